Background: an optimization exercise with open tools, aiming at small area, a short achievable clock period and few clock cycles. Do not read the settings as production practice. At most, simulation tests tie the RTL to the original design; equivalence was not proved. Order is by start time. A run may have started before the one above it ended, and the first run may already hold edits. Not every run is shown, and edits may drop behaviour that the tests do not exercise. No functional check of the RTL was part of runs 2 to 5, 9, 10, 12 and 22. Power and IR drop assume default switching activity.

===== design/flow/run.sh =====
#!/bin/bash
# synth_recipe.tcl (not shown) runs the flow's synth.tcl, then flattens the netlist and writes it again
# the make line also repeats each setting of config.mk as NAME=value (left out here)
make -C /OpenROAD-flow-scripts/flow DESIGN_CONFIG=/design/flow/config.mk WORK_HOME=/design/flow/orfs CLKGATE_MAP_FILE= SYNTH_SCRIPT=/design/flow/synth_recipe.tcl finish

===== design/flow/config.mk =====
export PLATFORM = sky130hd
export DESIGN_NAME = bp_unit
export DESIGN_NICKNAME = bp_unit
export VERILOG_FILES = /design/flow/design.v
export SDC_FILE = /design/flow/constraint.sdc
export NUM_CORES = 4
export LEC_CHECK = 0
export CAP_MARGIN = 20
export CORE_MARGIN = 2
export CORE_UTILIZATION = 40
export SLEW_MARGIN = 20

===== design/flow/constraint.sdc =====
create_clock -name core_clock -period 5.0 [get_ports {clk}]
set_input_delay 1.0000 -clock core_clock [delete_from_list [all_inputs] [get_ports {clk}]]
set_output_delay 1.0000 -clock core_clock [all_outputs]
set_load 0.01 [all_outputs]

===== design/flow/design.v =====
`default_nettype none
package bp_pkg;
    localparam int PHT_SIZE    = 128;
    localparam int PHT_INDEX_W = $clog2(PHT_SIZE);
    localparam int PC_W = 32;
    localparam int CTR_W = 2;
    localparam logic [CTR_W-1:0] CTR_INIT = 2'd1;
    localparam int STAT_W = 16;
    typedef enum logic [6:0] {
        kind_br   = 7'b1100011,
        kind_jal  = 7'b1101111,
        kind_jalr = 7'b1100111
    } br_kind_t;
    typedef enum logic [1:0] {
        st_idle   = 2'd0,
        st_lookup = 2'd1,
        st_read   = 2'd2,
        st_ack    = 2'd3
    } hs_state_t;
endpackage
`default_nettype wire
`timescale 1ns/1ps
`default_nettype none
import bp_pkg::*;
module bp_index_stage (
    input  logic                           clk,
    input  logic                           rst,
    input  logic                           pred_req,
    input  logic [bp_pkg::PC_W-1:0]        pred_pc,
    input  logic [bp_pkg::PHT_INDEX_W-1:0] ghr,
    input  logic [bp_pkg::CTR_W-1:0]       read_ctr,
    output logic                           pred_ack,
    output logic                           pred_taken,
    output logic [bp_pkg::PHT_INDEX_W-1:0] pred_index,
    output logic [bp_pkg::PHT_INDEX_W-1:0] lookup_index,
    output logic                           lookup_en
);
    bp_pkg::hs_state_t              state;
    logic [PHT_INDEX_W-1:0] index_q;
    logic                   accept;
    assign accept = (state == st_idle) && pred_req;
    always_ff @(posedge clk) begin
        if (rst) begin
            state    <= st_idle;
            pred_ack <= 1'b0;
        end else begin
            case (state)
                st_idle: begin
                    if (pred_req) begin
                        state <= st_lookup;
                    end
                end
                st_lookup: state <= st_read;
                st_read: begin
                    state    <= st_ack;
                    pred_ack <= 1'b1;
                end
                st_ack: begin
                    if (!pred_req) begin
                        state    <= st_idle;
                        pred_ack <= 1'b0;
                    end
                end
                default: state <= st_idle;
            endcase
        end
    end
    always_ff @(posedge clk) begin
        if (accept) begin
            index_q <= pred_pc[PHT_INDEX_W+1:2] ^ ghr;
        end
        if (state == st_read) begin
            pred_taken <= read_ctr[CTR_W-1];
        end
    end
    assign lookup_en    = (state == st_lookup);
    assign lookup_index = index_q;
    assign pred_index   = index_q;
endmodule
`default_nettype wire
`timescale 1ns/1ps
`default_nettype none
import bp_pkg::*;
module pht_table (
    input  logic                           clk,
    input  logic                           rst,
    input  logic                           lookup_en,
    input  logic [bp_pkg::PHT_INDEX_W-1:0] lookup_index,
    input  logic                           upd_en,
    input  logic [bp_pkg::PHT_INDEX_W-1:0] upd_index,
    input  logic                           upd_taken,
    output logic [bp_pkg::CTR_W-1:0]       read_ctr
);
    localparam logic [CTR_W-1:0] CTR_MAX = {CTR_W{1'b1}};
    logic [CTR_W-1:0] ctrs [PHT_SIZE];
    logic [CTR_W-1:0] upd_old;
    logic [CTR_W-1:0] upd_new;
    always_comb begin
        upd_old = ctrs[upd_index];
        upd_new = upd_old;
        if (upd_taken && upd_old != CTR_MAX) begin
            upd_new = upd_old + 1'b1;
        end else if (!upd_taken && upd_old != '0) begin
            upd_new = upd_old - 1'b1;
        end
    end
    always_ff @(posedge clk) begin
        if (rst) begin
            for (int i = 0; i < PHT_SIZE; i++) begin
                ctrs[i] <= CTR_INIT;
            end
        end else if (upd_en) begin
            ctrs[upd_index] <= upd_new;
        end
    end
    always_ff @(posedge clk) begin
        if (lookup_en) begin
            read_ctr <= ctrs[lookup_index];
        end
    end
endmodule
`default_nettype wire
`timescale 1ns/1ps
`default_nettype none
import bp_pkg::*;
module bp_resolve_stage (
    input  logic                           clk,
    input  logic                           rst,
    input  logic                           res_req,
    input  bp_pkg::br_kind_t               res_kind,
    input  logic [bp_pkg::PHT_INDEX_W-1:0] res_index,
    input  logic                           res_taken,
    input  logic                           res_mispred,
    output logic                           res_ack,
    output logic [bp_pkg::PHT_INDEX_W-1:0] ghr,
    output logic                           upd_en,
    output logic [bp_pkg::PHT_INDEX_W-1:0] upd_index,
    output logic                           upd_taken,
    output logic                           stat_en,
    output bp_pkg::br_kind_t               stat_kind,
    output logic                           stat_miss
);
    bp_pkg::hs_state_t state;
    logic      accept;
    logic      is_cond;
    assign accept  = (state == st_idle) && res_req;
    assign is_cond = (res_kind == kind_br);
    always_ff @(posedge clk) begin
        if (rst) begin
            state <= st_idle;
        end else begin
            case (state)
                st_idle: begin
                    if (res_req) begin
                        state <= st_ack;
                    end
                end
                st_ack: begin
                    if (!res_req) begin
                        state <= st_idle;
                    end
                end
                default: state <= st_idle;
            endcase
        end
    end
    assign res_ack = (state == st_ack);
    always_ff @(posedge clk) begin
        if (rst) begin
            ghr <= '0;
        end else if (accept && is_cond) begin
            ghr <= {ghr[PHT_INDEX_W-2:0], res_taken};
        end
    end
    assign upd_en    = accept && is_cond;
    assign upd_index = res_index;
    assign upd_taken = res_taken;
    assign stat_en   = accept;
    assign stat_kind = res_kind;
    assign stat_miss = res_mispred;
endmodule
`default_nettype wire
`timescale 1ns/1ps
`default_nettype none
import bp_pkg::*;
module mispredict_stats (
    input  logic                      clk,
    input  logic                      rst,
    input  logic                      stat_en,
    input  bp_pkg::br_kind_t          stat_kind,
    input  logic                      stat_miss,
    output logic [bp_pkg::STAT_W-1:0] br_total,
    output logic [bp_pkg::STAT_W-1:0] br_missed,
    output logic [bp_pkg::STAT_W-1:0] jal_total,
    output logic [bp_pkg::STAT_W-1:0] jal_missed,
    output logic [bp_pkg::STAT_W-1:0] jalr_total,
    output logic [bp_pkg::STAT_W-1:0] jalr_missed
);
    always_ff @(posedge clk) begin
        if (rst) begin
            br_total    <= '0;
            br_missed   <= '0;
            jal_total   <= '0;
            jal_missed  <= '0;
            jalr_total  <= '0;
            jalr_missed <= '0;
        end else if (stat_en) begin
            case (stat_kind)
                kind_br: begin
                    br_total <= br_total + 1'b1;
                    if (stat_miss) begin
                        br_missed <= br_missed + 1'b1;
                    end
                end
                kind_jal: begin
                    jal_total <= jal_total + 1'b1;
                    if (stat_miss) begin
                        jal_missed <= jal_missed + 1'b1;
                    end
                end
                kind_jalr: begin
                    jalr_total <= jalr_total + 1'b1;
                    if (stat_miss) begin
                        jalr_missed <= jalr_missed + 1'b1;
                    end
                end
                default: ;
            endcase
        end
    end
endmodule
`default_nettype wire
`timescale 1ns/1ps
`default_nettype none
import bp_pkg::*;
module bp_unit (
    input  logic                           clk,
    input  logic                           rst,
    input  logic                           pred_req,
    input  logic [bp_pkg::PC_W-1:0]        pred_pc,
    output logic                           pred_ack,
    output logic                           pred_taken,
    output logic [bp_pkg::PHT_INDEX_W-1:0] pred_index,
    input  logic                           res_req,
    input  bp_pkg::br_kind_t               res_kind,
    input  logic [bp_pkg::PHT_INDEX_W-1:0] res_index,
    input  logic                           res_taken,
    input  logic                           res_mispred,
    output logic                           res_ack,
    output logic [bp_pkg::STAT_W-1:0]      br_total,
    output logic [bp_pkg::STAT_W-1:0]      br_missed,
    output logic [bp_pkg::STAT_W-1:0]      jal_total,
    output logic [bp_pkg::STAT_W-1:0]      jal_missed,
    output logic [bp_pkg::STAT_W-1:0]      jalr_total,
    output logic [bp_pkg::STAT_W-1:0]      jalr_missed
);
    logic [PHT_INDEX_W-1:0] ghr;
    logic [PHT_INDEX_W-1:0] lookup_index;
    logic                   lookup_en;
    logic [CTR_W-1:0]       read_ctr;
    logic                   upd_en;
    logic [PHT_INDEX_W-1:0] upd_index;
    logic                   upd_taken;
    logic                   stat_en;
    bp_pkg::br_kind_t               stat_kind;
    logic                   stat_miss;
    bp_index_stage index_stage (
        .clk          (clk),
        .rst          (rst),
        .pred_req     (pred_req),
        .pred_pc      (pred_pc),
        .ghr          (ghr),
        .read_ctr     (read_ctr),
        .pred_ack     (pred_ack),
        .pred_taken   (pred_taken),
        .pred_index   (pred_index),
        .lookup_index (lookup_index),
        .lookup_en    (lookup_en)
    );
    pht_table pht (
        .clk          (clk),
        .rst          (rst),
        .lookup_en    (lookup_en),
        .lookup_index (lookup_index),
        .upd_en       (upd_en),
        .upd_index    (upd_index),
        .upd_taken    (upd_taken),
        .read_ctr     (read_ctr)
    );
    bp_resolve_stage resolve_stage (
        .clk          (clk),
        .rst          (rst),
        .res_req      (res_req),
        .res_kind     (res_kind),
        .res_index    (res_index),
        .res_taken    (res_taken),
        .res_mispred  (res_mispred),
        .res_ack      (res_ack),
        .ghr          (ghr),
        .upd_en       (upd_en),
        .upd_index    (upd_index),
        .upd_taken    (upd_taken),
        .stat_en      (stat_en),
        .stat_kind    (stat_kind),
        .stat_miss    (stat_miss)
    );
    mispredict_stats stats (
        .clk          (clk),
        .rst          (rst),
        .stat_en      (stat_en),
        .stat_kind    (stat_kind),
        .stat_miss    (stat_miss),
        .br_total     (br_total),
        .br_missed    (br_missed),
        .jal_total    (jal_total),
        .jal_missed   (jal_missed),
        .jalr_total   (jalr_total),
        .jalr_missed  (jalr_missed)
    );
endmodule
`default_nettype wire

==> results.yml, run 1 <==
global_routing:
  globalRouteMet1Util: 0.291
  grt_antenna_before_repair: 0
  use_met2: 0.346
  gr-total-overflow: 0
  grt_pass1_vias: 14400
  grtUsageMet3: 0.0546
  grt_max_degree: 86
  grt-busiest-layer: "met2"
  gr-usage-all-layers: 0.217
  grt_pass1_wl_um: 83600
logic_synthesis:
  yosysMostFrequentCell: "edfxtp_1"
  synth_nets: 1824
  async_flop_share: 0
  seq_area_frac_synth: 0.529
  yosysWarnings: 4
  netlist_instances: 1759
  avgSynthCellArea_um2: 10.9
  synthTopCellsByArea: "edfxtp_1 (42%), dfxtp_1 (11%), mux4_2 (8.7%)"
  synth_area_leader_cell: "edfxtp_1"
  netlist_area_um2: 19100
  synth_edf_count: 265
  ys_types: 51
  synth-main-ff-cell: "edfxtp_1"
  synth-seq-cells: 372
  synth_top_area_share: 0.417
  synth.top_cells.by_count: "edfxtp_1 (265), nand2_1 (198), a21oi_1 (165)"
sta:
  finalCriticalPeriod_ns: 4.25
  finalSetupViolations: 0
  finalWorstSetupSlack_ns: 0.753
  finalCritPeriodShare: 0.849
  max_slew_margin: 0.271
  max_freq_mhz: 235
  finalHoldViolCount: 0
  rsz0062_at_grt: "false"
  final_max_slew_viol_count: 0
  setup_tns_ns: 0
  worst_pin_slew_ns: 1.09
  fin_worst_skew_ns: 0.0362
setup_path:
  crit_chain: "buf_2, buf_4, or2_2, o22ai_1, o21ai_0, nand2_1, o32ai_1, or3_1, inv_1, ha_1, mux2i_1, xnor2_2, buf_12, nand3_1"
  max_stage_delay_ns: 0.47
  slowest_stage: "buf_2"
  crit_cells: 14
  cp.required_ns: 5.28
  critPathCaptureType: "flop"
  critPathArrivalTime_ns: 4.53
  cp_max_fo: 74
  worst-r2r-cell-count: 10
  critPathKind: "in -> reg"
  path_delay_family: "buffers and inverters"
  startpoint_type: "primary input"
  crit_buf_inv: 4
pwr:
  power.leakage_nw: 7.20
  vdd_drop_max_v: 0.000244
  p_int_mw: 5.56
  p_seq_frac: 0.454
  power.switching_mw: 2.04
  combPwrFrac: 0.146
  p_total_mw: 7.60
  p_sw_frac: 0.268
  pwr-share-clk: 0.400
  power_density_nw_per_um2: 337
route:
  wire_per_inst_um: 21.6
  ant_nets: 0
  drc: 0
  wl_um: 53900
  detailroute.via_count: 14400
  via_per_inst: 5.77
  drt_first_pass_iters: 5
  first_iter_violations: 1288
clock_tree:
  htree_levels: 2
  cts-hold-fix-buffers: 0
  cts.repair.resized: 0
  post_cts_buffers: 0
  insertion_delay_ns: 0.59
  cts_tree: "done"
  cts_buffers: 42
  cts_num_sinks: 372
  clockBufferDepth: 3
  clk_transition_reported_paths_ns: 0.06
  cts_root_buf: "clkbuf_16"
floorplan:
  die-width_um: 223
  start_util: 0.403
  ioPinCount: 158
  row_count: 80
  coreArea_um2: 47400
  dieArea_um2: 49500
  dieHeight_um: 223
cells_and_area:
  final_nets: 1914
  multi_input_area_um2: 8280
  fillers: 4366
  utilization: 0.475
  drive_above_1_share: 0.132
  area_growth_pct: 18.1
  seq_area_um2: 10100
  diodes: 0
placement:
  io_buffers: 132
  post-place-ws_ns: 0.169
  place.gp.congestion: 0.827
  hpwl_um: 35100
job:
  maxCapViolCount: 0
min_path:
  holdPathStages: 0
  hold_class: "reg -> reg"
outcome:
  status: "finished clean"
## path summary, 6_finish.rpt
check / slack (ns) / start / end
min reg2reg: 0.42 / pht.read_ctr[1]$_DFFE_PP_ / index_stage.pred_taken$_DFFE_PP_
min: 0.42 / pht.read_ctr[1]$_DFFE_PP_ / index_stage.pred_taken$_DFFE_PP_
max reg2reg: 1.40 / pht.ctrs[3][0]$_SDFFCE_PN1P_ / pht.ctrs[108][0]$_SDFFCE_PN1P_
max: 0.75 / res_index[0] / pht.ctrs[108][0]$_SDFFCE_PN1P_
## layout make-up
cell class | count | area share
sequential | 372 | 0.448
multi-input combinational | 1211 | 0.367
timing repair buffer | 204 | 0.0888
clock buffer | 55 | 0.0506
tap | 615 | 0.0341
clock inverter | 22 | 0.00888
inverter | 18 | 0.00300
## cell usage in the layout, fill, tap and decap left out, drive strengths merged, types with 15 or more instances in the layout
cell type	n
edfxtp	265
nand2	198
a21oi	165
nand3	159
nand2b	140
clkdlybuf4s50	128
nor2	112
dfxtp	107
buf	76
mux4	74
clkbuf	55
xor2	53
mux2i	51
o21ai	35
or3	26
xnor2	25
inv	20
a221oi	19
nand4	19
mux2	16
nor3	16
clkinv	16
and3	15
## sequential cells by signal, summed over array words and instances (netlist names)
name / count
index_stage.index_q: 7
index_stage.pred_ack: 1
index_stage.pred_taken: 1
index_stage.state: 2
pht.ctrs: 256
pht.read_ctr: 1
resolve_stage.ghr: 7
resolve_stage.state: 1
stats.br_missed: 16
stats.br_total: 16
stats.jal_missed: 16
stats.jal_total: 16
stats.jalr_missed: 16
stats.jalr_total: 16
## stage by stage
| stage | cells | instance area [um2] | hold WS, ns |
|---|---|---|---|
| after floorplan | 1759 | 19100 | 0.400 |
| after global placement | 2420 | 21200 | 0.416 |
| after detailed placement | 2420 | 21200 | 0.414 |
| after CTS | 2497 | 22600 | 0.427 |
| after global routing | 2497 | 22600 | 0.447 |
| final | 2497 | 22600 | 0.422 |
## cells by family after synthesis
kind of cell               Yosys count  share of synthesized area
and+or+nand+nor                    724                      0.186
DFF                                372                      0.529
AOI/OAI and AO/OA                  255                     0.0766
buffers and inverters              176                     0.0405
muxes                              141                      0.123
xor gates and xnor gates            78                     0.0358
adders and majority gates           13                    0.00852
## worst register-to-register path, stage by stage, from the launching register on
cell and delay (ns):
edfxtp_1 0.38, mux4_2 0.47, mux2_2 0.34, a22o_1 0.26, a311oi_2 0.32, o2111ai_2 0.24, ha_1 0.28, mux2i_1 0.27
xnor2_2 0.21, buf_12 0.38, nand3_1 0.19
## power by group through the flow
stage | clock (mW) | combinational, mW | sequential (mW)
finish | 3.04 | 1.11 | 3.45
CTS | 3.09 | 1.11 | 3.45
floorplan | 0 | 0.743 | 3.47
detailed placement | 0 | 1.11 | 3.52
global route | 3.21 | 1.18 | 3.46
global placement | 0 | 1.10 | 3.51
## routing by layer
metal  part of all wire  routed length (um)
met5                  0                   0
met4              0.032                1710
met3              0.082                4430
met2               0.47               25400
met1               0.42               22400
Testbench counts, summed over its fixed seeds: cycles 120,000.
==> run 2, diff against run 1 <==
==> design/flow/design.v (replaced) <==
`default_nettype none
package bp_pkg;
    localparam int PHT_SIZE    = 128;
    localparam int PHT_INDEX_W = $clog2(PHT_SIZE);
    localparam int PC_W = 32;
    localparam int CTR_W = 2;
    localparam logic [CTR_W-1:0] CTR_INIT = 2'd1;
    localparam int STAT_W = 16;
    typedef enum logic [6:0] {
        kind_br   = 7'b1100011,
        kind_jal  = 7'b1101111,
        kind_jalr = 7'b1100111
    } br_kind_t;
    typedef enum logic [1:0] {
        st_idle   = 2'd0,
        st_lookup = 2'd1,
        st_read   = 2'd2,
        st_ack    = 2'd3
    } hs_state_t;
endpackage
`default_nettype wire
`timescale 1ns/1ps
`default_nettype none
import bp_pkg::*;
module bp_index_stage (
    input  logic                           clk,
    input  logic                           rst,
    input  logic                           pred_req,
    input  logic [bp_pkg::PC_W-1:0]        pred_pc,
    input  logic [bp_pkg::PHT_INDEX_W-1:0] ghr,
    input  logic [bp_pkg::PHT_SIZE-1:0]    tk_bits,
    output logic                           pred_ack,
    output logic                           pred_taken,
    output logic [bp_pkg::PHT_INDEX_W-1:0] pred_index
);
    logic                   req_q;
    logic [PHT_INDEX_W-1:0] index;
    assign index = pred_pc[PHT_INDEX_W+1:2] ^ ghr;
    always_ff @(posedge clk) begin
        if (rst) begin
            req_q <= 1'b0;
        end else begin
            req_q <= pred_req;
        end
    end
    assign pred_ack = pred_req & req_q;
    always_ff @(posedge clk) begin
        pred_index <= index;
        pred_taken <= tk_bits[index];
    end
endmodule
`default_nettype wire
`timescale 1ns/1ps
`default_nettype none
import bp_pkg::*;
module pht_table (
    input  logic                           clk,
    input  logic                           rst,
    input  logic                           upd_en,
    input  logic [bp_pkg::PHT_INDEX_W-1:0] upd_index,
    input  logic                           upd_taken,
    output logic [bp_pkg::PHT_SIZE-1:0]    tk_bits
);
    localparam logic [CTR_W-1:0] CTR_MAX = {CTR_W{1'b1}};
    logic [CTR_W-1:0] ctrs [PHT_SIZE];
    logic [CTR_W-1:0] upd_old;
    logic [CTR_W-1:0] upd_new;
    always_comb begin
        upd_old = ctrs[upd_index];
        upd_new = upd_old;
        if (upd_taken && upd_old != CTR_MAX) begin
            upd_new = upd_old + 1'b1;
        end else if (!upd_taken && upd_old != '0) begin
            upd_new = upd_old - 1'b1;
        end
    end
    always_ff @(posedge clk) begin
        if (rst) begin
            for (int i = 0; i < PHT_SIZE; i++) begin
                ctrs[i] <= CTR_INIT;
            end
        end else if (upd_en) begin
            ctrs[upd_index] <= upd_new;
        end
    end
    always_comb begin
        for (int i = 0; i < PHT_SIZE; i++) begin
            tk_bits[i] = ctrs[i][CTR_W-1];
        end
    end
endmodule
`default_nettype wire
`timescale 1ns/1ps
`default_nettype none
import bp_pkg::*;
module bp_resolve_stage (
    input  logic                           clk,
    input  logic                           rst,
    input  logic                           res_req,
    input  bp_pkg::br_kind_t               res_kind,
    input  logic [bp_pkg::PHT_INDEX_W-1:0] res_index,
    input  logic                           res_taken,
    output logic                           res_ack,
    output logic [bp_pkg::PHT_INDEX_W-1:0] ghr,
    output logic                           upd_en,
    output logic [bp_pkg::PHT_INDEX_W-1:0] upd_index,
    output logic                           upd_taken,
    output logic                           stat_en,
    output logic                           is_br,
    output logic                           is_jal,
    output logic                           is_jalr
);
    logic rdy;
    logic req_q;
    always_ff @(posedge clk) begin
        if (rst) begin
            rdy   <= 1'b0;
            req_q <= 1'b0;
        end else begin
            rdy   <= 1'b1;
            req_q <= res_req;
        end
    end
    assign res_ack = res_req & rdy;
    assign is_br   = (res_kind == kind_br);
    assign is_jal  = (res_kind == kind_jal);
    assign is_jalr = (res_kind == kind_jalr);
    assign stat_en = res_req & ~req_q;
    always_ff @(posedge clk) begin
        if (rst) begin
            upd_en <= 1'b0;
        end else begin
            upd_en <= stat_en & is_br;
        end
        upd_index <= res_index;
        upd_taken <= res_taken;
    end
    always_ff @(posedge clk) begin
        if (rst) begin
            ghr <= '0;
        end else if (upd_en) begin
            ghr <= {ghr[PHT_INDEX_W-2:0], upd_taken};
        end
    end
endmodule
`default_nettype wire
`timescale 1ns/1ps
`default_nettype none
import bp_pkg::*;
module mispredict_stats (
    input  logic                      clk,
    input  logic                      rst,
    input  logic                      stat_en,
    input  logic                      is_br,
    input  logic                      is_jal,
    input  logic                      is_jalr,
    input  logic                      stat_miss,
    output logic [bp_pkg::STAT_W-1:0] br_total,
    output logic [bp_pkg::STAT_W-1:0] br_missed,
    output logic [bp_pkg::STAT_W-1:0] jal_total,
    output logic [bp_pkg::STAT_W-1:0] jal_missed,
    output logic [bp_pkg::STAT_W-1:0] jalr_total,
    output logic [bp_pkg::STAT_W-1:0] jalr_missed
);
    always_ff @(posedge clk) begin
        if (rst) begin
            br_total    <= '0;
            br_missed   <= '0;
            jal_total   <= '0;
            jal_missed  <= '0;
            jalr_total  <= '0;
            jalr_missed <= '0;
        end else if (stat_en) begin
            if (is_br) begin
                br_total <= br_total + 1'b1;
                if (stat_miss) br_missed <= br_missed + 1'b1;
            end
            if (is_jal) begin
                jal_total <= jal_total + 1'b1;
                if (stat_miss) jal_missed <= jal_missed + 1'b1;
            end
            if (is_jalr) begin
                jalr_total <= jalr_total + 1'b1;
                if (stat_miss) jalr_missed <= jalr_missed + 1'b1;
            end
        end
    end
endmodule
`default_nettype wire
`timescale 1ns/1ps
`default_nettype none
import bp_pkg::*;
module bp_unit (
    input  logic                           clk,
    input  logic                           rst,
    input  logic                           pred_req,
    input  logic [bp_pkg::PC_W-1:0]        pred_pc,
    output logic                           pred_ack,
    output logic                           pred_taken,
    output logic [bp_pkg::PHT_INDEX_W-1:0] pred_index,
    input  logic                           res_req,
    input  bp_pkg::br_kind_t               res_kind,
    input  logic [bp_pkg::PHT_INDEX_W-1:0] res_index,
    input  logic                           res_taken,
    input  logic                           res_mispred,
    output logic                           res_ack,
    output logic [bp_pkg::STAT_W-1:0]      br_total,
    output logic [bp_pkg::STAT_W-1:0]      br_missed,
    output logic [bp_pkg::STAT_W-1:0]      jal_total,
    output logic [bp_pkg::STAT_W-1:0]      jal_missed,
    output logic [bp_pkg::STAT_W-1:0]      jalr_total,
    output logic [bp_pkg::STAT_W-1:0]      jalr_missed
);
    logic [PHT_INDEX_W-1:0] ghr;
    logic                   upd_en;
    logic [PHT_INDEX_W-1:0] upd_index;
    logic                   upd_taken;
    logic                   stat_en;
    logic                   is_br;
    logic                   is_jal;
    logic                   is_jalr;
    logic [PHT_SIZE-1:0]    tk_bits;
    bp_index_stage index_stage (
        .clk          (clk),
        .rst          (rst),
        .pred_req     (pred_req),
        .pred_pc      (pred_pc),
        .ghr          (ghr),
        .tk_bits      (tk_bits),
        .pred_ack     (pred_ack),
        .pred_taken   (pred_taken),
        .pred_index   (pred_index)
    );
    pht_table pht (
        .clk          (clk),
        .rst          (rst),
        .upd_en       (upd_en),
        .upd_index    (upd_index),
        .upd_taken    (upd_taken),
        .tk_bits      (tk_bits)
    );
    bp_resolve_stage resolve_stage (
        .clk          (clk),
        .rst          (rst),
        .res_req      (res_req),
        .res_kind     (res_kind),
        .res_index    (res_index),
        .res_taken    (res_taken),
        .res_ack      (res_ack),
        .ghr          (ghr),
        .upd_en       (upd_en),
        .upd_index    (upd_index),
        .upd_taken    (upd_taken),
        .stat_en      (stat_en),
        .is_br        (is_br),
        .is_jal       (is_jal),
        .is_jalr      (is_jalr)
    );
    mispredict_stats stats (
        .clk          (clk),
        .rst          (rst),
        .stat_en      (stat_en),
        .is_br        (is_br),
        .is_jal       (is_jal),
        .is_jalr      (is_jalr),
        .stat_miss    (res_mispred),
        .br_total     (br_total),
        .br_missed    (br_missed),
        .jal_total    (jal_total),
        .jal_missed   (jal_missed),
        .jalr_total   (jalr_total),
        .jalr_missed  (jalr_missed)
    );
endmodule
`default_nettype wire
==> run 2 against run 1 <==
Critical path depth fell by 2. Still clean on timing, DRC and antenna. Routed wire length rose by 20%. Clock power rose by 7.9%. Non-clock buffer count rose by 3.
==> results.yml, run 2 <==
setup_path:
  critPathCaptureType: "flop"
  startpoint_type: "flop"
  cp.required_ns: 5.28
  critPathKind: "reg -> reg"
  critPathArrivalTime_ns: 4.78
  worst-r2r-cell-count: 12
  max_stage_delay_ns: 0.89
  cp_max_fo: 80
  crit_chain: "and2_1, buf_4, a221oi_1, nor3_1, a2111oi_2, a32oi_1, nand2_1, ha_1, nor2b_1, a311oi_4, buf_12, nor4_1"
  slowest_stage: "dfxtp_4"
cells_and_area:
  area_growth_pct: 17.7
  utilization: 0.477
  drive_above_1_share: 0.109
  final_cell_mix: "edfxtp_1 (256), o21ai_0 (178), nand2_1 (150), nor2_1 (145), nor4_1 (142)"
  final_area_um2: 22800
  final_nets: 1976
  largest_reg_flops: 256
  diodes: 0
  final_cells: 2566
  largest_register: "pht.ctrs"
  layout_commonest_cell: "edfxtp_1"
  fillers: 4325
logic_synthesis:
  synth-compound-area-share: 0.122
  synthAdderAreaFrac: 0.00518
  synthSimpleGateAreaFrac: 0.181
  synth_xor_area_frac: 0.0366
  synth_area_leader_cell: "edfxtp_1"
  synth_nets: 1915
  yosysMostFrequentCell: "edfxtp_1"
  muxShareOfSynthArea: 0.0811
  netlist_instances: 1855
  async_flop_share: 0
  netlist_area_um2: 19300
  synthTopCellsByArea: "edfxtp_1 (40%), dfxtp_1 (13%), nor4_1 (4.6%)"
  ys_types: 61
  synth_comb_area_leader: "simple AND/OR/NAND/NOR gates"
  synth-seq-cells: 379
  seq_area_frac_synth: 0.525
  synth.top_cells.by_count: "edfxtp_1 (256), o21ai_0 (178), nand2_1 (150)"
  yosysWarnings: 4
  synth_top_area_share: 0.398
  avgSynthCellArea_um2: 10.4
  synth_edf_count: 256
  synth-main-ff-cell: "edfxtp_1"
clock_tree:
  clk_transition_reported_paths_ns: 0.06
  cts_num_sinks: 379
  cts-hold-fix-buffers: 0
  cts_root_buf: "clkbuf_16"
  clockBufferDepth: 3
  post_cts_buffers: 0
  cts_tree: "done"
  cts.repair.resized: 0
  cts_buffers: 44
  htree_levels: 2
  insertion_delay_ns: 0.59
global_routing:
  gr-usage-all-layers: 0.254
  grt_pass1_vias: 15900
  grt_pass1_wl_um: 97300
  grt_antenna_before_repair: 0
  grt_max_degree: 99
  gr-total-overflow: 0
pwr:
  vdd_drop_max_v: 0.000245
  p_total_mw: 7.54
  power.leakage_nw: 6.99
  power_density_nw_per_um2: 332
route:
  drc: 0
  first_iter_violations: 2009
  wl_um: 64500
  detailroute.via_count: 16200
  drt_first_pass_iters: 7
  wire_per_inst_um: 25.1
  ant_nets: 0
  via_per_inst: 6.31
job:
  maxCapViolCount: 0
min_path:
  holdPathStages: 2
  hold_class: "reg -> reg"
floorplan:
  ioPinCount: 158
  die-width_um: 224
  start_util: 0.405
  row_count: 80
  dieArea_um2: 50100
  dieHeight_um: 224
  coreArea_um2: 47700
sta:
  finalHoldViolCount: 0
  rsz0062_at_grt: "false"
  worst_pin_slew_ns: 1.18
  final_max_slew_viol_count: 0
  finalSetupViolations: 0
  max_slew_margin: 0.209
  finalCriticalPeriod_ns: 4.49
  timing.hold.ws_ns: 0.490
  setup_tns_ns: 0
  finalCritPeriodShare: 0.899
  fin_worst_skew_ns: 0.0259
  finalWorstSetupSlack_ns: 0.506
  max_freq_mhz: 223
placement:
  post-place-ws_ns: 0.592
  place.gp.congestion: 0.917
  hpwl_um: 41000
  place_area_um2: 21300
  io_buffers: 132
  place_inst: 2484
outcome:
  status: "finished clean"
-- run 2: cell types whose count changed after synthesis, moves of 50 or more --
cell	previous run	this run
o21ai_0	35	178
nor4_1	7	143
a21oi_1	165	76
mux4_2	74	24
nand2b_1	140	9
nand3_1	159	49
-- run 2: cell families (layout without fill, tap and decap cells) --
group	Yosys count	count (layout)
AND/OR/NAND/NOR	665	665
AO/OA/AOI/OAI	392	392
flip-flops	379	379
buffers and inverters	207	303
multiplexers	124	124
XOR/XNOR	80	80
adder cells (fa/ha/maj)	8	8
-- run 2: where the power goes --
part	leakage (nW)	switching [mW]	internal, mW
sequential	3.25	0.0560	3.38
combinational	3.02	0.584	0.237
clock	0.720	1.38	1.90
total	6.99	2.02	5.52
-- run 2: layer usage --
metal	global-route usage	vias up	wire length, um
met5	0	-	0
met3	0.0618	207	6700
met2	0.402	944	29800
met1	0.330	7841	25300
li1	-	7188	-
met4	0.114	0	2780
-- run 2: final cells by class --
cell class	count	area [um2]	share of cell area
well taps	615	769	0.0338
clock buffers	53	1220	0.0536
inverters	15	56.3	0.00247
repair buffers	207	2000	0.0878
multi-input cells	1269	8300	0.365
clock inverters	28	251	0.0111
flip-flops and latches	379	10200	0.447
-- run 2: final timing paths --
path	start	endpoint	slack, ns
min reg2reg	stats.jalr_missed[15]$_SDFFE_PP0P_	stats.jalr_missed[15]$_SDFFE_PP0P_	0.49
max	resolve_stage.upd_index[1]$_DFF_P_	pht.ctrs[66][1]$_SDFFCE_PN0P_	0.51
min	stats.jalr_missed[15]$_SDFFE_PP0P_	stats.jalr_missed[15]$_SDFFE_PP0P_	0.49
max reg2reg	resolve_stage.upd_index[1]$_DFF_P_	pht.ctrs[66][1]$_SDFFCE_PN0P_	0.51
-- run 2: worst max-delay path, delay by kind of cell (launching register included) --
family	cells	cell delay (ns)
AO/OA/AOI/OAI	4	1.18
adder cells (fa/ha/maj)	1	0.31
buffers and inverters	2	0.70
flip-flops	1	0.89
AND/OR/NAND/NOR	5	1.02
==> run 3, diff against run 2 <==
--- a/design/flow/design.v
+++ b/design/flow/design.v
@@ -29,5 +29,6 @@
     input  logic [bp_pkg::PC_W-1:0]        pred_pc,
     input  logic [bp_pkg::PHT_INDEX_W-1:0] ghr,
-    input  logic [bp_pkg::PHT_SIZE-1:0]    tk_bits,
+    input  logic [bp_pkg::CTR_W-1:0]       read_ctr,
+    output logic [bp_pkg::PHT_INDEX_W-1:0] lookup_index,
     output logic                           pred_ack,
     output logic                           pred_taken,
@@ -44,8 +45,9 @@
         end
     end
-    assign pred_ack = pred_req & req_q;
+    assign pred_ack     = pred_req & req_q;
+    assign lookup_index = index;
     always_ff @(posedge clk) begin
         pred_index <= index;
-        pred_taken <= tk_bits[index];
+        pred_taken <= read_ctr[CTR_W-1];
     end
 endmodule
@@ -60,31 +62,29 @@
     input  logic [bp_pkg::PHT_INDEX_W-1:0] upd_index,
     input  logic                           upd_taken,
-    output logic [bp_pkg::PHT_SIZE-1:0]    tk_bits
-);
-    localparam logic [CTR_W-1:0] CTR_MAX = {CTR_W{1'b1}};
-    logic [CTR_W-1:0] ctrs [PHT_SIZE];
-    logic [CTR_W-1:0] upd_old;
-    logic [CTR_W-1:0] upd_new;
+    input  logic [bp_pkg::PHT_INDEX_W-1:0] lookup_index,
+    output logic [bp_pkg::CTR_W-1:0]       read_ctr
+);
+    logic [CTR_W-1:0]       ctrs [PHT_SIZE];
+    logic [PHT_INDEX_W-1:0] rd_index;
+    logic [CTR_W-1:0]       wdata;
+    logic [7:0]             we_hi;
+    logic [15:0]            we_lo;
+    assign rd_index = upd_en ? upd_index : lookup_index;
+    assign read_ctr = ctrs[rd_index];
+    assign wdata[1] = ~rst & ((read_ctr[1] & read_ctr[0]) | (upd_taken & (read_ctr[1] | read_ctr[0])));
+    assign wdata[0] =  rst | ((read_ctr[1] & ~read_ctr[0]) | (upd_taken & (read_ctr[1] | ~read_ctr[0])));
     always_comb begin
-        upd_old = ctrs[upd_index];
-        upd_new = upd_old;
-        if (upd_taken && upd_old != CTR_MAX) begin
-            upd_new = upd_old + 1'b1;
-        end else if (!upd_taken && upd_old != '0) begin
-            upd_new = upd_old - 1'b1;
-        end
-    end
-    always_ff @(posedge clk) begin
-        if (rst) begin
-            for (int i = 0; i < PHT_SIZE; i++) begin
-                ctrs[i] <= CTR_INIT;
+        for (int j = 0; j < 8; j++) begin
+            we_hi[j] = rst | (upd_en & (upd_index[6:4] == j[2:0]));
+        end
+        for (int k = 0; k < 16; k++) begin
+            we_lo[k] = rst | (upd_index[3:0] == k[3:0]);
+        end
+    end
+    always_ff @(posedge clk) begin
+        for (int i = 0; i < PHT_SIZE; i++) begin
+            if (we_hi[i/16] & we_lo[i%16]) begin
+                ctrs[i] <= wdata;
             end
-        end else if (upd_en) begin
-            ctrs[upd_index] <= upd_new;
-        end
-    end
-    always_comb begin
-        for (int i = 0; i < PHT_SIZE; i++) begin
-            tk_bits[i] = ctrs[i][CTR_W-1];
         end
     end
@@ -163,27 +163,32 @@
     output logic [bp_pkg::STAT_W-1:0] jalr_missed
 );
-    always_ff @(posedge clk) begin
-        if (rst) begin
-            br_total    <= '0;
-            br_missed   <= '0;
-            jal_total   <= '0;
-            jal_missed  <= '0;
-            jalr_total  <= '0;
-            jalr_missed <= '0;
-        end else if (stat_en) begin
-            if (is_br) begin
-                br_total <= br_total + 1'b1;
-                if (stat_miss) br_missed <= br_missed + 1'b1;
+    logic [5:0]        inc;
+    logic [STAT_W-1:0] cnt  [6];
+    logic [STAT_W-1:0] carry [6];
+    assign inc[0] = stat_en & is_br;
+    assign inc[1] = stat_en & is_br & stat_miss;
+    assign inc[2] = stat_en & is_jal;
+    assign inc[3] = stat_en & is_jal & stat_miss;
+    assign inc[4] = stat_en & is_jalr;
+    assign inc[5] = stat_en & is_jalr & stat_miss;
+    always_comb begin
+        for (int c = 0; c < 6; c++) begin
+            carry[c][0] = 1'b1;
+            for (int i = 1; i < STAT_W; i++) begin
+                carry[c][i] = carry[c][i-1] & cnt[c][i-1];
             end
-            if (is_jal) begin
-                jal_total <= jal_total + 1'b1;
-                if (stat_miss) jal_missed <= jal_missed + 1'b1;
-            end
-            if (is_jalr) begin
-                jalr_total <= jalr_total + 1'b1;
-                if (stat_miss) jalr_missed <= jalr_missed + 1'b1;
-            end
-        end
-    end
+        end
+    end
+    always_ff @(posedge clk) begin
+        for (int c = 0; c < 6; c++) begin
+            cnt[c] <= {STAT_W{~rst}} & (cnt[c] ^ ({STAT_W{inc[c]}} & carry[c]));
+        end
+    end
+    assign br_total    = cnt[0];
+    assign br_missed   = cnt[1];
+    assign jal_total   = cnt[2];
+    assign jal_missed  = cnt[3];
+    assign jalr_total  = cnt[4];
+    assign jalr_missed = cnt[5];
 endmodule
 `default_nettype wire
@@ -220,5 +225,6 @@
     logic                   is_jal;
     logic                   is_jalr;
-    logic [PHT_SIZE-1:0]    tk_bits;
+    logic [PHT_INDEX_W-1:0] lookup_index;
+    logic [CTR_W-1:0]       read_ctr;
     bp_index_stage index_stage (
         .clk          (clk),
@@ -227,5 +233,6 @@
         .pred_pc      (pred_pc),
         .ghr          (ghr),
-        .tk_bits      (tk_bits),
+        .read_ctr     (read_ctr),
+        .lookup_index (lookup_index),
         .pred_ack     (pred_ack),
         .pred_taken   (pred_taken),
@@ -238,5 +245,6 @@
         .upd_index    (upd_index),
         .upd_taken    (upd_taken),
-        .tk_bits      (tk_bits)
+        .lookup_index (lookup_index),
+        .read_ctr     (read_ctr)
     );
     bp_resolve_stage resolve_stage (
--- a/design/flow/config.mk
+++ b/design/flow/config.mk
@@ -6,6 +6,8 @@
 export NUM_CORES = 4
 export LEC_CHECK = 0
+export ABC_CLOCK_PERIOD_IN_PS = 2500
 export CAP_MARGIN = 20
 export CORE_MARGIN = 2
 export CORE_UTILIZATION = 40
+export SETUP_SLACK_MARGIN = 2.5
 export SLEW_MARGIN = 20
==> run 3 against run 2 <==
Power increased by 14%. Fmax grew 4.8%. Still clean on timing, DRC and antenna. Sequential cell count unchanged. Worst setup slack gained 0.21 ns. Final area up 3.4%. Core utilization rose by 13 points. Sequential share of layout area fell by 1.4 points. Largest power group unchanged. First-iteration DRC count decreased by 22%. Clock skew grew 0.0079 ns. Critical path depth up 7.
==> results.yml, run 3 <==
setup_path:
  critPathArrivalTime_ns: 4.59
  crit_buf_inv: 9
  path_delay_family: "buffers and inverters"
  max_stage_delay_ns: 0.47
  critPathKind: "in -> reg"
  cp.required_ns: 5.30
  cp_max_fo: 10
  crit_chain: "buf_8, xor2_4, buf_6, o21ai_4, buf_6, buf_6, nor4_4, buf_4, a222oi_1, buf_4, nor2_4, nor4b_4, buf_4, nand4b_1, nor4_4, buf_4, o2bb2ai_4, a22o_4, clkbuf_16"
  cp_common_cell: "buf_4"
  slowest_stage: "nor4_4"
  startpoint_type: "primary input"
  critPathCaptureType: "flop"
floorplan:
  die-width_um: 203
  ioPinCount: 158
  row_count: 72
  dieArea_um2: 41100
  coreArea_um2: 38800
  dieHeight_um: 203
  start_util: 0.407
global_routing:
  gr-total-overflow: 0
  grt_pass1_wl_um: 83300
  gr-usage-all-layers: 0.273
  grt_pass1_vias: 13100
  grt_max_degree: 84
  grt_antenna_before_repair: 2
route:
  ant_nets: 0
  wire_per_inst_um: 25.2
  via_per_inst: 5.83
  detailroute.via_count: 13600
  drt_first_pass_iters: 6
  drc: 0
  wl_um: 59000
  first_iter_violations: 1577
cells_and_area:
  final_area_um2: 23500
  drive_above_1_share: 0.308
  diodes: 0
  utilization: 0.606
  fillers: 3016
  final_cell_mix: "edfxtp_1 (256), nor2_1 (250), buf_4 (212), dfxtp_1 (110), nand3_1 (92)"
  largest_reg_flops: 256
  layout_commonest_cell: "edfxtp_1"
  largest_register: "pht.ctrs"
  area_growth_pct: 48.9
  final_nets: 1845
  reg.largest.list: "pht.ctrs (256), stats.cnt (96)"
placement:
  place.gp.congestion: 0.970
  io_buffers: 132
  place_area_um2: 19300
  hpwl_um: 37300
sta:
  max_slew_margin: 0.178
  finalCriticalPeriod_ns: 4.29
  fin_worst_skew_ns: 0.0339
  finalSetupViolations: 0
  finalCritPeriodShare: 0.857
  max_freq_mhz: 233
  worst_pin_slew_ns: 1.23
  rsz0062_at_grt: "true"
  final_max_slew_viol_count: 0
  finalHoldViolCount: 0
logic_synthesis:
  seq_area_frac_synth: 0.642
  synth_edf_count: 256
  synth-seq-cells: 379
  yosysWarnings: 7
  yosysMostFrequentCell: "nor2_1"
  async_flop_share: 0
  netlist_instances: 1357
  synth.top_cells.by_count: "nor2_1 (261), edfxtp_1 (256), dfxtp_1 (123)"
  synth-main-ff-cell: "edfxtp_1"
  synth_area_leader_cell: "edfxtp_1"
  synth_top_area_share: 0.487
  netlist_area_um2: 15800
  synth_nets: 1415
  avgSynthCellArea_um2: 11.6
  ys_types: 69
  synthTopCellsByArea: "edfxtp_1 (49%), dfxtp_1 (16%), nor2_1 (6.2%)"
pwr:
  power.leakage_nw: 9.25
  power_density_nw_per_um2: 367
  vdd_drop_max_v: 0.000256
  p_total_mw: 8.64
clock_tree:
  cts_root_buf: "clkbuf_16"
  cts_tree: "done"
  cts_buffers: 42
  clk_transition_reported_paths_ns: 0.06
  insertion_delay_ns: 0.58
  htree_levels: 2
  cts_num_sinks: 379
  clockBufferDepth: 3
min_path:
  hold_class: "reg -> reg"
job:
  maxCapViolCount: 0
outcome:
  status: "finished clean"
-- run 3: path summary, 6_finish.rpt --
| kind | slack (ns) | depth (start not counted) | from | end |
|---|---|---|---|---|
| max | 0.71 | 19 | pred_pc[3] | pht.ctrs[127][1]$_DFFE_PP_ |
| max reg2reg | 0.81 | 17 | resolve_stage.upd_en$_SDFF_PP0_ | pht.ctrs[127][1]$_DFFE_PP_ |
| min reg2reg | 0.49 | 2 | stats.cnt[4][15]$_DFF_P_ | stats.cnt[4][15]$_DFF_P_ |
| min | 0.49 | 2 | stats.cnt[4][15]$_DFF_P_ | stats.cnt[4][15]$_DFF_P_ |
-- run 3: metrics by stage --
stage	worst slack [ns]	setup TNS, ns	cells	hold WS [ns]
after global routing	0.727	0	2337	0.535
final	0.713	0	2337	0.494
after floorplan	0.307	0	1357	0.488
after detailed placement	-0.0990	-10.58	2075	0.492
after CTS	0.940	0	2259	0.500
after global placement	-0.387	-87.76	2075	0.476
-- run 3: power by group --
group	leakage (nW)	switching, mW	internal, mW
combinational	5.15	0.778	0.739
sequential	3.40	0.104	3.76
clock	0.702	1.25	2.00
-- run 3: final cells by class --
cell class / count / area [um2] / share of cell area
Clock buffer: 61 / 1220 / 0.0517
Clock inverter: 15 / 231 / 0.00984
Inverter: 13 / 51.3 / 0.00218
Multi-Input combinational cell: 893 / 6330 / 0.269
Sequential cell: 379 / 10200 / 0.432
Tap cell: 518 / 648 / 0.0276
Timing Repair Buffer: 458 / 4880 / 0.208
-- run 3: repair_timing --
item                                    in CTS  in global routing
gates resized for setup                    247                 98
setup buffers                               92                 59
pin swaps                                   49                 52
gates cloned                                16                 19
endpoints found under the setup margin     385                301
hold buffers                                 0                  0
-- run 3: cell families after synthesis --
kind of cell	after synthesis	synth area share
DFF	379	0.642
AOI/OAI and AO/OA	198	0.0909
muxes	18	0.0136
xor gates and xnor gates	97	0.0542
and+or+nand+nor	570	0.169
buffers and inverters	88	0.0242
adders and majority gates	7	0.00538
-- run 3: metal layers --
layer | vias up | global-route usage | share of wire
li1 | 5899 | - | -
met1 | 6668 | 0.351 | 0.37
met2 | 853 | 0.430 | 0.46
met3 | 207 | 0.0653 | 0.11
met4 | 2 | 0.144 | 0.056
met5 | - | 0 | 0.00015
-- run 3: worst min-delay path, cell delays in order, from the launching register on --
cell     delay, ns
dfxtp_1       0.32
nand2_1       0.07
o21ai_1       0.06
==> run 4, diff against run 3 <==
--- a/design/flow/config.mk
+++ b/design/flow/config.mk
@@ -6,8 +6,6 @@
 export NUM_CORES = 4
 export LEC_CHECK = 0
-export ABC_CLOCK_PERIOD_IN_PS = 2500
 export CAP_MARGIN = 20
 export CORE_MARGIN = 2
 export CORE_UTILIZATION = 40
-export SETUP_SLACK_MARGIN = 2.5
 export SLEW_MARGIN = 20
==> run 4 against run 3 <==
Still clean. Routed wire length decreased by 9.2%. Area after synthesis unchanged. Core utilization down 7.7 points. Non-clock buffer count fell by 158. Combinational power down 48%. Via count fell by 9.0%. Count of clock-buffer cells in the layout is 9 lower. Largest power group unchanged.
==> results.yml, run 4 <==
cells_and_area:
  diodes: 0
  layout_commonest_cell: "nor2_1"
  final_cells: 2178
  largest_register: "pht.ctrs"
  largest_reg_flops: 256
  fillers: 3418
  area_growth_pct: 30.0
  seq_area_um2: 10100
  reg.largest.list: "pht.ctrs (256), stats.cnt (96)"
  final_cell_mix: "nor2_1 (261), edfxtp_1 (256), buf_4 (149), clkdlybuf4s50_1 (131), dfxtp_1 (123)"
  multi_input_area_um2: 5470
  utilization: 0.529
  final_nets: 1685
  drive_above_1_share: 0.169
route:
  ant_nets: 0
  first_iter_violations: 1288
  wl_um: 53500
  via_per_inst: 5.69
  wire_per_inst_um: 24.6
  detailroute.via_count: 12400
  drt_first_pass_iters: 7
  drc: 0
logic_synthesis:
  synth_top_area_share: 0.487
  avgSynthCellArea_um2: 11.6
  netlist_area_um2: 15800
  yosysWarnings: 7
  seq_area_frac_synth: 0.642
  async_flop_share: 0
  synth_edf_count: 256
  yosysMostFrequentCell: "nor2_1"
  synth-main-ff-cell: "edfxtp_1"
  synth_area_leader_cell: "edfxtp_1"
  synthTopCellsByArea: "edfxtp_1 (49%), dfxtp_1 (16%), nor2_1 (6.2%)"
  ys_types: 69
  synth.top_cells.by_count: "nor2_1 (261), edfxtp_1 (256), dfxtp_1 (123)"
  synth-seq-cells: 379
  netlist_instances: 1357
  synth_nets: 1415
clock_tree:
  clockBufferDepth: 3
  insertion_delay_ns: 0.58
  htree_levels: 2
  cts_tree: "done"
  cts_root_buf: "clkbuf_16"
  cts_buffers: 43
  clk_transition_reported_paths_ns: 0.06
  cts-hold-fix-buffers: 0
  cts_num_sinks: 379
  post_cts_buffers: 0
  cts.repair.resized: 0
job:
  maxCapViolCount: 0
floorplan:
  dieArea_um2: 41100
  start_util: 0.407
  coreArea_um2: 38800
  row_count: 72
  die-width_um: 203
  dieHeight_um: 203
  ioPinCount: 158
sta:
  finalHoldViolCount: 0
  final_max_slew_viol_count: 0
  finalCriticalPeriod_ns: 4.78
  rsz0062_at_grt: "false"
  worst_pin_slew_ns: 1.21
  finalCritPeriodShare: 0.956
  max_freq_mhz: 209
  fin_worst_skew_ns: 0.0369
  max_slew_margin: 0.193
  finalSetupViolations: 0
outcome:
  status: "finished clean"
placement:
  io_buffers: 132
  place.gp.congestion: 0.983
  place_inst: 2100
  hpwl_um: 37300
global_routing:
  grt_pass1_wl_um: 78100
  grt_antenna_before_repair: 0
  grt_pass1_vias: 12100
  gr-total-overflow: 0
  grt_max_degree: 81
  gr-usage-all-layers: 0.258
setup_path:
  crit_chain: "clkdlybuf4s50_1, xor2_1, mux2_2, buf_12, nor4_2, a211oi_1, nor3_1, a2111oi_1, and2_1, nor4_1, buf_4, o22ai_1, a21oi_4, buf_12"
  critPathKind: "in -> reg"
  max_stage_delay_ns: 0.89
  startpoint_type: "primary input"
  slowest_stage: "nor4_2"
  critPathCaptureType: "flop"
  cp_max_fo: 66
  critPathArrivalTime_ns: 5.12
  cp.required_ns: 5.34
  cp_common_cell: "buf_12"
pwr:
  vdd_drop_max_v: 0.000251
  power_density_nw_per_um2: 380
  power.leakage_nw: 7.14
min_path:
  hold_class: "reg -> reg"
-- run 4: cell counts after synthesis --
Identical to the previous run, type by type.
-- run 4: logic make-up (layout without fill, tap and decap cells) --
kind of cell    after synthesis  count (layout)  share of synthesized area
simple gates                570             570                      0.169
flops                       379             379                      0.642
compound gates              198             198                     0.0909
xor+xnor                     97              97                     0.0542
buf+inv                      88             391                     0.0242
mux                          18              18                     0.0136
fa+ha+maj                     7               7                    0.00538
-- run 4: final timing paths --
kind / startpoint / end / slack (ns) / cells after the start
worst min register to register: stats.cnt[4][15]$_DFF_P_ / stats.cnt[4][15]$_DFF_P_ / 0.50 / 2
worst min-delay path: stats.cnt[4][15]$_DFF_P_ / stats.cnt[4][15]$_DFF_P_ / 0.50 / 2
worst max register to register: resolve_stage.upd_en$_SDFF_PP0_ / pht.ctrs[46][0]$_DFFE_PP_ / 0.41 / 14
worst max-delay path: pred_pc[4] / pht.ctrs[46][0]$_DFFE_PP_ / 0.22 / 14
-- run 4: per-layer routing --
layer,part of all wire,up-vias,global-route usage
li1,-,5562,-
met1,0.40,6056,0.340
met2,0.46,641,0.406
met3,0.096,137,0.0655
met4,0.045,0,0.109
met5,0,-,0
-- run 4: cell type report --
type | instances | area share
clock buffers | 52 | 0.0551
clock inverters | 26 | 0.0128
inverters | 13 | 0.00238
multi-input cells | 890 | 0.266
flip-flops and latches | 379 | 0.494
well taps | 518 | 0.0316
repair buffers | 300 | 0.138
-- run 4: where the power goes --
group	internal (mW)	leakage, nW	switching [mW]
clock	1.83	0.671	1.32
combinational	0.257	3.08	0.534
sequential	3.76	3.39	0.0966
total	5.85	7.14	1.95
-- run 4: metrics by stage --
step	power, mW	cell area (um2)	hold slack [ns]	setup TNS [ns]	worst slack [ns]
3_5_place_dp	4.70	19100	0.497	-68.22	-0.294
6_report	7.80	20500	0.502	0	0.220
4_1_cts	7.83	20500	0.505	0	0.277
2_1_floorplan	4.22	15800	0.469	0	0.0353
3_3_place_gp	4.68	19100	0.478	-78.87	-0.328
5_1_grt	8.02	20500	0.545	0	0.000396
-- run 4: worst max-delay path: cells and delay by family --
kind / cells / cell delay, ns
xor+xnor: 1 / 0.20
simple gates: 4 / 1.80
mux: 1 / 0.38
buf+inv: 4 / 1.08
compound gates: 4 / 0.60
==> run 5, diff against run 4 <==
--- a/design/flow/design.v
+++ b/design/flow/design.v
@@ -59,4 +59,6 @@
     input  logic                           clk,
     input  logic                           rst,
+    input  logic                           res_req,
+    input  logic [bp_pkg::PHT_INDEX_W-1:0] res_index,
     input  logic                           upd_en,
     input  logic [bp_pkg::PHT_INDEX_W-1:0] upd_index,
@@ -67,11 +69,15 @@
     logic [CTR_W-1:0]       ctrs [PHT_SIZE];
     logic [PHT_INDEX_W-1:0] rd_index;
+    logic [CTR_W-1:0]       old_q;
     logic [CTR_W-1:0]       wdata;
     logic [7:0]             we_hi;
     logic [15:0]            we_lo;
-    assign rd_index = upd_en ? upd_index : lookup_index;
+    assign rd_index = res_req ? res_index : lookup_index;
     assign read_ctr = ctrs[rd_index];
-    assign wdata[1] = ~rst & ((read_ctr[1] & read_ctr[0]) | (upd_taken & (read_ctr[1] | read_ctr[0])));
-    assign wdata[0] =  rst | ((read_ctr[1] & ~read_ctr[0]) | (upd_taken & (read_ctr[1] | ~read_ctr[0])));
+    always_ff @(posedge clk) begin
+        old_q <= read_ctr;
+    end
+    assign wdata[1] = ~rst & ((old_q[1] & old_q[0]) | (upd_taken & (old_q[1] | old_q[0])));
+    assign wdata[0] =  rst | ((old_q[1] & ~old_q[0]) | (upd_taken & (old_q[1] | ~old_q[0])));
     always_comb begin
         for (int j = 0; j < 8; j++) begin
@@ -242,4 +248,6 @@
         .clk          (clk),
         .rst          (rst),
+        .res_req      (res_req),
+        .res_index    (res_index),
         .upd_en       (upd_en),
         .upd_index    (upd_index),
--- a/design/flow/config.mk
+++ b/design/flow/config.mk
@@ -6,6 +6,8 @@
 export NUM_CORES = 4
 export LEC_CHECK = 0
+export ABC_CLOCK_PERIOD_IN_PS = 2500
 export CAP_MARGIN = 20
 export CORE_MARGIN = 2
 export CORE_UTILIZATION = 40
+export SETUP_SLACK_MARGIN = 2.5
 export SLEW_MARGIN = 20
==> run 5 against run 4 <==
Still clean on timing, DRC and antenna. Synthesized cell count grew 3.7%. Worst setup slack better by 1.5 ns. Power up 6.5%. Final cell count up 7.3%. Clock power rose by 5%. Fmax is 46% higher. Non-clock buffer count up 96. Clock skew is 0.020 ns lower. Sequential cell count increased by 1. Core utilization is 4.6 points higher. Largest cell class unchanged. Largest power group unchanged.
==> results.yml, run 5 <==
setup_path:
  critPathCaptureType: "flop"
  slowest_stage: "or4_4"
  critPathKind: "in -> reg"
  r2r_slack_ns: 1.85
  startpoint_type: "primary input"
  r2r_start: "resolve_stage.ghr[0]$_SDFFE_PP0P_"
  cp.required_ns: 5.45
  crit_chain: "clkdlybuf4s15_2, mux2i_4, buf_12, buf_12, nor4_4, buf_4, a22oi_2, o22ai_2, or4_4, nor4_4, nand4_1, o21bai_1"
  path_delay_family: "simple AND/OR/NAND/NOR gates"
  crit_buf_inv: 4
  critPathArrivalTime_ns: 3.73
  max_stage_delay_ns: 0.58
  r2r_end: "index_stage.pred_taken$_DFF_P_"
  cp_max_fo: 7
  worst-r2r-cell-count: 11
placement:
  place.gp.congestion: 0.957
  place_inst: 2069
  hpwl_um: 39300
  place_area_um2: 19000
  io_buffers: 132
  post-place-ws_ns: 0.340
pwr:
  power.switching_mw: 2.15
  combPwrFrac: 0.138
  p_int_mw: 6.15
  power.leakage_nw: 8.80
  pwr-share-clk: 0.399
  vdd_drop_max_v: 0.000270
  power_density_nw_per_um2: 361
  p_sw_frac: 0.260
  p_seq_frac: 0.464
logic_synthesis:
  synth-main-ff-cell: "edfxtp_1"
  synth.top_cells.by_count: "edfxtp_1 (256), nor2_1 (255), dfxtp_1 (124)"
  yosysWarnings: 7
  yosysMostFrequentCell: "edfxtp_1"
  synth_nets: 1465
  synth_top_area_share: 0.471
  synth-seq-cells: 380
  synthTopCellsByArea: "edfxtp_1 (47%), dfxtp_1 (15%), nor2_1 (5.9%)"
  netlist_area_um2: 16300
  ys_types: 68
  async_flop_share: 0
  synth_area_leader_cell: "edfxtp_1"
  seq_area_frac_synth: 0.624
  netlist_instances: 1407
  synth_edf_count: 256
  avgSynthCellArea_um2: 11.6
route:
  ant_nets: 0
  drc: 0
  detailroute.via_count: 13900
  first_iter_violations: 1516
  via_per_inst: 5.95
  drt_first_pass_iters: 5
  wire_per_inst_um: 26.8
  wl_um: 62600
min_path:
  whs_endpoint: "pht.old_q[0]$_DFF_P_"
  worstHoldStart: "pht.ctrs[0][0]$_DFFE_PP_"
  holdPathStages: 2
  hold_class: "reg -> reg"
sta:
  worst_pin_slew_ns: 1.05
  finalCriticalPeriod_ns: 3.28
  rsz0062_at_grt: "true"
  max_slew_margin: 0.303
  finalSetupViolations: 0
  setup_tns_ns: 0
  max_freq_mhz: 305
  finalHoldViolCount: 0
  finalCritPeriodShare: 0.655
  final_max_slew_viol_count: 0
  finalWorstSetupSlack_ns: 1.72
  fin_worst_skew_ns: 0.0168
job:
  maxCapViolCount: 0
cells_and_area:
  largest_reg_flops: 256
  drive_above_1_share: 0.301
  final_cell_mix: "edfxtp_1 (256), nor2_1 (250), buf_4 (192), dfxtp_1 (106), dlygate4sd2_1 (100)"
  final_nets: 1834
  final_area_um2: 23000
  area_growth_pct: 41.0
  reg.largest.list: "pht.ctrs (256), stats.cnt (96)"
  largest_register: "pht.ctrs"
  final_cells: 2337
  fillers: 3378
  layout_commonest_cell: "edfxtp_1"
clock_tree:
  clk_transition_reported_paths_ns: 0.06
  insertion_delay_ns: 0.58
  cts_tree: "done"
  cts_buffers: 43
  htree_levels: 2
  cts_num_sinks: 380
  clockBufferDepth: 3
  cts_root_buf: "clkbuf_16"
  cts-hold-fix-buffers: 0
global_routing:
  grt_max_degree: 128
  grt_pass1_wl_um: 90400
  grt_antenna_before_repair: 2
  gr-usage-all-layers: 0.296
  gr-total-overflow: 0
  grt_pass1_vias: 13600
outcome:
  status: "finished clean"
floorplan:
  dieHeight_um: 206
  ioPinCount: 158
  dieArea_um2: 42400
  die-width_um: 206
  coreArea_um2: 40000
  start_util: 0.408
  row_count: 73
-- run 5: changes by cell type after synthesis, sizes merged, moves of 8 or more --
cell and change:
xnor2 +11, a21oi +28, xor2 -11, and3 +11
nand2 +18, and4 +8, nand3 -29
-- run 5: routing by layer --
layer,up-vias,GRT usage,wire length (um)
met5,-,0,0
met4,0,0.145,3450
met3,198,0.0918,7240
met2,813,0.439,27100
met1,6891,0.393,24800
li1,5992,-,-
-- run 5: what timing repair did --
item	in CTS	in global routing
setup buffers	128	50
resized for setup	287	56
setup endpoints to repair	165	66
pin swaps	57	41
gates cloned	8	0
-- run 5: layout make-up --
cell class	instances	area, um2	area share
sequential	380	10200	0.443
multi-input combinational	941	6790	0.295
timing repair buffer	396	3800	0.165
clock buffer	61	1240	0.0542
tap	525	657	0.0286
clock inverter	18	240	0.0105
inverter	14	52.6	0.00229
antenna	2	5.00	0.000218
-- run 5: cell families after synthesis --
kind of cell,count (synthesis),synth area share
xor gates and xnor gates,97,0.0530
and+or+nand+nor,560,0.166
AOI/OAI and AO/OA,246,0.105
DFF,380,0.624
muxes,30,0.0230
adders and majority gates,6,0.00460
buffers and inverters,88,0.0245
-- run 5: per-stage QoR --
stage | power [mW] | util | hold slack (ns)
global route | 8.51 | 0.575 | 0.538
global placement | 4.78 | 0.475 | 0.487
detailed placement | 4.78 | 0.475 | 0.482
CTS | 8.24 | 0.557 | 0.492
floorplan | 4.33 | - | 0.465
finish | 8.30 | 0.575 | 0.494
-- run 5: how the worst max path moves through the flow --
stage                 startpoint                              to  depth (start not counted)
CTS                      res_req  index_stage.pred_taken$_DFF_P_                         13
floorplan                res_req            pht.old_q[0]$_DFF_P_                         11
global placement         res_req            pht.old_q[0]$_DFF_P_                         13
detailed placement    pred_pc[7]            pht.old_q[0]$_DFF_P_                         12
global route          pred_pc[6]  index_stage.pred_taken$_DFF_P_                         12
finish              res_index[0]  index_stage.pred_taken$_DFF_P_                         12
-- run 5: power by group through the flow --
stage	combinational, mW	sequential, mW	clock, mW
floorplan	0.461	3.86	0
global placement	0.874	3.90	0
detailed placement	0.879	3.90	0
CTS	1.05	3.84	3.35
global route	1.19	3.86	3.46
finish	1.14	3.85	3.31
-- run 5: worst min-delay path, stage by stage (launching register included) --
cell and delay, ns:
edfxtp_1 0.32, inv_1 0.03, o21ai_1 0.11
==> run 6, diff against run 5 <==
--- a/design/flow/design.v
+++ b/design/flow/design.v
@@ -29,12 +29,13 @@
     input  logic [bp_pkg::PC_W-1:0]        pred_pc,
     input  logic [bp_pkg::PHT_INDEX_W-1:0] ghr,
-    input  logic [bp_pkg::CTR_W-1:0]       read_ctr,
-    output logic [bp_pkg::PHT_INDEX_W-1:0] lookup_index,
+    input  logic [bp_pkg::PHT_SIZE-1:0]    tk_bits,
     output logic                           pred_ack,
     output logic                           pred_taken,
     output logic [bp_pkg::PHT_INDEX_W-1:0] pred_index
 );
+    localparam int HALF = PHT_SIZE / 2;
     logic                   req_q;
     logic [PHT_INDEX_W-1:0] index;
+    logic [1:0]             cand;
     assign index = pred_pc[PHT_INDEX_W+1:2] ^ ghr;
     always_ff @(posedge clk) begin
@@ -45,10 +46,11 @@
         end
     end
-    assign pred_ack     = pred_req & req_q;
-    assign lookup_index = index;
+    assign pred_ack = pred_req & req_q;
     always_ff @(posedge clk) begin
         pred_index <= index;
-        pred_taken <= read_ctr[CTR_W-1];
-    end
+        cand[0]    <= tk_bits[{1'b0, index[PHT_INDEX_W-2:0]}];
+        cand[1]    <= tk_bits[{1'b1, index[PHT_INDEX_W-2:0]}];
+    end
+    assign pred_taken = pred_index[PHT_INDEX_W-1] ? cand[1] : cand[0];
 endmodule
 `default_nettype wire
@@ -59,25 +61,30 @@
     input  logic                           clk,
     input  logic                           rst,
-    input  logic                           res_req,
     input  logic [bp_pkg::PHT_INDEX_W-1:0] res_index,
     input  logic                           upd_en,
     input  logic [bp_pkg::PHT_INDEX_W-1:0] upd_index,
     input  logic                           upd_taken,
-    input  logic [bp_pkg::PHT_INDEX_W-1:0] lookup_index,
-    output logic [bp_pkg::CTR_W-1:0]       read_ctr
-);
-    logic [CTR_W-1:0]       ctrs [PHT_SIZE];
-    logic [PHT_INDEX_W-1:0] rd_index;
-    logic [CTR_W-1:0]       old_q;
-    logic [CTR_W-1:0]       wdata;
-    logic [7:0]             we_hi;
-    logic [15:0]            we_lo;
-    assign rd_index = res_req ? res_index : lookup_index;
-    assign read_ctr = ctrs[rd_index];
-    always_ff @(posedge clk) begin
-        old_q <= read_ctr;
-    end
-    assign wdata[1] = ~rst & ((old_q[1] & old_q[0]) | (upd_taken & (old_q[1] | old_q[0])));
-    assign wdata[0] =  rst | ((old_q[1] & ~old_q[0]) | (upd_taken & (old_q[1] | ~old_q[0])));
+    output logic [bp_pkg::PHT_SIZE-1:0]    tk_bits
+);
+    localparam int HALF = PHT_SIZE / 2;
+    logic [CTR_W-1:0] ctrs [PHT_SIZE];
+    logic [CTR_W-1:0] cand_lo;
+    logic [CTR_W-1:0] cand_hi;
+    logic [CTR_W-1:0] old;
+    logic [CTR_W-1:0] wdata;
+    logic [7:0]       we_hi;
+    logic [15:0]      we_lo;
+    always_comb begin
+        for (int i = 0; i < PHT_SIZE; i++) begin
+            tk_bits[i] = ctrs[i][CTR_W-1];
+        end
+    end
+    always_ff @(posedge clk) begin
+        cand_lo <= ctrs[{1'b0, res_index[PHT_INDEX_W-2:0]}];
+        cand_hi <= ctrs[{1'b1, res_index[PHT_INDEX_W-2:0]}];
+    end
+    assign old = upd_index[PHT_INDEX_W-1] ? cand_hi : cand_lo;
+    assign wdata[1] = ~rst & ((old[1] & old[0]) | (upd_taken & (old[1] | old[0])));
+    assign wdata[0] =  rst | ((old[1] & ~old[0]) | (upd_taken & (old[1] | ~old[0])));
     always_comb begin
         for (int j = 0; j < 8; j++) begin
@@ -231,6 +238,5 @@
     logic                   is_jal;
     logic                   is_jalr;
-    logic [PHT_INDEX_W-1:0] lookup_index;
-    logic [CTR_W-1:0]       read_ctr;
+    logic [PHT_SIZE-1:0]    tk_bits;
     bp_index_stage index_stage (
         .clk          (clk),
@@ -239,6 +245,5 @@
         .pred_pc      (pred_pc),
         .ghr          (ghr),
-        .read_ctr     (read_ctr),
-        .lookup_index (lookup_index),
+        .tk_bits      (tk_bits),
         .pred_ack     (pred_ack),
         .pred_taken   (pred_taken),
@@ -248,11 +253,9 @@
         .clk          (clk),
         .rst          (rst),
-        .res_req      (res_req),
         .res_index    (res_index),
         .upd_en       (upd_en),
         .upd_index    (upd_index),
         .upd_taken    (upd_taken),
-        .lookup_index (lookup_index),
-        .read_ctr     (read_ctr)
+        .tk_bits      (tk_bits)
     );
     bp_resolve_stage resolve_stage (
--- a/design/flow/config.mk
+++ b/design/flow/config.mk
@@ -10,4 +10,3 @@
 export CORE_MARGIN = 2
 export CORE_UTILIZATION = 40
-export SETUP_SLACK_MARGIN = 2.5
 export SLEW_MARGIN = 20
==> run 6 against run 5 <==
Routed wire length shrank 9.8%. First-iteration DRC count up 8.4%. Clock power down 7.9%. Core utilization shrank 8.6 points. Worst setup slack got worse by 0.25 ns. Critical path depth is 4 lower. Clock skew grew 0.0075 ns. Power decreased by 11%.
==> results.yml, run 6 <==
outcome:
  status: "finished clean"
route:
  detailroute.via_count: 12800
  drt_first_pass_iters: 7
  wl_um: 56500
  drc: 0
  wire_per_inst_um: 26.6
  first_iter_violations: 1644
  ant_nets: 0
  via_per_inst: 6.05
sta:
  finalSetupViolations: 0
  finalHoldViolCount: 0
  rsz0062_at_grt: "false"
  finalCritPeriodShare: 0.706
  fin_worst_skew_ns: 0.0243
  worst_pin_slew_ns: 1.18
  setup_tns_ns: 0
  final_max_slew_viol_count: 0
  finalCriticalPeriod_ns: 3.53
  max_freq_mhz: 283
  max_slew_margin: 0.212
cells_and_area:
  drive_above_1_share: 0.138
  utilization: 0.488
  largest_reg_flops: 256
  layout_commonest_cell: "edfxtp_1"
  final_cell_mix: "edfxtp_1 (256), nor2_1 (247), dfxtp_1 (128), clkdlybuf4s50_1 (126), nand2_1 (51)"
  area_growth_pct: 20.1
  largest_register: "pht.ctrs"
  final_nets: 1608
  reg.largest.list: "pht.ctrs (256), stats.cnt (96)"
logic_synthesis:
  ys_types: 82
  yosysMostFrequentCell: "edfxtp_1"
  synth-seq-cells: 384
  synth-main-ff-cell: "edfxtp_1"
  yosysWarnings: 7
  synth_edf_count: 256
  seq_area_frac_synth: 0.598
  synth_nets: 1471
  synth_top_area_share: 0.449
  netlist_instances: 1413
  synthTopCellsByArea: "edfxtp_1 (45%), dfxtp_1 (15%), nor2_1 (5.4%)"
  synth_area_leader_cell: "edfxtp_1"
  async_flop_share: 0
  synth.top_cells.by_count: "edfxtp_1 (256), nor2_1 (248), dfxtp_1 (128)"
  avgSynthCellArea_um2: 12.1
  netlist_area_um2: 17100
clock_tree:
  cts-hold-fix-buffers: 0
  cts_tree: "done"
  clk_transition_reported_paths_ns: 0.06
  post_cts_buffers: 0
  htree_levels: 2
  cts.repair.resized: 0
  cts_buffers: 42
  insertion_delay_ns: 0.59
  clockBufferDepth: 3
  cts_num_sinks: 384
  cts_root_buf: "clkbuf_16"
floorplan:
  dieHeight_um: 211
  ioPinCount: 158
  row_count: 75
  coreArea_um2: 42100
  start_util: 0.407
  die-width_um: 211
  dieArea_um2: 44500
pwr:
  p_total_mw: 7.43
  power_density_nw_per_um2: 361
  power.leakage_nw: 6.93
  vdd_drop_max_v: 0.000215
setup_path:
  cp_max_fo: 17
  critPathKind: "in -> reg"
  cp.required_ns: 5.47
  slowest_stage: "xnor2_4"
  critPathCaptureType: "flop"
  critPathArrivalTime_ns: 4.00
  crit_buf_inv: 2
  path_delay_family: "buffers and inverters"
  startpoint_type: "primary input"
  crit_chain: "clkdlybuf4s50_1, xnor2_4, buf_4, mux4_2, a22oi_1, and3_1, a31oi_1, a211o_1"
  max_stage_delay_ns: 0.81
job:
  maxCapViolCount: 0
placement:
  hpwl_um: 37500
  place.gp.congestion: 0.992
  io_buffers: 132
global_routing:
  grt_pass1_vias: 12500
  grt_antenna_before_repair: 2
  grt_pass1_wl_um: 82700
  grt_max_degree: 129
  gr-usage-all-layers: 0.254
  gr-total-overflow: 0
min_path:
  hold_class: "reg -> reg"
==> run 6: cell types whose count changed after synthesis, sizes merged, moves of 15 or more <==
cell and delta:
and4 -15, nand2 -32, nor4 -18, a22oi -23
nor2b +15, nand3 -40, mux4 +34
==> run 6: final timing paths <==
kind                                                        start                           endpoint  slack [ns]  cells past startpoint
worst max-delay path                                   pred_pc[2]        index_stage.cand[0]$_DFF_P_        1.47                      8
worst min-delay path            resolve_stage.ghr[6]$_SDFFE_PP0P_  index_stage.pred_index[6]$_DFF_P_        0.45                      1
worst max register to register  resolve_stage.ghr[0]$_SDFFE_PP0P_        index_stage.cand[0]$_DFF_P_        2.01                      7
worst min register to register  resolve_stage.ghr[6]$_SDFFE_PP0P_  index_stage.pred_index[6]$_DFF_P_        0.45                      1
==> run 6: area by class of cell <==
class | count | area, um2
antenna | 1 | 2.50
inverter | 24 | 90.1
clock inverter | 26 | 243
sequential | 384 | 10200
timing repair buffer | 177 | 1660
tap | 539 | 674
multi-input combinational | 921 | 6550
fill | 3780 | 21600
clock buffer | 52 | 1120
==> run 6: stage by stage <==
stage / cell area, um2 / worst slack, ns / hold WS, ns / cells
detailed placement: 19200 / 0.923 / 0.445 / 2044
global placement: 19200 / 0.939 / 0.446 / 2044
global route: 20600 / 1.38 / 0.479 / 2123
floorplan: 17100 / 0.125 / 0.430 / 1413
finish: 20600 / 1.47 / 0.449 / 2124
CTS: 20600 / 1.54 / 0.458 / 2122
==> run 6: cells by family after synthesis <==
kind of cell / count (synthesis) / synth area share
AND/OR/NAND/NOR: 513 / 0.153
flip-flops: 384 / 0.598
AO/OA/AOI/OAI: 241 / 0.101
buffers and inverters: 108 / 0.0286
XOR/XNOR: 89 / 0.0459
multiplexers: 72 / 0.0684
adder cells (fa/ha/maj): 6 / 0.00438
==> run 6: power breakdown <==
group / switching, mW / internal (mW)
registers: 0.0877 / 3.60
clock network: 1.33 / 1.72
logic: 0.460 / 0.220
==> run 6: worst register-to-register path, cell delays in order, from the launching register on <==
cell and delay [ns]:
dfxtp_1 0.37, xnor2_4 0.83, buf_4 0.37, mux4_2 0.52, a22oi_1 0.21, and3_1 0.22, a31oi_1 0.07, a211o_1 0.31
==> run 6: routing by layer <==
metal	track usage	vias to the layer above	part of all wire
met4	0.118	0	0.045
met5	0	-	0
li1	-	5605	-
met1	0.345	6285	0.40
met2	0.377	812	0.43
met3	0.0720	138	0.12
Testbench counts for the RTL of run 6, summed over its fixed seeds: cycles 60,000.
==> run 7, diff against run 6 <==
--- a/design/flow/config.mk
+++ b/design/flow/config.mk
@@ -10,3 +10,4 @@
 export CORE_MARGIN = 2
 export CORE_UTILIZATION = 40
+export SETUP_SLACK_MARGIN = 2.6
 export SLEW_MARGIN = 20
==> run 7 against run 6 <==
Still clean on timing, DRC and antenna. Via count rose by 4.9%. Final area rose by 5.9%. Synthesized cell count did not move. Non-clock buffer count up 59. Fmax rose by 41%. Worst setup slack gained 1.0 ns.
==> results.yml, run 7 <==
clock_tree:
  cts_tree: "done"
  insertion_delay_ns: 0.58
  clk_transition_reported_paths_ns: 0.06
  htree_levels: 2
  clockBufferDepth: 3
  cts_root_buf: "clkbuf_16"
  cts_num_sinks: 384
  cts_buffers: 42
route:
  first_iter_violations: 1641
  drt_first_pass_iters: 7
  wire_per_inst_um: 28.1
  via_per_inst: 6.17
  drc: 0
  ant_nets: 0
  wl_um: 61300
  detailroute.via_count: 13500
sta:
  final_max_slew_viol_count: 0
  finalHoldViolCount: 0
  timing.hold.ws_ns: 0.462
  fin_worst_skew_ns: 0.0205
  finalCriticalPeriod_ns: 2.50
  max_slew_margin: 0.206
  rsz0062_at_grt: "true"
  finalCritPeriodShare: 0.501
  worst_pin_slew_ns: 1.19
  max_freq_mhz: 399
  setup_tns_ns: 0
  finalSetupViolations: 0
placement:
  place_area_um2: 19200
  io_buffers: 132
  hpwl_um: 37800
  place.gp.congestion: 0.963
pwr:
  p_sw_frac: 0.249
  p_total_mw: 7.68
  power.leakage_nw: 8.01
  p_int_mw: 5.77
  vdd_drop_max_v: 0.000270
  p_seq_frac: 0.481
  power.switching_mw: 1.91
  combPwrFrac: 0.107
  pwr-share-clk: 0.412
  power_density_nw_per_um2: 353
global_routing:
  gr-usage-all-layers: 0.270
  grt_max_degree: 84
  grt_pass1_vias: 13100
  gr-total-overflow: 0
  grt_antenna_before_repair: 1
  grt_pass1_wl_um: 87300
setup_path:
  r2r_end: "pht.ctrs[90][0]$_DFFE_PP_"
  r2r_start: "resolve_stage.upd_index[6]$_DFF_P_"
  cp_max_fo: 7
  r2r_slack_ns: 2.65
  startpoint_type: "primary input"
  critPathKind: "in -> reg"
  worst-r2r-cell-count: 3
  critPathArrivalTime_ns: 2.97
  cp.required_ns: 5.46
  critPathCaptureType: "flop"
cells_and_area:
  final_cell_mix: "edfxtp_1 (256), nor2_1 (244), dfxtp_1 (122), dlygate4sd2_1 (103), buf_4 (73)"
  drive_above_1_share: 0.214
  layout_commonest_cell: "edfxtp_1"
  fillers: 3646
  final_area_um2: 21800
  area_growth_pct: 27.2
  reg.largest.list: "pht.ctrs (256), stats.cnt (96)"
  largest_reg_flops: 256
  final_nets: 1671
  largest_register: "pht.ctrs"
  diodes: 0
logic_synthesis:
  ys_types: 82
  yosysWarnings: 7
  synth-seq-cells: 384
  synth.top_cells.by_count: "edfxtp_1 (256), nor2_1 (248), dfxtp_1 (128)"
  synth_top_area_share: 0.449
  netlist_instances: 1413
  synth_nets: 1471
  synthTopCellsByArea: "edfxtp_1 (45%), dfxtp_1 (15%), nor2_1 (5.4%)"
  yosysMostFrequentCell: "edfxtp_1"
  async_flop_share: 0
  avgSynthCellArea_um2: 12.1
  synth_area_leader_cell: "edfxtp_1"
  seq_area_frac_synth: 0.598
  netlist_area_um2: 17100
  synth-main-ff-cell: "edfxtp_1"
  synth_edf_count: 256
floorplan:
  die-width_um: 211
  start_util: 0.407
  dieHeight_um: 211
  ioPinCount: 158
  dieArea_um2: 44500
  row_count: 75
  coreArea_um2: 42100
outcome:
  status: "finished clean"
min_path:
  worstHoldStart: "resolve_stage.ghr[6]$_SDFFE_PP0P_"
  hold_class: "reg -> reg"
  whs_endpoint: "index_stage.pred_index[6]$_DFF_P_"
  holdPathStages: 1
job:
  maxCapViolCount: 0
==> run 7: cell counts after synthesis <==
Identical to the previous run, type by type.
==> run 7: repair_timing <==
item | in CTS | in global routing
pin swaps | 28 | 28
cloned | 9 | 4
resized for setup | 246 | 57
setup buffers | 38 | 15
hold buffers | 0 | 0
endpoints found under the setup margin | 283 | 98
==> run 7: worst max-delay path by stage <==
stage          startpoint                           to  slack (ns)  cells past startpoint
2_1_floorplan         rst     pht.ctrs[0][1]$_DFFE_PP_        1.97                      4
3_3_place_gp   pred_pc[2]  index_stage.cand[0]$_DFF_P_        1.13                      7
3_5_place_dp   pred_pc[2]  index_stage.cand[0]$_DFF_P_        1.17                      7
4_1_cts        pred_pc[2]  index_stage.cand[0]$_DFF_P_        2.45                      8
5_1_grt        pred_pc[2]  index_stage.cand[0]$_DFF_P_        2.49                      8
6_report       pred_pc[2]  index_stage.cand[0]$_DFF_P_        2.50                      8
==> run 7: cell families after synthesis <==
kind of cell,count (synthesis),share of synthesized area
DFF,384,0.598
buffers and inverters,108,0.0286
AOI/OAI and AO/OA,241,0.101
adders and majority gates,6,0.00438
muxes,72,0.0684
xor gates and xnor gates,89,0.0459
and+or+nand+nor,513,0.153
==> run 7: critical path: stages <==
cell and delay, ns:
clkbuf_2 0.13, xnor2_4 0.33, buf_12 0.20, mux4_2 0.51, a22oi_2 0.19, and3_4 0.22
a31oi_1 0.04, a211o_1 0.32
==> run 7: final cells by class <==
cell class | count | area, um2 | share of cell area
clock buffer | 63 | 1230 | 0.0566
clock inverter | 12 | 160 | 0.00735
inverter | 24 | 101 | 0.00465
multi-input combinational | 925 | 6950 | 0.319
sequential | 384 | 10300 | 0.471
tap | 539 | 674 | 0.0310
timing repair buffer | 236 | 2420 | 0.111
==> run 7: power groups by stage <==
stage,clock network [mW],registers (mW),logic (mW)
6_report,3.16,3.70,0.821
5_1_grt,3.33,3.70,0.848
4_1_cts,3.22,3.69,0.750
3_5_place_dp,0,3.75,0.667
3_3_place_gp,0,3.76,0.659
2_1_floorplan,0,3.71,0.398
==> run 7: per-layer routing <==
metal / wire length (um) / share of wire / track usage
met2: 27200 / 0.44 / 0.414
met3: 6870 / 0.11 / 0.0679
met5: 0 / 0 / 0
met4: 3620 / 0.059 / 0.161
met1: 23700 / 0.39 / 0.345
==> run 7: through the flow <==
step,instances,utilization,worst slack [ns]
floorplan,1413,-,1.97
global route,2183,0.517,2.49
finish,2183,0.517,2.50
CTS,2164,0.506,2.45
detailed placement,2042,0.456,1.17
global placement,2042,0.456,1.13
==> run 8, diff against run 7 <==
--- a/design/flow/config.mk
+++ b/design/flow/config.mk
@@ -10,4 +10,6 @@
 export CORE_MARGIN = 2
 export CORE_UTILIZATION = 40
+export CTS_BUF_LIST = sky130_fd_sc_hd__clkbuf_8
+export CTS_CLUSTER_SIZE = 30
 export SETUP_SLACK_MARGIN = 2.6
 export SLEW_MARGIN = 20
==> run 8 against run 7 <==
Routed wire length is 2.0% lower. Combinational power is 4.6% lower. Non-clock buffer count is 18 lower. Sequential power hardly changed. Global-route usage is 0.16 points lower. Fmax is 2.9% higher. Count of clock-buffer cells in the layout is 17 higher. Critical path depth is 1 higher. Critical endpoint is now pht.cand_hi[1]$_DFF_P_.
==> results.yml, run 8 <==
sta:
  max_freq_mhz: 411
  rsz0062_at_grt: "true"
  max_slew_margin: 0.214
  finalWorstSetupSlack_ns: 2.56
  worst_pin_slew_ns: 1.18
  final_max_slew_viol_count: 0
  finalSetupViolations: 0
  finalHoldViolCount: 0
  setup_tns_ns: 0
  finalCriticalPeriod_ns: 2.44
  fin_worst_skew_ns: 0.0267
  timing.hold.ws_ns: 0.475
  finalCritPeriodShare: 0.487
min_path:
  holdPathStages: 1
  hold_class: "reg -> reg"
  whs_endpoint: "index_stage.pred_index[6]$_DFF_P_"
  worstHoldStart: "resolve_stage.ghr[6]$_SDFFE_PP0P_"
setup_path:
  r2r_slack_ns: 2.65
  critPathCaptureType: "flop"
  worst-r2r-cell-count: 4
  cp.required_ns: 5.58
  r2r_end: "pht.ctrs[18][1]$_DFFE_PP_"
  startpoint_type: "primary input"
  crit_start: "res_index[0]"
  critPathArrivalTime_ns: 3.02
  slowest_stage: "or3b_2"
  r2r_start: "resolve_stage.upd_index[6]$_DFF_P_"
  cp_common_cell: "buf_12"
  crit_chain: "buf_12, buf_12, buf_4, or3b_2, a2111oi_4, a31o_2, nor4_2, o2111ai_1, o22a_1"
  cp_max_fo: 28
  max_stage_delay_ns: 0.51
  critPathKind: "in -> reg"
clock_tree:
  cts_tree: "done"
  cts-hold-fix-buffers: 0
  clk_transition_reported_paths_ns: 0.06
  cts_root_buf: "clkbuf_8"
  clockBufferDepth: 3
  insertion_delay_ns: 0.65
  cts_buffers: 69
  cts_num_sinks: 384
  htree_levels: 3
global_routing:
  grt_pass1_wl_um: 86800
  grt_pass1_vias: 13200
  gr-total-overflow: 0
  grt_max_degree: 84
  grt_antenna_before_repair: 2
  gr-usage-all-layers: 0.268
route:
  first_iter_violations: 1719
  wl_um: 60100
  drt_first_pass_iters: 7
  via_per_inst: 6.09
  wire_per_inst_um: 27.1
  detailroute.via_count: 13500
  ant_nets: 0
  drc: 0
pwr:
  vdd_drop_max_v: 0.000167
  power.leakage_nw: 7.84
  p_total_mw: 7.37
  power_density_nw_per_um2: 344
logic_synthesis:
  netlist_area_um2: 17100
  async_flop_share: 0
  netlist_instances: 1413
  yosysMostFrequentCell: "edfxtp_1"
  yosysWarnings: 7
  synth_area_leader_cell: "edfxtp_1"
  ys_types: 82
  avgSynthCellArea_um2: 12.1
  synth-main-ff-cell: "edfxtp_1"
  synth_nets: 1471
  synth-seq-cells: 384
  seq_area_frac_synth: 0.598
  synth.top_cells.by_count: "edfxtp_1 (256), nor2_1 (248), dfxtp_1 (128)"
  synth_edf_count: 256
  synth_top_area_share: 0.449
  synthTopCellsByArea: "edfxtp_1 (45%), dfxtp_1 (15%), nor2_1 (5.4%)"
placement:
  post-place-ws_ns: 1.17
  place_inst: 2042
  hpwl_um: 37800
  io_buffers: 132
  place.gp.congestion: 0.963
  place_area_um2: 19200
cells_and_area:
  drive_above_1_share: 0.228
  final_area_um2: 21400
  area_growth_pct: 25.0
  largest_register: "pht.ctrs"
  largest_reg_flops: 256
  final_cells: 2216
  multi_input_area_um2: 6820
  fillers: 3723
  reg.largest.list: "pht.ctrs (256), stats.cnt (96)"
  seq_area_um2: 10300
  final_cell_mix: "edfxtp_1 (256), nor2_1 (244), dfxtp_1 (99), clkbuf_8 (80), dlygate4sd2_1 (71)"
  utilization: 0.508
  layout_commonest_cell: "edfxtp_1"
  final_nets: 1679
outcome:
  status: "finished clean"
floorplan:
  start_util: 0.407
  coreArea_um2: 42100
  row_count: 75
  die-width_um: 211
  dieArea_um2: 44500
  ioPinCount: 158
  dieHeight_um: 211
job:
  maxCapViolCount: 0
[run 8: area by class of cell]
cell class,instances,area share
Timing Repair Buffer,218,0.102
Multi-Input combinational cell,924,0.319
Clock inverter,46,0.0114
Clock buffer,80,0.0514
Antenna cell,1,0.000117
Sequential cell,384,0.480
Tap cell,539,0.0315
Inverter,24,0.00438
[run 8: worst max path at each step]
stage          slack, ns                          end
5_1_grt             2.56       pht.cand_hi[1]$_DFF_P_
2_1_floorplan       1.97     pht.ctrs[0][1]$_DFFE_PP_
4_1_cts             2.51                      res_ack
3_5_place_dp        1.17  index_stage.cand[0]$_DFF_P_
3_3_place_gp        1.13  index_stage.cand[0]$_DFF_P_
6_report            2.56       pht.cand_hi[1]$_DFF_P_
[run 8: critical path: cells and delay by family]
family,cells,cell delay (ns)
AO/OA/AOI/OAI,4,0.93
buffers and inverters,3,0.49
AND/OR/NAND/NOR,2,0.57
[run 8: metal layers]
metal  wire length [um]  global-route usage  vias to the layer above
met5                  0                   0                        -
met4               3690               0.144                        0
met3               6560              0.0731                      212
met2              26600               0.412                      889
met1              23200               0.345                     6642
li1                   -                   -                     5762
[run 8: timing repair]
action / 4_1_cts / 5_1_grt
pin swaps: 24 / 20
gates cloned: 6 / 2
endpoints found under the setup margin: 279 / 151
setup buffers: 26 / 13
resized for setup: 254 / 83
hold endpoints to repair: 0 / 0
[run 8: report_power, final]
| part | leakage (nW) | internal (mW) | switching (mW) |
|---|---|---|---|
| clock network | 0.784 | 1.53 | 1.36 |
| registers | 3.42 | 3.61 | 0.0913 |
| logic | 3.64 | 0.280 | 0.503 |
| total | 7.84 | 5.41 | 1.96 |
[run 8: kinds of logic (layout without fill, tap and decap cells)]
kind of cell,Yosys count,after routing,synth area share
DFF,384,384,0.598
muxes,72,72,0.0684
buffers and inverters,108,368,0.0286
adders and majority gates,6,6,0.00438
AOI/OAI and AO/OA,241,244,0.101
and+or+nand+nor,513,513,0.153
xor gates and xnor gates,89,89,0.0459
other,0,1,0
==> run 9, diff against run 8 <==
--- a/design/flow/design.v
+++ b/design/flow/design.v
@@ -29,13 +29,13 @@
     input  logic [bp_pkg::PC_W-1:0]        pred_pc,
     input  logic [bp_pkg::PHT_INDEX_W-1:0] ghr,
-    input  logic [bp_pkg::PHT_SIZE-1:0]    tk_bits,
+    input  logic [3:0]                     tk_cand,
     output logic                           pred_ack,
     output logic                           pred_taken,
-    output logic [bp_pkg::PHT_INDEX_W-1:0] pred_index
-);
-    localparam int HALF = PHT_SIZE / 2;
+    output logic [bp_pkg::PHT_INDEX_W-1:0] pred_index,
+    output logic [bp_pkg::PHT_INDEX_W-1:0] lookup_index
+);
     logic                   req_q;
     logic [PHT_INDEX_W-1:0] index;
-    logic [1:0]             cand;
+    logic [3:0]             sel;
     assign index = pred_pc[PHT_INDEX_W+1:2] ^ ghr;
     always_ff @(posedge clk) begin
@@ -49,8 +49,10 @@
     always_ff @(posedge clk) begin
         pred_index <= index;
-        cand[0]    <= tk_bits[{1'b0, index[PHT_INDEX_W-2:0]}];
-        cand[1]    <= tk_bits[{1'b1, index[PHT_INDEX_W-2:0]}];
-    end
-    assign pred_taken = pred_index[PHT_INDEX_W-1] ? cand[1] : cand[0];
+        for (int q = 0; q < 4; q++) begin
+            sel[q]  <= (index[PHT_INDEX_W-1:PHT_INDEX_W-2] == q[1:0]);
+        end
+    end
+    assign pred_taken   = |(tk_cand & sel);
+    assign lookup_index = index;
 endmodule
 `default_nettype wire
@@ -61,28 +63,31 @@
     input  logic                           clk,
     input  logic                           rst,
+    input  logic                           res_req,
     input  logic [bp_pkg::PHT_INDEX_W-1:0] res_index,
+    input  logic [bp_pkg::PHT_INDEX_W-1:0] lookup_index,
     input  logic                           upd_en,
     input  logic [bp_pkg::PHT_INDEX_W-1:0] upd_index,
     input  logic                           upd_taken,
-    output logic [bp_pkg::PHT_SIZE-1:0]    tk_bits
-);
-    localparam int HALF = PHT_SIZE / 2;
+    output logic [3:0]                     tk_cand
+);
     logic [CTR_W-1:0] ctrs [PHT_SIZE];
-    logic [CTR_W-1:0] cand_lo;
-    logic [CTR_W-1:0] cand_hi;
+    logic [CTR_W-1:0]       cand [4];
+    logic [PHT_INDEX_W-1:0] rd_index;
     logic [CTR_W-1:0] old;
     logic [CTR_W-1:0] wdata;
     logic [7:0]       we_hi;
     logic [15:0]      we_lo;
+    assign rd_index = res_req ? res_index : lookup_index;
+    always_ff @(posedge clk) begin
+        for (int q = 0; q < 4; q++) begin
+            cand[q] <= ctrs[{q[1:0], rd_index[PHT_INDEX_W-3:0]}];
+        end
+    end
     always_comb begin
-        for (int i = 0; i < PHT_SIZE; i++) begin
-            tk_bits[i] = ctrs[i][CTR_W-1];
-        end
-    end
-    always_ff @(posedge clk) begin
-        cand_lo <= ctrs[{1'b0, res_index[PHT_INDEX_W-2:0]}];
-        cand_hi <= ctrs[{1'b1, res_index[PHT_INDEX_W-2:0]}];
-    end
-    assign old = upd_index[PHT_INDEX_W-1] ? cand_hi : cand_lo;
+        for (int q = 0; q < 4; q++) begin
+            tk_cand[q] = cand[q][CTR_W-1];
+        end
+    end
+    assign old = cand[upd_index[PHT_INDEX_W-1:PHT_INDEX_W-2]];
     assign wdata[1] = ~rst & ((old[1] & old[0]) | (upd_taken & (old[1] | old[0])));
     assign wdata[0] =  rst | ((old[1] & ~old[0]) | (upd_taken & (old[1] | ~old[0])));
@@ -238,5 +243,6 @@
     logic                   is_jal;
     logic                   is_jalr;
-    logic [PHT_SIZE-1:0]    tk_bits;
+    logic [3:0]             tk_cand;
+    logic [PHT_INDEX_W-1:0] lookup_index;
     bp_index_stage index_stage (
         .clk          (clk),
@@ -245,17 +251,20 @@
         .pred_pc      (pred_pc),
         .ghr          (ghr),
-        .tk_bits      (tk_bits),
+        .tk_cand      (tk_cand),
         .pred_ack     (pred_ack),
         .pred_taken   (pred_taken),
-        .pred_index   (pred_index)
+        .pred_index   (pred_index),
+        .lookup_index (lookup_index)
     );
     pht_table pht (
         .clk          (clk),
         .rst          (rst),
+        .res_req      (res_req),
         .res_index    (res_index),
+        .lookup_index (lookup_index),
         .upd_en       (upd_en),
         .upd_index    (upd_index),
         .upd_taken    (upd_taken),
-        .tk_bits      (tk_bits)
+        .tk_cand      (tk_cand)
     );
     bp_resolve_stage resolve_stage (
--- a/design/flow/config.mk
+++ b/design/flow/config.mk
@@ -10,6 +10,4 @@
 export CORE_MARGIN = 2
 export CORE_UTILIZATION = 40
-export CTS_BUF_LIST = sky130_fd_sc_hd__clkbuf_8
-export CTS_CLUSTER_SIZE = 30
 export SETUP_SLACK_MARGIN = 2.6
 export SLEW_MARGIN = 20
==> run 9 against run 8 <==
Still clean. Register-to-register slack got worse by 0.22 ns. Non-clock buffer count grew 91. Worst setup slack worse by 0.22 ns. Routed wire length down 11%. Final cell count down 3.5%. Count of clock-buffer cells in the layout fell by 16. Global-route usage shrank 0.84 points. Synthesized cell count decreased by 10%. Combinational power up 21%. Hold slack gained 0.0084 ns. Sequential share of layout area up 0.31 points. Via count decreased by 8.7%.
==> results.yml, run 9 <==
outcome:
  status: "finished clean"
setup_path:
  crit_buf_inv: 2
  path_delay_family: "compound AO/OA/AOI/OAI gates"
  cp.required_ns: 5.45
  r2r_slack_ns: 2.43
  max_stage_delay_ns: 0.40
  critPathCaptureType: "flop"
  slowest_stage: "o32a_1"
  cp_max_fo: 7
  startpoint_type: "primary input"
  crit_chain: "buf_6, xor2_4, mux2_4, buf_8, nand2_8, nor2_4, a22o_4, a221oi_4, nand4_1, o32a_1"
  critPathArrivalTime_ns: 3.10
  critPathKind: "in -> reg"
logic_synthesis:
  synth_comb_area_leader: "simple AND/OR/NAND/NOR gates"
  yosysMostFrequentCell: "nor2_1"
  avgSynthCellArea_um2: 12.4
  muxShareOfSynthArea: 0.0280
  synth_xor_area_frac: 0.0515
  async_flop_share: 0
  synth-main-ff-cell: "edfxtp_1"
  synthAdderAreaFrac: 0.00477
  synthSimpleGateAreaFrac: 0.153
  netlist_area_um2: 15700
  netlist_instances: 1272
  synthTopCellsByArea: "edfxtp_1 (49%), dfxtp_1 (17%), nor2_1 (6.6%)"
  synth_area_leader_cell: "edfxtp_1"
  synth.top_cells.by_count: "nor2_1 (277), edfxtp_1 (256), dfxtp_1 (134)"
  synth_top_area_share: 0.489
  synth_edf_count: 256
  seq_area_frac_synth: 0.659
  ys_types: 62
  synth_nets: 1330
  synth-compound-area-share: 0.0865
  yosysWarnings: 8
  synth-seq-cells: 390
floorplan:
  start_util: 0.406
  ioPinCount: 158
  row_count: 72
  dieHeight_um: 202
  dieArea_um2: 40900
  coreArea_um2: 38700
  die-width_um: 202
global_routing:
  gr-usage-all-layers: 0.259
  grt_pass1_vias: 12000
  grt_max_degree: 129
  gr-total-overflow: 0
  grt_pass1_wl_um: 77900
  grt_antenna_before_repair: 2
cells_and_area:
  largest_register: "pht.ctrs"
  largest_reg_flops: 256
  fillers: 3312
  drive_above_1_share: 0.270
  final_cell_mix: "edfxtp_1 (256), nor2_1 (252), buf_4 (135), dfxtp_1 (125), dlygate4sd2_1 (107)"
  layout_commonest_cell: "edfxtp_1"
  final_nets: 1646
  final_area_um2: 21500
  diodes: 0
  area_growth_pct: 36.5
  reg.largest.list: "pht.ctrs (256), stats.cnt (96), pht.cand (8)"
placement:
  hpwl_um: 32600
  place_area_um2: 18200
  io_buffers: 132
  place.gp.congestion: 0.911
pwr:
  power.leakage_nw: 8.13
  power_density_nw_per_um2: 371
  vdd_drop_max_v: 0.000323
clock_tree:
  clk_transition_reported_paths_ns: 0.06
  insertion_delay_ns: 0.59
  cts_root_buf: "clkbuf_16"
  clockBufferDepth: 3
  cts_buffers: 42
  cts_tree: "done"
  htree_levels: 2
  cts_num_sinks: 390
min_path:
  hold_class: "reg -> reg"
route:
  first_iter_violations: 1583
  detailroute.via_count: 12300
  drt_first_pass_iters: 6
  top_layer: "met5"
  via_per_inst: 5.76
  drt-met1-wl_um: 20100
  dr_wl_met3_um: 8180
  route.met2.wl_um: 22200
  wire_per_inst_um: 24.9
  wl_um: 53300
  ant_nets: 0
  drc: 0
sta:
  finalHoldViolCount: 0
  worst_pin_slew_ns: 1.13
  final_max_slew_viol_count: 0
  finalSetupViolations: 0
  rsz0062_at_grt: "true"
  max_slew_margin: 0.246
  max_freq_mhz: 377
  setup_tns_ns: 0
  finalCriticalPeriod_ns: 2.65
  fin_worst_skew_ns: 0.0436
  finalCritPeriodShare: 0.530
job:
  maxCapViolCount: 0
-- run 9: repair_timing --
item	4_1_cts	5_1_grt
gates resized for setup	306	40
setup buffers	102	34
pin swaps	52	36
cloned	5	2
hold buffers	0	0
endpoints found under the setup margin	292	59
-- run 9: layout make-up --
type,instances,area (um2),share of cell area
sequential,390,10400,0.483
multi-input combinational,835,6150,0.286
timing repair buffer,309,2860,0.133
clock buffer,64,1280,0.0595
tap,518,648,0.0302
clock inverter,13,114,0.00530
inverter,10,37.5,0.00175
-- run 9: cells by family (layout without fill, tap and decap cells) --
logic type      Yosys count  after routing
simple gates            517            517
flops                   390            390
compound gates          182            185
xor+xnor                 89             89
buf+inv                  54            396
mux                      34             38
fa+ha+maj                 6              6
-- run 9: report_power, final --
group / internal [mW] / switching [mW] / total, mW / leakage [nW]
clock: 1.82 / 1.30 / 3.12 / 0.684
sequential: 3.78 / 0.108 / 3.89 / 3.47
combinational: 0.319 / 0.627 / 0.946 / 3.98
-- run 9: worst paths after layout --
path                                      from                      to  cells after the start
min                   pht.ctrs[0][0]$_DFFE_PP_  pht.cand[0][0]$_DFF_P_                      1
max reg2reg  resolve_stage.ghr[0]$_SDFFE_PP0P_  pht.cand[2][0]$_DFF_P_                      9
min reg2reg           pht.ctrs[0][0]$_DFFE_PP_  pht.cand[0][0]$_DFF_P_                      1
max                                 pred_pc[3]  pht.cand[3][1]$_DFF_P_                     10
-- run 9: metal layers --
| layer | GRT usage | vias up |
|---|---|---|
| li1 | - | 5352 |
| met1 | 0.340 | 5877 |
| met2 | 0.372 | 908 |
| met3 | 0.107 | 190 |
| met4 | 0.126 | 4 |
| met5 | 0 | - |
-- run 9: metrics by stage --
stage / hold slack, ns / setup slack (ns) / utilization / power [mW] / instances
after global routing: 0.491 / 2.34 / 0.554 / 8.17 / 2139
after CTS: 0.480 / 2.44 / 0.544 / 7.91 / 2103
final: 0.483 / 2.35 / 0.554 / 7.96 / 2139
after floorplan: 0.439 / 2.12 / - / 4.31 / 1272
after global placement: 0.453 / 0.518 / 0.471 / 4.64 / 1919
after detailed placement: 0.460 / 0.414 / 0.471 / 4.64 / 1919
==> run 10, diff against run 9 <==
--- a/design/flow/design.v
+++ b/design/flow/design.v
@@ -29,12 +29,12 @@
     input  logic [bp_pkg::PC_W-1:0]        pred_pc,
     input  logic [bp_pkg::PHT_INDEX_W-1:0] ghr,
-    input  logic [3:0]                     tk_cand,
+    input  logic [bp_pkg::PHT_SIZE-1:0]    tk_bits,
     output logic                           pred_ack,
     output logic                           pred_taken,
-    output logic [bp_pkg::PHT_INDEX_W-1:0] pred_index,
-    output logic [bp_pkg::PHT_INDEX_W-1:0] lookup_index
+    output logic [bp_pkg::PHT_INDEX_W-1:0] pred_index
 );
     logic                   req_q;
     logic [PHT_INDEX_W-1:0] index;
+    logic [3:0]             cand;
     logic [3:0]             sel;
     assign index = pred_pc[PHT_INDEX_W+1:2] ^ ghr;
@@ -50,9 +50,9 @@
         pred_index <= index;
         for (int q = 0; q < 4; q++) begin
+            cand[q] <= tk_bits[{q[1:0], index[PHT_INDEX_W-3:0]}];
             sel[q]  <= (index[PHT_INDEX_W-1:PHT_INDEX_W-2] == q[1:0]);
         end
     end
-    assign pred_taken   = |(tk_cand & sel);
-    assign lookup_index = index;
+    assign pred_taken = |(cand & sel);
 endmodule
 `default_nettype wire
@@ -63,28 +63,24 @@
     input  logic                           clk,
     input  logic                           rst,
-    input  logic                           res_req,
     input  logic [bp_pkg::PHT_INDEX_W-1:0] res_index,
-    input  logic [bp_pkg::PHT_INDEX_W-1:0] lookup_index,
     input  logic                           upd_en,
     input  logic [bp_pkg::PHT_INDEX_W-1:0] upd_index,
     input  logic                           upd_taken,
-    output logic [3:0]                     tk_cand
+    output logic [bp_pkg::PHT_SIZE-1:0]    tk_bits
 );
     logic [CTR_W-1:0] ctrs [PHT_SIZE];
-    logic [CTR_W-1:0]       cand [4];
-    logic [PHT_INDEX_W-1:0] rd_index;
+    logic [CTR_W-1:0] cand [4];
     logic [CTR_W-1:0] old;
     logic [CTR_W-1:0] wdata;
     logic [7:0]       we_hi;
     logic [15:0]      we_lo;
-    assign rd_index = res_req ? res_index : lookup_index;
+    always_comb begin
+        for (int i = 0; i < PHT_SIZE; i++) begin
+            tk_bits[i] = ctrs[i][CTR_W-1];
+        end
+    end
     always_ff @(posedge clk) begin
         for (int q = 0; q < 4; q++) begin
-            cand[q] <= ctrs[{q[1:0], rd_index[PHT_INDEX_W-3:0]}];
-        end
-    end
-    always_comb begin
-        for (int q = 0; q < 4; q++) begin
-            tk_cand[q] = cand[q][CTR_W-1];
+            cand[q] <= ctrs[{q[1:0], res_index[PHT_INDEX_W-3:0]}];
         end
     end
@@ -243,6 +239,5 @@
     logic                   is_jal;
     logic                   is_jalr;
-    logic [3:0]             tk_cand;
-    logic [PHT_INDEX_W-1:0] lookup_index;
+    logic [PHT_SIZE-1:0]    tk_bits;
     bp_index_stage index_stage (
         .clk          (clk),
@@ -251,20 +246,17 @@
         .pred_pc      (pred_pc),
         .ghr          (ghr),
-        .tk_cand      (tk_cand),
+        .tk_bits      (tk_bits),
         .pred_ack     (pred_ack),
         .pred_taken   (pred_taken),
-        .pred_index   (pred_index),
-        .lookup_index (lookup_index)
+        .pred_index   (pred_index)
     );
     pht_table pht (
         .clk          (clk),
         .rst          (rst),
-        .res_req      (res_req),
         .res_index    (res_index),
-        .lookup_index (lookup_index),
         .upd_en       (upd_en),
         .upd_index    (upd_index),
         .upd_taken    (upd_taken),
-        .tk_cand      (tk_cand)
+        .tk_bits      (tk_bits)
     );
     bp_resolve_stage resolve_stage (
--- a/design/flow/config.mk
+++ b/design/flow/config.mk
@@ -10,4 +10,6 @@
 export CORE_MARGIN = 2
 export CORE_UTILIZATION = 40
+export CTS_BUF_LIST = sky130_fd_sc_hd__clkbuf_8
+export CTS_CLUSTER_SIZE = 30
 export SETUP_SLACK_MARGIN = 2.6
 export SLEW_MARGIN = 20
==> run 10 against run 9 <==
Still clean. Sequential cell count grew 4. Sequential power is essentially flat. Combinational power shrank 18%. Register-to-register slack gained 0.29 ns. Area after synthesis grew 8.5%. Die area grew 8.3%. Routed wire length grew 11%. Critical path type unchanged.
==> results.yml, run 10 <==
logic_synthesis:
  synth_top_area_share: 0.450
  synthTopCellsByArea: "edfxtp_1 (45%), dfxtp_1 (16%), nor2_1 (5.8%)"
  netlist_area_um2: 17100
  netlist_instances: 1454
  synth-seq-cells: 394
  avgSynthCellArea_um2: 11.7
  synth-main-ff-cell: "edfxtp_1"
  synth_nets: 1512
  synth.top_cells.by_count: "nor2_1 (262), edfxtp_1 (256), dfxtp_1 (138)"
  async_flop_share: 0
  yosysWarnings: 8
  seq_area_frac_synth: 0.612
  synth_edf_count: 256
  synth_area_leader_cell: "edfxtp_1"
  yosysMostFrequentCell: "nor2_1"
  ys_types: 72
cells_and_area:
  reg.largest.list: "pht.ctrs (256), stats.cnt (96), pht.cand (8)"
  largest_register: "pht.ctrs"
  area_growth_pct: 24.0
  fillers: 3772
  multi_input_area_um2: 6670
  seq_area_um2: 10500
  layout_commonest_cell: "edfxtp_1"
  final_nets: 1717
  utilization: 0.504
  drive_above_1_share: 0.189
  final_cell_mix: "edfxtp_1 (256), nor2_1 (250), dfxtp_1 (124), dlygate4sd2_1 (108), nand2_1 (89)"
  largest_reg_flops: 256
placement:
  hpwl_um: 38200
  place.gp.congestion: 0.984
  io_buffers: 132
setup_path:
  critPathCaptureType: "flop"
  critPathArrivalTime_ns: 2.99
  cp.required_ns: 5.52
  cp_max_fo: 18
  crit_start: "res_index[3]"
  crit_chain: "clkdlybuf4s15_2, buf_12, nand3b_1, buf_4, nor2_1, a22oi_1, nand3_1, nor4b_2, a21oi_1"
  r2r_start: "resolve_stage.upd_index[6]$_DFF_P_"
  critPathKind: "in -> reg"
  slowest_stage: "nor2_1"
  startpoint_type: "primary input"
  r2r_slack_ns: 2.72
  max_stage_delay_ns: 0.44
route:
  ant_nets: 0
  drt_first_pass_iters: 6
  wire_per_inst_um: 26.2
  detailroute.via_count: 13500
  via_per_inst: 6.02
  wl_um: 59100
  first_iter_violations: 1713
  drc: 0
clock_tree:
  cts_tree: "done"
  cts_root_buf: "clkbuf_8"
  cts_buffers: 69
  clockBufferDepth: 3
  cts_num_sinks: 394
  clk_transition_reported_paths_ns: 0.06
  insertion_delay_ns: 0.63
  htree_levels: 3
floorplan:
  coreArea_um2: 42000
  dieArea_um2: 44300
  ioPinCount: 158
  start_util: 0.406
  dieHeight_um: 211
  die-width_um: 211
  row_count: 75
pwr:
  pwr-share-clk: 0.381
  p_int_mw: 5.53
  power.switching_mw: 1.98
  p_total_mw: 7.51
  p_sw_frac: 0.263
  power_density_nw_per_um2: 355
  combPwrFrac: 0.103
  power.leakage_nw: 7.98
  vdd_drop_max_v: 0.000157
  p_seq_frac: 0.515
job:
  maxCapViolCount: 0
global_routing:
  grt_pass1_vias: 13000
  gr-usage-all-layers: 0.262
  grt_pass1_wl_um: 85100
  grt_max_degree: 129
  grt_antenna_before_repair: 3
  gr-total-overflow: 0
sta:
  finalSetupViolations: 0
  timing.hold.ws_ns: 0.500
  rsz0062_at_grt: "true"
  max_freq_mhz: 404
  max_slew_margin: 0.234
  finalHoldViolCount: 0
  worst_pin_slew_ns: 1.15
  final_max_slew_viol_count: 0
  fin_worst_skew_ns: 0.0534
  setup_tns_ns: 0
  finalCriticalPeriod_ns: 2.47
  finalCritPeriodShare: 0.495
outcome:
  status: "finished clean"
min_path:
  hold_class: "reg -> reg"
  worstHoldStart: "pht.ctrs[32][0]$_DFFE_PP_"
[run 10: logic make-up (layout without fill, tap and decap cells)]
group	count (synthesis)	count (layout)	synth area share
muxes	78	78	0.0676
buffers and inverters	97	352	0.0240
and+or+nand+nor	588	588	0.166
DFF	394	394	0.612
adders and majority gates	6	6	0.00440
xor gates and xnor gates	84	84	0.0431
AOI/OAI and AO/OA	207	208	0.0828
other	0	2	0
[run 10: final timing paths]
| path | to | cells after the start |
|---|---|---|
| max | pht.cand[2][1]$_DFF_P_ | 9 |
| min reg2reg | pht.cand[1][0]$_DFF_P_ | 1 |
| min | pht.cand[1][0]$_DFF_P_ | 1 |
| max reg2reg | pht.ctrs[59][1]$_DFFE_PP_ | 4 |
[run 10: stage by stage]
| stage | area (um2) | setup WS (ns) | std cells |
|---|---|---|---|
| after global placement | 19300 | 1.38 | 2092 |
| final | 21200 | 2.53 | 2251 |
| after CTS | 20900 | 2.39 | 2238 |
| after global routing | 21200 | 2.56 | 2250 |
| after floorplan | 17300 | 2.12 | 1454 |
| after detailed placement | 19300 | 1.35 | 2092 |
[run 10: metal layers]
layer  part of all wire  up-vias  routed length, um  track usage
met1               0.39     6685              23200        0.346
met5            0.00054        -                 32            0
met3               0.11      207               6490       0.0776
met4              0.050        4               2960        0.122
met2               0.45      852              26400        0.396
li1                   -     5796                  -            -
[run 10: repair_timing]
action	CTS	global route
setup buffers	21	9
gates cloned	3	1
pin swaps	13	4
endpoints found under the setup margin	282	206
hold buffers	0	0
resized for setup	190	45
[run 10: area by class of cell]
class                   count  area share
well taps                 539      0.0319
multi-input cells         964       0.315
repair buffers            208      0.0923
inverters                  22     0.00443
clock buffers              78      0.0507
flip-flops and latches    394       0.495
diodes                      2    0.000236
clock inverters            44      0.0109
[run 10: worst max-delay path, delay by kind of cell]
family	cells	cell delay, ns
simple gates	4	0.90
compound gates	2	0.37
buf+inv	3	0.68
[run 10: power groups by stage]
| stage | combinational (mW) | clock, mW | sequential [mW] |
|---|---|---|---|
| 6_report | 0.776 | 2.87 | 3.87 |
| 5_1_grt | 0.808 | 3.05 | 3.88 |
| 4_1_cts | 0.736 | 2.92 | 3.86 |
| 3_5_place_dp | 0.702 | 0 | 3.93 |
| 3_3_place_gp | 0.693 | 0 | 3.93 |
| 2_1_floorplan | 0.411 | 0 | 3.87 |
==> run 11, diff against run 10 <==
--- a/design/flow/design.v
+++ b/design/flow/design.v
@@ -34,8 +34,8 @@
     output logic [bp_pkg::PHT_INDEX_W-1:0] pred_index
 );
+    localparam int HALF = PHT_SIZE / 2;
     logic                   req_q;
     logic [PHT_INDEX_W-1:0] index;
-    logic [3:0]             cand;
-    logic [3:0]             sel;
+    logic [1:0]             cand;
     assign index = pred_pc[PHT_INDEX_W+1:2] ^ ghr;
     always_ff @(posedge clk) begin
@@ -49,10 +49,8 @@
     always_ff @(posedge clk) begin
         pred_index <= index;
-        for (int q = 0; q < 4; q++) begin
-            cand[q] <= tk_bits[{q[1:0], index[PHT_INDEX_W-3:0]}];
-            sel[q]  <= (index[PHT_INDEX_W-1:PHT_INDEX_W-2] == q[1:0]);
-        end
-    end
-    assign pred_taken = |(cand & sel);
+        cand[0]    <= tk_bits[{1'b0, index[PHT_INDEX_W-2:0]}];
+        cand[1]    <= tk_bits[{1'b1, index[PHT_INDEX_W-2:0]}];
+    end
+    assign pred_taken = pred_index[PHT_INDEX_W-1] ? cand[1] : cand[0];
 endmodule
 `default_nettype wire
@@ -69,6 +67,8 @@
     output logic [bp_pkg::PHT_SIZE-1:0]    tk_bits
 );
+    localparam int HALF = PHT_SIZE / 2;
     logic [CTR_W-1:0] ctrs [PHT_SIZE];
-    logic [CTR_W-1:0] cand [4];
+    logic [CTR_W-1:0] cand_lo;
+    logic [CTR_W-1:0] cand_hi;
     logic [CTR_W-1:0] old;
     logic [CTR_W-1:0] wdata;
@@ -81,9 +81,8 @@
     end
     always_ff @(posedge clk) begin
-        for (int q = 0; q < 4; q++) begin
-            cand[q] <= ctrs[{q[1:0], res_index[PHT_INDEX_W-3:0]}];
-        end
-    end
-    assign old = cand[upd_index[PHT_INDEX_W-1:PHT_INDEX_W-2]];
+        cand_lo <= ctrs[{1'b0, res_index[PHT_INDEX_W-2:0]}];
+        cand_hi <= ctrs[{1'b1, res_index[PHT_INDEX_W-2:0]}];
+    end
+    assign old = upd_index[PHT_INDEX_W-1] ? cand_hi : cand_lo;
     assign wdata[1] = ~rst & ((old[1] & old[0]) | (upd_taken & (old[1] | old[0])));
     assign wdata[0] =  rst | ((old[1] & ~old[0]) | (upd_taken & (old[1] | ~old[0])));
--- a/design/flow/config.mk
+++ b/design/flow/config.mk
@@ -10,6 +10,7 @@
 export CORE_MARGIN = 2
 export CORE_UTILIZATION = 40
-export CTS_BUF_LIST = sky130_fd_sc_hd__clkbuf_8
-export CTS_CLUSTER_SIZE = 30
+export CTS_BUF_LIST = sky130_fd_sc_hd__clkbuf_16
+export CTS_CLUSTER_DIAMETER = 80
+export CTS_CLUSTER_SIZE = 22
 export SETUP_SLACK_MARGIN = 2.6
 export SLEW_MARGIN = 20
==> run 11 against run 10 <==
Global-route usage grew 0.21 points. Sequential power shrank 5%. Via count shrank 1.2%. Fmax shrank 2.8%. Register-to-register slack lost 0.03 ns. Routed wire length grew 2.5%. Sequential share of layout area shrank 0.97 points. Still clean. Die area grew 0.37%. Power shrank 11%. First-iteration DRC count shrank 3.2%. Largest power group unchanged. Non-clock buffer count grew 26. Combinational power grew 5.4%.
==> results.yml, run 11 <==
pwr:
  vdd_drop_max_v: 0.000230
  power.leakage_nw: 7.74
  power_density_nw_per_um2: 315
clock_tree:
  cts-hold-fix-buffers: 0
  cts_num_sinks: 384
  cts_root_buf: "clkbuf_16"
  htree_levels: 1
  insertion_delay_ns: 0.58
  clockBufferDepth: 3
  clk_transition_reported_paths_ns: 0.09
  cts_tree: "done"
  cts_buffers: 25
sta:
  max_freq_mhz: 393
  finalSetupViolations: 0
  rsz0062_at_grt: "true"
  setup_tns_ns: 0
  fin_worst_skew_ns: 0.0184
  finalCritPeriodShare: 0.509
  timing.hold.ws_ns: 0.460
  finalCriticalPeriod_ns: 2.55
  finalWorstSetupSlack_ns: 2.45
  finalHoldViolCount: 0
  max_slew_margin: 0.220
  worst_pin_slew_ns: 1.17
  final_max_slew_viol_count: 0
cells_and_area:
  diodes: 0
  reg.largest.list: "pht.ctrs (256), stats.cnt (96)"
  multi_input_area_um2: 6930
  final_nets: 1652
  layout_commonest_cell: "edfxtp_1"
  drive_above_1_share: 0.211
  final_area_um2: 21200
  final_cells: 2151
  final_cell_mix: "edfxtp_1 (256), nor2_1 (244), dfxtp_1 (108), dlygate4sd2_1 (103), buf_4 (72)"
  area_growth_pct: 23.7
  seq_area_um2: 10300
  largest_register: "pht.ctrs"
  largest_reg_flops: 256
  fillers: 3703
logic_synthesis:
  synth-main-ff-cell: "edfxtp_1"
  synth.top_cells.by_count: "edfxtp_1 (256), nor2_1 (248), dfxtp_1 (128)"
  synth_edf_count: 256
  synth_top_area_share: 0.449
  ys_types: 82
  async_flop_share: 0
  avgSynthCellArea_um2: 12.1
  yosysMostFrequentCell: "edfxtp_1"
  synthTopCellsByArea: "edfxtp_1 (45%), dfxtp_1 (15%), nor2_1 (5.4%)"
  yosysWarnings: 7
  synth-seq-cells: 384
  synth_nets: 1471
  synth_area_leader_cell: "edfxtp_1"
  seq_area_frac_synth: 0.598
  netlist_area_um2: 17100
  netlist_instances: 1413
floorplan:
  row_count: 75
  ioPinCount: 158
  die-width_um: 211
  dieHeight_um: 211
  dieArea_um2: 44500
  start_util: 0.407
  coreArea_um2: 42100
setup_path:
  critPathKind: "in -> reg"
  critPathArrivalTime_ns: 3.03
  cp_max_fo: 14
  critPathCaptureType: "flop"
  startpoint_type: "primary input"
  cp.required_ns: 5.48
global_routing:
  gr-total-overflow: 0
  grt_pass1_vias: 12900
  grt_antenna_before_repair: 1
  grt_max_degree: 84
  grt_pass1_wl_um: 85900
  gr-usage-all-layers: 0.264
placement:
  place_inst: 2042
  place_area_um2: 19200
  io_buffers: 132
  hpwl_um: 37800
  place.gp.congestion: 0.963
  post-place-ws_ns: 1.17
outcome:
  status: "finished clean"
route:
  wl_um: 60600
  drt_first_pass_iters: 8
  first_iter_violations: 1659
  via_per_inst: 6.22
  drc: 0
  wire_per_inst_um: 28.2
  ant_nets: 0
  detailroute.via_count: 13400
job:
  maxCapViolCount: 0
min_path:
  hold_class: "reg -> reg"
## run 11: cell count changes after synthesis, sizes merged, moves of 7 or more
cell,previous run,this run
mux2i,32,18
nand3,62,34
nor2,264,248
o21ai,31,24
a21oi,46,55
nor2b,23,31
a22oi,41,33
a32o,2,11
nand2,94,51
a221oi,5,19
dfxtp,138,128
## run 11: where the power goes
part / total (mW) / leakage (nW) / internal (mW) / switching, mW
clock: 2.16 / 0.413 / 0.979 / 1.18
sequential: 3.69 / 3.41 / 3.60 / 0.0916
combinational: 0.818 / 3.92 / 0.303 / 0.516
total: 6.67 / 7.74 / 4.88 / 1.78
## run 11: layer usage
metal | track usage | share of wire | vias to the layer above | wire [um]
met5 | 0 | 0.00012 | - | 7
li1 | - | - | 5696 | -
met2 | 0.409 | 0.44 | 944 | 26800
met3 | 0.0562 | 0.11 | 229 | 6870
met4 | 0.146 | 0.066 | 2 | 3970
met1 | 0.346 | 0.38 | 6509 | 23000
## run 11: cell type report
class	instances	area share
clock inverter	20	0.00756
tap	539	0.0318
timing repair buffer	234	0.114
inverter	24	0.00478
multi-input combinational	925	0.327
sequential	384	0.485
clock buffer	25	0.0295
## run 11: worst max-delay path: stages
cell	delay [ns]
buf_16	0.15
buf_12	0.16
inv_1	0.39
nand3_1	0.14
a2111oi_0	0.66
o31ai_1	0.19
a31oi_1	0.31
## run 11: kinds of logic after synthesis
kind of cell,synth area share
multiplexers,0.0684
XOR/XNOR,0.0459
buffers and inverters,0.0286
AO/OA/AOI/OAI,0.101
flip-flops,0.598
AND/OR/NAND/NOR,0.153
adder cells (fa/ha/maj),0.00438
## run 11: metrics by stage
stage                     total power [mW]  utilization
after floorplan                       4.11            -
final                                 6.67        0.503
after detailed placement              4.42        0.456
after CTS                             6.62        0.492
after global routing                  6.84        0.503
after global placement                4.41        0.456
## run 11: path summary, 6_finish.rpt
path	endpoint	depth (start not counted)	slack, ns	start
worst max-delay path	pht.cand_lo[0]$_DFF_P_	7	2.45	res_index[0]
worst max register to register	pht.ctrs[37][0]$_DFFE_PP_	4	2.69	resolve_stage.upd_index[6]$_DFF_P_
worst min register to register	index_stage.pred_index[6]$_DFF_P_	1	0.46	resolve_stage.ghr[6]$_SDFFE_PP0P_
worst min-delay path	index_stage.pred_index[6]$_DFF_P_	1	0.46	resolve_stage.ghr[6]$_SDFFE_PP0P_
## run 11: what timing repair did
action                     in CTS  in global routing
setup buffers                  34                 16
setup endpoints to repair     277                105
gates cloned                   10                  4
resized for setup             264                 61
pin swaps                      31                 28
Testbench counts for the RTL of run 11, summed over its fixed seeds: cycles 60,000.
==> run 12, diff against run 11 <==
--- a/design/flow/design.v
+++ b/design/flow/design.v
@@ -34,8 +34,8 @@
     output logic [bp_pkg::PHT_INDEX_W-1:0] pred_index
 );
-    localparam int HALF = PHT_SIZE / 2;
     logic                   req_q;
     logic [PHT_INDEX_W-1:0] index;
-    logic [1:0]             cand;
+    logic [3:0]             cand;
+    logic [3:0]             sel;
     assign index = pred_pc[PHT_INDEX_W+1:2] ^ ghr;
     always_ff @(posedge clk) begin
@@ -49,8 +49,10 @@
     always_ff @(posedge clk) begin
         pred_index <= index;
-        cand[0]    <= tk_bits[{1'b0, index[PHT_INDEX_W-2:0]}];
-        cand[1]    <= tk_bits[{1'b1, index[PHT_INDEX_W-2:0]}];
-    end
-    assign pred_taken = pred_index[PHT_INDEX_W-1] ? cand[1] : cand[0];
+        for (int q = 0; q < 4; q++) begin
+            cand[q] <= tk_bits[{q[1:0], index[PHT_INDEX_W-3:0]}];
+            sel[q]  <= (index[PHT_INDEX_W-1:PHT_INDEX_W-2] == q[1:0]);
+        end
+    end
+    assign pred_taken = |(cand & sel);
 endmodule
 `default_nettype wire
@@ -67,8 +69,6 @@
     output logic [bp_pkg::PHT_SIZE-1:0]    tk_bits
 );
-    localparam int HALF = PHT_SIZE / 2;
     logic [CTR_W-1:0] ctrs [PHT_SIZE];
-    logic [CTR_W-1:0] cand_lo;
-    logic [CTR_W-1:0] cand_hi;
+    logic [CTR_W-1:0] cand [4];
     logic [CTR_W-1:0] old;
     logic [CTR_W-1:0] wdata;
@@ -81,8 +81,9 @@
     end
     always_ff @(posedge clk) begin
-        cand_lo <= ctrs[{1'b0, res_index[PHT_INDEX_W-2:0]}];
-        cand_hi <= ctrs[{1'b1, res_index[PHT_INDEX_W-2:0]}];
-    end
-    assign old = upd_index[PHT_INDEX_W-1] ? cand_hi : cand_lo;
+        for (int q = 0; q < 4; q++) begin
+            cand[q] <= ctrs[{q[1:0], res_index[PHT_INDEX_W-3:0]}];
+        end
+    end
+    assign old = cand[upd_index[PHT_INDEX_W-1:PHT_INDEX_W-2]];
     assign wdata[1] = ~rst & ((old[1] & old[0]) | (upd_taken & (old[1] | old[0])));
     assign wdata[0] =  rst | ((old[1] & ~old[0]) | (upd_taken & (old[1] | ~old[0])));
==> design/flow/flow/run.sh (new file) <==
#!/bin/bash
# The standard layout (standard.sh), with plain buf_2 cells as the port
# buffers instead of the delay cells buffer_ports picks by default.
set -euo pipefail
export BUFFER_PORTS_ARGS="-buffer_cell sky130_fd_sc_hd__buf_2"
bash standard.sh > standard.log 2>&1
==> design/flow/standard.sh (new file) <==
#!/bin/bash
# synth_recipe.tcl (not shown) runs the flow's synth.tcl, then flattens the netlist and writes it again
# the make line also repeats each setting of config.mk as NAME=value (left out here)
make -C /OpenROAD-flow-scripts/flow DESIGN_CONFIG=/design/flow/config.mk WORK_HOME=/design/flow/orfs CLKGATE_MAP_FILE= SYNTH_SCRIPT=/design/flow/synth_recipe.tcl "${@:-finish}"
--- a/design/flow/config.mk
+++ b/design/flow/config.mk
@@ -10,7 +10,6 @@
 export CORE_MARGIN = 2
 export CORE_UTILIZATION = 40
-export CTS_BUF_LIST = sky130_fd_sc_hd__clkbuf_16
-export CTS_CLUSTER_DIAMETER = 80
-export CTS_CLUSTER_SIZE = 22
+export CTS_BUF_LIST = sky130_fd_sc_hd__clkbuf_8
+export CTS_CLUSTER_SIZE = 30
 export SETUP_SLACK_MARGIN = 2.6
 export SLEW_MARGIN = 20
removed: design/flow/run.sh
==> run 12 against run 11 <==
Still clean. Final area is 4.7% lower. First-iteration DRC count grew 17%. Worst setup slack better by 0.021 ns. Die area shrank 0.37%. Count of clock-buffer cells in the layout increased by 48. Global-route usage down 0.87 points. Sequential cell count up 10. Critical path type unchanged. Critical endpoint is now pht.cand[3][0]$_DFF_P_. Highest routed layer is now met4.
==> results.yml, run 12 <==
pwr:
  power_density_nw_per_um2: 365
  power.leakage_nw: 7.44
  vdd_drop_max_v: 0.000275
cells_and_area:
  seq_area_um2: 10500
  multi_input_area_um2: 6560
  final_cell_mix: "edfxtp_1 (256), nor2_1 (253), dfxtp_1 (138), buf_2 (127), nand2_1 (92)"
  largest_reg_flops: 256
  fillers: 3870
  final_cells: 2219
  reg.largest.list: "pht.ctrs (256), stats.cnt (96), pht.cand (8)"
  final_nets: 1682
  largest_register: "pht.ctrs"
  drive_above_1_share: 0.225
  area_growth_pct: 18.4
  layout_commonest_cell: "edfxtp_1"
floorplan:
  die-width_um: 211
  row_count: 75
  dieArea_um2: 44300
  start_util: 0.406
  dieHeight_um: 211
  ioPinCount: 158
  coreArea_um2: 42000
setup_path:
  critPathArrivalTime_ns: 3.06
  cp_max_fo: 52
  cp.required_ns: 5.54
  critPathKind: "in -> reg"
  critPathCaptureType: "flop"
  startpoint_type: "primary input"
sta:
  finalWorstSetupSlack_ns: 2.48
  fin_worst_skew_ns: 0.0322
  max_freq_mhz: 396
  final_max_slew_viol_count: 0
  finalCriticalPeriod_ns: 2.52
  max_slew_margin: 0.216
  finalHoldViolCount: 0
  rsz0062_at_grt: "true"
  worst_pin_slew_ns: 1.18
  setup_tns_ns: 0
  timing.hold.ws_ns: 0.493
  finalSetupViolations: 0
  finalCritPeriodShare: 0.505
logic_synthesis:
  yosysMostFrequentCell: "nor2_1"
  synth_nets: 1512
  synth.top_cells.by_count: "nor2_1 (262), edfxtp_1 (256), dfxtp_1 (138)"
  seq_area_frac_synth: 0.612
  synth_area_leader_cell: "edfxtp_1"
  yosysWarnings: 8
  avgSynthCellArea_um2: 11.7
  synth_top_area_share: 0.450
  ys_types: 72
  async_flop_share: 0
  netlist_instances: 1454
  synth_edf_count: 256
  synth-main-ff-cell: "edfxtp_1"
  synthTopCellsByArea: "edfxtp_1 (45%), dfxtp_1 (16%), nor2_1 (5.8%)"
  netlist_area_um2: 17100
  synth-seq-cells: 394
global_routing:
  use_met2: 0.377
  globalRouteMet1Util: 0.349
  gr-total-overflow: 0
  grt_max_degree: 129
  grt_pass1_wl_um: 82800
  grt_pass1_vias: 12800
  grt-busiest-layer: "met2"
  grt_antenna_before_repair: 1
  gr-usage-all-layers: 0.255
  grtUsageMet3: 0.0594
route:
  drt_first_pass_iters: 7
  ant_nets: 0
  wire_per_inst_um: 25.8
  detailroute.via_count: 13300
  via_per_inst: 5.98
  drc: 0
  wl_um: 57300
  first_iter_violations: 1935
placement:
  post-place-ws_ns: 1.36
  io_buffers: 132
  place_inst: 2086
  place.gp.congestion: 0.967
  hpwl_um: 36900
job:
  maxCapViolCount: 0
clock_tree:
  cts_num_sinks: 394
  cts_root_buf: "clkbuf_8"
  cts_tree: "done"
  clockBufferDepth: 3
  cts_buffers: 68
  insertion_delay_ns: 0.62
  clk_transition_reported_paths_ns: 0.06
  cts-hold-fix-buffers: 0
  htree_levels: 3
outcome:
  status: "finished clean"
min_path:
  hold_class: "reg -> reg"
run 12: kinds of logic after synthesis:
logic type	share of synthesized area
AOI/OAI and AO/OA	0.0828
xor gates and xnor gates	0.0431
adders and majority gates	0.00440
buffers and inverters	0.0240
DFF	0.612
muxes	0.0676
and+or+nand+nor	0.166
run 12: repair_timing:
action / CTS / global route
setup buffers: 3 / 2
cloned: 0 / 2
pin swaps: 2 / 3
endpoints found under the setup margin: 29 / 18
resized for setup: 40 / 18
endpoints found under the hold margin: 0 / 0
run 12: final cells by class:
| cell class | count | area share |
|---|---|---|
| Antenna cell | 3 | 0.000372 |
| Multi-Input combinational cell | 963 | 0.324 |
| Inverter | 22 | 0.00427 |
| Sequential cell | 394 | 0.517 |
| Clock inverter | 50 | 0.0134 |
| Tap cell | 539 | 0.0334 |
| Timing Repair Buffer | 175 | 0.0572 |
| Clock buffer | 73 | 0.0497 |
run 12: critical path: stages:
cell and delay, ns:
buf_2 0.14, buf_12 0.21, nor2_1 0.80, buf_4 0.30, nand4_1 0.13, o2111ai_1 0.18
a2111oi_2 0.08, a21oi_1 0.19
run 12: routing by layer:
metal,vias up,share of wire
met4,0,0.057
li1,5741,-
met3,195,0.11
met1,6535,0.40
met2,789,0.44
met5,-,0
run 12: report_power, final:
group	internal, mW	switching (mW)	leakage, nW
sequential	3.76	0.111	3.50
clock	1.45	1.33	0.737
combinational	0.223	0.507	3.21
run 12: path summary, 6_finish.rpt:
kind	slack, ns	endpoint	depth (start not counted)	startpoint
worst max-delay path	2.48	pht.cand[3][0]$_DFF_P_	8	res_index[4]
worst min-delay path	0.49	pht.cand[2][0]$_DFF_P_	2	pht.ctrs[64][0]$_DFFE_PP_
worst max register to register	2.63	index_stage.cand[1]$_DFF_P_	5	resolve_stage.ghr[1]$_SDFFE_PP0P_
worst min register to register	0.49	pht.cand[2][0]$_DFF_P_	2	pht.ctrs[64][0]$_DFFE_PP_
run 12: per-stage QoR:
stage | utilization | cell area [um2] | power [mW]
2_1_floorplan | - | 17300 | 4.28
3_3_place_gp | 0.443 | 18600 | 4.60
3_5_place_dp | 0.443 | 18600 | 4.61
4_1_cts | 0.477 | 20100 | 7.40
5_1_grt | 0.481 | 20200 | 7.62
6_report | 0.481 | 20200 | 7.38
==> run 13, diff against run 12 <==
--- a/design/flow/design.v
+++ b/design/flow/design.v
@@ -36,6 +36,5 @@
     logic                   req_q;
     logic [PHT_INDEX_W-1:0] index;
-    logic [3:0]             cand;
-    logic [3:0]             sel;
+    logic [1:0]             half_tk;
     assign index = pred_pc[PHT_INDEX_W+1:2] ^ ghr;
     always_ff @(posedge clk) begin
@@ -49,10 +48,10 @@
     always_ff @(posedge clk) begin
         pred_index <= index;
-        for (int q = 0; q < 4; q++) begin
-            cand[q] <= tk_bits[{q[1:0], index[PHT_INDEX_W-3:0]}];
-            sel[q]  <= (index[PHT_INDEX_W-1:PHT_INDEX_W-2] == q[1:0]);
-        end
-    end
-    assign pred_taken = |(cand & sel);
+        for (int h = 0; h < 2; h++) begin
+            half_tk[h] <= (index[PHT_INDEX_W-1] == h[0]) &
+                          tk_bits[{h[0], index[PHT_INDEX_W-2:0]}];
+        end
+    end
+    assign pred_taken = |half_tk;
 endmodule
 `default_nettype wire
--- a/design/flow/config.mk
+++ b/design/flow/config.mk
@@ -12,4 +12,4 @@
 export CTS_BUF_LIST = sky130_fd_sc_hd__clkbuf_8
 export CTS_CLUSTER_SIZE = 30
-export SETUP_SLACK_MARGIN = 2.6
+export SETUP_SLACK_MARGIN = 2.9
 export SLEW_MARGIN = 20
==> run 13 against run 12 <==
Global-route usage grew 1.3 points. Count of clock-buffer cells in the layout grew 2. Final cell count grew 1.8%. Largest power group unchanged. Largest cell class unchanged.
==> results.yml, run 13 <==
logic_synthesis:
  synthTopCellsByArea: "edfxtp_1 (48%), dfxtp_1 (17%), nor2_1 (6.3%)"
  synth_edf_count: 256
  synth-seq-cells: 388
  ys_types: 45
  synth-compound-area-share: 0.0841
  synth_nets: 1356
  yosysWarnings: 8
  synth_comb_area_leader: "simple AND/OR/NAND/NOR gates"
  synth_xor_area_frac: 0.0504
  synth.top_cells.by_count: "nor2_1 (269), edfxtp_1 (256), dfxtp_1 (132)"
  muxShareOfSynthArea: 0.0410
  netlist_instances: 1298
  synth-main-ff-cell: "edfxtp_1"
  synthSimpleGateAreaFrac: 0.159
  async_flop_share: 0
  synth_top_area_share: 0.481
  yosysMostFrequentCell: "nor2_1"
  netlist_area_um2: 16000
  synth_area_leader_cell: "edfxtp_1"
  seq_area_frac_synth: 0.646
  synthAdderAreaFrac: 0.00470
  avgSynthCellArea_um2: 12.3
setup_path:
  cp.required_ns: 5.52
  critPathArrivalTime_ns: 2.88
  r2r_slack_ns: 2.83
  critPathKind: "in -> reg"
  startpoint_type: "primary input"
  max_stage_delay_ns: 0.44
  r2r_start: "resolve_stage.upd_index[0]$_DFF_P_"
  cp_common_cell: "or3_4"
  critPathCaptureType: "flop"
  cp_max_fo: 4
  crit_start: "res_kind[4]"
  worst-r2r-cell-count: 3
  slowest_stage: "or3_4"
  crit_chain: "buf_6, nand4b_4, or3_4, nor4_4, and3_4, nand3_4, or3_4, a21oi_2"
pwr:
  power_density_nw_per_um2: 331
  power.leakage_nw: 8.44
  vdd_drop_max_v: 0.000184
global_routing:
  gr-usage-all-layers: 0.268
  grt_pass1_wl_um: 81700
  grt_max_degree: 88
  grt_antenna_before_repair: 3
  gr-total-overflow: 0
  grt_pass1_vias: 12900
cells_and_area:
  largest_register: "pht.ctrs"
  layout_commonest_cell: "edfxtp_1"
  area_growth_pct: 40.1
  final_nets: 1738
  drive_above_1_share: 0.425
  final_cell_mix: "edfxtp_1 (256), nor2_1 (241), buf_4 (175), buf_6 (96)"
  final_cells: 2260
  multi_input_area_um2: 6580
  fillers: 3178
  seq_area_um2: 10500
  largest_reg_flops: 256
  reg.largest.list: "pht.ctrs (256), stats.cnt (96), pht.cand (8)"
sta:
  max_slew_margin: 0.282
  max_freq_mhz: 423
  setup_tns_ns: 0
  final_max_slew_viol_count: 0
  finalCritPeriodShare: 0.473
  fin_worst_skew_ns: 0.0453
  rsz0062_at_grt: "true"
  finalSetupViolations: 0
  worst_pin_slew_ns: 1.08
  finalCriticalPeriod_ns: 2.36
  finalHoldViolCount: 0
placement:
  place_inst: 1952
  place.gp.congestion: 0.950
  io_buffers: 132
  hpwl_um: 33500
clock_tree:
  clockBufferDepth: 3
  cts_tree: "done"
  insertion_delay_ns: 0.62
  clk_transition_reported_paths_ns: 0.06
  cts_root_buf: "clkbuf_8"
  cts_buffers: 66
  cts-hold-fix-buffers: 0
  htree_levels: 3
  cts_num_sinks: 388
floorplan:
  ioPinCount: 158
  start_util: 0.404
  die-width_um: 204
  coreArea_um2: 39500
  dieArea_um2: 41600
  dieHeight_um: 204
  row_count: 73
route:
  drt_first_pass_iters: 6
  dr_wl_met3_um: 6420
  route.met2.wl_um: 25300
  wl_um: 56800
  via_per_inst: 5.84
  ant_nets: 0
  top_layer: "met5"
  wire_per_inst_um: 25.1
  detailroute.via_count: 13200
  drc: 0
  first_iter_violations: 1417
  drt-met1-wl_um: 21800
min_path:
  hold_class: "reg -> reg"
  worstHoldStart: "pht.ctrs[32][0]$_DFFE_PP_"
  holdPathStages: 1
outcome:
  status: "finished clean"
job:
  maxCapViolCount: 0
[run 13: cell families after synthesis]
logic type      count (synthesis)
simple gates                  546
buf+inv                        56
xor+xnor                       92
flops                         388
compound gates                177
fa+ha+maj                       6
mux                            33
[run 13: routing by layer]
layer | global-route usage | vias up
met5 | 0 | -
met1 | 0.346 | 6447
met4 | 0.146 | 2
met3 | 0.0748 | 207
met2 | 0.407 | 869
li1 | - | 5663
[run 13: critical path, delay by kind of cell]
family                 cells  cell delay [ns]
AO/OA/AOI/OAI              1             0.12
AND/OR/NAND/NOR            6             1.67
buffers and inverters      1             0.09
[run 13: per-stage QoR]
| stage | hold WS (ns) | instance area, um2 | power, mW | setup WS [ns] | util |
|---|---|---|---|---|---|
| floorplan | 0.439 | 16500 | 4.17 | 2.12 | - |
| detailed placement | 0.455 | 18000 | 4.45 | 1.71 | 0.455 |
| global route | 0.477 | 22400 | 7.65 | 2.55 | 0.566 |
| CTS | 0.453 | 21400 | 7.37 | 2.67 | 0.541 |
| global placement | 0.451 | 18000 | 4.43 | 1.74 | 0.454 |
| finish | 0.469 | 22400 | 7.42 | 2.64 | 0.566 |
[run 13: area by class of cell]
cell class / count / area share
Tap cell: 525 / 0.0293
Multi-Input combinational cell: 857 / 0.294
Clock inverter: 46 / 0.0128
Inverter: 17 / 0.00341
Antenna cell: 2 / 0.000224
Sequential cell: 388 / 0.471
Clock buffer: 75 / 0.0461
Timing Repair Buffer: 350 / 0.143
[run 13: path summary, 6_finish.rpt]
| kind | end |
|---|---|
| setup / recovery | stats.cnt[3][15]$_DFF_P_ |
| hold / removal | pht.cand[1][0]$_DFF_P_ |
| setup reg to reg | pht.ctrs[68][1]$_DFFE_PP_ |
| hold reg to reg | pht.cand[1][0]$_DFF_P_ |
[run 13: repair_timing]
item,4_1_cts,5_1_grt
resized for setup,301,98
cloned,4,3
pin swaps,43,69
endpoints found under the hold margin,0,0
setup endpoints to repair,526,372
setup buffers,120,58
[run 13: power breakdown]
part	internal [mW]	switching [mW]
Combinational	0.271	0.484
Clock	1.54	1.32
Sequential	3.69	0.116
Testbench counts for the RTL of run 13, summed over its fixed seeds: cycles 60,000.
==> run 14, diff against run 13 <==
--- a/design/flow/config.mk
+++ b/design/flow/config.mk
@@ -12,4 +12,4 @@
 export CTS_BUF_LIST = sky130_fd_sc_hd__clkbuf_8
 export CTS_CLUSTER_SIZE = 30
-export SETUP_SLACK_MARGIN = 2.9
+export SETUP_SLACK_MARGIN = 2.6
 export SLEW_MARGIN = 20
==> run 14 against run 13 <==
Clock power is 8.0% lower. Critical endpoint is now index_stage.half_tk[0]$_DFF_P_. Count of clock-buffer cells in the layout decreased by 10. Largest cell class unchanged. Synthesized cell count did not move. Highest routed layer unchanged. Non-clock buffer count down 166. Power shrank 4.5%. Die area unchanged. Still clean on timing, DRC and antenna.
==> results.yml, run 14 <==
logic_synthesis:
  muxShareOfSynthArea: 0.0410
  synth_comb_area_leader: "simple AND/OR/NAND/NOR gates"
  ys_types: 45
  netlist_area_um2: 16000
  synth_xor_area_frac: 0.0504
  synthAdderAreaFrac: 0.00470
  avgSynthCellArea_um2: 12.3
  synth.top_cells.by_count: "nor2_1 (269), edfxtp_1 (256), dfxtp_1 (132)"
  synthTopCellsByArea: "edfxtp_1 (48%), dfxtp_1 (17%), nor2_1 (6.3%)"
  netlist_instances: 1298
  synth-main-ff-cell: "edfxtp_1"
  yosysMostFrequentCell: "nor2_1"
  synthSimpleGateAreaFrac: 0.159
  synth_top_area_share: 0.481
  async_flop_share: 0
  synth-seq-cells: 388
  synth-compound-area-share: 0.0841
  synth_edf_count: 256
  yosysWarnings: 8
  synth_nets: 1356
  seq_area_frac_synth: 0.646
  synth_area_leader_cell: "edfxtp_1"
route:
  detailroute.via_count: 12200
  via_per_inst: 5.84
  route.met2.wl_um: 22100
  top_layer: "met5"
  ant_nets: 0
  dr_wl_met3_um: 6410
  drt-met1-wl_um: 21100
  drt_first_pass_iters: 6
  wire_per_inst_um: 25.0
  first_iter_violations: 1415
  drc: 0
  wl_um: 52100
setup_path:
  critPathCaptureType: "flop"
  cp_max_fo: 5
  startpoint_type: "primary input"
  worst-r2r-cell-count: 7
  cp.required_ns: 5.53
  critPathArrivalTime_ns: 2.94
  critPathKind: "in -> reg"
placement:
  hpwl_um: 33700
  place_inst: 1956
  post-place-ws_ns: 1.64
  io_buffers: 132
  place.gp.congestion: 0.947
floorplan:
  ioPinCount: 158
  die-width_um: 204
  start_util: 0.404
  row_count: 73
  dieArea_um2: 41600
  coreArea_um2: 39500
  dieHeight_um: 204
pwr:
  vdd_drop_max_v: 0.000208
  power_density_nw_per_um2: 367
  power.leakage_nw: 7.08
cells_and_area:
  layout_commonest_cell: "edfxtp_1"
  reg.largest.list: "pht.ctrs (256), stats.cnt (96), pht.cand (8)"
  drive_above_1_share: 0.254
  area_growth_pct: 20.8
  final_cell_mix: "edfxtp_1 (256), nor2_1 (250), dfxtp_1 (130), buf_2 (129), nand2_1 (80)"
  final_nets: 1566
  largest_register: "pht.ctrs"
  final_cells: 2085
  largest_reg_flops: 256
clock_tree:
  cts_tree: "done"
  clk_transition_reported_paths_ns: 0.06
  htree_levels: 2
  cts_root_buf: "clkbuf_8"
  insertion_delay_ns: 0.66
  cts_buffers: 61
  clockBufferDepth: 3
  cts-hold-fix-buffers: 0
  cts_num_sinks: 388
sta:
  max_slew_margin: 0.226
  finalCriticalPeriod_ns: 2.41
  rsz0062_at_grt: "false"
  finalHoldViolCount: 0
  finalWorstSetupSlack_ns: 2.59
  setup_tns_ns: 0
  finalSetupViolations: 0
  worst_pin_slew_ns: 1.16
  final_max_slew_viol_count: 0
  finalCritPeriodShare: 0.482
  fin_worst_skew_ns: 0.0353
  max_freq_mhz: 415
global_routing:
  grt_pass1_wl_um: 75800
  grt_pass1_vias: 11800
  grt_max_degree: 86
  gr-total-overflow: 0
  gr-usage-all-layers: 0.249
  grt_antenna_before_repair: 4
job:
  maxCapViolCount: 0
outcome:
  status: "finished clean"
min_path:
  holdPathStages: 1
  hold_class: "in -> reg"
run 14: cell counts after synthesis:
No cell type changed its count.
run 14: timing repair:
action	CTS	global route
setup endpoints to repair	146	203
setup buffers	2	9
pin swaps	2	4
gates cloned	2	1
resized for setup	28	25
run 14: cells by family after synthesis:
kind of cell | Yosys count
xor gates and xnor gates | 92
buffers and inverters | 56
adders and majority gates | 6
DFF | 388
AOI/OAI and AO/OA | 177
and+or+nand+nor | 546
muxes | 33
run 14: final timing paths:
kind,slack (ns),endpoint,startpoint
worst max register to register,2.71,index_stage.half_tk[0]$_DFF_P_,resolve_stage.ghr[4]$_SDFFE_PP0P_
worst min register to register,0.49,pht.cand[1][0]$_DFF_P_,pht.ctrs[32][0]$_DFFE_PP_
worst max-delay path,2.59,index_stage.half_tk[0]$_DFF_P_,pred_pc[6]
worst min-delay path,0.47,resolve_stage.upd_taken$_DFF_P_,res_taken
run 14: critical path: stages:
cell	delay (ns)
buf_2	0.10
xnor2_1	0.48
inv_1	0.22
nor3_2	0.52
a22oi_1	0.19
nand4_1	0.14
nor3_2	0.07
nor3_1	0.21
run 14: final cells by class:
class | count | area, um2
fill | 3564 | 20200
sequential | 388 | 10300
multi-input combinational | 856 | 5910
timing repair buffer | 184 | 1140
clock buffer | 65 | 895
tap | 525 | 657
clock inverter | 47 | 290
inverter | 17 | 71.3
antenna | 3 | 7.51
run 14: layer usage:
metal  GRT usage  vias up
met5           0        -
met4       0.117        4
met3      0.0784      187
met2       0.360      806
met1       0.340     5880
li1            -     5308
run 14: stage by stage:
| step | utilization | hold slack, ns | cell area, um2 | power (mW) |
|---|---|---|---|---|
| floorplan | - | 0.439 | 16300 | 4.16 |
| global placement | 0.448 | 0.454 | 17700 | 4.43 |
| detailed placement | 0.450 | 0.463 | 17800 | 4.45 |
| CTS | 0.484 | 0.434 | 19100 | 7.09 |
| global route | 0.488 | 0.442 | 19300 | 7.31 |
| finish | 0.488 | 0.468 | 19300 | 7.08 |
run 14: power breakdown:
part	total [mW]	switching [mW]	leakage [nW]	internal (mW)
combinational	0.635	0.439	2.95	0.196
clock	2.63	1.27	0.677	1.36
sequential	3.82	0.110	3.45	3.71
total	7.08	1.82	7.08	5.27
==> run 15, diff against run 14 <==
--- a/design/flow/config.mk
+++ b/design/flow/config.mk
@@ -12,4 +12,4 @@
 export CTS_BUF_LIST = sky130_fd_sc_hd__clkbuf_8
 export CTS_CLUSTER_SIZE = 30
-export SETUP_SLACK_MARGIN = 2.6
+export SETUP_SLACK_MARGIN = 2.3
 export SLEW_MARGIN = 20
==> run 15 against run 14 <==
Still clean. Synthesized cell count unchanged. Critical path depth increased by 1. Combinational power decreased by about 10%. Area after synthesis unchanged. Final cell count about the same. Clock skew decreased by 0.015 ns. Register-to-register slack got worse by 0.29 ns. Sequential share of layout area increased by 0.91 points. Count of clock-buffer cells in the layout increased by 11.
==> results.yml, run 15 <==
clock_tree:
  htree_levels: 3
  cts_tree: "done"
  cts_buffers: 68
  cts_num_sinks: 388
  clockBufferDepth: 3
  clk_transition_reported_paths_ns: 0.06
  insertion_delay_ns: 0.64
  cts_root_buf: "clkbuf_8"
placement:
  place.gp.congestion: 0.941
  hpwl_um: 33600
  io_buffers: 132
  place_inst: 1952
cells_and_area:
  final_cells: 2084
  fillers: 3613
  largest_register: "pht.ctrs"
  drive_above_1_share: 0.218
  largest_reg_flops: 256
  reg.largest.list: "pht.ctrs (256), stats.cnt (96), pht.cand (8)"
  layout_commonest_cell: "nor2_1"
  final_nets: 1560
  final_cell_mix: "nor2_1 (263), edfxtp_1 (256), dfxtp_1 (132), buf_2 (131), nand2_1 (88)"
  area_growth_pct: 18.8
setup_path:
  cp_max_fo: 9
  crit_buf_inv: 2
  cp.required_ns: 5.55
  critPathArrivalTime_ns: 3.24
  path_delay_family: "simple AND/OR/NAND/NOR gates"
  critPathKind: "in -> reg"
  startpoint_type: "primary input"
  r2r_slack_ns: 2.42
  crit_chain: "buf_2, or2_2, nor2_1, buf_4, a22o_1, a221oi_1, nand4_1, nor3_1, nor2_1"
  cp_common_cell: "nor2_1"
  slowest_stage: "nor2_1"
  critPathCaptureType: "flop"
  max_stage_delay_ns: 0.75
floorplan:
  coreArea_um2: 39500
  dieHeight_um: 204
  ioPinCount: 158
  die-width_um: 204
  start_util: 0.404
  dieArea_um2: 41600
  row_count: 73
logic_synthesis:
  avgSynthCellArea_um2: 12.3
  netlist_area_um2: 16000
  async_flop_share: 0
  synth.top_cells.by_count: "nor2_1 (269), edfxtp_1 (256), dfxtp_1 (132)"
  synth-main-ff-cell: "edfxtp_1"
  seq_area_frac_synth: 0.646
  synth_edf_count: 256
  yosysMostFrequentCell: "nor2_1"
  synth_top_area_share: 0.481
  yosysWarnings: 8
  synthTopCellsByArea: "edfxtp_1 (48%), dfxtp_1 (17%), nor2_1 (6.3%)"
  netlist_instances: 1298
  synth_area_leader_cell: "edfxtp_1"
  synth-seq-cells: 388
  synth_nets: 1356
  ys_types: 45
sta:
  final_max_slew_viol_count: 0
  finalSetupViolations: 0
  finalHoldViolCount: 0
  max_slew_margin: 0.171
  finalCritPeriodShare: 0.537
  setup_tns_ns: 0
  rsz0062_at_grt: "false"
  fin_worst_skew_ns: 0.0204
  finalCriticalPeriod_ns: 2.68
  worst_pin_slew_ns: 1.24
  max_freq_mhz: 373
global_routing:
  grt_max_degree: 106
  grt_pass1_wl_um: 74500
  gr-total-overflow: 0
  grt_antenna_before_repair: 4
  gr-usage-all-layers: 0.246
  grt_pass1_vias: 11700
pwr:
  pwr-share-clk: 0.389
  power.switching_mw: 1.85
  vdd_drop_max_v: 0.000231
  power.leakage_nw: 6.98
  combPwrFrac: 0.079
  p_sw_frac: 0.257
  power_density_nw_per_um2: 379
  p_seq_frac: 0.532
  p_int_mw: 5.34
route:
  drt_first_pass_iters: 5
  ant_nets: 0
  first_iter_violations: 1500
  detailroute.via_count: 12100
  via_per_inst: 5.78
  wire_per_inst_um: 24.4
  wl_um: 50900
  drc: 0
job:
  maxCapViolCount: 0
min_path:
  hold_class: "in -> reg"
outcome:
  status: "finished clean"
==> run 15: cell counts after synthesis <==
No cell type changed its count.
==> run 15: worst register-to-register path, cell delays in order, from the launching register on <==
cell	delay, ns
dfxtp_1	0.39
xor2_2	0.25
nor2_1	0.84
nand3_1	0.24
nand4_1	0.16
nand4_1	0.12
nor3_2	0.36
nor2_1	0.08
==> run 15: routing by layer <==
layer  track usage  up-vias  wire, um
met5             0        -        18
met4         0.115        4      2230
met3        0.0840      156      6040
met2         0.359      753     22200
met1         0.330     5853     20400
li1              -     5285         -
==> run 15: final timing paths <==
check,start,to,cells past startpoint
max,res_index[4],pht.cand[2][1]$_DFF_P_,9
min,res_index[5],resolve_stage.upd_index[5]$_DFF_P_,1
max reg2reg,resolve_stage.ghr[2]$_SDFFE_PP0P_,index_stage.half_tk[1]$_DFF_P_,7
min reg2reg,stats.cnt[3][15]$_DFF_P_,stats.cnt[3][15]$_DFF_P_,2
==> run 15: cells by family (layout without fill, tap and decap cells) <==
| logic type | count (synthesis) | in the layout | synth area share |
|---|---|---|---|
| mux | 33 | 33 | 0.0410 |
| compound gates | 177 | 178 | 0.0841 |
| xor+xnor | 92 | 92 | 0.0504 |
| buf+inv | 56 | 313 | 0.0143 |
| other cells | 0 | 3 | 0 |
| fa+ha+maj | 6 | 6 | 0.00470 |
| flops | 388 | 388 | 0.646 |
| simple gates | 546 | 546 | 0.159 |
==> run 15: per-stage QoR <==
stage / hold slack, ns / area, um2 / setup WS [ns] / utilization / total power [mW]
detailed placement: 0.467 / 17600 / 1.23 / 0.445 / 4.43
CTS: 0.438 / 18900 / 2.21 / 0.479 / 7.22
global placement: 0.462 / 17600 / 1.24 / 0.444 / 4.42
finish: 0.472 / 19000 / 2.32 / 0.480 / 7.19
global route: 0.447 / 19000 / 2.32 / 0.480 / 7.41
floorplan: 0.439 / 16100 / 2.12 / - / 4.15
==> run 15: what timing repair did <==
action,4_1_cts,5_1_grt
cloned,1,0
endpoints found under the setup margin,96,103
setup buffers,3,1
hold buffers,0,0
pin swaps,2,2
gates resized for setup,1,7
hold endpoints to repair,0,0
==> run 15: power groups by stage <==
stage               Sequential (mW)  Combinational [mW]  Clock [mW]
floorplan                      3.83               0.325           0
global placement               3.88               0.538           0
detailed placement             3.88               0.547           0
CTS                            3.82               0.556        2.84
global route                   3.83               0.607        2.97
finish                         3.82               0.570        2.79
==> run 15: layout make-up <==
class / instances / area (um2) / share of cell area
flip-flops and latches: 388 / 10300 / 0.544
diodes: 3 / 7.51 / 0.000396
clock buffers: 76 / 1050 / 0.0551
well taps: 525 / 657 / 0.0346
clock inverters: 48 / 258 / 0.0136
repair buffers: 172 / 978 / 0.0516
multi-input cells: 855 / 5640 / 0.297
inverters: 17 / 66.3 / 0.00349
==> run 16, diff against run 15 <==
--- a/design/flow/config.mk
+++ b/design/flow/config.mk
@@ -9,7 +9,7 @@
 export CAP_MARGIN = 20
 export CORE_MARGIN = 2
-export CORE_UTILIZATION = 40
+export CORE_UTILIZATION = 55
 export CTS_BUF_LIST = sky130_fd_sc_hd__clkbuf_8
 export CTS_CLUSTER_SIZE = 30
-export SETUP_SLACK_MARGIN = 2.3
+export SETUP_SLACK_MARGIN = 2.6
 export SLEW_MARGIN = 20
==> run 16 against run 15 <==
Via count rose by 1.4%. Hold slack better by 0.0017 ns. Clock skew increased by 0.0084 ns. Global-route usage grew 8.1 points. Sequential share of layout area decreased by 0.36 points. Combinational power is 2% higher. Core utilization is 19 points higher. Highest routed layer unchanged.
==> results.yml, run 16 <==
setup_path:
  critPathArrivalTime_ns: 3.03
  critPathCaptureType: "flop"
  r2r_slack_ns: 2.61
  r2r_end: "pht.ctrs[108][0]$_DFFE_PP_"
  max_stage_delay_ns: 0.63
  startpoint_type: "primary input"
  path_delay_family: "simple AND/OR/NAND/NOR gates"
  crit_chain: "buf_2, or3_1, nor2_2, a221o_1, a221oi_2, nand4_1, o32a_1"
  cp.required_ns: 5.51
  r2r_start: "resolve_stage.upd_en$_SDFF_PP0_"
  worst-r2r-cell-count: 4
  crit_buf_inv: 1
  crit_cells: 7
  crit_start: "res_index[1]"
  critPathKind: "in -> reg"
  cp_max_fo: 9
  slowest_stage: "nor2_2"
  crit_end: "pht.cand[0][0]$_DFF_P_"
logic_synthesis:
  synth_nets: 1356
  seq_area_frac_synth: 0.646
  ys_types: 45
  async_flop_share: 0
  synth.top_cells.by_count: "nor2_1 (269), edfxtp_1 (256), dfxtp_1 (132)"
  yosysMostFrequentCell: "nor2_1"
  synth_top_area_share: 0.481
  synthTopCellsByArea: "edfxtp_1 (48%), dfxtp_1 (17%), nor2_1 (6.3%)"
  avgSynthCellArea_um2: 12.3
  synth-seq-cells: 388
  netlist_instances: 1298
  synth-main-ff-cell: "edfxtp_1"
  synth_area_leader_cell: "edfxtp_1"
  yosysWarnings: 8
  synth_edf_count: 256
  netlist_area_um2: 16000
floorplan:
  die-width_um: 174
  ioPinCount: 158
  dieArea_um2: 30400
  start_util: 0.558
  dieHeight_um: 174
  coreArea_um2: 28600
  row_count: 62
global_routing:
  grt_pass1_wl_um: 73300
  grtUsageMet3: 0.109
  grt-busiest-layer: "met2"
  grt_max_degree: 106
  gr-total-overflow: 0
  use_met2: 0.480
  gr-usage-all-layers: 0.327
  globalRouteMet1Util: 0.439
  grt_pass1_vias: 11800
  grt_antenna_before_repair: 3
clock_tree:
  cts_root_buf: "clkbuf_8"
  clockBufferDepth: 3
  cts_tree: "done"
  htree_levels: 3
  cts_buffers: 67
  clk_transition_reported_paths_ns: 0.07
  insertion_delay_ns: 0.59
  cts_num_sinks: 388
route:
  drc: 0
  first_iter_violations: 1651
  wire_per_inst_um: 25.6
  via_per_inst: 6.30
  detailroute.via_count: 12200
  drt_first_pass_iters: 6
  wl_um: 49600
  ant_nets: 0
sta:
  max_slew_margin: 0.266
  rsz0062_at_grt: "true"
  finalSetupViolations: 0
  timing.hold.ws_ns: 0.473
  finalCriticalPeriod_ns: 2.52
  fin_worst_skew_ns: 0.0289
  setup_tns_ns: 0
  worst_pin_slew_ns: 1.10
  max_freq_mhz: 396
  finalCritPeriodShare: 0.505
  finalHoldViolCount: 0
  final_max_slew_viol_count: 0
pwr:
  power.leakage_nw: 7.08
  vdd_drop_max_v: 0.000213
  power_density_nw_per_um2: 375
cells_and_area:
  largest_register: "pht.ctrs"
  multi_input_area_um2: 5950
  layout_commonest_cell: "edfxtp_1"
  final_area_um2: 19100
  final_nets: 1561
  drive_above_1_share: 0.251
  reg.largest.list: "pht.ctrs (256), stats.cnt (96), pht.cand (8)"
  fillers: 2179
  largest_reg_flops: 256
  utilization: 0.668
  area_growth_pct: 19.6
  seq_area_um2: 10300
  final_cell_mix: "edfxtp_1 (256), nor2_1 (243), dfxtp_1 (131), buf_2 (130), nand2_1 (81)"
placement:
  io_buffers: 132
  place_area_um2: 17500
  hpwl_um: 31900
  place.gp.congestion: 0.949
outcome:
  status: "finished clean"
min_path:
  hold_class: "reg -> reg"
job:
  maxCapViolCount: 0
[run 16: repair_timing]
item | CTS | global route
setup buffers | 3 | 4
hold buffers | 0 | 0
pin swaps | 3 | 2
gates resized for setup | 40 | 18
cloned | 0 | 1
endpoints found under the setup margin | 23 | 112
[run 16: worst min-delay path by stage]
stage | start | end | cells past startpoint
final | pht.ctrs[32][0]$_DFFE_PP_ | pht.cand[1][0]$_DFF_P_ | 1
after global routing | pht.ctrs[64][0]$_DFFE_PP_ | pht.cand[2][0]$_DFF_P_ | 1
after CTS | pht.ctrs[32][0]$_DFFE_PP_ | pht.cand[1][0]$_DFF_P_ | 1
after detailed placement | pht.ctrs[64][0]$_DFFE_PP_ | pht.cand[2][0]$_DFF_P_ | 1
after global placement | pht.ctrs[32][0]$_DFFE_PP_ | pht.cand[1][0]$_DFF_P_ | 1
after floorplan | pht.ctrs[64][0]$_DFFE_PP_ | pht.cand[2][0]$_DFF_P_ | 1
[run 16: power breakdown]
part / switching [mW] / total, mW / internal [mW]
clock network: 1.27 / 2.77 / 1.50
registers: 0.109 / 3.82 / 3.71
logic: 0.414 / 0.583 / 0.169
total: 1.79 / 7.17 / 5.38
[run 16: cells by family after synthesis]
kind of cell    count (synthesis)  synth area share
compound gates                177            0.0841
xor+xnor                       92            0.0504
fa+ha+maj                       6           0.00470
buf+inv                        56            0.0143
flops                         388             0.646
mux                            33            0.0410
simple gates                  546             0.159
[run 16: area by class of cell]
class	count	area share
diodes	3	0.000393
clock buffers	73	0.0526
clock inverters	45	0.0139
inverters	17	0.00373
multi-input cells	855	0.311
flip-flops and latches	388	0.541
well taps	384	0.0251
repair buffers	174	0.0523
[run 16: stage by stage]
step,setup WS [ns],cells,power [mW]
2_1_floorplan,2.12,1298,4.16
3_3_place_gp,1.42,1810,4.42
3_5_place_dp,1.38,1810,4.42
4_1_cts,2.55,1931,7.18
5_1_grt,2.49,1937,7.40
6_report,2.48,1939,7.17
[run 16: metal layers]
layer,share of wire,vias up,wire (um)
li1,-,5286,-
met1,0.37,5853,18600
met2,0.43,851,21400
met3,0.13,232,6640
met4,0.060,2,2990
met5,0.00026,-,13
==> run 17, diff against run 16 <==
--- a/design/flow/config.mk
+++ b/design/flow/config.mk
@@ -9,7 +9,8 @@
 export CAP_MARGIN = 20
 export CORE_MARGIN = 2
-export CORE_UTILIZATION = 55
+export CORE_UTILIZATION = 40
 export CTS_BUF_LIST = sky130_fd_sc_hd__clkbuf_8
 export CTS_CLUSTER_SIZE = 30
-export SETUP_SLACK_MARGIN = 2.6
+export GPL_TIMING_DRIVEN = 1
+export SETUP_SLACK_MARGIN = 2.7
 export SLEW_MARGIN = 20
==> run 17 against run 16 <==
Register-to-register slack gained 0.09 ns. Final cell count grew 7.7%. Non-clock buffer count grew 8. Sequential power is essentially flat. Clock skew grew 0.0028 ns. Largest cell class unchanged. Largest power group unchanged.
==> results.yml, run 17 <==
clock_tree:
  cts_root_buf: "clkbuf_8"
  cts_num_sinks: 388
  clockBufferDepth: 3
  htree_levels: 3
  insertion_delay_ns: 0.61
  cts_tree: "done"
  cts_buffers: 66
  clk_transition_reported_paths_ns: 0.06
floorplan:
  ioPinCount: 158
  die-width_um: 204
  row_count: 73
  dieHeight_um: 204
  start_util: 0.404
  coreArea_um2: 39500
  dieArea_um2: 41600
logic_synthesis:
  synth-main-ff-cell: "edfxtp_1"
  netlist_instances: 1298
  synth-seq-cells: 388
  async_flop_share: 0
  ys_types: 45
  synth_area_leader_cell: "edfxtp_1"
  yosysWarnings: 8
  synth_top_area_share: 0.481
  avgSynthCellArea_um2: 12.3
  yosysMostFrequentCell: "nor2_1"
  netlist_area_um2: 16000
  seq_area_frac_synth: 0.646
  synth.top_cells.by_count: "nor2_1 (269), edfxtp_1 (256), dfxtp_1 (132)"
  synthTopCellsByArea: "edfxtp_1 (48%), dfxtp_1 (17%), nor2_1 (6.3%)"
  synth_nets: 1356
  synth_edf_count: 256
setup_path:
  max_stage_delay_ns: 0.57
  crit_chain: "clkbuf_4, or3_4, nor2_2, a22o_1, a221oi_1, nand4_1, o32a_1"
  critPathKind: "in -> reg"
  critPathCaptureType: "flop"
  slowest_stage: "nor2_2"
  critPathArrivalTime_ns: 2.88
  r2r_slack_ns: 2.70
  path_delay_family: "simple AND/OR/NAND/NOR gates"
  crit_buf_inv: 1
  startpoint_type: "primary input"
  cp.required_ns: 5.55
  cp_max_fo: 9
route:
  drt-met1-wl_um: 20300
  wire_per_inst_um: 24.7
  route.met2.wl_um: 22100
  wl_um: 51500
  drc: 0
  via_per_inst: 5.80
  dr_wl_met3_um: 6300
  first_iter_violations: 1416
  top_layer: "met5"
  drt_first_pass_iters: 6
  detailroute.via_count: 12100
  ant_nets: 0
pwr:
  power.leakage_nw: 7.21
  p_seq_frac: 0.532
  power_density_nw_per_um2: 368
  vdd_drop_max_v: 0.000188
  combPwrFrac: 0.084
  p_int_mw: 5.36
  p_sw_frac: 0.255
  power.switching_mw: 1.83
  pwr-share-clk: 0.384
sta:
  fin_worst_skew_ns: 0.0316
  finalSetupViolations: 0
  final_max_slew_viol_count: 0
  max_slew_margin: 0.275
  rsz0062_at_grt: "true"
  worst_pin_slew_ns: 1.08
  max_freq_mhz: 429
  finalCriticalPeriod_ns: 2.33
  setup_tns_ns: 0
  finalHoldViolCount: 0
  finalCritPeriodShare: 0.466
global_routing:
  grt_max_degree: 129
  gr-usage-all-layers: 0.248
  grt_pass1_vias: 12000
  grt_antenna_before_repair: 4
  grt_pass1_wl_um: 76000
  gr-total-overflow: 0
cells_and_area:
  area_growth_pct: 22.4
  reg.largest.list: "pht.ctrs (256), stats.cnt (96), pht.cand (8)"
  largest_reg_flops: 256
  drive_above_1_share: 0.268
  final_nets: 1570
  final_cell_mix: "edfxtp_1 (256), nor2_1 (250), dfxtp_1 (127), buf_2 (123), nand2_1 (80)"
  layout_commonest_cell: "edfxtp_1"
  final_cells: 2088
  largest_register: "pht.ctrs"
  fillers: 3502
job:
  maxCapViolCount: 0
placement:
  place_inst: 1949
  hpwl_um: 33100
  place.gp.congestion: 0.958
  io_buffers: 132
outcome:
  status: "finished clean"
min_path:
  hold_class: "reg -> reg"
-- run 17: cell types whose count changed in the layout (fill, tap and decap cells not counted), sizes merged --
| cell | change |
|---|---|
| buf | +6 |
| bufinv | -1 |
| clkbuf | +3 |
| clkinv | -8 |
| diode | -1 |
| inv | +7 |
| o21ai | +1 |
| or2 | +1 |
-- run 17: worst reg2reg max path, cell delays in order (launching register included) --
cell and delay (ns):
dfxtp_1 0.52, xnor2_4 0.17, inv_4 0.31, mux4_2 0.56
nand2_1 0.08, a21oi_1 0.08, nor3_1 0.35, nor3_1 0.09
-- run 17: path summary, 6_finish.rpt --
check,start,end,cells past startpoint
worst max-delay path,res_index[1],pht.cand[1][0]$_DFF_P_,7
worst min register to register,pht.ctrs[64][0]$_DFFE_PP_,pht.cand[2][0]$_DFF_P_,1
worst min-delay path,pht.ctrs[64][0]$_DFFE_PP_,pht.cand[2][0]$_DFF_P_,1
worst max register to register,resolve_stage.ghr[0]$_SDFFE_PP0P_,index_stage.half_tk[0]$_DFF_P_,7
-- run 17: what timing repair did --
action                     in CTS  in global routing
pin swaps                       6                  4
resized for setup              46                 17
setup endpoints to repair     180                176
hold buffers                    0                  0
gates cloned                    1                  2
setup buffers                   6                 11
-- run 17: kinds of logic after synthesis --
| family | count (synthesis) | synth area share |
|---|---|---|
| compound gates | 177 | 0.0841 |
| xor+xnor | 92 | 0.0504 |
| fa+ha+maj | 6 | 0.00470 |
| buf+inv | 56 | 0.0143 |
| flops | 388 | 0.646 |
| mux | 33 | 0.0410 |
| simple gates | 546 | 0.159 |
-- run 17: through the flow --
step	area [um2]	utilization	power (mW)	hold WS [ns]	setup WS, ns
after floorplan	16500	-	4.17	0.439	2.12
after global placement	17900	0.452	4.43	0.469	1.39
after detailed placement	17900	0.452	4.44	0.483	1.35
after CTS	19400	0.490	7.21	0.483	2.58
after global routing	19600	0.494	7.43	0.488	2.59
final	19600	0.495	7.19	0.493	2.67
-- run 17: area by class of cell --
class,count,area [um2],share of cell area
clock inverters,43,244,0.0125
diodes,2,5.00,0.000256
well taps,525,657,0.0336
inverters,17,68.8,0.00352
flip-flops and latches,388,10300,0.528
multi-input cells,857,6100,0.312
clock buffers,74,1020,0.0521
repair buffers,182,1130,0.0579
-- run 17: layer usage --
| metal | vias to the layer above | track usage |
|---|---|---|
| met5 | - | 0 |
| met2 | 761 | 0.366 |
| met3 | 199 | 0.0847 |
| met4 | 6 | 0.130 |
| met1 | 5838 | 0.324 |
| li1 | 5302 | - |
-- run 17: power by group through the flow --
stage	clock [mW]	combinational (mW)	sequential, mW
CTS	2.81	0.584	3.82
floorplan	0	0.339	3.83
global placement	0	0.550	3.88
finish	2.76	0.607	3.82
detailed placement	0	0.557	3.88
global route	2.96	0.646	3.83
==> run 18, diff against run 17 <==
==> design/flow/flow/run.sh (replaced) <==
#!/bin/bash
# The standard layout (standard.sh), with plain buf_1 cells as the port
# buffers instead of the delay cells buffer_ports picks by default.
set -euo pipefail
export BUFFER_PORTS_ARGS="-buffer_cell sky130_fd_sc_hd__buf_1"
bash standard.sh > standard.log 2>&1
--- a/design/flow/config.mk
+++ b/design/flow/config.mk
@@ -12,5 +12,4 @@
 export CTS_BUF_LIST = sky130_fd_sc_hd__clkbuf_8
 export CTS_CLUSTER_SIZE = 30
-export GPL_TIMING_DRIVEN = 1
 export SETUP_SLACK_MARGIN = 2.7
 export SLEW_MARGIN = 20
==> run 18 against run 17 <==
Critical endpoint is now pred_ack. Sequential cell count unchanged. Count of clock-buffer cells in the layout is 1 lower. Non-clock buffer count grew 9. Combinational power up 1%. Final cell count rose by 0.24%. Synthesized cell count unchanged. Final area hardly changed.
==> results.yml, run 18 <==
floorplan:
  die-width_um: 204
  row_count: 73
  dieArea_um2: 41600
  start_util: 0.404
  dieHeight_um: 204
  ioPinCount: 158
  coreArea_um2: 39500
logic_synthesis:
  seq_area_frac_synth: 0.646
  synth_top_area_share: 0.481
  synthTopCellsByArea: "edfxtp_1 (48%), dfxtp_1 (17%), nor2_1 (6.3%)"
  netlist_area_um2: 16000
  yosysMostFrequentCell: "nor2_1"
  synth_nets: 1356
  synth-main-ff-cell: "edfxtp_1"
  async_flop_share: 0
  netlist_instances: 1298
  synth-seq-cells: 388
  synth_edf_count: 256
  ys_types: 45
  synth.top_cells.by_count: "nor2_1 (269), edfxtp_1 (256), dfxtp_1 (132)"
  yosysWarnings: 8
  avgSynthCellArea_um2: 12.3
  synth_area_leader_cell: "edfxtp_1"
setup_path:
  critPathCaptureType: "output pin"
  path_delay_family: "buffers and inverters"
  cp_max_fo: 2
  crit_cells: 3
  crit_buf_inv: 2
  slowest_stage: "and2_4"
  max_stage_delay_ns: 0.14
  crit_chain: "buf_6, and2_4, buf_6"
  worst-r2r-cell-count: 7
  cp_common_cell: "buf_6"
  critPathArrivalTime_ns: 1.35
  cp.required_ns: 4.00
  startpoint_type: "primary input"
  critPathKind: "in -> out"
clock_tree:
  cts_num_sinks: 388
  htree_levels: 2
  cts_buffers: 61
  insertion_delay_ns: 0.64
  cts_root_buf: "clkbuf_8"
  clockBufferDepth: 3
  clk_transition_reported_paths_ns: 0.06
  cts_tree: "done"
route:
  first_iter_violations: 1462
  via_per_inst: 5.81
  drc: 0
  drt_first_pass_iters: 6
  wire_per_inst_um: 24.6
  detailroute.via_count: 12200
  ant_nets: 0
  wl_um: 51500
pwr:
  pwr-share-clk: 0.377
  vdd_drop_max_v: 0.000214
  combPwrFrac: 0.086
  power.switching_mw: 1.80
  p_seq_frac: 0.537
  power_density_nw_per_um2: 364
  p_int_mw: 5.32
  p_sw_frac: 0.253
  p_total_mw: 7.12
  power.leakage_nw: 6.82
sta:
  finalCriticalPeriod_ns: 2.35
  max_slew_margin: 0.343
  max_freq_mhz: 426
  worst_pin_slew_ns: 0.982
  finalSetupViolations: 0
  fin_worst_skew_ns: 0.0325
  setup_tns_ns: 0
  rsz0062_at_grt: "true"
  finalWorstSetupSlack_ns: 2.65
  final_max_slew_viol_count: 0
  timing.hold.ws_ns: 0.476
  finalCritPeriodShare: 0.469
  finalHoldViolCount: 0
cells_and_area:
  final_nets: 1573
  largest_register: "pht.ctrs"
  fillers: 3482
  final_area_um2: 19600
  multi_input_area_um2: 6120
  seq_area_um2: 10300
  reg.largest.list: "pht.ctrs (256), stats.cnt (96), pht.cand (8)"
  final_cells: 2093
  area_growth_pct: 22.4
  layout_commonest_cell: "edfxtp_1"
  drive_above_1_share: 0.204
  utilization: 0.494
  final_cell_mix: "edfxtp_1 (256), nor2_1 (248), dfxtp_1 (126), buf_1 (110), nand2_1 (80)"
  largest_reg_flops: 256
placement:
  hpwl_um: 32400
  place.gp.congestion: 0.956
  place_area_um2: 17700
  place_inst: 1950
  io_buffers: 132
  post-place-ws_ns: 1.48
global_routing:
  grt-busiest-layer: "met2"
  gr-total-overflow: 0
  gr-usage-all-layers: 0.245
  use_met2: 0.369
  grtUsageMet3: 0.0799
  grt_pass1_wl_um: 74700
  grt_antenna_before_repair: 1
  globalRouteMet1Util: 0.317
  grt_max_degree: 129
  grt_pass1_vias: 11700
min_path:
  hold_class: "in -> reg"
  holdPathStages: 1
job:
  maxCapViolCount: 0
outcome:
  status: "finished clean"
## run 18: power by group through the flow
stage               clock [mW]  combinational, mW  sequential (mW)
floorplan                    0              0.339             3.83
global placement             0              0.549             3.88
detailed placement           0              0.553             3.88
CTS                       2.74              0.585             3.82
global route              2.85              0.648             3.83
finish                    2.68              0.613             3.82
## run 18: final timing paths
path                                     startpoint                                 end  slack (ns)
setup / recovery                           pred_req                            pred_ack        2.65
hold / removal                         res_index[5]  resolve_stage.upd_index[5]$_DFF_P_        0.48
setup reg to reg  resolve_stage.ghr[0]$_SDFFE_PP0P_      index_stage.half_tk[1]$_DFF_P_        2.76
hold reg to reg           pht.ctrs[64][0]$_DFFE_PP_              pht.cand[2][0]$_DFF_P_        0.50
## run 18: repair_timing
item / 4_1_cts / 5_1_grt
endpoints found under the setup margin: 158 / 106
setup buffers: 6 / 16
gates cloned: 3 / 2
hold buffers: 0 / 0
gates resized for setup: 60 / 38
pin swaps: 5 / 12
## run 18: cell type report
class                   count  area share
clock inverters            42      0.0115
clock buffers              73      0.0514
well taps                 525      0.0336
multi-input cells         856       0.313
repair buffers            191      0.0585
inverters                  17     0.00352
flip-flops and latches    388       0.529
diodes                      1    0.000128
## run 18: cells by family after synthesis
family          count (synthesis)  share of synthesized area
flops                         388                      0.646
buf+inv                        56                     0.0143
fa+ha+maj                       6                    0.00470
mux                            33                     0.0410
simple gates                  546                      0.159
xor+xnor                       92                     0.0504
compound gates                177                     0.0841
## run 18: worst register-to-register path, stage by stage, from the launching register on
cell and delay [ns]:
dfxtp_1 0.51, xnor2_4 0.16, inv_4 0.33, mux4_2 0.58
nand2_1 0.11, a21oi_1 0.08, nor3_2 0.27, nor2_1 0.07
## run 18: layer usage
layer	up-vias	part of all wire	routed length [um]
li1	5328	-	-
met1	5899	0.40	20400
met2	761	0.44	22700
met3	170	0.11	5770
met4	0	0.051	2630
met5	-	0	0
==> run 19, diff against run 18 <==
==> design/flow/flow/run.sh (replaced) <==
#!/bin/bash
# The standard layout (standard.sh) with two changes: plain buf_2 cells as
# the port buffers instead of the delay cells buffer_ports picks by default,
# and clock tree leaf clusters sized by a looser max-cap derate, so fewer
# leaf buffers drive the registers.
set -euo pipefail
export BUFFER_PORTS_ARGS="-buffer_cell sky130_fd_sc_hd__buf_2"
export CTS_ARGS="-sink_clustering_enable -repair_clock_nets -sink_clustering_size 16 -sink_clustering_max_diameter 60 -buf_list sky130_fd_sc_hd__clkbuf_8 -sink_buffer_max_cap_derate 0.5"
bash standard.sh > standard.log 2>&1
==> run 19 against run 18 <==
Core utilization decreased by 1.1 points. Clock skew is 0.013 ns lower. Fmax fell by 0.35%. Power down 11%. Via count decreased by 1.4%. Combinational power about the same. Clock power shrank 28%. Area after synthesis unchanged. Critical path depth increased by 5. Critical path type is now in -> reg. Hold slack gained 0.024 ns. Synthesized cell count stayed put.
==> results.yml, run 19 <==
pwr:
  p_sw_frac: 0.261
  p_int_mw: 4.69
  pwr-share-clk: 0.302
  power_density_nw_per_um2: 332
  power.leakage_nw: 6.89
  power.switching_mw: 1.66
  combPwrFrac: 0.097
  vdd_drop_max_v: 0.000155
  p_seq_frac: 0.601
logic_synthesis:
  async_flop_share: 0
  netlist_instances: 1298
  synth_nets: 1356
  avgSynthCellArea_um2: 12.3
  synthTopCellsByArea: "edfxtp_1 (48%), dfxtp_1 (17%), nor2_1 (6.3%)"
  synth-seq-cells: 388
  synth-main-ff-cell: "edfxtp_1"
  synth_edf_count: 256
  synth.top_cells.by_count: "nor2_1 (269), edfxtp_1 (256), dfxtp_1 (132)"
  synth_top_area_share: 0.481
  netlist_area_um2: 16000
  synth_area_leader_cell: "edfxtp_1"
  yosysWarnings: 8
  yosysMostFrequentCell: "nor2_1"
  ys_types: 45
  seq_area_frac_synth: 0.646
setup_path:
  critPathKind: "in -> reg"
  path_delay_family: "simple AND/OR/NAND/NOR gates"
  cp.required_ns: 5.51
  crit_buf_inv: 2
  critPathCaptureType: "flop"
  critPathArrivalTime_ns: 2.87
  slowest_stage: "nor3_4"
  startpoint_type: "primary input"
  crit_chain: "buf_2, or2_4, buf_4, nor3_4, a221o_1, a221oi_2, nand4_1, o32a_1"
  max_stage_delay_ns: 0.53
  cp_max_fo: 9
cells_and_area:
  utilization: 0.483
  final_nets: 1548
  reg.largest.list: "pht.ctrs (256), stats.cnt (96), pht.cand (8)"
  final_cell_mix: "edfxtp_1 (256), nor2_1 (250), dfxtp_1 (126), buf_2 (125), nand2_1 (80)"
  drive_above_1_share: 0.262
  final_area_um2: 19100
  largest_reg_flops: 256
  largest_register: "pht.ctrs"
  fillers: 3517
  layout_commonest_cell: "edfxtp_1"
  area_growth_pct: 19.6
global_routing:
  grt_pass1_vias: 11700
  grt_antenna_before_repair: 4
  grt_max_degree: 129
  gr-total-overflow: 0
  grt_pass1_wl_um: 74700
  gr-usage-all-layers: 0.244
sta:
  timing.hold.ws_ns: 0.500
  worst_pin_slew_ns: 1.11
  finalHoldViolCount: 0
  fin_worst_skew_ns: 0.0197
  finalCritPeriodShare: 0.471
  final_max_slew_viol_count: 0
  setup_tns_ns: 0
  max_slew_margin: 0.258
  max_freq_mhz: 425
  rsz0062_at_grt: "true"
  finalSetupViolations: 0
  finalWorstSetupSlack_ns: 2.65
  finalCriticalPeriod_ns: 2.35
clock_tree:
  htree_levels: 2
  cts_root_buf: "clkbuf_8"
  cts_num_sinks: 388
  cts-hold-fix-buffers: 0
  cts_buffers: 34
  clockBufferDepth: 3
  clk_transition_reported_paths_ns: 0.10
  cts_tree: "done"
  insertion_delay_ns: 0.59
min_path:
  hold_class: "reg -> reg"
job:
  maxCapViolCount: 0
floorplan:
  dieHeight_um: 204
  coreArea_um2: 39500
  die-width_um: 204
  dieArea_um2: 41600
  row_count: 73
  ioPinCount: 158
  start_util: 0.404
outcome:
  status: "finished clean"
placement:
  hpwl_um: 33100
  place_area_um2: 17900
  io_buffers: 132
  post-place-ws_ns: 1.35
  place.gp.congestion: 0.958
route:
  detailroute.via_count: 12000
  drt_first_pass_iters: 6
  first_iter_violations: 1301
  drc: 0
  ant_nets: 0
  wl_um: 51000
  wire_per_inst_um: 25.0
  via_per_inst: 5.88
[run 19: cell types whose count changed in the layout (fill, tap and decap cells not counted), sizes merged, moves of 2 or more]
cell,previous run,this run
buf,180,193
clkbuf,83,36
clkinv,15,8
clkinvlp,1,3
inv,41,28
[run 19: per-stage QoR]
step,total power [mW],instances
floorplan,4.17,1298
global placement,4.43,1948
detailed placement,4.44,1949
CTS,6.35,2017
global route,6.55,2039
finish,6.35,2040
[run 19: worst paths after layout]
check | slack (ns) | to | start | depth (start not counted)
max reg2reg | 2.80 | index_stage.half_tk[1]$_DFF_P_ | resolve_stage.ghr[0]$_SDFFE_PP0P_ | 8
min | 0.50 | stats.cnt[3][15]$_DFF_P_ | stats.cnt[3][15]$_DFF_P_ | 2
max | 2.65 | pht.cand[3][0]$_DFF_P_ | res_index[4] | 8
min reg2reg | 0.50 | stats.cnt[3][15]$_DFF_P_ | stats.cnt[3][15]$_DFF_P_ | 2
[run 19: final cells by class]
cell class	count	area (um2)	share of cell area
clock buffer	36	495	0.0259
timing repair buffer	193	1230	0.0642
inverter	17	73.8	0.00386
tap	525	657	0.0344
sequential	388	10300	0.541
clock inverter	24	191	0.0100
antenna	1	2.50	0.000131
multi-input combinational	856	6120	0.320
[run 19: layer usage]
layer  part of all wire  global-route usage  vias to the layer above
met2               0.43               0.362                      740
met4              0.053               0.119                        6
met5            0.00067                   0                        -
met3               0.11              0.0738                      184
li1                   -                   -                     5230
met1               0.41               0.327                     5830
[run 19: logic make-up after synthesis]
family,share of synthesized area
AOI/OAI and AO/OA,0.0841
xor gates and xnor gates,0.0504
DFF,0.646
buffers and inverters,0.0143
muxes,0.0410
adders and majority gates,0.00470
and+or+nand+nor,0.159
[run 19: power by group through the flow]
stage                     Combinational [mW]  Clock, mW  Sequential [mW]
after CTS                              0.585       1.96             3.81
after detailed placement               0.557          0             3.88
after floorplan                        0.339          0             3.83
after global routing                   0.652       2.07             3.83
after global placement                 0.550          0             3.88
final                                  0.615       1.92             3.82
[run 19: timing repair]
item                                    CTS  global route
endpoints found under the setup margin  194            32
setup buffers                             7            20
gates cloned                              1             2
pin swaps                                 5            10
resized for setup                        47            27
[run 19: worst reg2reg max path, stage by stage (launching register included)]
cell and delay, ns:
dfxtp_1 0.53, xnor2_4 0.16, buf_4 0.18, inv_8 0.17
mux4_2 0.54, nand2_1 0.09, a21oi_1 0.11, nor3_4 0.25
nor2_1 0.06
==> run 20, diff against run 19 <==
==> design/flow/flow/run.sh (replaced) <==
#!/bin/bash
# The standard layout (standard.sh), with plain buf_2 cells as the port
# buffers instead of the delay cells buffer_ports picks by default.
set -euo pipefail
export BUFFER_PORTS_ARGS="-buffer_cell sky130_fd_sc_hd__buf_2"
bash standard.sh > standard.log 2>&1
==> run 20 against run 19 <==
Non-clock buffer count shrank 11. Largest cell class unchanged. Via count grew 0.97%. Sequential share of layout area shrank 1.3 points. Highest routed layer unchanged.
==> results.yml, run 20 <==
clock_tree:
  cts_tree: "done"
  cts_root_buf: "clkbuf_8"
  htree_levels: 3
  clk_transition_reported_paths_ns: 0.06
  insertion_delay_ns: 0.61
  cts-hold-fix-buffers: 0
  clockBufferDepth: 3
  cts_buffers: 66
  cts_num_sinks: 388
sta:
  max_slew_margin: 0.275
  finalWorstSetupSlack_ns: 2.67
  fin_worst_skew_ns: 0.0316
  max_freq_mhz: 429
  final_max_slew_viol_count: 0
  setup_tns_ns: 0
  finalCritPeriodShare: 0.466
  rsz0062_at_grt: "true"
  finalSetupViolations: 0
  finalHoldViolCount: 0
  worst_pin_slew_ns: 1.08
  finalCriticalPeriod_ns: 2.33
global_routing:
  grt_max_degree: 129
  grt_pass1_wl_um: 76000
  gr-total-overflow: 0
  gr-usage-all-layers: 0.248
  grt_pass1_vias: 12000
  grt_antenna_before_repair: 4
floorplan:
  start_util: 0.404
  dieHeight_um: 204
  row_count: 73
  die-width_um: 204
  ioPinCount: 158
  dieArea_um2: 41600
  coreArea_um2: 39500
setup_path:
  critPathCaptureType: "flop"
  critPathArrivalTime_ns: 2.88
  slowest_stage: "nor2_2"
  max_stage_delay_ns: 0.57
  startpoint_type: "primary input"
  crit_chain: "clkbuf_4, or3_4, nor2_2, a22o_1, a221oi_1, nand4_1, o32a_1"
  path_delay_family: "simple AND/OR/NAND/NOR gates"
  cp.required_ns: 5.55
  critPathKind: "in -> reg"
  crit_buf_inv: 1
  cp_max_fo: 9
pwr:
  power.switching_mw: 1.83
  combPwrFrac: 0.084
  p_seq_frac: 0.532
  p_int_mw: 5.36
  power.leakage_nw: 7.21
  power_density_nw_per_um2: 368
  p_sw_frac: 0.255
  vdd_drop_max_v: 0.000188
  pwr-share-clk: 0.384
route:
  wl_um: 51500
  drc: 0
  detailroute.via_count: 12100
  via_per_inst: 5.80
  ant_nets: 0
  drt_first_pass_iters: 6
  wire_per_inst_um: 24.7
  first_iter_violations: 1416
logic_synthesis:
  netlist_area_um2: 16000
  avgSynthCellArea_um2: 12.3
  synth_nets: 1356
  synth-main-ff-cell: "edfxtp_1"
  ys_types: 45
  synth_area_leader_cell: "edfxtp_1"
  synth.top_cells.by_count: "nor2_1 (269), edfxtp_1 (256), dfxtp_1 (132)"
  netlist_instances: 1298
  async_flop_share: 0
  synthTopCellsByArea: "edfxtp_1 (48%), dfxtp_1 (17%), nor2_1 (6.3%)"
  seq_area_frac_synth: 0.646
  synth_edf_count: 256
  yosysMostFrequentCell: "nor2_1"
  synth-seq-cells: 388
  synth_top_area_share: 0.481
  yosysWarnings: 8
cells_and_area:
  largest_register: "pht.ctrs"
  reg.largest.list: "pht.ctrs (256), stats.cnt (96), pht.cand (8)"
  drive_above_1_share: 0.268
  final_nets: 1570
  final_area_um2: 19600
  area_growth_pct: 22.4
  largest_reg_flops: 256
  final_cell_mix: "edfxtp_1 (256), nor2_1 (250), dfxtp_1 (127), buf_2 (123), nand2_1 (80)"
  layout_commonest_cell: "edfxtp_1"
placement:
  hpwl_um: 33100
  place.gp.congestion: 0.958
  io_buffers: 132
  post-place-ws_ns: 1.35
  place_area_um2: 17900
outcome:
  status: "finished clean"
job:
  maxCapViolCount: 0
min_path:
  hold_class: "reg -> reg"
[run 20: cell counts after synthesis]
No cell type changed its count.
[run 20: final cells by class]
class	count	area, um2
well taps	525	657
clock buffers	74	1020
flip-flops and latches	388	10300
clock inverters	43	244
fillers	3502	20000
multi-input cells	857	6100
repair buffers	182	1130
diodes	2	5.00
inverters	17	68.8
[run 20: kinds of logic after synthesis]
| kind of cell | synth area share |
|---|---|
| DFF | 0.646 |
| AOI/OAI and AO/OA | 0.0841 |
| xor gates and xnor gates | 0.0504 |
| adders and majority gates | 0.00470 |
| buffers and inverters | 0.0143 |
| muxes | 0.0410 |
| and+or+nand+nor | 0.159 |
[run 20: repair_timing]
action	4_1_cts	5_1_grt
pin swaps	6	4
resized for setup	46	17
gates cloned	1	2
setup endpoints to repair	180	176
setup buffers	6	11
[run 20: layer usage]
metal	track usage	part of all wire
met1	0.324	0.39
met2	0.366	0.43
met3	0.0847	0.12
met4	0.130	0.053
met5	0	0.00072
[run 20: final timing paths]
kind                                           from                             end  slack, ns  depth (start not counted)
setup / recovery                       res_index[1]          pht.cand[1][0]$_DFF_P_       2.67                          7
hold / removal            pht.ctrs[64][0]$_DFFE_PP_          pht.cand[2][0]$_DFF_P_       0.49                          1
setup reg to reg  resolve_stage.ghr[0]$_SDFFE_PP0P_  index_stage.half_tk[0]$_DFF_P_       2.70                          7
hold reg to reg           pht.ctrs[64][0]$_DFFE_PP_          pht.cand[2][0]$_DFF_P_       0.49                          1
[run 20: power groups by stage]
stage,combinational (mW),sequential (mW),clock [mW]
finish,0.607,3.82,2.76
global route,0.646,3.83,2.96
CTS,0.584,3.82,2.81
detailed placement,0.557,3.88,0
global placement,0.550,3.88,0
floorplan,0.339,3.83,0
[run 20: through the flow]
| stage | std cells | util | hold slack (ns) | power [mW] |
|---|---|---|---|---|
| 2_1_floorplan | 1298 | - | 0.439 | 4.17 |
| 3_3_place_gp | 1948 | 0.452 | 0.469 | 4.43 |
| 3_5_place_dp | 1949 | 0.452 | 0.483 | 4.44 |
| 4_1_cts | 2073 | 0.490 | 0.483 | 7.21 |
| 5_1_grt | 2086 | 0.494 | 0.488 | 7.43 |
| 6_report | 2088 | 0.495 | 0.493 | 7.19 |
==> run 21, diff against run 20 <==
==> design/flow/flow/run.sh (replaced) <==
#!/bin/bash
# The standard layout (standard.sh) with two changes: plain buf_2 cells as
# the port buffers instead of the delay cells buffer_ports picks by default,
# and clock tree leaf clusters sized by a looser max-cap derate, so fewer
# leaf buffers drive the registers, with no dummy loads.
set -euo pipefail
export BUFFER_PORTS_ARGS="-buffer_cell sky130_fd_sc_hd__buf_2"
export CTS_ARGS="-sink_clustering_enable -repair_clock_nets -sink_clustering_size 16 -sink_clustering_max_diameter 60 -buf_list sky130_fd_sc_hd__clkbuf_8 -sink_buffer_max_cap_derate 0.5 -dont_use_dummy_load"
bash standard.sh > standard.log 2>&1
==> run 21 against run 20 <==
Via count down 1.2%. Largest power group unchanged. Combinational power up 3%. Non-clock buffer count up 15. Count of clock-buffer cells in the layout down 40. Worst setup slack better by 0.0017 ns. Highest routed layer unchanged. Synthesized cell count unchanged. Final area down 3.0%. First-iteration DRC count down 3.5%. Critical path depth down 4. Core utilization down 1.5 points. Critical endpoint is now res_ack.
==> results.yml, run 21 <==
floorplan:
  dieHeight_um: 204
  die-width_um: 204
  dieArea_um2: 41600
  row_count: 73
  start_util: 0.404
  coreArea_um2: 39500
  ioPinCount: 158
pwr:
  power_density_nw_per_um2: 319
  p_sw_frac: 0.256
  power.switching_mw: 1.55
  p_int_mw: 4.51
  p_total_mw: 6.06
  p_seq_frac: 0.630
  power.leakage_nw: 6.81
  combPwrFrac: 0.103
  vdd_drop_max_v: 0.000143
  pwr-share-clk: 0.267
clock_tree:
  clockBufferDepth: 3
  cts_tree: "done"
  cts_root_buf: "clkbuf_8"
  cts_num_sinks: 388
  insertion_delay_ns: 0.58
  cts_buffers: 34
  htree_levels: 2
  cts-hold-fix-buffers: 0
  clk_transition_reported_paths_ns: 0.09
global_routing:
  gr-usage-all-layers: 0.245
  grt_antenna_before_repair: 3
  grtUsageMet3: 0.0706
  globalRouteMet1Util: 0.330
  grt_pass1_wl_um: 75000
  gr-total-overflow: 0
  grt_pass1_vias: 11700
  grt-busiest-layer: "met2"
  grt_max_degree: 129
  use_met2: 0.365
cells_and_area:
  drive_above_1_share: 0.262
  reg.largest.list: "pht.ctrs (256), stats.cnt (96), pht.cand (8)"
  layout_commonest_cell: "edfxtp_1"
  largest_reg_flops: 256
  largest_register: "pht.ctrs"
  final_cell_mix: "edfxtp_1 (256), nor2_1 (249), dfxtp_1 (125), buf_2 (123), nand2_1 (80)"
  area_growth_pct: 18.8
  final_nets: 1553
logic_synthesis:
  synthAdderAreaFrac: 0.00470
  synth.top_cells.by_count: "nor2_1 (269), edfxtp_1 (256), dfxtp_1 (132)"
  synth-seq-cells: 388
  synthSimpleGateAreaFrac: 0.159
  synth_nets: 1356
  synth-compound-area-share: 0.0841
  synthTopCellsByArea: "edfxtp_1 (48%), dfxtp_1 (17%), nor2_1 (6.3%)"
  yosysMostFrequentCell: "nor2_1"
  seq_area_frac_synth: 0.646
  async_flop_share: 0
  netlist_instances: 1298
  netlist_area_um2: 16000
  synth_top_area_share: 0.481
  muxShareOfSynthArea: 0.0410
  synth_xor_area_frac: 0.0504
  synth_edf_count: 256
  ys_types: 45
  synth-main-ff-cell: "edfxtp_1"
  avgSynthCellArea_um2: 12.3
  synth_comb_area_leader: "simple AND/OR/NAND/NOR gates"
  yosysWarnings: 8
  synth_area_leader_cell: "edfxtp_1"
setup_path:
  critPathKind: "in -> out"
  critPathArrivalTime_ns: 1.33
  startpoint_type: "primary input"
  cp.required_ns: 4.00
  worst-r2r-cell-count: 7
  critPathCaptureType: "output pin"
  cp_max_fo: 2
sta:
  rsz0062_at_grt: "true"
  max_slew_margin: 0.281
  worst_pin_slew_ns: 1.07
  finalWorstSetupSlack_ns: 2.67
  setup_tns_ns: 0
  timing.hold.ws_ns: 0.500
  finalSetupViolations: 0
  finalCriticalPeriod_ns: 2.33
  finalCritPeriodShare: 0.466
  final_max_slew_viol_count: 0
  finalHoldViolCount: 0
  fin_worst_skew_ns: 0.0390
  max_freq_mhz: 429
route:
  via_per_inst: 5.93
  detailroute.via_count: 12000
  first_iter_violations: 1366
  ant_nets: 0
  drc: 0
  wire_per_inst_um: 25.5
  wl_um: 51400
  drt_first_pass_iters: 6
placement:
  hpwl_um: 33100
  post-place-ws_ns: 1.35
  place.gp.congestion: 0.958
  io_buffers: 132
job:
  maxCapViolCount: 0
outcome:
  status: "finished clean"
min_path:
  hold_class: "reg -> reg"
  holdPathStages: 2
## run 21: cell counts after synthesis
No cell type changed its count.
## run 21: critical path, stage by stage
cell	delay [ns]
buf_8	0.09
and2_4	0.13
buf_6	0.11
## run 21: cell families (layout without fill, tap and decap cells)
family,Yosys count,count (layout)
AND/OR/NAND/NOR,546,548
flip-flops,388,388
AO/OA/AOI/OAI,177,178
XOR/XNOR,92,92
buffers and inverters,56,248
multiplexers,33,33
adder cells (fa/ha/maj),6,6
other,0,1
## run 21: area by class of cell
class                   instances  area [um2]
repair buffers                197        1290
inverters                      17        71.3
clock buffers                  34         468
multi-input cells             857        6160
diodes                          1        2.50
flip-flops and latches        388       10300
well taps                     525         657
fillers                      3521       20600
## run 21: path summary, 6_finish.rpt
kind	start	end	slack (ns)
max	res_req	res_ack	2.67
min	stats.cnt[3][15]$_DFF_P_	stats.cnt[3][15]$_DFF_P_	0.50
max reg2reg	resolve_stage.ghr[2]$_SDFFE_PP0P_	index_stage.half_tk[1]$_DFF_P_	2.77
min reg2reg	stats.cnt[3][15]$_DFF_P_	stats.cnt[3][15]$_DFF_P_	0.50
## run 21: per-stage QoR
| stage | instance area (um2) | instances | util |
|---|---|---|---|
| floorplan | 16500 | 1298 | - |
| global placement | 17900 | 1948 | 0.452 |
| detailed placement | 17900 | 1949 | 0.452 |
| CTS | 18700 | 1996 | 0.472 |
| global route | 19000 | 2018 | 0.480 |
| finish | 19000 | 2019 | 0.480 |
## run 21: per-layer routing
metal  wire length [um]  up-vias
li1                   -     5215
met1              20900     5883
met2              22200      689
met3               5670      175
met4               2670        4
met5                 26        -
## run 21: power groups by stage
stage	clock network, mW	registers (mW)	logic, mW
after CTS	1.66	3.81	0.594
after global placement	0	3.88	0.550
final	1.61	3.82	0.624
after detailed placement	0	3.88	0.557
after global routing	1.77	3.83	0.660
after floorplan	0	3.83	0.339
## run 21: timing repair
item                                    CTS  global route
setup buffers                            12            19
endpoints found under the setup margin  197            33
pin swaps                                 9            16
resized for setup                        58            26
cloned                                    1             3
==> run 22, diff against run 21 <==
--- a/design/flow/design.v
+++ b/design/flow/design.v
@@ -29,12 +29,13 @@
     input  logic [bp_pkg::PC_W-1:0]        pred_pc,
     input  logic [bp_pkg::PHT_INDEX_W-1:0] ghr,
-    input  logic [bp_pkg::PHT_SIZE-1:0]    tk_bits,
+    input  logic [1:0]                     tk_cand,
     output logic                           pred_ack,
     output logic                           pred_taken,
-    output logic [bp_pkg::PHT_INDEX_W-1:0] pred_index
+    output logic [bp_pkg::PHT_INDEX_W-1:0] pred_index,
+    output logic [bp_pkg::PHT_INDEX_W-1:0] lookup_index
 );
     logic                   req_q;
     logic [PHT_INDEX_W-1:0] index;
-    logic [1:0]             half_tk;
+    logic [1:0]             sel;
     assign index = pred_pc[PHT_INDEX_W+1:2] ^ ghr;
     always_ff @(posedge clk) begin
@@ -48,10 +49,8 @@
     always_ff @(posedge clk) begin
         pred_index <= index;
-        for (int h = 0; h < 2; h++) begin
-            half_tk[h] <= (index[PHT_INDEX_W-1] == h[0]) &
-                          tk_bits[{h[0], index[PHT_INDEX_W-2:0]}];
-        end
-    end
-    assign pred_taken = |half_tk;
+        sel <= {index[PHT_INDEX_W-1], ~index[PHT_INDEX_W-1]};
+    end
+    assign pred_taken   = |(tk_cand & sel);
+    assign lookup_index = index;
 endmodule
 `default_nettype wire
@@ -62,27 +61,31 @@
     input  logic                           clk,
     input  logic                           rst,
+    input  logic                           res_req,
     input  logic [bp_pkg::PHT_INDEX_W-1:0] res_index,
+    input  logic [bp_pkg::PHT_INDEX_W-1:0] lookup_index,
     input  logic                           upd_en,
     input  logic [bp_pkg::PHT_INDEX_W-1:0] upd_index,
     input  logic                           upd_taken,
-    output logic [bp_pkg::PHT_SIZE-1:0]    tk_bits
-);
-    logic [CTR_W-1:0] ctrs [PHT_SIZE];
-    logic [CTR_W-1:0] cand [4];
-    logic [CTR_W-1:0] old;
-    logic [CTR_W-1:0] wdata;
-    logic [7:0]       we_hi;
-    logic [15:0]      we_lo;
+    output logic [1:0]                     tk_cand
+);
+    logic [CTR_W-1:0]       ctrs [PHT_SIZE];
+    logic [CTR_W-1:0]       cand [2];
+    logic [PHT_INDEX_W-1:0] rd_index;
+    logic [CTR_W-1:0]       old;
+    logic [CTR_W-1:0]       wdata;
+    logic [7:0]             we_hi;
+    logic [15:0]            we_lo;
+    assign rd_index = res_req ? res_index : lookup_index;
+    always_ff @(posedge clk) begin
+        for (int h = 0; h < 2; h++) begin
+            cand[h] <= ctrs[{h[0], rd_index[PHT_INDEX_W-2:0]}];
+        end
+    end
     always_comb begin
-        for (int i = 0; i < PHT_SIZE; i++) begin
-            tk_bits[i] = ctrs[i][CTR_W-1];
-        end
-    end
-    always_ff @(posedge clk) begin
-        for (int q = 0; q < 4; q++) begin
-            cand[q] <= ctrs[{q[1:0], res_index[PHT_INDEX_W-3:0]}];
-        end
-    end
-    assign old = cand[upd_index[PHT_INDEX_W-1:PHT_INDEX_W-2]];
+        for (int h = 0; h < 2; h++) begin
+            tk_cand[h] = cand[h][CTR_W-1];
+        end
+    end
+    assign old = cand[upd_index[PHT_INDEX_W-1]];
     assign wdata[1] = ~rst & ((old[1] & old[0]) | (upd_taken & (old[1] | old[0])));
     assign wdata[0] =  rst | ((old[1] & ~old[0]) | (upd_taken & (old[1] | ~old[0])));
@@ -238,5 +241,6 @@
     logic                   is_jal;
     logic                   is_jalr;
-    logic [PHT_SIZE-1:0]    tk_bits;
+    logic [1:0]             tk_cand;
+    logic [PHT_INDEX_W-1:0] lookup_index;
     bp_index_stage index_stage (
         .clk          (clk),
@@ -245,17 +249,20 @@
         .pred_pc      (pred_pc),
         .ghr          (ghr),
-        .tk_bits      (tk_bits),
+        .tk_cand      (tk_cand),
         .pred_ack     (pred_ack),
         .pred_taken   (pred_taken),
-        .pred_index   (pred_index)
+        .pred_index   (pred_index),
+        .lookup_index (lookup_index)
     );
     pht_table pht (
         .clk          (clk),
         .rst          (rst),
+        .res_req      (res_req),
         .res_index    (res_index),
+        .lookup_index (lookup_index),
         .upd_en       (upd_en),
         .upd_index    (upd_index),
         .upd_taken    (upd_taken),
-        .tk_bits      (tk_bits)
+        .tk_cand      (tk_cand)
     );
     bp_resolve_stage resolve_stage (
==> run 22 against run 21 <==
Routed wire length fell by 1.9%. Hold slack got worse by 0.047 ns. Worst setup slack got worse by 0.45 ns. Power rose by 3.3%. Synthesized cell count rose by 0.62%. Clock skew rose by 0.027 ns. Clock power barely moved. Critical endpoint is now pht.cand[0][1]$_DFF_P_. First-iteration DRC count fell by 3.8%. Largest power group unchanged. Sequential power fell by 1%. Critical path type is now in -> reg. Non-clock buffer count rose by 141. Count of clock-buffer cells in the layout did not move.
==> results.yml, run 22 <==
floorplan:
  dieArea_um2: 40700
  dieHeight_um: 202
  coreArea_um2: 38600
  row_count: 72
  die-width_um: 202
  ioPinCount: 158
  start_util: 0.405
global_routing:
  grtUsageMet3: 0.0790
  globalRouteMet1Util: 0.319
  grt_pass1_wl_um: 72900
  gr-total-overflow: 0
  grt_pass1_vias: 11800
  grt_antenna_before_repair: 0
  use_met2: 0.359
  gr-usage-all-layers: 0.237
  grt-busiest-layer: "met2"
  grt_max_degree: 129
setup_path:
  crit_chain: "buf_2, xor2_4, mux2_4, buf_4, nor4_4, buf_6, a22oi_1, a41oi_2, o21ai_1, nand3_1, o32a_1"
  max_stage_delay_ns: 0.34
  startpoint_type: "primary input"
  worst-r2r-cell-count: 11
  cp_max_fo: 11
  critPathArrivalTime_ns: 3.26
  crit_buf_inv: 3
  slowest_stage: "mux2_4"
  critPathCaptureType: "flop"
  cp.required_ns: 5.48
  r2r_start: "resolve_stage.ghr[2]$_SDFFE_PP0P_"
  r2r_slack_ns: 2.30
  path_delay_family: "compound AO/OA/AOI/OAI gates"
  r2r_end: "pht.cand[0][1]$_DFF_P_"
  critPathKind: "in -> reg"
logic_synthesis:
  synth-main-ff-cell: "edfxtp_1"
  netlist_instances: 1306
  synth_top_area_share: 0.491
  yosysWarnings: 8
  synth_edf_count: 256
  seq_area_frac_synth: 0.653
  netlist_area_um2: 15700
  synth_area_leader_cell: "edfxtp_1"
  async_flop_share: 0
  synth_nets: 1364
  avgSynthCellArea_um2: 12.0
  synth-seq-cells: 383
  synthTopCellsByArea: "edfxtp_1 (49%), dfxtp_1 (16%), nor2_1 (6.1%)"
  synth.top_cells.by_count: "edfxtp_1 (256), nor2_1 (253), dfxtp_1 (127)"
  yosysMostFrequentCell: "edfxtp_1"
  ys_types: 67
min_path:
  holdPathStages: 1
  whs_endpoint: "pht.cand[1][1]$_DFF_P_"
  worstHoldStart: "pht.ctrs[64][1]$_DFFE_PP_"
  hold_class: "reg -> reg"
placement:
  post-place-ws_ns: 0.807
  hpwl_um: 30000
  place.gp.congestion: 0.905
  io_buffers: 132
pwr:
  p_total_mw: 6.26
  power_density_nw_per_um2: 309
  combPwrFrac: 0.142
  p_seq_frac: 0.602
  power.switching_mw: 1.65
  pwr-share-clk: 0.256
  p_int_mw: 4.60
  power.leakage_nw: 7.49
  p_sw_frac: 0.264
  vdd_drop_max_v: 0.000200
sta:
  finalWorstSetupSlack_ns: 2.22
  final_max_slew_viol_count: 0
  fin_worst_skew_ns: 0.0657
  finalSetupViolations: 0
  finalCritPeriodShare: 0.556
  rsz0062_at_grt: "true"
  finalCriticalPeriod_ns: 2.78
  worst_pin_slew_ns: 1.14
  max_freq_mhz: 360
  timing.hold.ws_ns: 0.453
  finalHoldViolCount: 0
  setup_tns_ns: 0
  max_slew_margin: 0.237
clock_tree:
  clk_transition_reported_paths_ns: 0.10
  htree_levels: 2
  cts-hold-fix-buffers: 0
  cts_root_buf: "clkbuf_8"
  clockBufferDepth: 3
  insertion_delay_ns: 0.57
  cts_tree: "done"
  cts_num_sinks: 383
  cts_buffers: 34
route:
  wire_per_inst_um: 23.7
  via_per_inst: 5.78
  detailroute.via_count: 12300
  drc: 0
  drt_first_pass_iters: 5
  first_iter_violations: 1314
  ant_nets: 0
  wl_um: 50400
cells_and_area:
  multi_input_area_um2: 6090
  seq_area_um2: 10200
  reg.largest.list: "pht.ctrs (256), stats.cnt (96)"
  largest_reg_flops: 256
  area_growth_pct: 29.2
  final_nets: 1674
  final_cell_mix: "edfxtp_1 (256), nor2_1 (240), buf_4 (145), dfxtp_1 (126), buf_2 (124)"
  fillers: 3280
  largest_register: "pht.ctrs"
  diodes: 0
  utilization: 0.524
  drive_above_1_share: 0.333
  layout_commonest_cell: "edfxtp_1"
job:
  maxCapViolCount: 0
outcome:
  status: "finished clean"
run 22: changes by cell type after synthesis, moves of 17 or more:
cell,change
o21ai_0,+18
nand2_1,-17
clkbuf_1,+17
a221oi_1,-23
nand4_1,-20
a22o_1,-19
mux4_2,-26
nand3_1,+18
run 22: kinds of logic after synthesis:
kind of cell,Yosys count,synth area share
compound gates,189,0.0841
xor+xnor,93,0.0520
fa+ha+maj,6,0.00479
buf+inv,81,0.0217
flops,383,0.653
mux,35,0.0236
simple gates,519,0.161
run 22: metrics by stage:
stage	cells	area (um2)
final	2132	20200
after global routing	2132	20200
after CTS	2085	19400
after detailed placement	1939	17400
after global placement	1939	17400
after floorplan	1306	15900
run 22: power by group through the flow:
| stage | clock, mW | combinational, mW | sequential, mW |
|---|---|---|---|
| 3_3_place_gp | 0 | 0.666 | 3.83 |
| 3_5_place_dp | 0 | 0.674 | 3.83 |
| 5_1_grt | 1.74 | 0.925 | 3.78 |
| 4_1_cts | 1.64 | 0.815 | 3.76 |
| 2_1_floorplan | 0 | 0.389 | 3.79 |
| 6_report | 1.60 | 0.890 | 3.77 |
run 22: repair_timing:
| item | in CTS | in global routing |
|---|---|---|
| setup buffers | 107 | 45 |
| resized for setup | 113 | 99 |
| cloned | 5 | 2 |
| setup endpoints to repair | 75 | 73 |
| pin swaps | 49 | 46 |
run 22: area by class of cell:
class | count | share of cell area
Multi-Input combinational cell | 844 | 0.301
Inverter | 15 | 0.00278
Sequential cell | 383 | 0.506
Tap cell | 518 | 0.0320
Timing Repair Buffer | 338 | 0.135
Clock buffer | 34 | 0.0231
run 22: worst max path at each step:
stage	slack (ns)	depth (start not counted)	end	from
after floorplan	1.90	8	stats.cnt[4][15]$_DFF_P_	res_kind[4]
after CTS	2.30	12	pht.cand[0][0]$_DFF_P_	pred_pc[3]
after global routing	2.20	11	pht.cand[0][1]$_DFF_P_	pred_pc[5]
final	2.22	11	pht.cand[0][1]$_DFF_P_	pred_pc[4]
after global placement	0.85	10	pht.cand[0][1]$_DFF_P_	res_req
after detailed placement	0.81	9	pht.cand[0][0]$_DFF_P_	res_req
run 22: routing by layer:
metal	routed length, um	up-vias
li1	-	5389
met1	20000	5970
met2	22100	816
met3	6570	144
met4	1810	0
met5	0	-
run 22: worst reg2reg max path: stages, from the launching register on:
cell	delay, ns
dfxtp_1	0.48
xor2_4	0.25
mux2_4	0.26
buf_4	0.17
nor4_4	0.05
buf_4	0.18
buf_12	0.14
a22oi_1	0.15
nand4_1	0.12
a211oi_1	0.24
nand3_1	0.15
o32a_1	0.36
==> run 23, diff against run 22 <==
==> design/flow/design.v: back to that of run 13 <==
--- a/design/flow/config.mk
+++ b/design/flow/config.mk
@@ -12,4 +12,4 @@
 export CTS_BUF_LIST = sky130_fd_sc_hd__clkbuf_8
 export CTS_CLUSTER_SIZE = 30
-export SETUP_SLACK_MARGIN = 2.7
+export SETUP_SLACK_MARGIN = 2.75
 export SLEW_MARGIN = 20
==> run 23 against run 22 <==
Via count down 1.6%. Clock power up 3%. Worst setup slack better by 0.44 ns. Area after synthesis up 2.0%. Sequential share of layout area up 2.5 points. Final area down 3.7%. Sequential cell count up 5. Routed wire length up 3.5%. Critical endpoint is now res_ack. Largest power group unchanged.
==> results.yml, run 23 <==
logic_synthesis:
  netlist_instances: 1298
  synth_area_leader_cell: "edfxtp_1"
  synth-main-ff-cell: "edfxtp_1"
  yosysMostFrequentCell: "nor2_1"
  synth_xor_area_frac: 0.0504
  seq_area_frac_synth: 0.646
  synth_comb_area_leader: "simple AND/OR/NAND/NOR gates"
  synth-seq-cells: 388
  synth_nets: 1356
  yosysWarnings: 8
  synth-compound-area-share: 0.0841
  avgSynthCellArea_um2: 12.3
  synthAdderAreaFrac: 0.00470
  ys_types: 45
  synth_edf_count: 256
  synthSimpleGateAreaFrac: 0.159
  muxShareOfSynthArea: 0.0410
  synth_top_area_share: 0.481
  synth.top_cells.by_count: "nor2_1 (269), edfxtp_1 (256), dfxtp_1 (132)"
  netlist_area_um2: 16000
  synthTopCellsByArea: "edfxtp_1 (48%), dfxtp_1 (17%), nor2_1 (6.3%)"
  async_flop_share: 0
clock_tree:
  clockBufferDepth: 3
  insertion_delay_ns: 0.58
  htree_levels: 2
  cts_root_buf: "clkbuf_8"
  cts_num_sinks: 388
  clk_transition_reported_paths_ns: 0.08
  cts_buffers: 36
  cts_tree: "done"
setup_path:
  critPathKind: "in -> out"
  r2r_slack_ns: 2.82
  critPathArrivalTime_ns: 1.34
  critPathCaptureType: "output pin"
  r2r_end: "pht.ctrs[34][0]$_DFFE_PP_"
  cp.required_ns: 4.00
  startpoint_type: "primary input"
  worst-r2r-cell-count: 5
  cp_max_fo: 3
  r2r_start: "resolve_stage.upd_index[6]$_DFF_P_"
pwr:
  power.switching_mw: 1.55
  p_int_mw: 4.56
  p_sw_frac: 0.254
  power_density_nw_per_um2: 314
  combPwrFrac: 0.105
  vdd_drop_max_v: 0.000158
  power.leakage_nw: 7.11
  pwr-share-clk: 0.271
  p_seq_frac: 0.624
floorplan:
  dieArea_um2: 41600
  row_count: 73
  coreArea_um2: 39500
  start_util: 0.404
  die-width_um: 204
  ioPinCount: 158
  dieHeight_um: 204
cells_and_area:
  reg.largest.list: "pht.ctrs (256), stats.cnt (96), pht.cand (8)"
  layout_commonest_cell: "edfxtp_1"
  final_nets: 1591
  diodes: 0
  largest_reg_flops: 256
  area_growth_pct: 21.9
  largest_register: "pht.ctrs"
  final_cell_mix: "edfxtp_1 (256), nor2_1 (253), dfxtp_1 (121), buf_2 (119), buf_4 (82)"
  utilization: 0.493
  drive_above_1_share: 0.285
sta:
  setup_tns_ns: 0
  finalHoldViolCount: 0
  max_slew_margin: 0.240
  rsz0062_at_grt: "true"
  finalCriticalPeriod_ns: 2.34
  worst_pin_slew_ns: 1.14
  timing.hold.ws_ns: 0.501
  max_freq_mhz: 428
  finalCritPeriodShare: 0.468
  finalSetupViolations: 0
  final_max_slew_viol_count: 0
  fin_worst_skew_ns: 0.0496
global_routing:
  grt_antenna_before_repair: 3
  grt_max_degree: 129
  gr-total-overflow: 0
  grt_pass1_wl_um: 75500
  grt_pass1_vias: 11600
  gr-usage-all-layers: 0.248
route:
  ant_nets: 0
  first_iter_violations: 1339
  wl_um: 52200
  drc: 0
  detailroute.via_count: 12100
  via_per_inst: 5.90
  wire_per_inst_um: 25.4
  drt_first_pass_iters: 5
min_path:
  worstHoldStart: "stats.cnt[3][15]$_DFF_P_"
  holdPathStages: 2
  whs_endpoint: "stats.cnt[3][15]$_DFF_P_"
  hold_class: "reg -> reg"
placement:
  hpwl_um: 32900
  place.gp.congestion: 0.960
  io_buffers: 132
job:
  maxCapViolCount: 0
outcome:
  status: "finished clean"
==> run 23: cells by family after synthesis <==
logic type | after synthesis
AO/OA/AOI/OAI | 177
XOR/XNOR | 92
adder cells (fa/ha/maj) | 6
buffers and inverters | 56
flip-flops | 388
multiplexers | 33
AND/OR/NAND/NOR | 546
==> run 23: critical path, cell delays in order <==
cell    delay [ns]
buf_8         0.10
and2_4        0.13
buf_6         0.11
==> run 23: how the worst max path moves through the flow <==
stage                               end  cells after the start         start
4_1_cts                        pred_ack                      3      pred_req
3_3_place_gp     pht.cand[0][1]$_DFF_P_                      7  res_index[0]
2_1_floorplan  pht.ctrs[0][1]$_DFFE_PP_                      3           rst
5_1_grt        stats.cnt[0][15]$_DFF_P_                     11   res_kind[4]
6_report                        res_ack                      3       res_req
3_5_place_dp     pht.cand[0][1]$_DFF_P_                      7  res_index[0]
==> run 23: routing by layer <==
metal	part of all wire	up-vias	wire length (um)	global-route usage
li1	-	5292	-	-
met1	0.40	5914	20900	0.333
met2	0.43	734	22600	0.369
met3	0.11	175	5740	0.0724
met4	0.056	6	2900	0.116
met5	0.00065	-	34	0
==> run 23: cell type report <==
type,count,area [um2]
fill,3517,20100
sequential,388,10300
multi-input combinational,855,6200
timing repair buffer,235,1710
tap,525,657
clock buffer,36,495
inverter,17,76.3
==> run 23: through the flow <==
stage / power [mW] / worst slack, ns / cell area, um2 / cells
after global placement: 4.44 / 1.75 / 17900 / 1953
after global routing: 6.31 / 2.64 / 19500 / 2056
after CTS: 6.09 / 2.66 / 19000 / 2021
final: 6.11 / 2.66 / 19500 / 2056
after detailed placement: 4.44 / 1.74 / 17900 / 1954
after floorplan: 4.17 / 2.12 / 16500 / 1298
==> run 23: repair_timing <==
action,4_1_cts,5_1_grt
resized for setup,62,54
pin swaps,19,34
hold buffers,0,0
setup buffers,28,34
setup endpoints to repair,177,193
gates cloned,3,1
==> run 23: power by group through the flow <==
stage	Sequential (mW)	Clock (mW)	Combinational, mW
2_1_floorplan	3.83	0	0.339
3_3_place_gp	3.88	0	0.554
3_5_place_dp	3.88	0	0.560
4_1_cts	3.81	1.68	0.600
5_1_grt	3.83	1.80	0.678
6_report	3.82	1.65	0.641
Testbench counts for the RTL of run 23, summed over its fixed seeds: cycles 60,000.
==> run 24, diff against run 23 <==
--- a/design/flow/flow/run.sh
+++ b/design/flow/flow/run.sh
@@ -6,4 +6,4 @@
 set -euo pipefail
 export BUFFER_PORTS_ARGS="-buffer_cell sky130_fd_sc_hd__buf_2"
-export CTS_ARGS="-sink_clustering_enable -repair_clock_nets -sink_clustering_size 16 -sink_clustering_max_diameter 60 -buf_list sky130_fd_sc_hd__clkbuf_8 -sink_buffer_max_cap_derate 0.5 -dont_use_dummy_load"
+export CTS_ARGS="-sink_clustering_enable -repair_clock_nets -sink_clustering_size 18 -sink_clustering_max_diameter 62 -buf_list sky130_fd_sc_hd__clkbuf_8 -sink_buffer_max_cap_derate 0.58 -dont_use_dummy_load"
 bash standard.sh > standard.log 2>&1
--- a/design/flow/config.mk
+++ b/design/flow/config.mk
@@ -12,4 +12,4 @@
 export CTS_BUF_LIST = sky130_fd_sc_hd__clkbuf_8
 export CTS_CLUSTER_SIZE = 30
-export SETUP_SLACK_MARGIN = 2.75
+export SETUP_SLACK_MARGIN = 2.7
 export SLEW_MARGIN = 20
==> run 24 against run 23 <==
Worst setup slack better by 0.0085 ns. First-iteration DRC count grew 13%. Routed wire length decreased by 2.8%. Largest cell class unchanged. Clock skew grew 0.038 ns. Via count fell by 1.3%. Count of clock-buffer cells in the layout is 6 lower. Sequential share of layout area is 2.1 points higher. Clock power shrank 8%. Fmax rose by 0.36%. Critical path depth stayed put.
==> results.yml, run 24 <==
clock_tree:
  cts_buffers: 30
  insertion_delay_ns: 0.66
  htree_levels: 1
  cts-hold-fix-buffers: 0
  cts_root_buf: "clkbuf_8"
  cts_num_sinks: 388
  clockBufferDepth: 3
  clk_transition_reported_paths_ns: 0.10
  cts_tree: "done"
logic_synthesis:
  synth.top_cells.by_count: "nor2_1 (269), edfxtp_1 (256), dfxtp_1 (132)"
  netlist_area_um2: 16000
  ys_types: 45
  synth_edf_count: 256
  yosysWarnings: 8
  async_flop_share: 0
  synth_area_leader_cell: "edfxtp_1"
  synth_nets: 1356
  synth-main-ff-cell: "edfxtp_1"
  synthTopCellsByArea: "edfxtp_1 (48%), dfxtp_1 (17%), nor2_1 (6.3%)"
  avgSynthCellArea_um2: 12.3
  synth_top_area_share: 0.481
  yosysMostFrequentCell: "nor2_1"
  synth-seq-cells: 388
  seq_area_frac_synth: 0.646
  netlist_instances: 1298
sta:
  fin_worst_skew_ns: 0.0878
  finalCritPeriodShare: 0.466
  finalCriticalPeriod_ns: 2.33
  rsz0062_at_grt: "true"
  worst_pin_slew_ns: 1.10
  setup_tns_ns: 0
  finalHoldViolCount: 0
  max_freq_mhz: 429
  finalSetupViolations: 0
  finalWorstSetupSlack_ns: 2.67
  final_max_slew_viol_count: 0
  max_slew_margin: 0.264
pwr:
  power.leakage_nw: 6.69
  power_density_nw_per_um2: 316
  vdd_drop_max_v: 0.000181
min_path:
  worstHoldStart: "res_index[6]"
  hold_class: "in -> reg"
  holdPathStages: 1
cells_and_area:
  fillers: 3528
  final_area_um2: 18800
  largest_reg_flops: 256
  area_growth_pct: 17.6
  layout_commonest_cell: "edfxtp_1"
  drive_above_1_share: 0.265
  reg.largest.list: "pht.ctrs (256), stats.cnt (96), pht.cand (8)"
  utilization: 0.475
  final_cells: 2004
  final_nets: 1537
  largest_register: "pht.ctrs"
  final_cell_mix: "edfxtp_1 (256), nor2_1 (250), buf_2 (122), dfxtp_1 (105), nand2_1 (80)"
setup_path:
  critPathKind: "in -> out"
  cp.required_ns: 4.00
  cp_max_fo: 2
  startpoint_type: "primary input"
  crit_start: "res_req"
  critPathCaptureType: "output pin"
  worst-r2r-cell-count: 7
  r2r_start: "resolve_stage.ghr[2]$_SDFFE_PP0P_"
  critPathArrivalTime_ns: 1.33
job:
  maxCapViolCount: 0
floorplan:
  dieHeight_um: 204
  die-width_um: 204
  ioPinCount: 158
  row_count: 73
  coreArea_um2: 39500
  dieArea_um2: 41600
  start_util: 0.404
placement:
  io_buffers: 132
  place.gp.congestion: 0.958
  place_area_um2: 17900
  hpwl_um: 33100
  place_inst: 1949
  post-place-ws_ns: 1.35
global_routing:
  grt_max_degree: 129
  gr-total-overflow: 0
  grt_antenna_before_repair: 5
  gr-usage-all-layers: 0.242
  grt_pass1_wl_um: 74400
  grt_pass1_vias: 11600
outcome:
  status: "finished clean"
route:
  first_iter_violations: 1510
  drc: 0
  detailroute.via_count: 12000
  ant_nets: 0
  wl_um: 50800
  wire_per_inst_um: 25.3
  drt_first_pass_iters: 8
  via_per_inst: 5.97
run 24: what timing repair did:
action,CTS,global route
setup buffers,4,17
gates cloned,1,1
endpoints found under the setup margin,303,133
pin swaps,4,15
gates resized for setup,53,42
run 24: cells by family after synthesis:
logic type      Yosys count  share of synthesized area
fa+ha+maj                 6                    0.00470
simple gates            546                      0.159
mux                      33                     0.0410
compound gates          177                     0.0841
xor+xnor                 92                     0.0504
buf+inv                  56                     0.0143
flops                   388                      0.646
run 24: path summary, 6_finish.rpt:
path,to,slack (ns)
worst max register to register,index_stage.half_tk[1]$_DFF_P_,2.75
worst min register to register,stats.cnt[5][9]$_DFF_P_,0.50
worst min-delay path,resolve_stage.upd_index[6]$_DFF_P_,0.44
worst max-delay path,res_ack,2.67
run 24: routing by layer:
metal / track usage / vias to the layer above / wire (um)
met5: 0 / - / 37
met4: 0.0993 / 6 / 2360
met3: 0.0721 / 146 / 6010
met2: 0.363 / 779 / 22200
met1: 0.327 / 5841 / 20200
li1: - / 5186 / -
run 24: power by group:
group | leakage (nW) | internal, mW | total [mW] | switching, mW
Clock | 0.216 | 0.534 | 1.51 | 0.976
Sequential | 3.46 | 3.70 | 3.82 | 0.114
Combinational | 3.01 | 0.187 | 0.615 | 0.428
Total | 6.69 | 4.43 | 5.94 | 1.52
run 24: worst max-delay path: stages:
cell and delay, ns:
buf_8 0.09, and2_4 0.13, buf_6 0.11
run 24: final cells by class:
| class | instances | area, um2 | share of cell area |
|---|---|---|---|
| Sequential cell | 388 | 10400 | 0.552 |
| Multi-Input combinational cell | 856 | 6110 | 0.325 |
| Timing Repair Buffer | 186 | 1170 | 0.0624 |
| Tap cell | 525 | 657 | 0.0350 |
| Clock buffer | 30 | 413 | 0.0220 |
| Inverter | 17 | 68.8 | 0.00366 |
| Antenna cell | 2 | 5.00 | 0.000266 |
run 24: through the flow:
stage	hold slack, ns	total power, mW
4_1_cts	0.404	5.94
3_5_place_dp	0.483	4.44
3_3_place_gp	0.469	4.43
2_1_floorplan	0.439	4.17
6_report	0.438	5.94
5_1_grt	0.413	6.13

## afterwards: timing with drivers on the ports
No port has a modelled driver above. Below, the same layouts with a new extraction and two added sets of constraints. Step 1 sets driving cells, clkbuf_16 on the clock port and buf_2 on the other inputs (assumed; they add their load-dependent delay and slew). Step 2 also shifts input and output timing later by t, the mid clock arrival at the registers, as if the neighbouring blocks saw the same clock. Three values: ideal, step 1, step 2; two values: the first two.
run | t, ns | setup WS [ns] | worst setup path after step 2
run 1 | 0.625 | 0.753 / 0.783 / 0.158 | input to register
run 2 | 0.635 | 0.506 / 0.506 / 0.506 | register to register
run 3 | 0.621 | 0.713 / 0.716 / 0.095 | input to register
run 4 | 0.611 | 0.220 / 0.229 / -0.382 | input to register
run 5 | 0.627 | 1.723 / 1.725 / 1.098 | input to register
run 6 | 0.631 | 1.471 / 1.506 / 0.876 | input to register
run 7 | 0.633 | 2.495 / 2.432 / 1.800 | input to register
run 8 | 0.693 | 2.565 / 2.503 / 1.810 | input to register
run 9 | 0.626 | 2.348 / 2.347 / 1.721 | input to register
run 10 | 0.649 | 2.526 / 2.552 / 1.904 | input to register
run 11 | 0.631 | 2.454 / 2.393 / 1.762 | input to register
run 12 | 0.660 | 2.475 / 2.511 / 1.851 | input to register
run 13 | 0.654 | 2.636 / 2.624 / 2.003 | input to register
run 14 | 0.692 | 2.588 / 2.596 / 1.904 | input to register
run 15 | 0.676 | 2.317 / 2.306 / 1.629 | input to register
run 16 | 0.623 | 2.477 / 2.460 / 1.838 | input to register
run 17 | 0.643 | 2.668 / 2.625 / 2.034 | input to register
run 18 | 0.673 | 2.654 / 2.622 / 1.963 | input to register
run 19 | 0.629 | 2.646 / 2.625 / 2.022 | input to register
run 20 | 0.643 | 2.668 / 2.625 / 2.034 | input to register
run 21 | 0.613 | 2.670 / 2.625 / 2.078 | input to register
run 22 | 0.590 | 2.222 / 2.177 / 1.587 | input to register
run 23 | 0.603 | 2.661 / 2.622 / 2.128 | input to register
run 24 | 0.670 | 2.670 / 2.625 / 2.035 | input to register
Met with ideal ports but missed after step 2: setup timing in run 4. For run 8, which loses most, drivers alone change the setup slack by -0.062 ns; drivers and shift together by -0.755 ns.
